This is an optimization exercise on Yosys and OpenROAD, whose aim is small area, not a production implementation. Where RTL was checked, it was by simulation tests only, not by an equivalence proof against the original. The runs stand in the order in which they began. Some may have run side by side, so a run need not build on the results above it, and the first need not be the original design. Not every run is shown, and edits may drop behaviour that the tests do not exercise. No functional check of the RTL was part of run 7. Power and IR drop assume default switching activity.

File: config.mk
export PLATFORM = sky130hd
export DESIGN_NAME = ldpc_cnu_top
export DESIGN_NICKNAME = ldpc_cnu_top
export VERILOG_FILES = /design/flow/design.v
export SDC_FILE = /design/flow/constraint.sdc
export NUM_CORES = 4
export LEC_CHECK = 0
export CAP_MARGIN = 20
export CORE_MARGIN = 2
export CORE_UTILIZATION = 40
export SLEW_MARGIN = 20
File: constraint.sdc
create_clock -name core_clock -period 3.3 [get_ports {clk}]
set_input_delay 0.6600 -clock core_clock [delete_from_list [all_inputs] [get_ports {clk}]]
set_output_delay 0.6600 -clock core_clock [all_outputs]
set_load 0.01 [all_outputs]
File: design.v
`timescale 1ns/1ns
`timescale 1ns/1ns
`timescale 1ns/1ns
`timescale 1ns/1ns
`timescale 1ns/1ns
module ldpc_cnu_top
(
	input  logic         clk,
	input  logic         rst,
	input  logic         in_valid,
	input  logic [119:0] v2c,
	output logic         out_valid,
	output logic [119:0] c2v
);
	logic [6:0] vld;
	always_ff @(posedge clk) begin
		if (rst) begin
			vld <= '0;
		end else begin
			vld <= {vld[5:0], in_valid};
		end
	end
	assign out_valid = vld[6];
	wire [19:0] sgn;
	wire        par;
	logic [19:0] s1_sgn;
	assign sgn[0] = v2c[5];
	assign sgn[1] = v2c[11];
	assign sgn[2] = v2c[17];
	assign sgn[3] = v2c[23];
	assign sgn[4] = v2c[29];
	assign sgn[5] = v2c[35];
	assign sgn[6] = v2c[41];
	assign sgn[7] = v2c[47];
	assign sgn[8] = v2c[53];
	assign sgn[9] = v2c[59];
	assign sgn[10] = v2c[65];
	assign sgn[11] = v2c[71];
	assign sgn[12] = v2c[77];
	assign sgn[13] = v2c[83];
	assign sgn[14] = v2c[89];
	assign sgn[15] = v2c[95];
	assign sgn[16] = v2c[101];
	assign sgn[17] = v2c[107];
	assign sgn[18] = v2c[113];
	assign sgn[19] = v2c[119];
	assign par = ^sgn;
	always_ff @(posedge clk) begin
		s1_sgn <= sgn ^ {20{par}};
	end
	wire [4:0] m0 = v2c[4:0];
	wire [4:0] m1 = v2c[10:6];
	wire [4:0] m2 = v2c[16:12];
	wire [4:0] m3 = v2c[22:18];
	wire [4:0] m4 = v2c[28:24];
	wire [4:0] m5 = v2c[34:30];
	wire [4:0] m6 = v2c[40:36];
	wire [4:0] m7 = v2c[46:42];
	wire [4:0] m8 = v2c[52:48];
	wire [4:0] m9 = v2c[58:54];
	wire [4:0] m10 = v2c[64:60];
	wire [4:0] m11 = v2c[70:66];
	wire [4:0] m12 = v2c[76:72];
	wire [4:0] m13 = v2c[82:78];
	wire [4:0] m14 = v2c[88:84];
	wire [4:0] m15 = v2c[94:90];
	wire [4:0] m16 = v2c[100:96];
	wire [4:0] m17 = v2c[106:102];
	wire [4:0] m18 = v2c[112:108];
	wire [4:0] m19 = v2c[118:114];
	wire g0_b0_1 = ((~m1[4] & m0[4]) | ~(m1[4] & ~m0[4]) & ((~m1[3] & m0[3]) | ~(m1[3] & ~m0[3]) & ((~m1[2] & m0[2]) | ~(m1[2] & ~m0[2]) & ((~m1[1] & m0[1]) | ~(m1[1] & ~m0[1]) & (~m1[0] & m0[0])))));
	wire g0_b0_2 = ((~m2[4] & m0[4]) | ~(m2[4] & ~m0[4]) & ((~m2[3] & m0[3]) | ~(m2[3] & ~m0[3]) & ((~m2[2] & m0[2]) | ~(m2[2] & ~m0[2]) & ((~m2[1] & m0[1]) | ~(m2[1] & ~m0[1]) & (~m2[0] & m0[0])))));
	wire g0_b0_3 = ((~m3[4] & m0[4]) | ~(m3[4] & ~m0[4]) & ((~m3[3] & m0[3]) | ~(m3[3] & ~m0[3]) & ((~m3[2] & m0[2]) | ~(m3[2] & ~m0[2]) & ((~m3[1] & m0[1]) | ~(m3[1] & ~m0[1]) & (~m3[0] & m0[0])))));
	wire g0_b1_2 = ((~m2[4] & m1[4]) | ~(m2[4] & ~m1[4]) & ((~m2[3] & m1[3]) | ~(m2[3] & ~m1[3]) & ((~m2[2] & m1[2]) | ~(m2[2] & ~m1[2]) & ((~m2[1] & m1[1]) | ~(m2[1] & ~m1[1]) & (~m2[0] & m1[0])))));
	wire g0_b1_3 = ((~m3[4] & m1[4]) | ~(m3[4] & ~m1[4]) & ((~m3[3] & m1[3]) | ~(m3[3] & ~m1[3]) & ((~m3[2] & m1[2]) | ~(m3[2] & ~m1[2]) & ((~m3[1] & m1[1]) | ~(m3[1] & ~m1[1]) & (~m3[0] & m1[0])))));
	wire g0_b2_3 = ((~m3[4] & m2[4]) | ~(m3[4] & ~m2[4]) & ((~m3[3] & m2[3]) | ~(m3[3] & ~m2[3]) & ((~m3[2] & m2[2]) | ~(m3[2] & ~m2[2]) & ((~m3[1] & m2[1]) | ~(m3[1] & ~m2[1]) & (~m3[0] & m2[0])))));
	wire g0_s0_0 = ~(g0_b0_1 | g0_b0_2 | g0_b0_3);
	wire g0_s1_0 = (g0_b0_1 | g0_b0_2 | g0_b0_3) & ~((g0_b0_1 & g0_b0_2) | (g0_b0_1 & g0_b0_3) | (g0_b0_2 & g0_b0_3));
	wire g0_s0_1 = ~(~g0_b0_1 | g0_b1_2 | g0_b1_3);
	wire g0_s1_1 = (~g0_b0_1 | g0_b1_2 | g0_b1_3) & ~((~g0_b0_1 & g0_b1_2) | (~g0_b0_1 & g0_b1_3) | (g0_b1_2 & g0_b1_3));
	wire g0_s0_2 = ~(~g0_b0_2 | ~g0_b1_2 | g0_b2_3);
	wire g0_s1_2 = (~g0_b0_2 | ~g0_b1_2 | g0_b2_3) & ~((~g0_b0_2 & ~g0_b1_2) | (~g0_b0_2 & g0_b2_3) | (~g0_b1_2 & g0_b2_3));
	wire g0_s0_3 = ~(~g0_b0_3 | ~g0_b1_3 | ~g0_b2_3);
	wire g0_s1_3 = (~g0_b0_3 | ~g0_b1_3 | ~g0_b2_3) & ~((~g0_b0_3 & ~g0_b1_3) | (~g0_b0_3 & ~g0_b2_3) | (~g0_b1_3 & ~g0_b2_3));
	wire [4:0] g0_m1 = (m0 & {5{g0_s0_0}}) | (m1 & {5{g0_s0_1}}) | (m2 & {5{g0_s0_2}}) | (m3 & {5{g0_s0_3}});
	wire [4:0] g0_m2 = (m0 & {5{g0_s1_0}}) | (m1 & {5{g0_s1_1}}) | (m2 & {5{g0_s1_2}}) | (m3 & {5{g0_s1_3}});
	wire [1:0] g0_ix = (2'd0 & {2{g0_s0_0}}) | (2'd1 & {2{g0_s0_1}}) | (2'd2 & {2{g0_s0_2}}) | (2'd3 & {2{g0_s0_3}});
	wire g1_b0_1 = ((~m5[4] & m4[4]) | ~(m5[4] & ~m4[4]) & ((~m5[3] & m4[3]) | ~(m5[3] & ~m4[3]) & ((~m5[2] & m4[2]) | ~(m5[2] & ~m4[2]) & ((~m5[1] & m4[1]) | ~(m5[1] & ~m4[1]) & (~m5[0] & m4[0])))));
	wire g1_b0_2 = ((~m6[4] & m4[4]) | ~(m6[4] & ~m4[4]) & ((~m6[3] & m4[3]) | ~(m6[3] & ~m4[3]) & ((~m6[2] & m4[2]) | ~(m6[2] & ~m4[2]) & ((~m6[1] & m4[1]) | ~(m6[1] & ~m4[1]) & (~m6[0] & m4[0])))));
	wire g1_b0_3 = ((~m7[4] & m4[4]) | ~(m7[4] & ~m4[4]) & ((~m7[3] & m4[3]) | ~(m7[3] & ~m4[3]) & ((~m7[2] & m4[2]) | ~(m7[2] & ~m4[2]) & ((~m7[1] & m4[1]) | ~(m7[1] & ~m4[1]) & (~m7[0] & m4[0])))));
	wire g1_b1_2 = ((~m6[4] & m5[4]) | ~(m6[4] & ~m5[4]) & ((~m6[3] & m5[3]) | ~(m6[3] & ~m5[3]) & ((~m6[2] & m5[2]) | ~(m6[2] & ~m5[2]) & ((~m6[1] & m5[1]) | ~(m6[1] & ~m5[1]) & (~m6[0] & m5[0])))));
	wire g1_b1_3 = ((~m7[4] & m5[4]) | ~(m7[4] & ~m5[4]) & ((~m7[3] & m5[3]) | ~(m7[3] & ~m5[3]) & ((~m7[2] & m5[2]) | ~(m7[2] & ~m5[2]) & ((~m7[1] & m5[1]) | ~(m7[1] & ~m5[1]) & (~m7[0] & m5[0])))));
	wire g1_b2_3 = ((~m7[4] & m6[4]) | ~(m7[4] & ~m6[4]) & ((~m7[3] & m6[3]) | ~(m7[3] & ~m6[3]) & ((~m7[2] & m6[2]) | ~(m7[2] & ~m6[2]) & ((~m7[1] & m6[1]) | ~(m7[1] & ~m6[1]) & (~m7[0] & m6[0])))));
	wire g1_s0_0 = ~(g1_b0_1 | g1_b0_2 | g1_b0_3);
	wire g1_s1_0 = (g1_b0_1 | g1_b0_2 | g1_b0_3) & ~((g1_b0_1 & g1_b0_2) | (g1_b0_1 & g1_b0_3) | (g1_b0_2 & g1_b0_3));
	wire g1_s0_1 = ~(~g1_b0_1 | g1_b1_2 | g1_b1_3);
	wire g1_s1_1 = (~g1_b0_1 | g1_b1_2 | g1_b1_3) & ~((~g1_b0_1 & g1_b1_2) | (~g1_b0_1 & g1_b1_3) | (g1_b1_2 & g1_b1_3));
	wire g1_s0_2 = ~(~g1_b0_2 | ~g1_b1_2 | g1_b2_3);
	wire g1_s1_2 = (~g1_b0_2 | ~g1_b1_2 | g1_b2_3) & ~((~g1_b0_2 & ~g1_b1_2) | (~g1_b0_2 & g1_b2_3) | (~g1_b1_2 & g1_b2_3));
	wire g1_s0_3 = ~(~g1_b0_3 | ~g1_b1_3 | ~g1_b2_3);
	wire g1_s1_3 = (~g1_b0_3 | ~g1_b1_3 | ~g1_b2_3) & ~((~g1_b0_3 & ~g1_b1_3) | (~g1_b0_3 & ~g1_b2_3) | (~g1_b1_3 & ~g1_b2_3));
	wire [4:0] g1_m1 = (m4 & {5{g1_s0_0}}) | (m5 & {5{g1_s0_1}}) | (m6 & {5{g1_s0_2}}) | (m7 & {5{g1_s0_3}});
	wire [4:0] g1_m2 = (m4 & {5{g1_s1_0}}) | (m5 & {5{g1_s1_1}}) | (m6 & {5{g1_s1_2}}) | (m7 & {5{g1_s1_3}});
	wire [1:0] g1_ix = (2'd0 & {2{g1_s0_0}}) | (2'd1 & {2{g1_s0_1}}) | (2'd2 & {2{g1_s0_2}}) | (2'd3 & {2{g1_s0_3}});
	wire g2_b0_1 = ((~m9[4] & m8[4]) | ~(m9[4] & ~m8[4]) & ((~m9[3] & m8[3]) | ~(m9[3] & ~m8[3]) & ((~m9[2] & m8[2]) | ~(m9[2] & ~m8[2]) & ((~m9[1] & m8[1]) | ~(m9[1] & ~m8[1]) & (~m9[0] & m8[0])))));
	wire g2_b0_2 = ((~m10[4] & m8[4]) | ~(m10[4] & ~m8[4]) & ((~m10[3] & m8[3]) | ~(m10[3] & ~m8[3]) & ((~m10[2] & m8[2]) | ~(m10[2] & ~m8[2]) & ((~m10[1] & m8[1]) | ~(m10[1] & ~m8[1]) & (~m10[0] & m8[0])))));
	wire g2_b0_3 = ((~m11[4] & m8[4]) | ~(m11[4] & ~m8[4]) & ((~m11[3] & m8[3]) | ~(m11[3] & ~m8[3]) & ((~m11[2] & m8[2]) | ~(m11[2] & ~m8[2]) & ((~m11[1] & m8[1]) | ~(m11[1] & ~m8[1]) & (~m11[0] & m8[0])))));
	wire g2_b1_2 = ((~m10[4] & m9[4]) | ~(m10[4] & ~m9[4]) & ((~m10[3] & m9[3]) | ~(m10[3] & ~m9[3]) & ((~m10[2] & m9[2]) | ~(m10[2] & ~m9[2]) & ((~m10[1] & m9[1]) | ~(m10[1] & ~m9[1]) & (~m10[0] & m9[0])))));
	wire g2_b1_3 = ((~m11[4] & m9[4]) | ~(m11[4] & ~m9[4]) & ((~m11[3] & m9[3]) | ~(m11[3] & ~m9[3]) & ((~m11[2] & m9[2]) | ~(m11[2] & ~m9[2]) & ((~m11[1] & m9[1]) | ~(m11[1] & ~m9[1]) & (~m11[0] & m9[0])))));
	wire g2_b2_3 = ((~m11[4] & m10[4]) | ~(m11[4] & ~m10[4]) & ((~m11[3] & m10[3]) | ~(m11[3] & ~m10[3]) & ((~m11[2] & m10[2]) | ~(m11[2] & ~m10[2]) & ((~m11[1] & m10[1]) | ~(m11[1] & ~m10[1]) & (~m11[0] & m10[0])))));
	wire g2_s0_0 = ~(g2_b0_1 | g2_b0_2 | g2_b0_3);
	wire g2_s1_0 = (g2_b0_1 | g2_b0_2 | g2_b0_3) & ~((g2_b0_1 & g2_b0_2) | (g2_b0_1 & g2_b0_3) | (g2_b0_2 & g2_b0_3));
	wire g2_s0_1 = ~(~g2_b0_1 | g2_b1_2 | g2_b1_3);
	wire g2_s1_1 = (~g2_b0_1 | g2_b1_2 | g2_b1_3) & ~((~g2_b0_1 & g2_b1_2) | (~g2_b0_1 & g2_b1_3) | (g2_b1_2 & g2_b1_3));
	wire g2_s0_2 = ~(~g2_b0_2 | ~g2_b1_2 | g2_b2_3);
	wire g2_s1_2 = (~g2_b0_2 | ~g2_b1_2 | g2_b2_3) & ~((~g2_b0_2 & ~g2_b1_2) | (~g2_b0_2 & g2_b2_3) | (~g2_b1_2 & g2_b2_3));
	wire g2_s0_3 = ~(~g2_b0_3 | ~g2_b1_3 | ~g2_b2_3);
	wire g2_s1_3 = (~g2_b0_3 | ~g2_b1_3 | ~g2_b2_3) & ~((~g2_b0_3 & ~g2_b1_3) | (~g2_b0_3 & ~g2_b2_3) | (~g2_b1_3 & ~g2_b2_3));
	wire [4:0] g2_m1 = (m8 & {5{g2_s0_0}}) | (m9 & {5{g2_s0_1}}) | (m10 & {5{g2_s0_2}}) | (m11 & {5{g2_s0_3}});
	wire [4:0] g2_m2 = (m8 & {5{g2_s1_0}}) | (m9 & {5{g2_s1_1}}) | (m10 & {5{g2_s1_2}}) | (m11 & {5{g2_s1_3}});
	wire [1:0] g2_ix = (2'd0 & {2{g2_s0_0}}) | (2'd1 & {2{g2_s0_1}}) | (2'd2 & {2{g2_s0_2}}) | (2'd3 & {2{g2_s0_3}});
	wire g3_b0_1 = ((~m13[4] & m12[4]) | ~(m13[4] & ~m12[4]) & ((~m13[3] & m12[3]) | ~(m13[3] & ~m12[3]) & ((~m13[2] & m12[2]) | ~(m13[2] & ~m12[2]) & ((~m13[1] & m12[1]) | ~(m13[1] & ~m12[1]) & (~m13[0] & m12[0])))));
	wire g3_b0_2 = ((~m14[4] & m12[4]) | ~(m14[4] & ~m12[4]) & ((~m14[3] & m12[3]) | ~(m14[3] & ~m12[3]) & ((~m14[2] & m12[2]) | ~(m14[2] & ~m12[2]) & ((~m14[1] & m12[1]) | ~(m14[1] & ~m12[1]) & (~m14[0] & m12[0])))));
	wire g3_b0_3 = ((~m15[4] & m12[4]) | ~(m15[4] & ~m12[4]) & ((~m15[3] & m12[3]) | ~(m15[3] & ~m12[3]) & ((~m15[2] & m12[2]) | ~(m15[2] & ~m12[2]) & ((~m15[1] & m12[1]) | ~(m15[1] & ~m12[1]) & (~m15[0] & m12[0])))));
	wire g3_b1_2 = ((~m14[4] & m13[4]) | ~(m14[4] & ~m13[4]) & ((~m14[3] & m13[3]) | ~(m14[3] & ~m13[3]) & ((~m14[2] & m13[2]) | ~(m14[2] & ~m13[2]) & ((~m14[1] & m13[1]) | ~(m14[1] & ~m13[1]) & (~m14[0] & m13[0])))));
	wire g3_b1_3 = ((~m15[4] & m13[4]) | ~(m15[4] & ~m13[4]) & ((~m15[3] & m13[3]) | ~(m15[3] & ~m13[3]) & ((~m15[2] & m13[2]) | ~(m15[2] & ~m13[2]) & ((~m15[1] & m13[1]) | ~(m15[1] & ~m13[1]) & (~m15[0] & m13[0])))));
	wire g3_b2_3 = ((~m15[4] & m14[4]) | ~(m15[4] & ~m14[4]) & ((~m15[3] & m14[3]) | ~(m15[3] & ~m14[3]) & ((~m15[2] & m14[2]) | ~(m15[2] & ~m14[2]) & ((~m15[1] & m14[1]) | ~(m15[1] & ~m14[1]) & (~m15[0] & m14[0])))));
	wire g3_s0_0 = ~(g3_b0_1 | g3_b0_2 | g3_b0_3);
	wire g3_s1_0 = (g3_b0_1 | g3_b0_2 | g3_b0_3) & ~((g3_b0_1 & g3_b0_2) | (g3_b0_1 & g3_b0_3) | (g3_b0_2 & g3_b0_3));
	wire g3_s0_1 = ~(~g3_b0_1 | g3_b1_2 | g3_b1_3);
	wire g3_s1_1 = (~g3_b0_1 | g3_b1_2 | g3_b1_3) & ~((~g3_b0_1 & g3_b1_2) | (~g3_b0_1 & g3_b1_3) | (g3_b1_2 & g3_b1_3));
	wire g3_s0_2 = ~(~g3_b0_2 | ~g3_b1_2 | g3_b2_3);
	wire g3_s1_2 = (~g3_b0_2 | ~g3_b1_2 | g3_b2_3) & ~((~g3_b0_2 & ~g3_b1_2) | (~g3_b0_2 & g3_b2_3) | (~g3_b1_2 & g3_b2_3));
	wire g3_s0_3 = ~(~g3_b0_3 | ~g3_b1_3 | ~g3_b2_3);
	wire g3_s1_3 = (~g3_b0_3 | ~g3_b1_3 | ~g3_b2_3) & ~((~g3_b0_3 & ~g3_b1_3) | (~g3_b0_3 & ~g3_b2_3) | (~g3_b1_3 & ~g3_b2_3));
	wire [4:0] g3_m1 = (m12 & {5{g3_s0_0}}) | (m13 & {5{g3_s0_1}}) | (m14 & {5{g3_s0_2}}) | (m15 & {5{g3_s0_3}});
	wire [4:0] g3_m2 = (m12 & {5{g3_s1_0}}) | (m13 & {5{g3_s1_1}}) | (m14 & {5{g3_s1_2}}) | (m15 & {5{g3_s1_3}});
	wire [1:0] g3_ix = (2'd0 & {2{g3_s0_0}}) | (2'd1 & {2{g3_s0_1}}) | (2'd2 & {2{g3_s0_2}}) | (2'd3 & {2{g3_s0_3}});
	wire g4_b0_1 = ((~m17[4] & m16[4]) | ~(m17[4] & ~m16[4]) & ((~m17[3] & m16[3]) | ~(m17[3] & ~m16[3]) & ((~m17[2] & m16[2]) | ~(m17[2] & ~m16[2]) & ((~m17[1] & m16[1]) | ~(m17[1] & ~m16[1]) & (~m17[0] & m16[0])))));
	wire g4_b0_2 = ((~m18[4] & m16[4]) | ~(m18[4] & ~m16[4]) & ((~m18[3] & m16[3]) | ~(m18[3] & ~m16[3]) & ((~m18[2] & m16[2]) | ~(m18[2] & ~m16[2]) & ((~m18[1] & m16[1]) | ~(m18[1] & ~m16[1]) & (~m18[0] & m16[0])))));
	wire g4_b0_3 = ((~m19[4] & m16[4]) | ~(m19[4] & ~m16[4]) & ((~m19[3] & m16[3]) | ~(m19[3] & ~m16[3]) & ((~m19[2] & m16[2]) | ~(m19[2] & ~m16[2]) & ((~m19[1] & m16[1]) | ~(m19[1] & ~m16[1]) & (~m19[0] & m16[0])))));
	wire g4_b1_2 = ((~m18[4] & m17[4]) | ~(m18[4] & ~m17[4]) & ((~m18[3] & m17[3]) | ~(m18[3] & ~m17[3]) & ((~m18[2] & m17[2]) | ~(m18[2] & ~m17[2]) & ((~m18[1] & m17[1]) | ~(m18[1] & ~m17[1]) & (~m18[0] & m17[0])))));
	wire g4_b1_3 = ((~m19[4] & m17[4]) | ~(m19[4] & ~m17[4]) & ((~m19[3] & m17[3]) | ~(m19[3] & ~m17[3]) & ((~m19[2] & m17[2]) | ~(m19[2] & ~m17[2]) & ((~m19[1] & m17[1]) | ~(m19[1] & ~m17[1]) & (~m19[0] & m17[0])))));
	wire g4_b2_3 = ((~m19[4] & m18[4]) | ~(m19[4] & ~m18[4]) & ((~m19[3] & m18[3]) | ~(m19[3] & ~m18[3]) & ((~m19[2] & m18[2]) | ~(m19[2] & ~m18[2]) & ((~m19[1] & m18[1]) | ~(m19[1] & ~m18[1]) & (~m19[0] & m18[0])))));
	wire g4_s0_0 = ~(g4_b0_1 | g4_b0_2 | g4_b0_3);
	wire g4_s1_0 = (g4_b0_1 | g4_b0_2 | g4_b0_3) & ~((g4_b0_1 & g4_b0_2) | (g4_b0_1 & g4_b0_3) | (g4_b0_2 & g4_b0_3));
	wire g4_s0_1 = ~(~g4_b0_1 | g4_b1_2 | g4_b1_3);
	wire g4_s1_1 = (~g4_b0_1 | g4_b1_2 | g4_b1_3) & ~((~g4_b0_1 & g4_b1_2) | (~g4_b0_1 & g4_b1_3) | (g4_b1_2 & g4_b1_3));
	wire g4_s0_2 = ~(~g4_b0_2 | ~g4_b1_2 | g4_b2_3);
	wire g4_s1_2 = (~g4_b0_2 | ~g4_b1_2 | g4_b2_3) & ~((~g4_b0_2 & ~g4_b1_2) | (~g4_b0_2 & g4_b2_3) | (~g4_b1_2 & g4_b2_3));
	wire g4_s0_3 = ~(~g4_b0_3 | ~g4_b1_3 | ~g4_b2_3);
	wire g4_s1_3 = (~g4_b0_3 | ~g4_b1_3 | ~g4_b2_3) & ~((~g4_b0_3 & ~g4_b1_3) | (~g4_b0_3 & ~g4_b2_3) | (~g4_b1_3 & ~g4_b2_3));
	wire [4:0] g4_m1 = (m16 & {5{g4_s0_0}}) | (m17 & {5{g4_s0_1}}) | (m18 & {5{g4_s0_2}}) | (m19 & {5{g4_s0_3}});
	wire [4:0] g4_m2 = (m16 & {5{g4_s1_0}}) | (m17 & {5{g4_s1_1}}) | (m18 & {5{g4_s1_2}}) | (m19 & {5{g4_s1_3}});
	wire [1:0] g4_ix = (2'd0 & {2{g4_s0_0}}) | (2'd1 & {2{g4_s0_1}}) | (2'd2 & {2{g4_s0_2}}) | (2'd3 & {2{g4_s0_3}});
	logic [4:0] r1_m1_0;
	logic [4:0] r1_m2_0;
	logic [1:0] r1_ix_0;
	logic [4:0] r1_m1_1;
	logic [4:0] r1_m2_1;
	logic [1:0] r1_ix_1;
	logic [4:0] r1_m1_2;
	logic [4:0] r1_m2_2;
	logic [1:0] r1_ix_2;
	logic [4:0] r1_m1_3;
	logic [4:0] r1_m2_3;
	logic [1:0] r1_ix_3;
	logic [4:0] r1_m1_4;
	logic [4:0] r1_m2_4;
	logic [1:0] r1_ix_4;
	always_ff @(posedge clk) begin
		r1_m1_0 <= g0_m1;
		r1_m2_0 <= g0_m2;
		r1_ix_0 <= g0_ix;
		r1_m1_1 <= g1_m1;
		r1_m2_1 <= g1_m2;
		r1_ix_1 <= g1_ix;
		r1_m1_2 <= g2_m1;
		r1_m2_2 <= g2_m2;
		r1_ix_2 <= g2_ix;
		r1_m1_3 <= g3_m1;
		r1_m2_3 <= g3_m2;
		r1_ix_3 <= g3_ix;
		r1_m1_4 <= g4_m1;
		r1_m2_4 <= g4_m2;
		r1_ix_4 <= g4_ix;
	end
	wire t_b0_1 = ((~r1_m1_1[4] & r1_m1_0[4]) | ~(r1_m1_1[4] & ~r1_m1_0[4]) & ((~r1_m1_1[3] & r1_m1_0[3]) | ~(r1_m1_1[3] & ~r1_m1_0[3]) & ((~r1_m1_1[2] & r1_m1_0[2]) | ~(r1_m1_1[2] & ~r1_m1_0[2]) & ((~r1_m1_1[1] & r1_m1_0[1]) | ~(r1_m1_1[1] & ~r1_m1_0[1]) & (~r1_m1_1[0] & r1_m1_0[0])))));
	wire t_b0_2 = ((~r1_m1_2[4] & r1_m1_0[4]) | ~(r1_m1_2[4] & ~r1_m1_0[4]) & ((~r1_m1_2[3] & r1_m1_0[3]) | ~(r1_m1_2[3] & ~r1_m1_0[3]) & ((~r1_m1_2[2] & r1_m1_0[2]) | ~(r1_m1_2[2] & ~r1_m1_0[2]) & ((~r1_m1_2[1] & r1_m1_0[1]) | ~(r1_m1_2[1] & ~r1_m1_0[1]) & (~r1_m1_2[0] & r1_m1_0[0])))));
	wire t_b0_3 = ((~r1_m1_3[4] & r1_m1_0[4]) | ~(r1_m1_3[4] & ~r1_m1_0[4]) & ((~r1_m1_3[3] & r1_m1_0[3]) | ~(r1_m1_3[3] & ~r1_m1_0[3]) & ((~r1_m1_3[2] & r1_m1_0[2]) | ~(r1_m1_3[2] & ~r1_m1_0[2]) & ((~r1_m1_3[1] & r1_m1_0[1]) | ~(r1_m1_3[1] & ~r1_m1_0[1]) & (~r1_m1_3[0] & r1_m1_0[0])))));
	wire t_b0_4 = ((~r1_m1_4[4] & r1_m1_0[4]) | ~(r1_m1_4[4] & ~r1_m1_0[4]) & ((~r1_m1_4[3] & r1_m1_0[3]) | ~(r1_m1_4[3] & ~r1_m1_0[3]) & ((~r1_m1_4[2] & r1_m1_0[2]) | ~(r1_m1_4[2] & ~r1_m1_0[2]) & ((~r1_m1_4[1] & r1_m1_0[1]) | ~(r1_m1_4[1] & ~r1_m1_0[1]) & (~r1_m1_4[0] & r1_m1_0[0])))));
	wire t_b1_2 = ((~r1_m1_2[4] & r1_m1_1[4]) | ~(r1_m1_2[4] & ~r1_m1_1[4]) & ((~r1_m1_2[3] & r1_m1_1[3]) | ~(r1_m1_2[3] & ~r1_m1_1[3]) & ((~r1_m1_2[2] & r1_m1_1[2]) | ~(r1_m1_2[2] & ~r1_m1_1[2]) & ((~r1_m1_2[1] & r1_m1_1[1]) | ~(r1_m1_2[1] & ~r1_m1_1[1]) & (~r1_m1_2[0] & r1_m1_1[0])))));
	wire t_b1_3 = ((~r1_m1_3[4] & r1_m1_1[4]) | ~(r1_m1_3[4] & ~r1_m1_1[4]) & ((~r1_m1_3[3] & r1_m1_1[3]) | ~(r1_m1_3[3] & ~r1_m1_1[3]) & ((~r1_m1_3[2] & r1_m1_1[2]) | ~(r1_m1_3[2] & ~r1_m1_1[2]) & ((~r1_m1_3[1] & r1_m1_1[1]) | ~(r1_m1_3[1] & ~r1_m1_1[1]) & (~r1_m1_3[0] & r1_m1_1[0])))));
	wire t_b1_4 = ((~r1_m1_4[4] & r1_m1_1[4]) | ~(r1_m1_4[4] & ~r1_m1_1[4]) & ((~r1_m1_4[3] & r1_m1_1[3]) | ~(r1_m1_4[3] & ~r1_m1_1[3]) & ((~r1_m1_4[2] & r1_m1_1[2]) | ~(r1_m1_4[2] & ~r1_m1_1[2]) & ((~r1_m1_4[1] & r1_m1_1[1]) | ~(r1_m1_4[1] & ~r1_m1_1[1]) & (~r1_m1_4[0] & r1_m1_1[0])))));
	wire t_b2_3 = ((~r1_m1_3[4] & r1_m1_2[4]) | ~(r1_m1_3[4] & ~r1_m1_2[4]) & ((~r1_m1_3[3] & r1_m1_2[3]) | ~(r1_m1_3[3] & ~r1_m1_2[3]) & ((~r1_m1_3[2] & r1_m1_2[2]) | ~(r1_m1_3[2] & ~r1_m1_2[2]) & ((~r1_m1_3[1] & r1_m1_2[1]) | ~(r1_m1_3[1] & ~r1_m1_2[1]) & (~r1_m1_3[0] & r1_m1_2[0])))));
	wire t_b2_4 = ((~r1_m1_4[4] & r1_m1_2[4]) | ~(r1_m1_4[4] & ~r1_m1_2[4]) & ((~r1_m1_4[3] & r1_m1_2[3]) | ~(r1_m1_4[3] & ~r1_m1_2[3]) & ((~r1_m1_4[2] & r1_m1_2[2]) | ~(r1_m1_4[2] & ~r1_m1_2[2]) & ((~r1_m1_4[1] & r1_m1_2[1]) | ~(r1_m1_4[1] & ~r1_m1_2[1]) & (~r1_m1_4[0] & r1_m1_2[0])))));
	wire t_b3_4 = ((~r1_m1_4[4] & r1_m1_3[4]) | ~(r1_m1_4[4] & ~r1_m1_3[4]) & ((~r1_m1_4[3] & r1_m1_3[3]) | ~(r1_m1_4[3] & ~r1_m1_3[3]) & ((~r1_m1_4[2] & r1_m1_3[2]) | ~(r1_m1_4[2] & ~r1_m1_3[2]) & ((~r1_m1_4[1] & r1_m1_3[1]) | ~(r1_m1_4[1] & ~r1_m1_3[1]) & (~r1_m1_4[0] & r1_m1_3[0])))));
	wire t_s0_0 = ~(t_b0_1 | t_b0_2 | t_b0_3 | t_b0_4);
	wire t_s1_0 = (t_b0_1 | t_b0_2 | t_b0_3 | t_b0_4) & ~((t_b0_1 & t_b0_2) | (t_b0_1 & t_b0_3) | (t_b0_1 & t_b0_4) | (t_b0_2 & t_b0_3) | (t_b0_2 & t_b0_4) | (t_b0_3 & t_b0_4));
	wire t_s0_1 = ~(~t_b0_1 | t_b1_2 | t_b1_3 | t_b1_4);
	wire t_s1_1 = (~t_b0_1 | t_b1_2 | t_b1_3 | t_b1_4) & ~((~t_b0_1 & t_b1_2) | (~t_b0_1 & t_b1_3) | (~t_b0_1 & t_b1_4) | (t_b1_2 & t_b1_3) | (t_b1_2 & t_b1_4) | (t_b1_3 & t_b1_4));
	wire t_s0_2 = ~(~t_b0_2 | ~t_b1_2 | t_b2_3 | t_b2_4);
	wire t_s1_2 = (~t_b0_2 | ~t_b1_2 | t_b2_3 | t_b2_4) & ~((~t_b0_2 & ~t_b1_2) | (~t_b0_2 & t_b2_3) | (~t_b0_2 & t_b2_4) | (~t_b1_2 & t_b2_3) | (~t_b1_2 & t_b2_4) | (t_b2_3 & t_b2_4));
	wire t_s0_3 = ~(~t_b0_3 | ~t_b1_3 | ~t_b2_3 | t_b3_4);
	wire t_s1_3 = (~t_b0_3 | ~t_b1_3 | ~t_b2_3 | t_b3_4) & ~((~t_b0_3 & ~t_b1_3) | (~t_b0_3 & ~t_b2_3) | (~t_b0_3 & t_b3_4) | (~t_b1_3 & ~t_b2_3) | (~t_b1_3 & t_b3_4) | (~t_b2_3 & t_b3_4));
	wire t_s0_4 = ~(~t_b0_4 | ~t_b1_4 | ~t_b2_4 | ~t_b3_4);
	wire t_s1_4 = (~t_b0_4 | ~t_b1_4 | ~t_b2_4 | ~t_b3_4) & ~((~t_b0_4 & ~t_b1_4) | (~t_b0_4 & ~t_b2_4) | (~t_b0_4 & ~t_b3_4) | (~t_b1_4 & ~t_b2_4) | (~t_b1_4 & ~t_b3_4) | (~t_b2_4 & ~t_b3_4));
	wire [4:0] t_m1 = (r1_m1_0 & {5{t_s0_0}}) | (r1_m1_1 & {5{t_s0_1}}) | (r1_m1_2 & {5{t_s0_2}}) | (r1_m1_3 & {5{t_s0_3}}) | (r1_m1_4 & {5{t_s0_4}});
	wire [4:0] t_wb = (r1_m2_0 & {5{t_s0_0}}) | (r1_m2_1 & {5{t_s0_1}}) | (r1_m2_2 & {5{t_s0_2}}) | (r1_m2_3 & {5{t_s0_3}}) | (r1_m2_4 & {5{t_s0_4}});
	wire [4:0] t_ra = (r1_m1_0 & {5{t_s1_0}}) | (r1_m1_1 & {5{t_s1_1}}) | (r1_m1_2 & {5{t_s1_2}}) | (r1_m1_3 & {5{t_s1_3}}) | (r1_m1_4 & {5{t_s1_4}});
	wire [1:0] t_lx = (r1_ix_0 & {2{t_s0_0}}) | (r1_ix_1 & {2{t_s0_1}}) | (r1_ix_2 & {2{t_s0_2}}) | (r1_ix_3 & {2{t_s0_3}}) | (r1_ix_4 & {2{t_s0_4}});
	wire [2:0] t_gx = (3'd0 & {3{t_s0_0}}) | (3'd1 & {3{t_s0_1}}) | (3'd2 & {3{t_s0_2}}) | (3'd3 & {3{t_s0_3}}) | (3'd4 & {3{t_s0_4}});
	logic [19:0] r2_sgn;
	logic [4:0]  r2_m1;
	logic [4:0]  r2_wb;
	logic [4:0]  r2_ra;
	logic [1:0]  r2_lx;
	logic [2:0]  r2_gx;
	always_ff @(posedge clk) begin
		r2_sgn <= s1_sgn;
		r2_m1 <= t_m1;
		r2_wb <= t_wb;
		r2_ra <= t_ra;
		r2_lx <= t_lx;
		r2_gx <= t_gx;
	end
	wire u_c = ((~r2_ra[4] & r2_wb[4]) | ~(r2_ra[4] & ~r2_wb[4]) & ((~r2_ra[3] & r2_wb[3]) | ~(r2_ra[3] & ~r2_wb[3]) & ((~r2_ra[2] & r2_wb[2]) | ~(r2_ra[2] & ~r2_wb[2]) & ((~r2_ra[1] & r2_wb[1]) | ~(r2_ra[1] & ~r2_wb[1]) & (~r2_ra[0] & r2_wb[0])))));
	wire [4:0] u_m2 = u_c ? r2_ra : r2_wb;
	logic [19:0] q_sgn [5];
	logic [4:0]  q_m1 [5];
	logic [4:0]  q_m2 [5];
	logic [1:0]  q_lx [5];
	logic [2:0]  q_gx [5];
	always_ff @(posedge clk) begin
		q_sgn[0] <= r2_sgn;
		q_m1[0] <= r2_m1;
		q_m2[0] <= u_m2;
		q_lx[0] <= r2_lx;
		q_gx[0] <= r2_gx;
		for (int k = 1; k < 5; k++) begin
			q_sgn[k] <= q_sgn[k-1];
			q_m1[k] <= q_m1[k-1];
			q_m2[k] <= q_m2[k-1];
			q_lx[k] <= q_lx[k-1];
			q_gx[k] <= q_gx[k-1];
		end
	end
	assign c2v[5] = q_sgn[4][0];
	assign c2v[4:0] = (q_gx[4] == 3'd0 && q_lx[4] == 2'd0) ? q_m2[4] : q_m1[4];
	assign c2v[11] = q_sgn[4][1];
	assign c2v[10:6] = (q_gx[4] == 3'd0 && q_lx[4] == 2'd1) ? q_m2[4] : q_m1[4];
	assign c2v[17] = q_sgn[4][2];
	assign c2v[16:12] = (q_gx[4] == 3'd0 && q_lx[4] == 2'd2) ? q_m2[4] : q_m1[4];
	assign c2v[23] = q_sgn[4][3];
	assign c2v[22:18] = (q_gx[4] == 3'd0 && q_lx[4] == 2'd3) ? q_m2[4] : q_m1[4];
	assign c2v[29] = q_sgn[4][4];
	assign c2v[28:24] = (q_gx[4] == 3'd1 && q_lx[4] == 2'd0) ? q_m2[4] : q_m1[4];
	assign c2v[35] = q_sgn[4][5];
	assign c2v[34:30] = (q_gx[4] == 3'd1 && q_lx[4] == 2'd1) ? q_m2[4] : q_m1[4];
	assign c2v[41] = q_sgn[4][6];
	assign c2v[40:36] = (q_gx[4] == 3'd1 && q_lx[4] == 2'd2) ? q_m2[4] : q_m1[4];
	assign c2v[47] = q_sgn[4][7];
	assign c2v[46:42] = (q_gx[4] == 3'd1 && q_lx[4] == 2'd3) ? q_m2[4] : q_m1[4];
	assign c2v[53] = q_sgn[4][8];
	assign c2v[52:48] = (q_gx[4] == 3'd2 && q_lx[4] == 2'd0) ? q_m2[4] : q_m1[4];
	assign c2v[59] = q_sgn[4][9];
	assign c2v[58:54] = (q_gx[4] == 3'd2 && q_lx[4] == 2'd1) ? q_m2[4] : q_m1[4];
	assign c2v[65] = q_sgn[4][10];
	assign c2v[64:60] = (q_gx[4] == 3'd2 && q_lx[4] == 2'd2) ? q_m2[4] : q_m1[4];
	assign c2v[71] = q_sgn[4][11];
	assign c2v[70:66] = (q_gx[4] == 3'd2 && q_lx[4] == 2'd3) ? q_m2[4] : q_m1[4];
	assign c2v[77] = q_sgn[4][12];
	assign c2v[76:72] = (q_gx[4] == 3'd3 && q_lx[4] == 2'd0) ? q_m2[4] : q_m1[4];
	assign c2v[83] = q_sgn[4][13];
	assign c2v[82:78] = (q_gx[4] == 3'd3 && q_lx[4] == 2'd1) ? q_m2[4] : q_m1[4];
	assign c2v[89] = q_sgn[4][14];
	assign c2v[88:84] = (q_gx[4] == 3'd3 && q_lx[4] == 2'd2) ? q_m2[4] : q_m1[4];
	assign c2v[95] = q_sgn[4][15];
	assign c2v[94:90] = (q_gx[4] == 3'd3 && q_lx[4] == 2'd3) ? q_m2[4] : q_m1[4];
	assign c2v[101] = q_sgn[4][16];
	assign c2v[100:96] = (q_gx[4] == 3'd4 && q_lx[4] == 2'd0) ? q_m2[4] : q_m1[4];
	assign c2v[107] = q_sgn[4][17];
	assign c2v[106:102] = (q_gx[4] == 3'd4 && q_lx[4] == 2'd1) ? q_m2[4] : q_m1[4];
	assign c2v[113] = q_sgn[4][18];
	assign c2v[112:108] = (q_gx[4] == 3'd4 && q_lx[4] == 2'd2) ? q_m2[4] : q_m1[4];
	assign c2v[119] = q_sgn[4][19];
	assign c2v[118:114] = (q_gx[4] == 3'd4 && q_lx[4] == 2'd3) ? q_m2[4] : q_m1[4];
endmodule
File: run.sh
#!/bin/bash
# synth_recipe.tcl (not shown) runs the flow's synth.tcl, then flattens the netlist and writes it again
# the make line also repeats each setting of config.mk as NAME=value (left out here)
make -C /OpenROAD-flow-scripts/flow DESIGN_CONFIG=/design/flow/config.mk WORK_HOME=/design/flow/orfs CLKGATE_MAP_FILE= SYNTH_SCRIPT=/design/flow/synth_recipe.tcl finish
==> results of run 1 <==
==> routing by layer <==
metal  vias up  track usage (%)
li1       6029                -
met1      5655            28.61
met2       624            35.14
met3       115            2.447
met4         0            7.181
met5         -                0
==> metrics by stage <==
step                hold WS (ns)  std cells  utilization, %
CTS                       0.3218       2237           54.46
finish                    0.3223       2237           54.47
detailed placement        0.3121       2187           51.55
global placement          0.3097       2187           51.55
floorplan                 0.3096       1444               -
global route              0.3241       2237           54.47
==> kinds of logic (layout without fill, tap and decap cells) <==
logic type	after synthesis	after routing	synth area share (%)
AO/OA/AOI/OAI	364	364	20.46
AND/OR/NAND/NOR	432	432	16.54
multiplexers	104	104	8.550
flip-flops	302	302	44.14
buffers and inverters	153	498	4.293
XOR/XNOR	60	60	3.837
adder cells (fa/ha/maj)	29	29	2.174
==> area by class of cell <==
class,count,area (um2),area share (%)
clock buffers,36,802.0,4.380
clock inverters,14,173.9,0.9498
repair buffers,363,3333,18.20
flip-flops and latches,302,6046,33.02
well taps,448,560.5,3.061
inverters,85,319.1,1.743
multi-input cells,989,7076,38.64
==> state kept, by name, summed over array words and instances, names as in the netlist, 7 cells and up <==
register  flops
q_m1         25
q_lx         10
q_gx         15
r2_sgn       20
q_sgn       100
vld           7
q_m2         25
s1_sgn       20
==> report_power, final <==
group / total [uW] / internal [uW] / switching (uW)
registers: 5750 / 5100 / 648
logic: 4780 / 2510 / 2280
clock network: 3260 / 1960 / 1300
total: 13800 / 9570 / 4230
==> Yosys cell counts (all sizes together) (7+ instances only) <==
master / instances / area share [%]
a221oi: 37 / 2.4
inv: 85 / 2.3
a221o: 8 / 0.58
nand2b: 43 / 2.0
xnor2: 51 / 3.3
mux2: 104 / 8.6
or2: 18 / 0.82
o2111ai: 11 / 0.70
nor3: 33 / 1.2
dfxtp: 302 / 44
a22oi: 82 / 4.5
a32o: 10 / 0.73
nor2: 53 / 1.5
nor4: 8 / 0.37
nand2: 113 / 3.1
xor2: 9 / 0.58
a222oi: 16 / 1.2
a311o: 7 / 0.51
a32oi: 38 / 2.4
nor3b: 20 / 1.1
a21oi: 34 / 1.2
o21ai: 34 / 1.2
buf: 10 / 0.37
maj3: 29 / 2.2
clkbuf: 58 / 1.6
nand3: 48 / 1.8
nor2b: 51 / 2.3
and2: 9 / 0.41
nand4: 10 / 0.46
o22ai: 21 / 0.96
==> worst max-delay path: stages (launching register included) <==
cell and delay, ns:
dfxtp_1 0.38, nor3b_1 0.43, nor2b_2 0.39, mux2_2 0.37, clkdlybuf4s50_1 0.50
==> worst max path at each step <==
stage | from | to | cells past startpoint
3_3_place_gp | v2c[114] | r1_m2_4[2] | 9
3_5_place_dp | v2c[114] | r1_m2_4[0] | 9
5_1_grt | q_gx[4][0] | c2v[46] | 5
4_1_cts | q_gx[4][1] | c2v[18] | 4
6_report | q_gx[4][2] | c2v[118] | 4
2_1_floorplan | v2c[12] | r1_m1_0[1] | 8
==> what timing repair did <==
action	CTS	global route
endpoints found under the setup margin	5	22
hold buffers	0	0
setup buffers	0	0
gates resized for setup	1	1
pin swaps	0	0
==> flow_summary.json, run 1 <==
{
  "timing.rr.start": "r1_m1_4[0]",
  "root_buffer": "clkbuf_16",
  "dieWidth_um": 189.0,
  "yosysSeqAreaShare_pct": 44.14,
  "grt_pass1_vias": 11780,
  "dp_slack_ns": -0.02156,
  "fill_cells": 3014,
  "wirelength_met1_um": 16800,
  "totalWireLength_um": 39330,
  "wl_per_cell_um": 17.58,
  "hold_viol": 0,
  "insertion_delay_ns": 0.52,
  "timing.rr.end": "r2_wb[2]",
  "synth.net_count": 1567,
  "cts_max_level": 1,
  "dr.pass1.iters": 13,
  "cts_made_buffers": 29,
  "syn_inst": 1444,
  "crit_fanout": 5,
  "hp-class": "reg -> reg",
  "min_from": "q_m1[3][1]",
  "cp-start-kind": "flop",
  "period_share_pct": 98.13,
  "globalRouteTotalUtil_pct": 21.18,
  "outcome": "timing/DRC/antenna clean",
  "path_class": "reg -> out",
  "fp.dieArea_um2": 35740,
  "p_leak_uw": 0.007340,
  "async_flop_share_pct": 0,
  "worst_pin_slew_ns": 1.018,
  "ys_types": 72,
  "antenna_left": 0,
  "via_count": 12420,
  "layout_common_cells": "dfxtp_1, clkdlybuf4s50_1, buf_4",
  "postLayoutCellArea_um2": 18310,
  "syn_area_um2": 13700,
  "setup_viol": 0,
  "dp_hpwl_um": 29940,
  "gp_congestion": 0.9995,
  "maxSlewViolCount": 0,
  "placed_cell_area_um2": 17330,
  "finClkSkew_ns": 0.006890,
  "viasPerCell": 5.553,
  "grt_pass1_wl_um": 62720,
  "die_y_um": 189.0,
  "num_io_pins": 244,
  "cts.sinks": 302,
  "rsz0062_at_grt": "true",
  "clock.fmax_ghz": 0.3088,
  "drtIter0Drc": 1133,
  "power_density_nw_per_um2": 753.5,
  "ys_warn_count": 6,
  "crit_required_ns": 2.64,
  "peakVddDrop_mv": 0.4882,
  "synth-edff-count": 0,
  "synth_seq_cells": 302,
  "arrival_ns": 2.58,
  "r2r_cells": 9,
  "wl_met3_um": 3090,
  "route.detailed.drc": 0,
  "grt_max_degree": 21,
  "total_power_uw": 13800,
  "drv_cap": 0,
  "layout-drive-gt1-share_pct": 16.99,
  "critPathCaptureType": "output port",
  "r2r_slack_ns": 0.25,
  "route.met2.wl_um": 18160,
  "mostFrequentLayoutCell": "dfxtp_1",
  "cts_tree": "done",
  "synthToLayoutAreaGrowth_pct": 33.68,
  "grt_overflow": 0,
  "syn_avg_cell_area_um2": 9.485,
  "clock_path_buffers": 3,
  "synth-main-ff-cell": "dfxtp_1",
  "fin_ws_ns": 0.06157,
  "clk_pin_slew_ns": 0.06,
  "diodes": 0,
  "whs_path_depth": 0,
  "rows": 67,
  "initial_core_util_pct": 40.75,
  "topRoutingLayerUsed": "met4",
  "core-area_um2": 33620,
  "relSlewSlack_pct": 31.91,
  "min_to": "q_m1[4][1]",
  "final.setup.tns_ns": 0,
  "nNetsFinal": 1893,
  "io_buffer_count": 243,
  "antenna_found_initial": 0,
  "period_minus_slack_ns": 3.238
}
==> inputs of run 2 (changes only) <==
==> flow/run.sh (new file) <==
#!/bin/bash
# Standard ORFS layout with three changes: ports get the smallest buffer,
# the clock tree uses small clock buffers without dummy loads, and
# non-critical cells are downsized after global routing.
set -euo pipefail
bash standard.sh \
	"BUFFER_PORTS_ARGS=-buffer_cell sky130_fd_sc_hd__buf_1" \
	"CTS_ARGS=-sink_clustering_enable -repair_clock_nets -dont_use_dummy_load -buf_list {sky130_fd_sc_hd__clkbuf_4 sky130_fd_sc_hd__clkbuf_8}" \
	"RECOVER_POWER=100" \
	finish > flow_standard.log 2>&1
==> standard.sh (new file) <==
#!/bin/bash
# synth_recipe.tcl (not shown) runs the flow's synth.tcl, then flattens the netlist and writes it again
# the make line also repeats each setting of config.mk as NAME=value (left out here)
make -C /OpenROAD-flow-scripts/flow DESIGN_CONFIG=/design/flow/config.mk WORK_HOME=/design/flow/orfs CLKGATE_MAP_FILE= SYNTH_SCRIPT=/design/flow/synth_recipe.tcl "${@:-finish}"
--- a/config.mk
+++ b/config.mk
@@ -9,3 +9,4 @@
 export CORE_MARGIN = 2
-export CORE_UTILIZATION = 40
+export CORE_UTILIZATION = 60
+export GPL_TIMING_DRIVEN = 0
 export SLEW_MARGIN = 20
removed: run.sh
==> run 2 against run 1 <==
Setup slack gained 0.037 ns. Register-to-register slack lost 0.15 ns. Clock-buffer cell count grew 7. Sequential share of layout area grew 6.0 points. Die area shrank 33%. Synthesized cell count is the same. Routed wire length shrank 8.1%. Global-route usage grew 7.5 points. Final cell count shrank 11%. Highest routed layer unchanged.
==> flow_summary.json, run 2 <==
{
  "clockPowerShare_pct": 19.0,
  "root_buffer": "clkbuf_8",
  "yosys.area_share.xor_xnor_pct": 3.837,
  "rsz0062_at_grt": "false",
  "worst_pin_slew_ns": 1.036,
  "cts_max_level": 2,
  "nNetsFinal": 1838,
  "synth_top_area_share_pct": 44.14,
  "switching_share_pct": 34.06,
  "internal_power_uw": 7865,
  "largest_register_ffs": 100,
  "async_flop_share_pct": 0,
  "muxShareOfSynthArea_pct": 8.550,
  "viasPerCell": 6.221,
  "grt_pass1_vias": 11260,
  "fp.dieArea_um2": 24050,
  "hp-class": "reg -> reg",
  "placed_cell_area_um2": 14910,
  "route.detailed.drc": 0,
  "synth_top_area_cell": "dfxtp_1",
  "maxSlewViolCount": 0,
  "cp.buffers_inverters": 2,
  "synth-edff-count": 0,
  "globalRouteTotalUtil_pct": 28.66,
  "dp_slack_ns": 0.06498,
  "p_sw_uw": 4063,
  "gp_congestion": 0.9817,
  "totalWireLength_um": 36140,
  "path_cells": "inv_1 > a2111oi_0 > a2111oi_0 > a311o_1 > and2_0 > nor3b_1 > clkbuf_2 > a222oi_1 > nand2_1",
  "arrival_ns": 3.54,
  "grt_pass1_wl_um": 56860,
  "cts.sinks": 302,
  "outcome": "timing/DRC/antenna clean",
  "slowest_stage": "dfxtp_1",
  "syn_avg_cell_area_um2": 9.485,
  "syn_area_um2": 13700,
  "cts_tree": "done",
  "die_y_um": 155.1,
  "antenna_found_initial": 0,
  "wl_per_cell_um": 18.09,
  "synthAdderAreaFrac_pct": 2.174,
  "synth.net_count": 1567,
  "dp_hpwl_um": 26330,
  "diodes": 0,
  "drv_cap": 0,
  "path_class": "reg -> reg",
  "insertion_delay_ns": 0.53,
  "period_share_pct": 97.02,
  "clock_path_buffers": 3,
  "rows": 55,
  "relSlewSlack_pct": 29.98,
  "clk_pin_slew_ns": 0.06,
  "finClkSkew_ns": 0.05359,
  "power_density_nw_per_um2": 769.7,
  "fin_ws_ns": 0.09823,
  "via_count": 12430,
  "antenna_left": 0,
  "critical_path.max_stage_delay_ns": 0.52,
  "synth_comb_area_leader": "compound AO/OA/AOI/OAI gates",
  "ys_warn_count": 6,
  "syn_inst": 1444,
  "globalRouteMet3Util_pct": 5.794,
  "core-area_um2": 22500,
  "synth_compound_area_share_pct": 20.46,
  "peakVddDrop_mv": 0.3715,
  "num_io_pins": 244,
  "max_flop_register": "q_sgn",
  "finish.utilization_pct": 68.87,
  "grt_util_met2_pct": 49.31,
  "setup_viol": 0,
  "ys_types": 72,
  "pwr-share-seq_pct": 46.8,
  "layout-drive-gt1-share_pct": 10.33,
  "critPathCaptureType": "flop",
  "cp-start-kind": "flop",
  "period_minus_slack_ns": 3.202,
  "synth_seq_cells": 302,
  "combPwrFrac_pct": 34.2,
  "top_usage_layer": "met2",
  "io_buffer_count": 227,
  "path_common_cell": "a2111oi_0",
  "layout_common_cells": "dfxtp_1, buf_1, nand2_1",
  "initial_core_util_pct": 60.87,
  "mostFrequentLayoutCell": "dfxtp_1",
  "yosysSeqAreaShare_pct": 44.14,
  "dieWidth_um": 155.1,
  "final.setup.tns_ns": 0,
  "synthToLayoutAreaGrowth_pct": 13.15,
  "dr.pass1.iters": 6,
  "postLayoutCellArea_um2": 15500,
  "cp_top_family": "compound AO/OA/AOI/OAI gates",
  "cts_made_buffers": 43,
  "crit_required_ns": 3.64,
  "synth-main-ff-cell": "dfxtp_1",
  "yosysMostFrequentCell": "dfxtp_1",
  "synth.top_cells.by_count": "dfxtp_1, nand2_1, mux2_2",
  "drtIter0Drc": 1056,
  "whs_ns": 0.2938,
  "clock.fmax_ghz": 0.3123,
  "grt_max_degree": 13,
  "crit_fanout": 10,
  "grt_use_met1_pct": 35.60,
  "synth-simple-area-share_pct": 16.54,
  "grt_overflow": 0,
  "hold_viol": 0,
  "reg.largest.list": "q_sgn x100, q_m1 x25, q_m2 x25",
  "p_leak_uw": 0.006029,
  "synth_area_leaders": "dfxtp_1, mux2_2, a22oi_1"
}
run 2: final cells by class:
class	count	area, um2
fillers	1812	7005
flip-flops and latches	302	6046
plain buffers	67	261.5
inverters	85	319.1
clock buffers	43	591.8
well taps	285	356.6
repair buffers	227	852.1
multi-input cells	989	7071
run 2: cell families after synthesis:
family | count (synthesis)
xor gates and xnor gates | 60
buffers and inverters | 153
adders and majority gates | 29
muxes | 104
DFF | 302
and+or+nand+nor | 432
AOI/OAI and AO/OA | 364
run 2: timing repair:
item,in CTS,in global routing
gates resized for setup,0,9
endpoints found under the setup margin,0,10
setup buffers,0,0
hold buffers,0,0
run 2: per-layer routing:
layer	wire (um)	up-vias	share of wire [%]
met5	0	-	0
met4	1224	0	3.4
met3	3326	106	9.2
met2	17060	705	47
met1	14530	5727	40
li1	-	5891	-
run 2: worst paths after layout:
check | cells after the start | start | slack [ns] | end
hold reg to reg | 0 | r2_sgn[13] | 0.29 | q_sgn[0][13]
hold / removal | 0 | r2_sgn[13] | 0.29 | q_sgn[0][13]
setup reg to reg | 9 | r1_m1_0[2] | 0.1 | r2_lx[0]
setup / recovery | 9 | r1_m1_0[2] | 0.1 | r2_lx[0]
run 2: power groups by stage:
| stage | combinational [uW] | clock (uW) | sequential (uW) |
|---|---|---|---|
| 2_1_floorplan | 2770 | 0 | 5510 |
| 3_3_place_gp | 3930 | 0 | 5540 |
| 3_5_place_dp | 3980 | 0 | 5630 |
| 4_1_cts | 4010 | 2350 | 5580 |
| 5_1_grt | 4410 | 2500 | 5690 |
| 6_report | 4080 | 2270 | 5580 |
run 2: stage by stage:
stage / instances / total power [uW]
floorplan: 1444 / 8281
global placement: 1956 / 9474
detailed placement: 1956 / 9605
CTS: 1999 / 11950
global route: 1998 / 12600
finish: 1998 / 11930
==> inputs of run 3 (changes only) <==
--- a/flow/run.sh
+++ b/flow/run.sh
@@ -7,3 +7,3 @@
 	"BUFFER_PORTS_ARGS=-buffer_cell sky130_fd_sc_hd__buf_1" \
-	"CTS_ARGS=-sink_clustering_enable -repair_clock_nets -dont_use_dummy_load -buf_list {sky130_fd_sc_hd__clkbuf_4 sky130_fd_sc_hd__clkbuf_8}" \
+	"CTS_ARGS=-sink_clustering_enable -repair_clock_nets -dont_use_dummy_load -sink_clustering_size 20 -sink_clustering_max_diameter 80 -buf_list {sky130_fd_sc_hd__clkbuf_8}" \
 	"RECOVER_POWER=100" \
==> run 3 against run 2 <==
Setup slack improved by 0.060 ns. Sequential power fell by 0.7%. Register-to-register slack improved by 0.06 ns. Flip-flop and latch count did not move. Hold slack improved by 0.023 ns. Total power fell by 6.7%. Critical endpoint unchanged. Largest cell class unchanged.
==> flow_summary.json, run 3 <==
{
  "path_class": "reg -> reg",
  "initial_core_util_pct": 60.87,
  "max_flop_register": "q_sgn",
  "globalRouteTotalUtil_pct": 27.92,
  "cp_top_family": "compound AO/OA/AOI/OAI gates",
  "synth.top_cells.by_count": "dfxtp_1, nand2_1, mux2_2",
  "syn_avg_cell_area_um2": 9.485,
  "grt_max_degree": 21,
  "period_share_pct": 95.21,
  "maxSlewViolCount": 0,
  "cp-start-kind": "flop",
  "postLayoutCellArea_um2": 15180,
  "pwr-share-seq_pct": 49.8,
  "r2r_slack_ns": 0.16,
  "ys_types": 72,
  "critical_path.max_stage_delay_ns": 0.51,
  "layout.cells.non_filler": 1974,
  "dr.pass1.iters": 10,
  "crit_required_ns": 3.66,
  "dieWidth_um": 155.1,
  "clock.fmax_ghz": 0.3183,
  "rsz0062_at_grt": "false",
  "synth-edff-count": 0,
  "insertion_delay_ns": 0.52,
  "p_sw_uw": 3905,
  "dp_cells": 1956,
  "wl_per_cell_um": 18.04,
  "arrival_ns": 3.50,
  "switching_share_pct": 35.09,
  "synth_top_area_share_pct": 44.14,
  "root_buffer": "clkbuf_8",
  "clk_pin_slew_ns": 0.10,
  "period_minus_slack_ns": 3.142,
  "reg.largest.list": "q_sgn x100, q_m1 x25, q_m2 x25",
  "route.detailed.drc": 0,
  "peakVddDrop_mv": 0.3992,
  "cp.buffers_inverters": 3,
  "async_flop_share_pct": 0,
  "via_count": 12180,
  "clock_path_buffers": 3,
  "synth_seq_cells": 302,
  "internal_power_uw": 7223,
  "gp_congestion": 0.9817,
  "fp.dieArea_um2": 24050,
  "rows": 55,
  "cts_max_level": 1,
  "layout-drive-gt1-share_pct": 9.177,
  "synth.net_count": 1567,
  "mostFrequentLayoutCell": "dfxtp_1",
  "dp_hpwl_um": 26330,
  "die_y_um": 155.1,
  "power_density_nw_per_um2": 733.0,
  "cts.sinks": 302,
  "r2r_cells": 10,
  "nNetsFinal": 1814,
  "synth-main-ff-cell": "dfxtp_1",
  "post_cts_buffers": 0,
  "antenna_left": 0,
  "cp.depth": 10,
  "yosysMostFrequentCell": "dfxtp_1",
  "dp_slack_ns": 0.06498,
  "grt_pass1_vias": 10880,
  "critPathCaptureType": "flop",
  "synthToLayoutAreaGrowth_pct": 10.83,
  "diodes": 0,
  "cts_made_buffers": 19,
  "clockPowerShare_pct": 13.5,
  "worst_pin_slew_ns": 1.056,
  "path_cells": "clkbuf_1 > nand2b_1 > maj3_1 > a221oi_2 > a21o_1 > buf_2 > nor3b_1 > clkbuf_2 > a222oi_1 > nand2_1",
  "syn_area_um2": 13700,
  "hold_viol": 0,
  "core-area_um2": 22500,
  "antenna_found_initial": 0,
  "setup_viol": 0,
  "whs_path_depth": 0,
  "cts_tree": "done",
  "crit_fanout": 10,
  "grt_overflow": 0,
  "p_leak_uw": 0.005864,
  "yosysSeqAreaShare_pct": 44.14,
  "finClkSkew_ns": 0.02914,
  "largest_register_ffs": 100,
  "totalWireLength_um": 35620,
  "final.setup.tns_ns": 0,
  "io_buffer_count": 227,
  "num_io_pins": 244,
  "grt_pass1_wl_um": 55600,
  "outcome": "timing/DRC/antenna clean",
  "finish.utilization_pct": 67.46,
  "relSlewSlack_pct": 28.95,
  "placed_cell_area_um2": 14910,
  "synth_area_leaders": "dfxtp_1, mux2_2, a22oi_1",
  "drtIter0Drc": 1097,
  "slowest_stage": "a222oi_1",
  "combPwrFrac_pct": 36.7,
  "drv_cap": 0,
  "layout_common_cells": "dfxtp_1, buf_1, nand2_1",
  "cts_hold_buffers": 0,
  "viasPerCell": 6.170,
  "synth_top_area_cell": "dfxtp_1",
  "fin_ws_ns": 0.1581,
  "ys_warn_count": 6,
  "syn_inst": 1444,
  "hp-class": "reg -> reg"
}
==> run 3: power by group through the flow <==
stage | Combinational [uW] | Clock, uW | Sequential, uW
after global routing | 4410 | 1670 | 5670
final | 4080 | 1500 | 5540
after global placement | 3930 | 0 | 5540
after detailed placement | 3980 | 0 | 5630
after CTS | 4010 | 1560 | 5550
after floorplan | 2770 | 0 | 5510
==> run 3: cell type report <==
type | count | area (um2)
plain buffers | 67 | 262.8
clock buffers | 19 | 261.5
fillers | 1858 | 7323
inverters | 85 | 319.1
multi-input cells | 989 | 7081
flip-flops and latches | 302 | 6047
well taps | 285 | 356.6
repair buffers | 227 | 852.1
==> run 3: cells by family after synthesis <==
kind of cell	after synthesis	share of synthesized area, %
mux	104	8.550
flops	302	44.14
compound gates	364	20.46
xor+xnor	60	3.837
buf+inv	153	4.293
simple gates	432	16.54
fa+ha+maj	29	2.174
==> run 3: per-stage QoR <==
| step | hold slack (ns) | power (uW) |
|---|---|---|
| detailed placement | 0.3121 | 9605 |
| global placement | 0.3096 | 9474 |
| global route | 0.3153 | 11750 |
| floorplan | 0.3096 | 8281 |
| CTS | 0.3162 | 11120 |
| finish | 0.3168 | 11130 |
==> run 3: worst paths after layout <==
| check | startpoint | endpoint |
|---|---|---|
| min | q_m2[0][2] | q_m2[1][2] |
| min reg2reg | q_m2[0][2] | q_m2[1][2] |
| max | r1_m1_1[0] | r2_lx[0] |
| max reg2reg | r1_m1_1[0] | r2_lx[0] |
==> run 3: repair_timing <==
item	in CTS	in global routing
gates resized for setup	0	12
setup endpoints to repair	0	10
hold endpoints to repair	0	0
==> run 3: per-layer routing <==
| metal | GRT usage [%] | vias to the layer above | routed length, um |
|---|---|---|---|
| met3 | 4.429 | 101 | 3110 |
| met1 | 35.66 | 5545 | 14600 |
| li1 | - | 5845 | - |
| met5 | 0 | - | 0 |
| met2 | 48.00 | 688 | 16600 |
| met4 | 10.01 | 0 | 1300 |
==> inputs of run 4 (changes only) <==
==> design.v (replaced) <==
`timescale 1ns/1ns
`timescale 1ns/1ns
`timescale 1ns/1ns
`timescale 1ns/1ns
`timescale 1ns/1ns
module ldpc_cnu_top
(
	input  logic         clk,
	input  logic         rst,
	input  logic         in_valid,
	input  logic [119:0] v2c,
	output logic         out_valid,
	output logic [119:0] c2v
);
	logic [6:0] vld;
	always_ff @(posedge clk) begin
		if (rst) begin
			vld <= '0;
		end else begin
			vld <= {vld[5:0], in_valid};
		end
	end
	assign out_valid = vld[6];
	wire [19:0] sgn;
	wire        par;
	logic [19:0] s1_sgn;
	assign sgn[0] = v2c[5];
	assign sgn[1] = v2c[11];
	assign sgn[2] = v2c[17];
	assign sgn[3] = v2c[23];
	assign sgn[4] = v2c[29];
	assign sgn[5] = v2c[35];
	assign sgn[6] = v2c[41];
	assign sgn[7] = v2c[47];
	assign sgn[8] = v2c[53];
	assign sgn[9] = v2c[59];
	assign sgn[10] = v2c[65];
	assign sgn[11] = v2c[71];
	assign sgn[12] = v2c[77];
	assign sgn[13] = v2c[83];
	assign sgn[14] = v2c[89];
	assign sgn[15] = v2c[95];
	assign sgn[16] = v2c[101];
	assign sgn[17] = v2c[107];
	assign sgn[18] = v2c[113];
	assign sgn[19] = v2c[119];
	assign par = ^sgn;
	always_ff @(posedge clk) begin
		s1_sgn <= sgn ^ {20{par}};
	end
	wire [4:0] m0 = v2c[4:0];
	wire [4:0] m1 = v2c[10:6];
	wire [4:0] m2 = v2c[16:12];
	wire [4:0] m3 = v2c[22:18];
	wire [4:0] m4 = v2c[28:24];
	wire [4:0] m5 = v2c[34:30];
	wire [4:0] m6 = v2c[40:36];
	wire [4:0] m7 = v2c[46:42];
	wire [4:0] m8 = v2c[52:48];
	wire [4:0] m9 = v2c[58:54];
	wire [4:0] m10 = v2c[64:60];
	wire [4:0] m11 = v2c[70:66];
	wire [4:0] m12 = v2c[76:72];
	wire [4:0] m13 = v2c[82:78];
	wire [4:0] m14 = v2c[88:84];
	wire [4:0] m15 = v2c[94:90];
	wire [4:0] m16 = v2c[100:96];
	wire [4:0] m17 = v2c[106:102];
	wire [4:0] m18 = v2c[112:108];
	wire [4:0] m19 = v2c[118:114];
	wire g0_b0_1;
	cnu_lt5 u_g0_b0_1 (.an(m1_n), .b(m0), .y(g0_b0_1));
	wire g0_b0_2;
	cnu_lt5 u_g0_b0_2 (.an(m2_n), .b(m0), .y(g0_b0_2));
	wire g0_b0_3;
	cnu_lt5 u_g0_b0_3 (.an(m3_n), .b(m0), .y(g0_b0_3));
	wire g0_b1_2;
	cnu_lt5 u_g0_b1_2 (.an(m2_n), .b(m1), .y(g0_b1_2));
	wire g0_b1_3;
	cnu_lt5 u_g0_b1_3 (.an(m3_n), .b(m1), .y(g0_b1_3));
	wire g0_b2_3;
	cnu_lt5 u_g0_b2_3 (.an(m3_n), .b(m2), .y(g0_b2_3));
	wire g0_s0_0 = ~(g0_b0_1 | g0_b0_2 | g0_b0_3);
	wire g0_s1_0 = (g0_b0_1 | g0_b0_2 | g0_b0_3) & ~((g0_b0_1 & g0_b0_2) | (g0_b0_1 & g0_b0_3) | (g0_b0_2 & g0_b0_3));
	wire g0_s0_1 = ~(~g0_b0_1 | g0_b1_2 | g0_b1_3);
	wire g0_s1_1 = (~g0_b0_1 | g0_b1_2 | g0_b1_3) & ~((~g0_b0_1 & g0_b1_2) | (~g0_b0_1 & g0_b1_3) | (g0_b1_2 & g0_b1_3));
	wire g0_s0_2 = ~(~g0_b0_2 | ~g0_b1_2 | g0_b2_3);
	wire g0_s1_2 = (~g0_b0_2 | ~g0_b1_2 | g0_b2_3) & ~((~g0_b0_2 & ~g0_b1_2) | (~g0_b0_2 & g0_b2_3) | (~g0_b1_2 & g0_b2_3));
	wire g0_s0_3 = ~(~g0_b0_3 | ~g0_b1_3 | ~g0_b2_3);
	wire g0_s1_3 = (~g0_b0_3 | ~g0_b1_3 | ~g0_b2_3) & ~((~g0_b0_3 & ~g0_b1_3) | (~g0_b0_3 & ~g0_b2_3) | (~g0_b1_3 & ~g0_b2_3));
	wire [4:0] g0_m1 = (m0 & {5{g0_s0_0}}) | (m1 & {5{g0_s0_1}}) | (m2 & {5{g0_s0_2}}) | (m3 & {5{g0_s0_3}});
	wire [4:0] g0_m2 = (m0 & {5{g0_s1_0}}) | (m1 & {5{g0_s1_1}}) | (m2 & {5{g0_s1_2}}) | (m3 & {5{g0_s1_3}});
	wire [1:0] g0_ix = (2'd0 & {2{g0_s0_0}}) | (2'd1 & {2{g0_s0_1}}) | (2'd2 & {2{g0_s0_2}}) | (2'd3 & {2{g0_s0_3}});
	wire g1_b0_1;
	cnu_lt5 u_g1_b0_1 (.an(m5_n), .b(m4), .y(g1_b0_1));
	wire g1_b0_2;
	cnu_lt5 u_g1_b0_2 (.an(m6_n), .b(m4), .y(g1_b0_2));
	wire g1_b0_3;
	cnu_lt5 u_g1_b0_3 (.an(m7_n), .b(m4), .y(g1_b0_3));
	wire g1_b1_2;
	cnu_lt5 u_g1_b1_2 (.an(m6_n), .b(m5), .y(g1_b1_2));
	wire g1_b1_3;
	cnu_lt5 u_g1_b1_3 (.an(m7_n), .b(m5), .y(g1_b1_3));
	wire g1_b2_3;
	cnu_lt5 u_g1_b2_3 (.an(m7_n), .b(m6), .y(g1_b2_3));
	wire g1_s0_0 = ~(g1_b0_1 | g1_b0_2 | g1_b0_3);
	wire g1_s1_0 = (g1_b0_1 | g1_b0_2 | g1_b0_3) & ~((g1_b0_1 & g1_b0_2) | (g1_b0_1 & g1_b0_3) | (g1_b0_2 & g1_b0_3));
	wire g1_s0_1 = ~(~g1_b0_1 | g1_b1_2 | g1_b1_3);
	wire g1_s1_1 = (~g1_b0_1 | g1_b1_2 | g1_b1_3) & ~((~g1_b0_1 & g1_b1_2) | (~g1_b0_1 & g1_b1_3) | (g1_b1_2 & g1_b1_3));
	wire g1_s0_2 = ~(~g1_b0_2 | ~g1_b1_2 | g1_b2_3);
	wire g1_s1_2 = (~g1_b0_2 | ~g1_b1_2 | g1_b2_3) & ~((~g1_b0_2 & ~g1_b1_2) | (~g1_b0_2 & g1_b2_3) | (~g1_b1_2 & g1_b2_3));
	wire g1_s0_3 = ~(~g1_b0_3 | ~g1_b1_3 | ~g1_b2_3);
	wire g1_s1_3 = (~g1_b0_3 | ~g1_b1_3 | ~g1_b2_3) & ~((~g1_b0_3 & ~g1_b1_3) | (~g1_b0_3 & ~g1_b2_3) | (~g1_b1_3 & ~g1_b2_3));
	wire [4:0] g1_m1 = (m4 & {5{g1_s0_0}}) | (m5 & {5{g1_s0_1}}) | (m6 & {5{g1_s0_2}}) | (m7 & {5{g1_s0_3}});
	wire [4:0] g1_m2 = (m4 & {5{g1_s1_0}}) | (m5 & {5{g1_s1_1}}) | (m6 & {5{g1_s1_2}}) | (m7 & {5{g1_s1_3}});
	wire [1:0] g1_ix = (2'd0 & {2{g1_s0_0}}) | (2'd1 & {2{g1_s0_1}}) | (2'd2 & {2{g1_s0_2}}) | (2'd3 & {2{g1_s0_3}});
	wire g2_b0_1;
	cnu_lt5 u_g2_b0_1 (.an(m9_n), .b(m8), .y(g2_b0_1));
	wire g2_b0_2;
	cnu_lt5 u_g2_b0_2 (.an(m10_n), .b(m8), .y(g2_b0_2));
	wire g2_b0_3;
	cnu_lt5 u_g2_b0_3 (.an(m11_n), .b(m8), .y(g2_b0_3));
	wire g2_b1_2;
	cnu_lt5 u_g2_b1_2 (.an(m10_n), .b(m9), .y(g2_b1_2));
	wire g2_b1_3;
	cnu_lt5 u_g2_b1_3 (.an(m11_n), .b(m9), .y(g2_b1_3));
	wire g2_b2_3;
	cnu_lt5 u_g2_b2_3 (.an(m11_n), .b(m10), .y(g2_b2_3));
	wire g2_s0_0 = ~(g2_b0_1 | g2_b0_2 | g2_b0_3);
	wire g2_s1_0 = (g2_b0_1 | g2_b0_2 | g2_b0_3) & ~((g2_b0_1 & g2_b0_2) | (g2_b0_1 & g2_b0_3) | (g2_b0_2 & g2_b0_3));
	wire g2_s0_1 = ~(~g2_b0_1 | g2_b1_2 | g2_b1_3);
	wire g2_s1_1 = (~g2_b0_1 | g2_b1_2 | g2_b1_3) & ~((~g2_b0_1 & g2_b1_2) | (~g2_b0_1 & g2_b1_3) | (g2_b1_2 & g2_b1_3));
	wire g2_s0_2 = ~(~g2_b0_2 | ~g2_b1_2 | g2_b2_3);
	wire g2_s1_2 = (~g2_b0_2 | ~g2_b1_2 | g2_b2_3) & ~((~g2_b0_2 & ~g2_b1_2) | (~g2_b0_2 & g2_b2_3) | (~g2_b1_2 & g2_b2_3));
	wire g2_s0_3 = ~(~g2_b0_3 | ~g2_b1_3 | ~g2_b2_3);
	wire g2_s1_3 = (~g2_b0_3 | ~g2_b1_3 | ~g2_b2_3) & ~((~g2_b0_3 & ~g2_b1_3) | (~g2_b0_3 & ~g2_b2_3) | (~g2_b1_3 & ~g2_b2_3));
	wire [4:0] g2_m1 = (m8 & {5{g2_s0_0}}) | (m9 & {5{g2_s0_1}}) | (m10 & {5{g2_s0_2}}) | (m11 & {5{g2_s0_3}});
	wire [4:0] g2_m2 = (m8 & {5{g2_s1_0}}) | (m9 & {5{g2_s1_1}}) | (m10 & {5{g2_s1_2}}) | (m11 & {5{g2_s1_3}});
	wire [1:0] g2_ix = (2'd0 & {2{g2_s0_0}}) | (2'd1 & {2{g2_s0_1}}) | (2'd2 & {2{g2_s0_2}}) | (2'd3 & {2{g2_s0_3}});
	wire g3_b0_1;
	cnu_lt5 u_g3_b0_1 (.an(m13_n), .b(m12), .y(g3_b0_1));
	wire g3_b0_2;
	cnu_lt5 u_g3_b0_2 (.an(m14_n), .b(m12), .y(g3_b0_2));
	wire g3_b0_3;
	cnu_lt5 u_g3_b0_3 (.an(m15_n), .b(m12), .y(g3_b0_3));
	wire g3_b1_2;
	cnu_lt5 u_g3_b1_2 (.an(m14_n), .b(m13), .y(g3_b1_2));
	wire g3_b1_3;
	cnu_lt5 u_g3_b1_3 (.an(m15_n), .b(m13), .y(g3_b1_3));
	wire g3_b2_3;
	cnu_lt5 u_g3_b2_3 (.an(m15_n), .b(m14), .y(g3_b2_3));
	wire g3_s0_0 = ~(g3_b0_1 | g3_b0_2 | g3_b0_3);
	wire g3_s1_0 = (g3_b0_1 | g3_b0_2 | g3_b0_3) & ~((g3_b0_1 & g3_b0_2) | (g3_b0_1 & g3_b0_3) | (g3_b0_2 & g3_b0_3));
	wire g3_s0_1 = ~(~g3_b0_1 | g3_b1_2 | g3_b1_3);
	wire g3_s1_1 = (~g3_b0_1 | g3_b1_2 | g3_b1_3) & ~((~g3_b0_1 & g3_b1_2) | (~g3_b0_1 & g3_b1_3) | (g3_b1_2 & g3_b1_3));
	wire g3_s0_2 = ~(~g3_b0_2 | ~g3_b1_2 | g3_b2_3);
	wire g3_s1_2 = (~g3_b0_2 | ~g3_b1_2 | g3_b2_3) & ~((~g3_b0_2 & ~g3_b1_2) | (~g3_b0_2 & g3_b2_3) | (~g3_b1_2 & g3_b2_3));
	wire g3_s0_3 = ~(~g3_b0_3 | ~g3_b1_3 | ~g3_b2_3);
	wire g3_s1_3 = (~g3_b0_3 | ~g3_b1_3 | ~g3_b2_3) & ~((~g3_b0_3 & ~g3_b1_3) | (~g3_b0_3 & ~g3_b2_3) | (~g3_b1_3 & ~g3_b2_3));
	wire [4:0] g3_m1 = (m12 & {5{g3_s0_0}}) | (m13 & {5{g3_s0_1}}) | (m14 & {5{g3_s0_2}}) | (m15 & {5{g3_s0_3}});
	wire [4:0] g3_m2 = (m12 & {5{g3_s1_0}}) | (m13 & {5{g3_s1_1}}) | (m14 & {5{g3_s1_2}}) | (m15 & {5{g3_s1_3}});
	wire [1:0] g3_ix = (2'd0 & {2{g3_s0_0}}) | (2'd1 & {2{g3_s0_1}}) | (2'd2 & {2{g3_s0_2}}) | (2'd3 & {2{g3_s0_3}});
	wire g4_b0_1;
	cnu_lt5 u_g4_b0_1 (.an(m17_n), .b(m16), .y(g4_b0_1));
	wire g4_b0_2;
	cnu_lt5 u_g4_b0_2 (.an(m18_n), .b(m16), .y(g4_b0_2));
	wire g4_b0_3;
	cnu_lt5 u_g4_b0_3 (.an(m19_n), .b(m16), .y(g4_b0_3));
	wire g4_b1_2;
	cnu_lt5 u_g4_b1_2 (.an(m18_n), .b(m17), .y(g4_b1_2));
	wire g4_b1_3;
	cnu_lt5 u_g4_b1_3 (.an(m19_n), .b(m17), .y(g4_b1_3));
	wire g4_b2_3;
	cnu_lt5 u_g4_b2_3 (.an(m19_n), .b(m18), .y(g4_b2_3));
	wire g4_s0_0 = ~(g4_b0_1 | g4_b0_2 | g4_b0_3);
	wire g4_s1_0 = (g4_b0_1 | g4_b0_2 | g4_b0_3) & ~((g4_b0_1 & g4_b0_2) | (g4_b0_1 & g4_b0_3) | (g4_b0_2 & g4_b0_3));
	wire g4_s0_1 = ~(~g4_b0_1 | g4_b1_2 | g4_b1_3);
	wire g4_s1_1 = (~g4_b0_1 | g4_b1_2 | g4_b1_3) & ~((~g4_b0_1 & g4_b1_2) | (~g4_b0_1 & g4_b1_3) | (g4_b1_2 & g4_b1_3));
	wire g4_s0_2 = ~(~g4_b0_2 | ~g4_b1_2 | g4_b2_3);
	wire g4_s1_2 = (~g4_b0_2 | ~g4_b1_2 | g4_b2_3) & ~((~g4_b0_2 & ~g4_b1_2) | (~g4_b0_2 & g4_b2_3) | (~g4_b1_2 & g4_b2_3));
	wire g4_s0_3 = ~(~g4_b0_3 | ~g4_b1_3 | ~g4_b2_3);
	wire g4_s1_3 = (~g4_b0_3 | ~g4_b1_3 | ~g4_b2_3) & ~((~g4_b0_3 & ~g4_b1_3) | (~g4_b0_3 & ~g4_b2_3) | (~g4_b1_3 & ~g4_b2_3));
	wire [4:0] g4_m1 = (m16 & {5{g4_s0_0}}) | (m17 & {5{g4_s0_1}}) | (m18 & {5{g4_s0_2}}) | (m19 & {5{g4_s0_3}});
	wire [4:0] g4_m2 = (m16 & {5{g4_s1_0}}) | (m17 & {5{g4_s1_1}}) | (m18 & {5{g4_s1_2}}) | (m19 & {5{g4_s1_3}});
	wire [1:0] g4_ix = (2'd0 & {2{g4_s0_0}}) | (2'd1 & {2{g4_s0_1}}) | (2'd2 & {2{g4_s0_2}}) | (2'd3 & {2{g4_s0_3}});
	logic [4:0] r1_m1_0;
	logic [4:0] r1_m2_0;
	logic [1:0] r1_ix_0;
	logic [4:0] r1_m1_1;
	logic [4:0] r1_m2_1;
	logic [1:0] r1_ix_1;
	logic [4:0] r1_m1_2;
	logic [4:0] r1_m2_2;
	logic [1:0] r1_ix_2;
	logic [4:0] r1_m1_3;
	logic [4:0] r1_m2_3;
	logic [1:0] r1_ix_3;
	logic [4:0] r1_m1_4;
	logic [4:0] r1_m2_4;
	logic [1:0] r1_ix_4;
	always_ff @(posedge clk) begin
		r1_m1_0 <= g0_m1;
		r1_m2_0 <= g0_m2;
		r1_ix_0 <= g0_ix;
		r1_m1_1 <= g1_m1;
		r1_m2_1 <= g1_m2;
		r1_ix_1 <= g1_ix;
		r1_m1_2 <= g2_m1;
		r1_m2_2 <= g2_m2;
		r1_ix_2 <= g2_ix;
		r1_m1_3 <= g3_m1;
		r1_m2_3 <= g3_m2;
		r1_ix_3 <= g3_ix;
		r1_m1_4 <= g4_m1;
		r1_m2_4 <= g4_m2;
		r1_ix_4 <= g4_ix;
	end
	wire t_b0_1;
	cnu_lt5 u_t_b0_1 (.an(r1_m1_1_n), .b(r1_m1_0), .y(t_b0_1));
	wire t_b0_2;
	cnu_lt5 u_t_b0_2 (.an(r1_m1_2_n), .b(r1_m1_0), .y(t_b0_2));
	wire t_b0_3;
	cnu_lt5 u_t_b0_3 (.an(r1_m1_3_n), .b(r1_m1_0), .y(t_b0_3));
	wire t_b0_4;
	cnu_lt5 u_t_b0_4 (.an(r1_m1_4_n), .b(r1_m1_0), .y(t_b0_4));
	wire t_b1_2;
	cnu_lt5 u_t_b1_2 (.an(r1_m1_2_n), .b(r1_m1_1), .y(t_b1_2));
	wire t_b1_3;
	cnu_lt5 u_t_b1_3 (.an(r1_m1_3_n), .b(r1_m1_1), .y(t_b1_3));
	wire t_b1_4;
	cnu_lt5 u_t_b1_4 (.an(r1_m1_4_n), .b(r1_m1_1), .y(t_b1_4));
	wire t_b2_3;
	cnu_lt5 u_t_b2_3 (.an(r1_m1_3_n), .b(r1_m1_2), .y(t_b2_3));
	wire t_b2_4;
	cnu_lt5 u_t_b2_4 (.an(r1_m1_4_n), .b(r1_m1_2), .y(t_b2_4));
	wire t_b3_4;
	cnu_lt5 u_t_b3_4 (.an(r1_m1_4_n), .b(r1_m1_3), .y(t_b3_4));
	wire t_s0_0 = ~(t_b0_1 | t_b0_2 | t_b0_3 | t_b0_4);
	wire t_s1_0 = (t_b0_1 | t_b0_2 | t_b0_3 | t_b0_4) & ~((t_b0_1 & t_b0_2) | (t_b0_1 & t_b0_3) | (t_b0_1 & t_b0_4) | (t_b0_2 & t_b0_3) | (t_b0_2 & t_b0_4) | (t_b0_3 & t_b0_4));
	wire t_s0_1 = ~(~t_b0_1 | t_b1_2 | t_b1_3 | t_b1_4);
	wire t_s1_1 = (~t_b0_1 | t_b1_2 | t_b1_3 | t_b1_4) & ~((~t_b0_1 & t_b1_2) | (~t_b0_1 & t_b1_3) | (~t_b0_1 & t_b1_4) | (t_b1_2 & t_b1_3) | (t_b1_2 & t_b1_4) | (t_b1_3 & t_b1_4));
	wire t_s0_2 = ~(~t_b0_2 | ~t_b1_2 | t_b2_3 | t_b2_4);
	wire t_s1_2 = (~t_b0_2 | ~t_b1_2 | t_b2_3 | t_b2_4) & ~((~t_b0_2 & ~t_b1_2) | (~t_b0_2 & t_b2_3) | (~t_b0_2 & t_b2_4) | (~t_b1_2 & t_b2_3) | (~t_b1_2 & t_b2_4) | (t_b2_3 & t_b2_4));
	wire t_s0_3 = ~(~t_b0_3 | ~t_b1_3 | ~t_b2_3 | t_b3_4);
	wire t_s1_3 = (~t_b0_3 | ~t_b1_3 | ~t_b2_3 | t_b3_4) & ~((~t_b0_3 & ~t_b1_3) | (~t_b0_3 & ~t_b2_3) | (~t_b0_3 & t_b3_4) | (~t_b1_3 & ~t_b2_3) | (~t_b1_3 & t_b3_4) | (~t_b2_3 & t_b3_4));
	wire t_s0_4 = ~(~t_b0_4 | ~t_b1_4 | ~t_b2_4 | ~t_b3_4);
	wire t_s1_4 = (~t_b0_4 | ~t_b1_4 | ~t_b2_4 | ~t_b3_4) & ~((~t_b0_4 & ~t_b1_4) | (~t_b0_4 & ~t_b2_4) | (~t_b0_4 & ~t_b3_4) | (~t_b1_4 & ~t_b2_4) | (~t_b1_4 & ~t_b3_4) | (~t_b2_4 & ~t_b3_4));
	wire [4:0] t_m1 = (r1_m1_0 & {5{t_s0_0}}) | (r1_m1_1 & {5{t_s0_1}}) | (r1_m1_2 & {5{t_s0_2}}) | (r1_m1_3 & {5{t_s0_3}}) | (r1_m1_4 & {5{t_s0_4}});
	wire [4:0] t_wb = (r1_m2_0 & {5{t_s0_0}}) | (r1_m2_1 & {5{t_s0_1}}) | (r1_m2_2 & {5{t_s0_2}}) | (r1_m2_3 & {5{t_s0_3}}) | (r1_m2_4 & {5{t_s0_4}});
	wire [4:0] t_ra = (r1_m1_0 & {5{t_s1_0}}) | (r1_m1_1 & {5{t_s1_1}}) | (r1_m1_2 & {5{t_s1_2}}) | (r1_m1_3 & {5{t_s1_3}}) | (r1_m1_4 & {5{t_s1_4}});
	wire [1:0] t_lx = (r1_ix_0 & {2{t_s0_0}}) | (r1_ix_1 & {2{t_s0_1}}) | (r1_ix_2 & {2{t_s0_2}}) | (r1_ix_3 & {2{t_s0_3}}) | (r1_ix_4 & {2{t_s0_4}});
	wire [2:0] t_gx = (3'd0 & {3{t_s0_0}}) | (3'd1 & {3{t_s0_1}}) | (3'd2 & {3{t_s0_2}}) | (3'd3 & {3{t_s0_3}}) | (3'd4 & {3{t_s0_4}});
	logic [19:0] r2_sgn;
	logic [4:0]  r2_m1;
	logic [4:0]  r2_wb;
	logic [4:0]  r2_ra;
	logic [1:0]  r2_lx;
	logic [2:0]  r2_gx;
	always_ff @(posedge clk) begin
		r2_sgn <= s1_sgn;
		r2_m1 <= t_m1;
		r2_wb <= t_wb;
		r2_ra <= t_ra;
		r2_lx <= t_lx;
		r2_gx <= t_gx;
	end
	wire u_c;
	cnu_lt5 u_u_c (.an(r2_ra_n), .b(r2_wb), .y(u_c));
	wire [4:0] u_m2 = u_c ? r2_ra : r2_wb;
	logic [19:0] q_sgn [5];
	logic [4:0]  q_m1 [5];
	logic [4:0]  q_m2 [5];
	logic [1:0]  q_lx [5];
	logic [2:0]  q_gx [5];
	always_ff @(posedge clk) begin
		q_sgn[0] <= r2_sgn;
		q_m1[0] <= ~r2_m1;
		q_m2[0] <= ~u_m2;
		q_lx[0] <= r2_lx;
		q_gx[0] <= r2_gx;
		for (int k = 1; k < 5; k++) begin
			q_sgn[k] <= q_sgn[k-1];
			q_m1[k] <= q_m1[k-1];
			q_m2[k] <= q_m2[k-1];
			q_lx[k] <= q_lx[k-1];
			q_gx[k] <= q_gx[k-1];
		end
	end
	assign c2v[5] = q_sgn[4][0];
	wire o_s0 = (q_gx[4] == 3'd0) & (q_lx[4] == 2'd0);
	wire o_n0 = ~o_s0;
	cnu_aoi22 u_o0_0 (.a1(o_s0), .a2(q_m2[4][0]), .b1(o_n0), .b2(q_m1[4][0]), .y(c2v[0]));
	cnu_aoi22 u_o0_1 (.a1(o_s0), .a2(q_m2[4][1]), .b1(o_n0), .b2(q_m1[4][1]), .y(c2v[1]));
	cnu_aoi22 u_o0_2 (.a1(o_s0), .a2(q_m2[4][2]), .b1(o_n0), .b2(q_m1[4][2]), .y(c2v[2]));
	cnu_aoi22 u_o0_3 (.a1(o_s0), .a2(q_m2[4][3]), .b1(o_n0), .b2(q_m1[4][3]), .y(c2v[3]));
	cnu_aoi22 u_o0_4 (.a1(o_s0), .a2(q_m2[4][4]), .b1(o_n0), .b2(q_m1[4][4]), .y(c2v[4]));
	assign c2v[11] = q_sgn[4][1];
	wire o_s1 = (q_gx[4] == 3'd0) & (q_lx[4] == 2'd1);
	wire o_n1 = ~o_s1;
	cnu_aoi22 u_o1_0 (.a1(o_s1), .a2(q_m2[4][0]), .b1(o_n1), .b2(q_m1[4][0]), .y(c2v[6]));
	cnu_aoi22 u_o1_1 (.a1(o_s1), .a2(q_m2[4][1]), .b1(o_n1), .b2(q_m1[4][1]), .y(c2v[7]));
	cnu_aoi22 u_o1_2 (.a1(o_s1), .a2(q_m2[4][2]), .b1(o_n1), .b2(q_m1[4][2]), .y(c2v[8]));
	cnu_aoi22 u_o1_3 (.a1(o_s1), .a2(q_m2[4][3]), .b1(o_n1), .b2(q_m1[4][3]), .y(c2v[9]));
	cnu_aoi22 u_o1_4 (.a1(o_s1), .a2(q_m2[4][4]), .b1(o_n1), .b2(q_m1[4][4]), .y(c2v[10]));
	assign c2v[17] = q_sgn[4][2];
	wire o_s2 = (q_gx[4] == 3'd0) & (q_lx[4] == 2'd2);
	wire o_n2 = ~o_s2;
	cnu_aoi22 u_o2_0 (.a1(o_s2), .a2(q_m2[4][0]), .b1(o_n2), .b2(q_m1[4][0]), .y(c2v[12]));
	cnu_aoi22 u_o2_1 (.a1(o_s2), .a2(q_m2[4][1]), .b1(o_n2), .b2(q_m1[4][1]), .y(c2v[13]));
	cnu_aoi22 u_o2_2 (.a1(o_s2), .a2(q_m2[4][2]), .b1(o_n2), .b2(q_m1[4][2]), .y(c2v[14]));
	cnu_aoi22 u_o2_3 (.a1(o_s2), .a2(q_m2[4][3]), .b1(o_n2), .b2(q_m1[4][3]), .y(c2v[15]));
	cnu_aoi22 u_o2_4 (.a1(o_s2), .a2(q_m2[4][4]), .b1(o_n2), .b2(q_m1[4][4]), .y(c2v[16]));
	assign c2v[23] = q_sgn[4][3];
	wire o_s3 = (q_gx[4] == 3'd0) & (q_lx[4] == 2'd3);
	wire o_n3 = ~o_s3;
	cnu_aoi22 u_o3_0 (.a1(o_s3), .a2(q_m2[4][0]), .b1(o_n3), .b2(q_m1[4][0]), .y(c2v[18]));
	cnu_aoi22 u_o3_1 (.a1(o_s3), .a2(q_m2[4][1]), .b1(o_n3), .b2(q_m1[4][1]), .y(c2v[19]));
	cnu_aoi22 u_o3_2 (.a1(o_s3), .a2(q_m2[4][2]), .b1(o_n3), .b2(q_m1[4][2]), .y(c2v[20]));
	cnu_aoi22 u_o3_3 (.a1(o_s3), .a2(q_m2[4][3]), .b1(o_n3), .b2(q_m1[4][3]), .y(c2v[21]));
	cnu_aoi22 u_o3_4 (.a1(o_s3), .a2(q_m2[4][4]), .b1(o_n3), .b2(q_m1[4][4]), .y(c2v[22]));
	assign c2v[29] = q_sgn[4][4];
	wire o_s4 = (q_gx[4] == 3'd1) & (q_lx[4] == 2'd0);
	wire o_n4 = ~o_s4;
	cnu_aoi22 u_o4_0 (.a1(o_s4), .a2(q_m2[4][0]), .b1(o_n4), .b2(q_m1[4][0]), .y(c2v[24]));
	cnu_aoi22 u_o4_1 (.a1(o_s4), .a2(q_m2[4][1]), .b1(o_n4), .b2(q_m1[4][1]), .y(c2v[25]));
	cnu_aoi22 u_o4_2 (.a1(o_s4), .a2(q_m2[4][2]), .b1(o_n4), .b2(q_m1[4][2]), .y(c2v[26]));
	cnu_aoi22 u_o4_3 (.a1(o_s4), .a2(q_m2[4][3]), .b1(o_n4), .b2(q_m1[4][3]), .y(c2v[27]));
	cnu_aoi22 u_o4_4 (.a1(o_s4), .a2(q_m2[4][4]), .b1(o_n4), .b2(q_m1[4][4]), .y(c2v[28]));
	assign c2v[35] = q_sgn[4][5];
	wire o_s5 = (q_gx[4] == 3'd1) & (q_lx[4] == 2'd1);
	wire o_n5 = ~o_s5;
	cnu_aoi22 u_o5_0 (.a1(o_s5), .a2(q_m2[4][0]), .b1(o_n5), .b2(q_m1[4][0]), .y(c2v[30]));
	cnu_aoi22 u_o5_1 (.a1(o_s5), .a2(q_m2[4][1]), .b1(o_n5), .b2(q_m1[4][1]), .y(c2v[31]));
	cnu_aoi22 u_o5_2 (.a1(o_s5), .a2(q_m2[4][2]), .b1(o_n5), .b2(q_m1[4][2]), .y(c2v[32]));
	cnu_aoi22 u_o5_3 (.a1(o_s5), .a2(q_m2[4][3]), .b1(o_n5), .b2(q_m1[4][3]), .y(c2v[33]));
	cnu_aoi22 u_o5_4 (.a1(o_s5), .a2(q_m2[4][4]), .b1(o_n5), .b2(q_m1[4][4]), .y(c2v[34]));
	assign c2v[41] = q_sgn[4][6];
	wire o_s6 = (q_gx[4] == 3'd1) & (q_lx[4] == 2'd2);
	wire o_n6 = ~o_s6;
	cnu_aoi22 u_o6_0 (.a1(o_s6), .a2(q_m2[4][0]), .b1(o_n6), .b2(q_m1[4][0]), .y(c2v[36]));
	cnu_aoi22 u_o6_1 (.a1(o_s6), .a2(q_m2[4][1]), .b1(o_n6), .b2(q_m1[4][1]), .y(c2v[37]));
	cnu_aoi22 u_o6_2 (.a1(o_s6), .a2(q_m2[4][2]), .b1(o_n6), .b2(q_m1[4][2]), .y(c2v[38]));
	cnu_aoi22 u_o6_3 (.a1(o_s6), .a2(q_m2[4][3]), .b1(o_n6), .b2(q_m1[4][3]), .y(c2v[39]));
	cnu_aoi22 u_o6_4 (.a1(o_s6), .a2(q_m2[4][4]), .b1(o_n6), .b2(q_m1[4][4]), .y(c2v[40]));
	assign c2v[47] = q_sgn[4][7];
	wire o_s7 = (q_gx[4] == 3'd1) & (q_lx[4] == 2'd3);
	wire o_n7 = ~o_s7;
	cnu_aoi22 u_o7_0 (.a1(o_s7), .a2(q_m2[4][0]), .b1(o_n7), .b2(q_m1[4][0]), .y(c2v[42]));
	cnu_aoi22 u_o7_1 (.a1(o_s7), .a2(q_m2[4][1]), .b1(o_n7), .b2(q_m1[4][1]), .y(c2v[43]));
	cnu_aoi22 u_o7_2 (.a1(o_s7), .a2(q_m2[4][2]), .b1(o_n7), .b2(q_m1[4][2]), .y(c2v[44]));
	cnu_aoi22 u_o7_3 (.a1(o_s7), .a2(q_m2[4][3]), .b1(o_n7), .b2(q_m1[4][3]), .y(c2v[45]));
	cnu_aoi22 u_o7_4 (.a1(o_s7), .a2(q_m2[4][4]), .b1(o_n7), .b2(q_m1[4][4]), .y(c2v[46]));
	assign c2v[53] = q_sgn[4][8];
	wire o_s8 = (q_gx[4] == 3'd2) & (q_lx[4] == 2'd0);
	wire o_n8 = ~o_s8;
	cnu_aoi22 u_o8_0 (.a1(o_s8), .a2(q_m2[4][0]), .b1(o_n8), .b2(q_m1[4][0]), .y(c2v[48]));
	cnu_aoi22 u_o8_1 (.a1(o_s8), .a2(q_m2[4][1]), .b1(o_n8), .b2(q_m1[4][1]), .y(c2v[49]));
	cnu_aoi22 u_o8_2 (.a1(o_s8), .a2(q_m2[4][2]), .b1(o_n8), .b2(q_m1[4][2]), .y(c2v[50]));
	cnu_aoi22 u_o8_3 (.a1(o_s8), .a2(q_m2[4][3]), .b1(o_n8), .b2(q_m1[4][3]), .y(c2v[51]));
	cnu_aoi22 u_o8_4 (.a1(o_s8), .a2(q_m2[4][4]), .b1(o_n8), .b2(q_m1[4][4]), .y(c2v[52]));
	assign c2v[59] = q_sgn[4][9];
	wire o_s9 = (q_gx[4] == 3'd2) & (q_lx[4] == 2'd1);
	wire o_n9 = ~o_s9;
	cnu_aoi22 u_o9_0 (.a1(o_s9), .a2(q_m2[4][0]), .b1(o_n9), .b2(q_m1[4][0]), .y(c2v[54]));
	cnu_aoi22 u_o9_1 (.a1(o_s9), .a2(q_m2[4][1]), .b1(o_n9), .b2(q_m1[4][1]), .y(c2v[55]));
	cnu_aoi22 u_o9_2 (.a1(o_s9), .a2(q_m2[4][2]), .b1(o_n9), .b2(q_m1[4][2]), .y(c2v[56]));
	cnu_aoi22 u_o9_3 (.a1(o_s9), .a2(q_m2[4][3]), .b1(o_n9), .b2(q_m1[4][3]), .y(c2v[57]));
	cnu_aoi22 u_o9_4 (.a1(o_s9), .a2(q_m2[4][4]), .b1(o_n9), .b2(q_m1[4][4]), .y(c2v[58]));
	assign c2v[65] = q_sgn[4][10];
	wire o_s10 = (q_gx[4] == 3'd2) & (q_lx[4] == 2'd2);
	wire o_n10 = ~o_s10;
	cnu_aoi22 u_o10_0 (.a1(o_s10), .a2(q_m2[4][0]), .b1(o_n10), .b2(q_m1[4][0]), .y(c2v[60]));
	cnu_aoi22 u_o10_1 (.a1(o_s10), .a2(q_m2[4][1]), .b1(o_n10), .b2(q_m1[4][1]), .y(c2v[61]));
	cnu_aoi22 u_o10_2 (.a1(o_s10), .a2(q_m2[4][2]), .b1(o_n10), .b2(q_m1[4][2]), .y(c2v[62]));
	cnu_aoi22 u_o10_3 (.a1(o_s10), .a2(q_m2[4][3]), .b1(o_n10), .b2(q_m1[4][3]), .y(c2v[63]));
	cnu_aoi22 u_o10_4 (.a1(o_s10), .a2(q_m2[4][4]), .b1(o_n10), .b2(q_m1[4][4]), .y(c2v[64]));
	assign c2v[71] = q_sgn[4][11];
	wire o_s11 = (q_gx[4] == 3'd2) & (q_lx[4] == 2'd3);
	wire o_n11 = ~o_s11;
	cnu_aoi22 u_o11_0 (.a1(o_s11), .a2(q_m2[4][0]), .b1(o_n11), .b2(q_m1[4][0]), .y(c2v[66]));
	cnu_aoi22 u_o11_1 (.a1(o_s11), .a2(q_m2[4][1]), .b1(o_n11), .b2(q_m1[4][1]), .y(c2v[67]));
	cnu_aoi22 u_o11_2 (.a1(o_s11), .a2(q_m2[4][2]), .b1(o_n11), .b2(q_m1[4][2]), .y(c2v[68]));
	cnu_aoi22 u_o11_3 (.a1(o_s11), .a2(q_m2[4][3]), .b1(o_n11), .b2(q_m1[4][3]), .y(c2v[69]));
	cnu_aoi22 u_o11_4 (.a1(o_s11), .a2(q_m2[4][4]), .b1(o_n11), .b2(q_m1[4][4]), .y(c2v[70]));
	assign c2v[77] = q_sgn[4][12];
	wire o_s12 = (q_gx[4] == 3'd3) & (q_lx[4] == 2'd0);
	wire o_n12 = ~o_s12;
	cnu_aoi22 u_o12_0 (.a1(o_s12), .a2(q_m2[4][0]), .b1(o_n12), .b2(q_m1[4][0]), .y(c2v[72]));
	cnu_aoi22 u_o12_1 (.a1(o_s12), .a2(q_m2[4][1]), .b1(o_n12), .b2(q_m1[4][1]), .y(c2v[73]));
	cnu_aoi22 u_o12_2 (.a1(o_s12), .a2(q_m2[4][2]), .b1(o_n12), .b2(q_m1[4][2]), .y(c2v[74]));
	cnu_aoi22 u_o12_3 (.a1(o_s12), .a2(q_m2[4][3]), .b1(o_n12), .b2(q_m1[4][3]), .y(c2v[75]));
	cnu_aoi22 u_o12_4 (.a1(o_s12), .a2(q_m2[4][4]), .b1(o_n12), .b2(q_m1[4][4]), .y(c2v[76]));
	assign c2v[83] = q_sgn[4][13];
	wire o_s13 = (q_gx[4] == 3'd3) & (q_lx[4] == 2'd1);
	wire o_n13 = ~o_s13;
	cnu_aoi22 u_o13_0 (.a1(o_s13), .a2(q_m2[4][0]), .b1(o_n13), .b2(q_m1[4][0]), .y(c2v[78]));
	cnu_aoi22 u_o13_1 (.a1(o_s13), .a2(q_m2[4][1]), .b1(o_n13), .b2(q_m1[4][1]), .y(c2v[79]));
	cnu_aoi22 u_o13_2 (.a1(o_s13), .a2(q_m2[4][2]), .b1(o_n13), .b2(q_m1[4][2]), .y(c2v[80]));
	cnu_aoi22 u_o13_3 (.a1(o_s13), .a2(q_m2[4][3]), .b1(o_n13), .b2(q_m1[4][3]), .y(c2v[81]));
	cnu_aoi22 u_o13_4 (.a1(o_s13), .a2(q_m2[4][4]), .b1(o_n13), .b2(q_m1[4][4]), .y(c2v[82]));
	assign c2v[89] = q_sgn[4][14];
	wire o_s14 = (q_gx[4] == 3'd3) & (q_lx[4] == 2'd2);
	wire o_n14 = ~o_s14;
	cnu_aoi22 u_o14_0 (.a1(o_s14), .a2(q_m2[4][0]), .b1(o_n14), .b2(q_m1[4][0]), .y(c2v[84]));
	cnu_aoi22 u_o14_1 (.a1(o_s14), .a2(q_m2[4][1]), .b1(o_n14), .b2(q_m1[4][1]), .y(c2v[85]));
	cnu_aoi22 u_o14_2 (.a1(o_s14), .a2(q_m2[4][2]), .b1(o_n14), .b2(q_m1[4][2]), .y(c2v[86]));
	cnu_aoi22 u_o14_3 (.a1(o_s14), .a2(q_m2[4][3]), .b1(o_n14), .b2(q_m1[4][3]), .y(c2v[87]));
	cnu_aoi22 u_o14_4 (.a1(o_s14), .a2(q_m2[4][4]), .b1(o_n14), .b2(q_m1[4][4]), .y(c2v[88]));
	assign c2v[95] = q_sgn[4][15];
	wire o_s15 = (q_gx[4] == 3'd3) & (q_lx[4] == 2'd3);
	wire o_n15 = ~o_s15;
	cnu_aoi22 u_o15_0 (.a1(o_s15), .a2(q_m2[4][0]), .b1(o_n15), .b2(q_m1[4][0]), .y(c2v[90]));
	cnu_aoi22 u_o15_1 (.a1(o_s15), .a2(q_m2[4][1]), .b1(o_n15), .b2(q_m1[4][1]), .y(c2v[91]));
	cnu_aoi22 u_o15_2 (.a1(o_s15), .a2(q_m2[4][2]), .b1(o_n15), .b2(q_m1[4][2]), .y(c2v[92]));
	cnu_aoi22 u_o15_3 (.a1(o_s15), .a2(q_m2[4][3]), .b1(o_n15), .b2(q_m1[4][3]), .y(c2v[93]));
	cnu_aoi22 u_o15_4 (.a1(o_s15), .a2(q_m2[4][4]), .b1(o_n15), .b2(q_m1[4][4]), .y(c2v[94]));
	assign c2v[101] = q_sgn[4][16];
	wire o_s16 = (q_gx[4] == 3'd4) & (q_lx[4] == 2'd0);
	wire o_n16 = ~o_s16;
	cnu_aoi22 u_o16_0 (.a1(o_s16), .a2(q_m2[4][0]), .b1(o_n16), .b2(q_m1[4][0]), .y(c2v[96]));
	cnu_aoi22 u_o16_1 (.a1(o_s16), .a2(q_m2[4][1]), .b1(o_n16), .b2(q_m1[4][1]), .y(c2v[97]));
	cnu_aoi22 u_o16_2 (.a1(o_s16), .a2(q_m2[4][2]), .b1(o_n16), .b2(q_m1[4][2]), .y(c2v[98]));
	cnu_aoi22 u_o16_3 (.a1(o_s16), .a2(q_m2[4][3]), .b1(o_n16), .b2(q_m1[4][3]), .y(c2v[99]));
	cnu_aoi22 u_o16_4 (.a1(o_s16), .a2(q_m2[4][4]), .b1(o_n16), .b2(q_m1[4][4]), .y(c2v[100]));
	assign c2v[107] = q_sgn[4][17];
	wire o_s17 = (q_gx[4] == 3'd4) & (q_lx[4] == 2'd1);
	wire o_n17 = ~o_s17;
	cnu_aoi22 u_o17_0 (.a1(o_s17), .a2(q_m2[4][0]), .b1(o_n17), .b2(q_m1[4][0]), .y(c2v[102]));
	cnu_aoi22 u_o17_1 (.a1(o_s17), .a2(q_m2[4][1]), .b1(o_n17), .b2(q_m1[4][1]), .y(c2v[103]));
	cnu_aoi22 u_o17_2 (.a1(o_s17), .a2(q_m2[4][2]), .b1(o_n17), .b2(q_m1[4][2]), .y(c2v[104]));
	cnu_aoi22 u_o17_3 (.a1(o_s17), .a2(q_m2[4][3]), .b1(o_n17), .b2(q_m1[4][3]), .y(c2v[105]));
	cnu_aoi22 u_o17_4 (.a1(o_s17), .a2(q_m2[4][4]), .b1(o_n17), .b2(q_m1[4][4]), .y(c2v[106]));
	assign c2v[113] = q_sgn[4][18];
	wire o_s18 = (q_gx[4] == 3'd4) & (q_lx[4] == 2'd2);
	wire o_n18 = ~o_s18;
	cnu_aoi22 u_o18_0 (.a1(o_s18), .a2(q_m2[4][0]), .b1(o_n18), .b2(q_m1[4][0]), .y(c2v[108]));
	cnu_aoi22 u_o18_1 (.a1(o_s18), .a2(q_m2[4][1]), .b1(o_n18), .b2(q_m1[4][1]), .y(c2v[109]));
	cnu_aoi22 u_o18_2 (.a1(o_s18), .a2(q_m2[4][2]), .b1(o_n18), .b2(q_m1[4][2]), .y(c2v[110]));
	cnu_aoi22 u_o18_3 (.a1(o_s18), .a2(q_m2[4][3]), .b1(o_n18), .b2(q_m1[4][3]), .y(c2v[111]));
	cnu_aoi22 u_o18_4 (.a1(o_s18), .a2(q_m2[4][4]), .b1(o_n18), .b2(q_m1[4][4]), .y(c2v[112]));
	assign c2v[119] = q_sgn[4][19];
	wire o_s19 = (q_gx[4] == 3'd4) & (q_lx[4] == 2'd3);
	wire o_n19 = ~o_s19;
	cnu_aoi22 u_o19_0 (.a1(o_s19), .a2(q_m2[4][0]), .b1(o_n19), .b2(q_m1[4][0]), .y(c2v[114]));
	cnu_aoi22 u_o19_1 (.a1(o_s19), .a2(q_m2[4][1]), .b1(o_n19), .b2(q_m1[4][1]), .y(c2v[115]));
	cnu_aoi22 u_o19_2 (.a1(o_s19), .a2(q_m2[4][2]), .b1(o_n19), .b2(q_m1[4][2]), .y(c2v[116]));
	cnu_aoi22 u_o19_3 (.a1(o_s19), .a2(q_m2[4][3]), .b1(o_n19), .b2(q_m1[4][3]), .y(c2v[117]));
	cnu_aoi22 u_o19_4 (.a1(o_s19), .a2(q_m2[4][4]), .b1(o_n19), .b2(q_m1[4][4]), .y(c2v[118]));
	wire [4:0] m1_n = ~m1;
	wire [4:0] m2_n = ~m2;
	wire [4:0] m3_n = ~m3;
	wire [4:0] m5_n = ~m5;
	wire [4:0] m6_n = ~m6;
	wire [4:0] m7_n = ~m7;
	wire [4:0] m9_n = ~m9;
	wire [4:0] m10_n = ~m10;
	wire [4:0] m11_n = ~m11;
	wire [4:0] m13_n = ~m13;
	wire [4:0] m14_n = ~m14;
	wire [4:0] m15_n = ~m15;
	wire [4:0] m17_n = ~m17;
	wire [4:0] m18_n = ~m18;
	wire [4:0] m19_n = ~m19;
	wire [4:0] r1_m1_1_n = ~r1_m1_1;
	wire [4:0] r1_m1_2_n = ~r1_m1_2;
	wire [4:0] r1_m1_3_n = ~r1_m1_3;
	wire [4:0] r1_m1_4_n = ~r1_m1_4;
	wire [4:0] r2_ra_n = ~r2_ra;
endmodule
module cnu_aoi22
(
	input  logic a1,
	input  logic a2,
	input  logic b1,
	input  logic b2,
	output logic y
);
	assign y = ~((a1 & a2) | (b1 & b2));
endmodule
module cnu_lt5
(
	input  logic [4:0] an,
	input  logic [4:0] b,
	output logic       y
);
	logic [4:0] c;
	assign c[0] = an[0] & b[0];
	for (genvar k = 1; k < 5; k++) begin : g_bit
		cnu_maj3 u_maj (.a(an[k]), .b(b[k]), .c(c[k-1]), .y(c[k]));
	end
	assign y = c[4];
endmodule
module cnu_maj3
(
	input  logic a,
	input  logic b,
	input  logic c,
	output logic y
);
	assign y = (a & b) | (a & c) | (b & c);
endmodule
==> flow/run.sh (replaced) <==
#!/bin/bash
# Standard ORFS layout with four changes: logic cells are swapped for the
# smallest of their family after floorplan (timing repair later sizes up
# what it needs), ports get the smallest buffer, the clock tree uses
# clkbuf_8 in clusters of up to 18 sinks without dummy loads, and
# non-critical cells are downsized after global routing.
set -euo pipefail
V=(
	"BUFFER_PORTS_ARGS=-buffer_cell sky130_fd_sc_hd__buf_1"
	"CTS_ARGS=-sink_clustering_enable -repair_clock_nets -dont_use_dummy_load -sink_clustering_size 18 -sink_clustering_max_diameter 80 -buf_list {sky130_fd_sc_hd__clkbuf_8}"
	"RECOVER_POWER=100"
)
bash standard.sh "${V[@]}" synth > flow_synth.log 2>&1
bash standard.sh "${V[@]}" floorplan > flow_floorplan.log 2>&1
openroad -no_init -exit flow/downsize.tcl > flow_downsize.log 2>&1
bash standard.sh "${V[@]}" finish > flow_finish.log 2>&1
==> flow/downsize.tcl (new file) <==
# Swap every logic cell for the smallest cell of its family; the later
# timing repair (CTS and global route stages) sizes up what timing needs.
set res orfs/results/sky130hd/ldpc_cnu_top/base
read_db $res/2_floorplan.odb
array set m {
  sky130_fd_sc_hd__a2111o_2 sky130_fd_sc_hd__a2111o_1
  sky130_fd_sc_hd__a2111o_4 sky130_fd_sc_hd__a2111o_1
  sky130_fd_sc_hd__a2111oi_1 sky130_fd_sc_hd__a2111oi_0
  sky130_fd_sc_hd__a2111oi_2 sky130_fd_sc_hd__a2111oi_0
  sky130_fd_sc_hd__a2111oi_4 sky130_fd_sc_hd__a2111oi_0
  sky130_fd_sc_hd__a211o_2 sky130_fd_sc_hd__a211o_1
  sky130_fd_sc_hd__a211o_4 sky130_fd_sc_hd__a211o_1
  sky130_fd_sc_hd__a211oi_2 sky130_fd_sc_hd__a211oi_1
  sky130_fd_sc_hd__a211oi_4 sky130_fd_sc_hd__a211oi_1
  sky130_fd_sc_hd__a21bo_4 sky130_fd_sc_hd__a21bo_1
  sky130_fd_sc_hd__a21boi_2 sky130_fd_sc_hd__a21boi_0
  sky130_fd_sc_hd__a21boi_4 sky130_fd_sc_hd__a21boi_0
  sky130_fd_sc_hd__a21o_2 sky130_fd_sc_hd__a21o_1
  sky130_fd_sc_hd__a21o_4 sky130_fd_sc_hd__a21o_1
  sky130_fd_sc_hd__a21oi_2 sky130_fd_sc_hd__a21oi_1
  sky130_fd_sc_hd__a21oi_4 sky130_fd_sc_hd__a21oi_1
  sky130_fd_sc_hd__a221o_2 sky130_fd_sc_hd__a221o_1
  sky130_fd_sc_hd__a221o_4 sky130_fd_sc_hd__a221o_1
  sky130_fd_sc_hd__a221oi_2 sky130_fd_sc_hd__a221oi_1
  sky130_fd_sc_hd__a221oi_4 sky130_fd_sc_hd__a221oi_1
  sky130_fd_sc_hd__a22o_2 sky130_fd_sc_hd__a22o_1
  sky130_fd_sc_hd__a22o_4 sky130_fd_sc_hd__a22o_1
  sky130_fd_sc_hd__a22oi_2 sky130_fd_sc_hd__a22oi_1
  sky130_fd_sc_hd__a22oi_4 sky130_fd_sc_hd__a22oi_1
  sky130_fd_sc_hd__a2bb2o_2 sky130_fd_sc_hd__a2bb2o_1
  sky130_fd_sc_hd__a2bb2o_4 sky130_fd_sc_hd__a2bb2o_1
  sky130_fd_sc_hd__a2bb2oi_2 sky130_fd_sc_hd__a2bb2oi_1
  sky130_fd_sc_hd__a2bb2oi_4 sky130_fd_sc_hd__a2bb2oi_1
  sky130_fd_sc_hd__a311o_2 sky130_fd_sc_hd__a311o_1
  sky130_fd_sc_hd__a311o_4 sky130_fd_sc_hd__a311o_1
  sky130_fd_sc_hd__a311oi_2 sky130_fd_sc_hd__a311oi_1
  sky130_fd_sc_hd__a311oi_4 sky130_fd_sc_hd__a311oi_1
  sky130_fd_sc_hd__a31o_4 sky130_fd_sc_hd__a31o_1
  sky130_fd_sc_hd__a31oi_2 sky130_fd_sc_hd__a31oi_1
  sky130_fd_sc_hd__a31oi_4 sky130_fd_sc_hd__a31oi_1
  sky130_fd_sc_hd__a32o_2 sky130_fd_sc_hd__a32o_1
  sky130_fd_sc_hd__a32o_4 sky130_fd_sc_hd__a32o_1
  sky130_fd_sc_hd__a32oi_2 sky130_fd_sc_hd__a32oi_1
  sky130_fd_sc_hd__a32oi_4 sky130_fd_sc_hd__a32oi_1
  sky130_fd_sc_hd__a41o_2 sky130_fd_sc_hd__a41o_1
  sky130_fd_sc_hd__a41o_4 sky130_fd_sc_hd__a41o_1
  sky130_fd_sc_hd__a41oi_2 sky130_fd_sc_hd__a41oi_1
  sky130_fd_sc_hd__a41oi_4 sky130_fd_sc_hd__a41oi_1
  sky130_fd_sc_hd__and2_2 sky130_fd_sc_hd__and2_0
  sky130_fd_sc_hd__and2_4 sky130_fd_sc_hd__and2_0
  sky130_fd_sc_hd__and2b_2 sky130_fd_sc_hd__and2b_1
  sky130_fd_sc_hd__and2b_4 sky130_fd_sc_hd__and2b_1
  sky130_fd_sc_hd__and3_2 sky130_fd_sc_hd__and3_1
  sky130_fd_sc_hd__and3_4 sky130_fd_sc_hd__and3_1
  sky130_fd_sc_hd__and3b_2 sky130_fd_sc_hd__and3b_1
  sky130_fd_sc_hd__and3b_4 sky130_fd_sc_hd__and3b_1
  sky130_fd_sc_hd__and4_2 sky130_fd_sc_hd__and4_1
  sky130_fd_sc_hd__and4_4 sky130_fd_sc_hd__and4_1
  sky130_fd_sc_hd__and4b_2 sky130_fd_sc_hd__and4b_1
  sky130_fd_sc_hd__and4b_4 sky130_fd_sc_hd__and4b_1
  sky130_fd_sc_hd__and4bb_4 sky130_fd_sc_hd__and4bb_1
  sky130_fd_sc_hd__bufbuf_16 sky130_fd_sc_hd__bufbuf_8
  sky130_fd_sc_hd__fa_2 sky130_fd_sc_hd__fa_1
  sky130_fd_sc_hd__fa_4 sky130_fd_sc_hd__fa_1
  sky130_fd_sc_hd__ha_2 sky130_fd_sc_hd__ha_1
  sky130_fd_sc_hd__ha_4 sky130_fd_sc_hd__ha_1
  sky130_fd_sc_hd__inv_12 sky130_fd_sc_hd__inv_1
  sky130_fd_sc_hd__inv_16 sky130_fd_sc_hd__inv_1
  sky130_fd_sc_hd__inv_4 sky130_fd_sc_hd__inv_1
  sky130_fd_sc_hd__inv_6 sky130_fd_sc_hd__inv_1
  sky130_fd_sc_hd__inv_8 sky130_fd_sc_hd__inv_1
  sky130_fd_sc_hd__maj3_2 sky130_fd_sc_hd__maj3_1
  sky130_fd_sc_hd__maj3_4 sky130_fd_sc_hd__maj3_1
  sky130_fd_sc_hd__mux2_4 sky130_fd_sc_hd__mux2_1
  sky130_fd_sc_hd__mux2_8 sky130_fd_sc_hd__mux2_1
  sky130_fd_sc_hd__mux2i_2 sky130_fd_sc_hd__mux2i_1
  sky130_fd_sc_hd__mux2i_4 sky130_fd_sc_hd__mux2i_1
  sky130_fd_sc_hd__mux4_1 sky130_fd_sc_hd__mux4_2
  sky130_fd_sc_hd__mux4_4 sky130_fd_sc_hd__mux4_2
  sky130_fd_sc_hd__nand2_2 sky130_fd_sc_hd__nand2_1
  sky130_fd_sc_hd__nand2_4 sky130_fd_sc_hd__nand2_1
  sky130_fd_sc_hd__nand2_8 sky130_fd_sc_hd__nand2_1
  sky130_fd_sc_hd__nand2b_2 sky130_fd_sc_hd__nand2b_1
  sky130_fd_sc_hd__nand2b_4 sky130_fd_sc_hd__nand2b_1
  sky130_fd_sc_hd__nand3_2 sky130_fd_sc_hd__nand3_1
  sky130_fd_sc_hd__nand3_4 sky130_fd_sc_hd__nand3_1
  sky130_fd_sc_hd__nand3b_2 sky130_fd_sc_hd__nand3b_1
  sky130_fd_sc_hd__nand3b_4 sky130_fd_sc_hd__nand3b_1
  sky130_fd_sc_hd__nand4_2 sky130_fd_sc_hd__nand4_1
  sky130_fd_sc_hd__nand4_4 sky130_fd_sc_hd__nand4_1
  sky130_fd_sc_hd__nand4b_2 sky130_fd_sc_hd__nand4b_1
  sky130_fd_sc_hd__nand4b_4 sky130_fd_sc_hd__nand4b_1
  sky130_fd_sc_hd__nand4bb_2 sky130_fd_sc_hd__nand4bb_1
  sky130_fd_sc_hd__nand4bb_4 sky130_fd_sc_hd__nand4bb_1
  sky130_fd_sc_hd__nor2_2 sky130_fd_sc_hd__nor2_1
  sky130_fd_sc_hd__nor2_4 sky130_fd_sc_hd__nor2_1
  sky130_fd_sc_hd__nor2_8 sky130_fd_sc_hd__nor2_1
  sky130_fd_sc_hd__nor2b_2 sky130_fd_sc_hd__nor2b_1
  sky130_fd_sc_hd__nor2b_4 sky130_fd_sc_hd__nor2b_1
  sky130_fd_sc_hd__nor3_2 sky130_fd_sc_hd__nor3_1
  sky130_fd_sc_hd__nor3_4 sky130_fd_sc_hd__nor3_1
  sky130_fd_sc_hd__nor3b_2 sky130_fd_sc_hd__nor3b_1
  sky130_fd_sc_hd__nor3b_4 sky130_fd_sc_hd__nor3b_1
  sky130_fd_sc_hd__nor4_2 sky130_fd_sc_hd__nor4_1
  sky130_fd_sc_hd__nor4_4 sky130_fd_sc_hd__nor4_1
  sky130_fd_sc_hd__nor4b_2 sky130_fd_sc_hd__nor4b_1
  sky130_fd_sc_hd__nor4b_4 sky130_fd_sc_hd__nor4b_1
  sky130_fd_sc_hd__nor4bb_2 sky130_fd_sc_hd__nor4bb_1
  sky130_fd_sc_hd__nor4bb_4 sky130_fd_sc_hd__nor4bb_1
  sky130_fd_sc_hd__o2111a_2 sky130_fd_sc_hd__o2111a_1
  sky130_fd_sc_hd__o2111a_4 sky130_fd_sc_hd__o2111a_1
  sky130_fd_sc_hd__o2111ai_2 sky130_fd_sc_hd__o2111ai_1
  sky130_fd_sc_hd__o2111ai_4 sky130_fd_sc_hd__o2111ai_1
  sky130_fd_sc_hd__o211a_4 sky130_fd_sc_hd__o211a_1
  sky130_fd_sc_hd__o211ai_2 sky130_fd_sc_hd__o211ai_1
  sky130_fd_sc_hd__o211ai_4 sky130_fd_sc_hd__o211ai_1
  sky130_fd_sc_hd__o21a_2 sky130_fd_sc_hd__o21a_1
  sky130_fd_sc_hd__o21a_4 sky130_fd_sc_hd__o21a_1
  sky130_fd_sc_hd__o21ai_2 sky130_fd_sc_hd__o21ai_0
  sky130_fd_sc_hd__o21ai_4 sky130_fd_sc_hd__o21ai_0
  sky130_fd_sc_hd__o21ba_4 sky130_fd_sc_hd__o21ba_1
  sky130_fd_sc_hd__o21bai_2 sky130_fd_sc_hd__o21bai_1
  sky130_fd_sc_hd__o21bai_4 sky130_fd_sc_hd__o21bai_1
  sky130_fd_sc_hd__o221a_4 sky130_fd_sc_hd__o221a_1
  sky130_fd_sc_hd__o221ai_2 sky130_fd_sc_hd__o221ai_1
  sky130_fd_sc_hd__o221ai_4 sky130_fd_sc_hd__o221ai_1
  sky130_fd_sc_hd__o22a_2 sky130_fd_sc_hd__o22a_1
  sky130_fd_sc_hd__o22a_4 sky130_fd_sc_hd__o22a_1
  sky130_fd_sc_hd__o22ai_2 sky130_fd_sc_hd__o22ai_1
  sky130_fd_sc_hd__o22ai_4 sky130_fd_sc_hd__o22ai_1
  sky130_fd_sc_hd__o2bb2a_2 sky130_fd_sc_hd__o2bb2a_1
  sky130_fd_sc_hd__o2bb2a_4 sky130_fd_sc_hd__o2bb2a_1
  sky130_fd_sc_hd__o2bb2ai_2 sky130_fd_sc_hd__o2bb2ai_1
  sky130_fd_sc_hd__o2bb2ai_4 sky130_fd_sc_hd__o2bb2ai_1
  sky130_fd_sc_hd__o311a_2 sky130_fd_sc_hd__o311a_1
  sky130_fd_sc_hd__o311a_4 sky130_fd_sc_hd__o311a_1
  sky130_fd_sc_hd__o311ai_2 sky130_fd_sc_hd__o311ai_0
  sky130_fd_sc_hd__o311ai_4 sky130_fd_sc_hd__o311ai_0
  sky130_fd_sc_hd__o31a_2 sky130_fd_sc_hd__o31a_1
  sky130_fd_sc_hd__o31a_4 sky130_fd_sc_hd__o31a_1
  sky130_fd_sc_hd__o31ai_2 sky130_fd_sc_hd__o31ai_1
  sky130_fd_sc_hd__o31ai_4 sky130_fd_sc_hd__o31ai_1
  sky130_fd_sc_hd__o32a_2 sky130_fd_sc_hd__o32a_1
  sky130_fd_sc_hd__o32a_4 sky130_fd_sc_hd__o32a_1
  sky130_fd_sc_hd__o32ai_2 sky130_fd_sc_hd__o32ai_1
  sky130_fd_sc_hd__o32ai_4 sky130_fd_sc_hd__o32ai_1
  sky130_fd_sc_hd__o41a_2 sky130_fd_sc_hd__o41a_1
  sky130_fd_sc_hd__o41a_4 sky130_fd_sc_hd__o41a_1
  sky130_fd_sc_hd__o41ai_2 sky130_fd_sc_hd__o41ai_1
  sky130_fd_sc_hd__o41ai_4 sky130_fd_sc_hd__o41ai_1
  sky130_fd_sc_hd__or2_4 sky130_fd_sc_hd__or2_0
  sky130_fd_sc_hd__or2b_2 sky130_fd_sc_hd__or2b_1
  sky130_fd_sc_hd__or2b_4 sky130_fd_sc_hd__or2b_1
  sky130_fd_sc_hd__or3_2 sky130_fd_sc_hd__or3_1
  sky130_fd_sc_hd__or3_4 sky130_fd_sc_hd__or3_1
  sky130_fd_sc_hd__or3b_4 sky130_fd_sc_hd__or3b_1
  sky130_fd_sc_hd__or4_2 sky130_fd_sc_hd__or4_1
  sky130_fd_sc_hd__or4_4 sky130_fd_sc_hd__or4_1
  sky130_fd_sc_hd__or4b_4 sky130_fd_sc_hd__or4b_1
  sky130_fd_sc_hd__or4bb_2 sky130_fd_sc_hd__or4bb_1
  sky130_fd_sc_hd__or4bb_4 sky130_fd_sc_hd__or4bb_1
  sky130_fd_sc_hd__xnor2_2 sky130_fd_sc_hd__xnor2_1
  sky130_fd_sc_hd__xnor2_4 sky130_fd_sc_hd__xnor2_1
  sky130_fd_sc_hd__xnor3_2 sky130_fd_sc_hd__xnor3_1
  sky130_fd_sc_hd__xnor3_4 sky130_fd_sc_hd__xnor3_1
  sky130_fd_sc_hd__xor2_2 sky130_fd_sc_hd__xor2_1
  sky130_fd_sc_hd__xor2_4 sky130_fd_sc_hd__xor2_1
  sky130_fd_sc_hd__xor3_2 sky130_fd_sc_hd__xor3_1
  sky130_fd_sc_hd__xor3_4 sky130_fd_sc_hd__xor3_1
}
set db [ord::get_db]
set n 0
foreach inst [[ord::get_db_block] getInsts] {
	set master [[$inst getMaster] getName]
	if {[info exists m($master)]} {
		$inst swapMaster [$db findMaster $m($master)]
		incr n
	}
}
puts "downsized $n instances"
write_db $res/2_floorplan.odb
--- a/config.mk
+++ b/config.mk
@@ -12 +12,2 @@
 export SLEW_MARGIN = 20
+export SYNTH_HIERARCHICAL = 1
==> run 4 against run 3 <==
Final cell count fell by 14%. Sequential power rose by 2%. First-iteration DRC count fell by 47%. Non-clock buffer count fell by 24. Critical endpoint is now r2_m1[2]. Largest cell class is now sequential cells.
==> flow_summary.json, run 4 <==
{
  "outcome": "timing/DRC/antenna clean",
  "dr.pass1.iters": 6,
  "io_buffer_count": 243,
  "synth_seq_cells": 302,
  "antenna_left": 0,
  "cp-start-kind": "flop",
  "relSlewSlack_pct": 42.92,
  "maxSlewViolCount": 0,
  "synth_top_area_share_pct": 47.59,
  "path_class": "reg -> reg",
  "dieWidth_um": 149.5,
  "cts_max_level": 1,
  "synth-main-ff-cell": "dfxtp_1",
  "postLayoutCellArea_um2": 13680,
  "yosysMostFrequentCell": "dfxtp_1",
  "setup_viol": 0,
  "critical_path.max_stage_delay_ns": 0.37,
  "yosysSeqAreaShare_pct": 47.59,
  "peakVddDrop_mv": 0.3186,
  "grt_pass1_vias": 8612,
  "synthToLayoutAreaGrowth_pct": 7.672,
  "insertion_delay_ns": 0.52,
  "syn_area_um2": 12700,
  "period_share_pct": 96.70,
  "crit_required_ns": 3.73,
  "path_cells": "inv_1 > and2_1 > maj3_1 > maj3_1 > maj3_1 > maj3_2 > buf_4 > nor4b_4 > clkbuf_2 > a22oi_1 > nand2_1",
  "grt_max_degree": 21,
  "critPathCaptureType": "flop",
  "core-area_um2": 20890,
  "synth_area_leaders": "dfxtp_1, maj3_2, a22oi_2",
  "grt_util_met2_pct": 40.28,
  "nNetsFinal": 1556,
  "dp_hpwl_um": 19700,
  "cts.sinks": 302,
  "clock_path_buffers": 3,
  "clockPowerShare_pct": 14.6,
  "arrival_ns": 3.62,
  "worst_pin_slew_ns": 0.8550,
  "finClkSkew_ns": 0.04548,
  "syn_inst": 1162,
  "cts_made_buffers": 20,
  "antenna_found_initial": 0,
  "reg.largest.list": "q_sgn x100, q_m1 x25, q_m2 x25",
  "largest_register_ffs": 100,
  "grt_pass1_wl_um": 41320,
  "via_count": 9451,
  "rsz0062_at_grt": "true",
  "synth.net_count": 1285,
  "initial_core_util_pct": 60.82,
  "cts_tree": "done",
  "synth.top_cells.by_count": "dfxtp_1, maj3_2, inv_1",
  "async_flop_share_pct": 0,
  "route.detailed.drc": 0,
  "top_usage_layer": "met2",
  "syn_avg_cell_area_um2": 10.93,
  "cts_hold_buffers": 0,
  "drv_cap": 0,
  "clk_pin_slew_ns": 0.10,
  "max_flop_register": "q_sgn",
  "synth_top_area_cell": "dfxtp_1",
  "globalRouteMet3Util_pct": 2.256,
  "layout-drive-gt1-share_pct": 4.962,
  "combPwrFrac_pct": 31.1,
  "grt_overflow": 0,
  "path_common_cell": "maj3_1",
  "placed_cell_area_um2": 13250,
  "clock.fmax_ghz": 0.3134,
  "switching_share_pct": 33.23,
  "globalRouteTotalUtil_pct": 22.25,
  "power_density_nw_per_um2": 763.7,
  "internal_power_uw": 6975,
  "ys_types": 37,
  "die_y_um": 149.5,
  "mostFrequentLayoutCell": "dfxtp_1",
  "gp_congestion": 0.9255,
  "fp.dieArea_um2": 22350,
  "hp-class": "reg -> reg",
  "drtIter0Drc": 577,
  "period_minus_slack_ns": 3.191,
  "p_leak_uw": 0.005987,
  "totalWireLength_um": 26290,
  "synth-edff-count": 0,
  "pwr-share-seq_pct": 54.3,
  "num_io_pins": 244,
  "root_buffer": "clkbuf_8",
  "hold_viol": 0,
  "viasPerCell": 5.540,
  "wl_per_cell_um": 15.41,
  "grt_use_met1_pct": 27.64,
  "ys_warn_count": 17,
  "layout_common_cells": "dfxtp_1, buf_1, a22oi_1",
  "final.setup.tns_ns": 0,
  "crit_fanout": 10,
  "slowest_stage": "dfxtp_2",
  "p_sw_uw": 3472,
  "diodes": 0,
  "rows": 53
}
## run 4: cell count changes after synthesis, moves of 32 or more
| cell | delta |
|---|---|
| nor2_1 | -37 |
| mux2_2 | -104 |
| a221oi_1 | -37 |
| a22oi_2 | +100 |
| nor2b_1 | -41 |
| a32oi_1 | -38 |
| maj3_2 | +158 |
| nand3_1 | -35 |
| nand2_1 | -41 |
| clkbuf_1 | -39 |
| and2_1 | +35 |
| nand2b_1 | -32 |
| inv_1 | +45 |
## run 4: worst paths after layout
check / start / to / slack (ns) / cells after the start
setup reg to reg: r1_m1_4[0] / r2_m1[2] / 0.11 / 11
setup / recovery: r1_m1_4[0] / r2_m1[2] / 0.11 / 11
hold reg to reg: q_m2[3][1] / q_m2[4][1] / 0.30 / 0
hold / removal: q_m2[3][1] / q_m2[4][1] / 0.30 / 0
## run 4: logic make-up after synthesis
kind of cell             after synthesis  synth area share, %
AO/OA/AOI/OAI                        271                20.02
XOR/XNOR                              58                4.166
adder cells (fa/ha/maj)              164                14.54
buffers and inverters                151                4.579
flip-flops                           302                47.59
multiplexers                           5               0.3939
AND/OR/NAND/NOR                      211                8.716
## run 4: power groups by stage
stage | Combinational, uW | Clock [uW] | Sequential (uW)
after floorplan | 2440 | 0 | 5680
after global placement | 3060 | 0 | 5700
after detailed placement | 3110 | 0 | 5750
after CTS | 3180 | 1590 | 5670
after global routing | 3580 | 1740 | 5810
final | 3250 | 1520 | 5670
## run 4: worst max-delay path, delay by kind of cell, from the launching register on
| kind | cells | cell delay (ns) |
|---|---|---|
| and+or+nand+nor | 3 | 0.59 |
| DFF | 1 | 0.37 |
| adders and majority gates | 4 | 1.46 |
| AOI/OAI and AO/OA | 1 | 0.13 |
| buffers and inverters | 3 | 0.56 |
## run 4: metal layers
layer / vias up / share of wire (%)
met5: - / 0
met4: 0 / 2.7
met3: 49 / 6.0
met2: 358 / 49
met1: 4367 / 42
li1: 4677 / -
## run 4: Yosys stat by module (local to each module, per instance)
module | copies in the design | area (um2) | flip-flops and latches | cells
cnu_aoi22 | 100 | 12.51 | 0 | 1
cnu_lt5 | 41 | 6.256 | 0 | 1
cnu_maj3 | 164 | 11.26 | 0 | 1
ldpc_cnu_top | 1 | 9350 | 302 | 857
## run 4: per-stage QoR
step	setup slack [ns]	cells	utilization [%]	power (uW)	hold slack [ns]
after floorplan	0.2960	1162	-	8120	0.3096
after global placement	-0.4122	1680	63.42	8763	0.3096
after detailed placement	-0.4804	1680	63.42	8868	0.3121
after CTS	0.004695	1699	65.07	10450	0.3162
after global routing	-0.06569	1706	65.49	11120	0.3265
final	0.1090	1706	65.49	10450	0.3042
## run 4: final cells by class
class	count	area [um2]
Sequential cell	302	6053
Inverter	130	488.0
Clock buffer	20	275.3
Fill cell	1817	7209
Multi-Input combinational cell	709	5443
Buffer	16	81.33
Timing Repair Buffer	254	994.7
Tap cell	275	344.1
## run 4: what timing repair did
item,in CTS,in global routing
resized for setup,23,28
pin swaps,5,14
setup buffers,4,7
hold endpoints to repair,0,0
setup endpoints to repair,19,40
==> inputs of run 5 (changes only) <==
==> design.v (replaced) <==
`timescale 1ns/1ns
`timescale 1ns/1ns
`timescale 1ns/1ns
`timescale 1ns/1ns
`timescale 1ns/1ns
module ldpc_cnu_top
(
	input  logic         clk,
	input  logic         rst,
	input  logic         in_valid,
	input  logic [119:0] v2c,
	output logic         out_valid,
	output logic [119:0] c2v
);
	logic [6:0] vld;
	always_ff @(posedge clk) begin
		if (rst) begin
			vld <= '0;
		end else begin
			vld <= {vld[5:0], in_valid};
		end
	end
	assign out_valid = vld[6];
	wire [19:0] sgn;
	wire        par;
	logic [19:0] s1_sgn;
	assign sgn[0] = v2c[5];
	assign sgn[1] = v2c[11];
	assign sgn[2] = v2c[17];
	assign sgn[3] = v2c[23];
	assign sgn[4] = v2c[29];
	assign sgn[5] = v2c[35];
	assign sgn[6] = v2c[41];
	assign sgn[7] = v2c[47];
	assign sgn[8] = v2c[53];
	assign sgn[9] = v2c[59];
	assign sgn[10] = v2c[65];
	assign sgn[11] = v2c[71];
	assign sgn[12] = v2c[77];
	assign sgn[13] = v2c[83];
	assign sgn[14] = v2c[89];
	assign sgn[15] = v2c[95];
	assign sgn[16] = v2c[101];
	assign sgn[17] = v2c[107];
	assign sgn[18] = v2c[113];
	assign sgn[19] = v2c[119];
	assign par = ^sgn;
	always_ff @(posedge clk) begin
		s1_sgn <= sgn ^ {20{par}};
	end
	wire [4:0] m0 = v2c[4:0];
	wire [4:0] m1 = v2c[10:6];
	wire [4:0] m2 = v2c[16:12];
	wire [4:0] m3 = v2c[22:18];
	wire [4:0] m4 = v2c[28:24];
	wire [4:0] m5 = v2c[34:30];
	wire [4:0] m6 = v2c[40:36];
	wire [4:0] m7 = v2c[46:42];
	wire [4:0] m8 = v2c[52:48];
	wire [4:0] m9 = v2c[58:54];
	wire [4:0] m10 = v2c[64:60];
	wire [4:0] m11 = v2c[70:66];
	wire [4:0] m12 = v2c[76:72];
	wire [4:0] m13 = v2c[82:78];
	wire [4:0] m14 = v2c[88:84];
	wire [4:0] m15 = v2c[94:90];
	wire [4:0] m16 = v2c[100:96];
	wire [4:0] m17 = v2c[106:102];
	wire [4:0] m18 = v2c[112:108];
	wire [4:0] m19 = v2c[118:114];
	wire g0_b0_1;
	cnu_lt5 u_g0_b0_1 (.an(m1_n), .b(m0), .y(g0_b0_1));
	wire g0_b0_2;
	cnu_lt5 u_g0_b0_2 (.an(m2_n), .b(m0), .y(g0_b0_2));
	wire g0_b0_3;
	cnu_lt5 u_g0_b0_3 (.an(m3_n), .b(m0), .y(g0_b0_3));
	wire g0_b1_2;
	cnu_lt5 u_g0_b1_2 (.an(m2_n), .b(m1), .y(g0_b1_2));
	wire g0_b1_3;
	cnu_lt5 u_g0_b1_3 (.an(m3_n), .b(m1), .y(g0_b1_3));
	wire g0_b2_3;
	cnu_lt5 u_g0_b2_3 (.an(m3_n), .b(m2), .y(g0_b2_3));
	wire g0_s0_0 = ~(g0_b0_1 | g0_b0_2 | g0_b0_3);
	wire g0_s1_0 = (g0_b0_1 | g0_b0_2 | g0_b0_3) & ~((g0_b0_1 & g0_b0_2) | (g0_b0_1 & g0_b0_3) | (g0_b0_2 & g0_b0_3));
	wire g0_s0_1 = ~(~g0_b0_1 | g0_b1_2 | g0_b1_3);
	wire g0_s1_1 = (~g0_b0_1 | g0_b1_2 | g0_b1_3) & ~((~g0_b0_1 & g0_b1_2) | (~g0_b0_1 & g0_b1_3) | (g0_b1_2 & g0_b1_3));
	wire g0_s0_2 = ~(~g0_b0_2 | ~g0_b1_2 | g0_b2_3);
	wire g0_s1_2 = (~g0_b0_2 | ~g0_b1_2 | g0_b2_3) & ~((~g0_b0_2 & ~g0_b1_2) | (~g0_b0_2 & g0_b2_3) | (~g0_b1_2 & g0_b2_3));
	wire g0_s0_3 = ~(~g0_b0_3 | ~g0_b1_3 | ~g0_b2_3);
	wire g0_s1_3 = (~g0_b0_3 | ~g0_b1_3 | ~g0_b2_3) & ~((~g0_b0_3 & ~g0_b1_3) | (~g0_b0_3 & ~g0_b2_3) | (~g0_b1_3 & ~g0_b2_3));
	wire [4:0] g0_m1 = (m0 | ~{5{g0_s0_0}}) & (m1 | ~{5{g0_s0_1}}) & (m2 | ~{5{g0_s0_2}}) & (m3 | ~{5{g0_s0_3}});
	wire [4:0] g0_m2 = (m0 | ~{5{g0_s1_0}}) & (m1 | ~{5{g0_s1_1}}) & (m2 | ~{5{g0_s1_2}}) & (m3 | ~{5{g0_s1_3}});
	wire [1:0] g0_ix = (2'd0 | ~{2{g0_s0_0}}) & (2'd1 | ~{2{g0_s0_1}}) & (2'd2 | ~{2{g0_s0_2}}) & (2'd3 | ~{2{g0_s0_3}});
	wire g1_b0_1;
	cnu_lt5 u_g1_b0_1 (.an(m5_n), .b(m4), .y(g1_b0_1));
	wire g1_b0_2;
	cnu_lt5 u_g1_b0_2 (.an(m6_n), .b(m4), .y(g1_b0_2));
	wire g1_b0_3;
	cnu_lt5 u_g1_b0_3 (.an(m7_n), .b(m4), .y(g1_b0_3));
	wire g1_b1_2;
	cnu_lt5 u_g1_b1_2 (.an(m6_n), .b(m5), .y(g1_b1_2));
	wire g1_b1_3;
	cnu_lt5 u_g1_b1_3 (.an(m7_n), .b(m5), .y(g1_b1_3));
	wire g1_b2_3;
	cnu_lt5 u_g1_b2_3 (.an(m7_n), .b(m6), .y(g1_b2_3));
	wire g1_s0_0 = ~(g1_b0_1 | g1_b0_2 | g1_b0_3);
	wire g1_s1_0 = (g1_b0_1 | g1_b0_2 | g1_b0_3) & ~((g1_b0_1 & g1_b0_2) | (g1_b0_1 & g1_b0_3) | (g1_b0_2 & g1_b0_3));
	wire g1_s0_1 = ~(~g1_b0_1 | g1_b1_2 | g1_b1_3);
	wire g1_s1_1 = (~g1_b0_1 | g1_b1_2 | g1_b1_3) & ~((~g1_b0_1 & g1_b1_2) | (~g1_b0_1 & g1_b1_3) | (g1_b1_2 & g1_b1_3));
	wire g1_s0_2 = ~(~g1_b0_2 | ~g1_b1_2 | g1_b2_3);
	wire g1_s1_2 = (~g1_b0_2 | ~g1_b1_2 | g1_b2_3) & ~((~g1_b0_2 & ~g1_b1_2) | (~g1_b0_2 & g1_b2_3) | (~g1_b1_2 & g1_b2_3));
	wire g1_s0_3 = ~(~g1_b0_3 | ~g1_b1_3 | ~g1_b2_3);
	wire g1_s1_3 = (~g1_b0_3 | ~g1_b1_3 | ~g1_b2_3) & ~((~g1_b0_3 & ~g1_b1_3) | (~g1_b0_3 & ~g1_b2_3) | (~g1_b1_3 & ~g1_b2_3));
	wire [4:0] g1_m1 = (m4 | ~{5{g1_s0_0}}) & (m5 | ~{5{g1_s0_1}}) & (m6 | ~{5{g1_s0_2}}) & (m7 | ~{5{g1_s0_3}});
	wire [4:0] g1_m2 = (m4 | ~{5{g1_s1_0}}) & (m5 | ~{5{g1_s1_1}}) & (m6 | ~{5{g1_s1_2}}) & (m7 | ~{5{g1_s1_3}});
	wire [1:0] g1_ix = (2'd0 | ~{2{g1_s0_0}}) & (2'd1 | ~{2{g1_s0_1}}) & (2'd2 | ~{2{g1_s0_2}}) & (2'd3 | ~{2{g1_s0_3}});
	wire g2_b0_1;
	cnu_lt5 u_g2_b0_1 (.an(m9_n), .b(m8), .y(g2_b0_1));
	wire g2_b0_2;
	cnu_lt5 u_g2_b0_2 (.an(m10_n), .b(m8), .y(g2_b0_2));
	wire g2_b0_3;
	cnu_lt5 u_g2_b0_3 (.an(m11_n), .b(m8), .y(g2_b0_3));
	wire g2_b1_2;
	cnu_lt5 u_g2_b1_2 (.an(m10_n), .b(m9), .y(g2_b1_2));
	wire g2_b1_3;
	cnu_lt5 u_g2_b1_3 (.an(m11_n), .b(m9), .y(g2_b1_3));
	wire g2_b2_3;
	cnu_lt5 u_g2_b2_3 (.an(m11_n), .b(m10), .y(g2_b2_3));
	wire g2_s0_0 = ~(g2_b0_1 | g2_b0_2 | g2_b0_3);
	wire g2_s1_0 = (g2_b0_1 | g2_b0_2 | g2_b0_3) & ~((g2_b0_1 & g2_b0_2) | (g2_b0_1 & g2_b0_3) | (g2_b0_2 & g2_b0_3));
	wire g2_s0_1 = ~(~g2_b0_1 | g2_b1_2 | g2_b1_3);
	wire g2_s1_1 = (~g2_b0_1 | g2_b1_2 | g2_b1_3) & ~((~g2_b0_1 & g2_b1_2) | (~g2_b0_1 & g2_b1_3) | (g2_b1_2 & g2_b1_3));
	wire g2_s0_2 = ~(~g2_b0_2 | ~g2_b1_2 | g2_b2_3);
	wire g2_s1_2 = (~g2_b0_2 | ~g2_b1_2 | g2_b2_3) & ~((~g2_b0_2 & ~g2_b1_2) | (~g2_b0_2 & g2_b2_3) | (~g2_b1_2 & g2_b2_3));
	wire g2_s0_3 = ~(~g2_b0_3 | ~g2_b1_3 | ~g2_b2_3);
	wire g2_s1_3 = (~g2_b0_3 | ~g2_b1_3 | ~g2_b2_3) & ~((~g2_b0_3 & ~g2_b1_3) | (~g2_b0_3 & ~g2_b2_3) | (~g2_b1_3 & ~g2_b2_3));
	wire [4:0] g2_m1 = (m8 | ~{5{g2_s0_0}}) & (m9 | ~{5{g2_s0_1}}) & (m10 | ~{5{g2_s0_2}}) & (m11 | ~{5{g2_s0_3}});
	wire [4:0] g2_m2 = (m8 | ~{5{g2_s1_0}}) & (m9 | ~{5{g2_s1_1}}) & (m10 | ~{5{g2_s1_2}}) & (m11 | ~{5{g2_s1_3}});
	wire [1:0] g2_ix = (2'd0 | ~{2{g2_s0_0}}) & (2'd1 | ~{2{g2_s0_1}}) & (2'd2 | ~{2{g2_s0_2}}) & (2'd3 | ~{2{g2_s0_3}});
	wire g3_b0_1;
	cnu_lt5 u_g3_b0_1 (.an(m13_n), .b(m12), .y(g3_b0_1));
	wire g3_b0_2;
	cnu_lt5 u_g3_b0_2 (.an(m14_n), .b(m12), .y(g3_b0_2));
	wire g3_b0_3;
	cnu_lt5 u_g3_b0_3 (.an(m15_n), .b(m12), .y(g3_b0_3));
	wire g3_b1_2;
	cnu_lt5 u_g3_b1_2 (.an(m14_n), .b(m13), .y(g3_b1_2));
	wire g3_b1_3;
	cnu_lt5 u_g3_b1_3 (.an(m15_n), .b(m13), .y(g3_b1_3));
	wire g3_b2_3;
	cnu_lt5 u_g3_b2_3 (.an(m15_n), .b(m14), .y(g3_b2_3));
	wire g3_s0_0 = ~(g3_b0_1 | g3_b0_2 | g3_b0_3);
	wire g3_s1_0 = (g3_b0_1 | g3_b0_2 | g3_b0_3) & ~((g3_b0_1 & g3_b0_2) | (g3_b0_1 & g3_b0_3) | (g3_b0_2 & g3_b0_3));
	wire g3_s0_1 = ~(~g3_b0_1 | g3_b1_2 | g3_b1_3);
	wire g3_s1_1 = (~g3_b0_1 | g3_b1_2 | g3_b1_3) & ~((~g3_b0_1 & g3_b1_2) | (~g3_b0_1 & g3_b1_3) | (g3_b1_2 & g3_b1_3));
	wire g3_s0_2 = ~(~g3_b0_2 | ~g3_b1_2 | g3_b2_3);
	wire g3_s1_2 = (~g3_b0_2 | ~g3_b1_2 | g3_b2_3) & ~((~g3_b0_2 & ~g3_b1_2) | (~g3_b0_2 & g3_b2_3) | (~g3_b1_2 & g3_b2_3));
	wire g3_s0_3 = ~(~g3_b0_3 | ~g3_b1_3 | ~g3_b2_3);
	wire g3_s1_3 = (~g3_b0_3 | ~g3_b1_3 | ~g3_b2_3) & ~((~g3_b0_3 & ~g3_b1_3) | (~g3_b0_3 & ~g3_b2_3) | (~g3_b1_3 & ~g3_b2_3));
	wire [4:0] g3_m1 = (m12 | ~{5{g3_s0_0}}) & (m13 | ~{5{g3_s0_1}}) & (m14 | ~{5{g3_s0_2}}) & (m15 | ~{5{g3_s0_3}});
	wire [4:0] g3_m2 = (m12 | ~{5{g3_s1_0}}) & (m13 | ~{5{g3_s1_1}}) & (m14 | ~{5{g3_s1_2}}) & (m15 | ~{5{g3_s1_3}});
	wire [1:0] g3_ix = (2'd0 | ~{2{g3_s0_0}}) & (2'd1 | ~{2{g3_s0_1}}) & (2'd2 | ~{2{g3_s0_2}}) & (2'd3 | ~{2{g3_s0_3}});
	wire g4_b0_1;
	cnu_lt5 u_g4_b0_1 (.an(m17_n), .b(m16), .y(g4_b0_1));
	wire g4_b0_2;
	cnu_lt5 u_g4_b0_2 (.an(m18_n), .b(m16), .y(g4_b0_2));
	wire g4_b0_3;
	cnu_lt5 u_g4_b0_3 (.an(m19_n), .b(m16), .y(g4_b0_3));
	wire g4_b1_2;
	cnu_lt5 u_g4_b1_2 (.an(m18_n), .b(m17), .y(g4_b1_2));
	wire g4_b1_3;
	cnu_lt5 u_g4_b1_3 (.an(m19_n), .b(m17), .y(g4_b1_3));
	wire g4_b2_3;
	cnu_lt5 u_g4_b2_3 (.an(m19_n), .b(m18), .y(g4_b2_3));
	wire g4_s0_0 = ~(g4_b0_1 | g4_b0_2 | g4_b0_3);
	wire g4_s1_0 = (g4_b0_1 | g4_b0_2 | g4_b0_3) & ~((g4_b0_1 & g4_b0_2) | (g4_b0_1 & g4_b0_3) | (g4_b0_2 & g4_b0_3));
	wire g4_s0_1 = ~(~g4_b0_1 | g4_b1_2 | g4_b1_3);
	wire g4_s1_1 = (~g4_b0_1 | g4_b1_2 | g4_b1_3) & ~((~g4_b0_1 & g4_b1_2) | (~g4_b0_1 & g4_b1_3) | (g4_b1_2 & g4_b1_3));
	wire g4_s0_2 = ~(~g4_b0_2 | ~g4_b1_2 | g4_b2_3);
	wire g4_s1_2 = (~g4_b0_2 | ~g4_b1_2 | g4_b2_3) & ~((~g4_b0_2 & ~g4_b1_2) | (~g4_b0_2 & g4_b2_3) | (~g4_b1_2 & g4_b2_3));
	wire g4_s0_3 = ~(~g4_b0_3 | ~g4_b1_3 | ~g4_b2_3);
	wire g4_s1_3 = (~g4_b0_3 | ~g4_b1_3 | ~g4_b2_3) & ~((~g4_b0_3 & ~g4_b1_3) | (~g4_b0_3 & ~g4_b2_3) | (~g4_b1_3 & ~g4_b2_3));
	wire [4:0] g4_m1 = (m16 | ~{5{g4_s0_0}}) & (m17 | ~{5{g4_s0_1}}) & (m18 | ~{5{g4_s0_2}}) & (m19 | ~{5{g4_s0_3}});
	wire [4:0] g4_m2 = (m16 | ~{5{g4_s1_0}}) & (m17 | ~{5{g4_s1_1}}) & (m18 | ~{5{g4_s1_2}}) & (m19 | ~{5{g4_s1_3}});
	wire [1:0] g4_ix = (2'd0 | ~{2{g4_s0_0}}) & (2'd1 | ~{2{g4_s0_1}}) & (2'd2 | ~{2{g4_s0_2}}) & (2'd3 | ~{2{g4_s0_3}});
	logic [4:0] r1_m1_0;
	logic [4:0] r1_m2_0;
	logic [1:0] r1_ix_0;
	logic [4:0] r1_m1_1;
	logic [4:0] r1_m2_1;
	logic [1:0] r1_ix_1;
	logic [4:0] r1_m1_2;
	logic [4:0] r1_m2_2;
	logic [1:0] r1_ix_2;
	logic [4:0] r1_m1_3;
	logic [4:0] r1_m2_3;
	logic [1:0] r1_ix_3;
	logic [4:0] r1_m1_4;
	logic [4:0] r1_m2_4;
	logic [1:0] r1_ix_4;
	always_ff @(posedge clk) begin
		r1_m1_0 <= g0_m1;
		r1_m2_0 <= g0_m2;
		r1_ix_0 <= g0_ix;
		r1_m1_1 <= g1_m1;
		r1_m2_1 <= g1_m2;
		r1_ix_1 <= g1_ix;
		r1_m1_2 <= g2_m1;
		r1_m2_2 <= g2_m2;
		r1_ix_2 <= g2_ix;
		r1_m1_3 <= g3_m1;
		r1_m2_3 <= g3_m2;
		r1_ix_3 <= g3_ix;
		r1_m1_4 <= g4_m1;
		r1_m2_4 <= g4_m2;
		r1_ix_4 <= g4_ix;
	end
	wire t_b0_1;
	cnu_lt5 u_t_b0_1 (.an(r1_m1_1_n), .b(r1_m1_0), .y(t_b0_1));
	wire t_b0_2;
	cnu_lt5 u_t_b0_2 (.an(r1_m1_2_n), .b(r1_m1_0), .y(t_b0_2));
	wire t_b0_3;
	cnu_lt5 u_t_b0_3 (.an(r1_m1_3_n), .b(r1_m1_0), .y(t_b0_3));
	wire t_b0_4;
	cnu_lt5 u_t_b0_4 (.an(r1_m1_4_n), .b(r1_m1_0), .y(t_b0_4));
	wire t_b1_2;
	cnu_lt5 u_t_b1_2 (.an(r1_m1_2_n), .b(r1_m1_1), .y(t_b1_2));
	wire t_b1_3;
	cnu_lt5 u_t_b1_3 (.an(r1_m1_3_n), .b(r1_m1_1), .y(t_b1_3));
	wire t_b1_4;
	cnu_lt5 u_t_b1_4 (.an(r1_m1_4_n), .b(r1_m1_1), .y(t_b1_4));
	wire t_b2_3;
	cnu_lt5 u_t_b2_3 (.an(r1_m1_3_n), .b(r1_m1_2), .y(t_b2_3));
	wire t_b2_4;
	cnu_lt5 u_t_b2_4 (.an(r1_m1_4_n), .b(r1_m1_2), .y(t_b2_4));
	wire t_b3_4;
	cnu_lt5 u_t_b3_4 (.an(r1_m1_4_n), .b(r1_m1_3), .y(t_b3_4));
	wire t_s0_0 = ~(t_b0_1 | t_b0_2 | t_b0_3 | t_b0_4);
	wire t_s1_0 = (t_b0_1 | t_b0_2 | t_b0_3 | t_b0_4) & ~((t_b0_1 & t_b0_2) | (t_b0_1 & t_b0_3) | (t_b0_1 & t_b0_4) | (t_b0_2 & t_b0_3) | (t_b0_2 & t_b0_4) | (t_b0_3 & t_b0_4));
	wire t_s0_1 = ~(~t_b0_1 | t_b1_2 | t_b1_3 | t_b1_4);
	wire t_s1_1 = (~t_b0_1 | t_b1_2 | t_b1_3 | t_b1_4) & ~((~t_b0_1 & t_b1_2) | (~t_b0_1 & t_b1_3) | (~t_b0_1 & t_b1_4) | (t_b1_2 & t_b1_3) | (t_b1_2 & t_b1_4) | (t_b1_3 & t_b1_4));
	wire t_s0_2 = ~(~t_b0_2 | ~t_b1_2 | t_b2_3 | t_b2_4);
	wire t_s1_2 = (~t_b0_2 | ~t_b1_2 | t_b2_3 | t_b2_4) & ~((~t_b0_2 & ~t_b1_2) | (~t_b0_2 & t_b2_3) | (~t_b0_2 & t_b2_4) | (~t_b1_2 & t_b2_3) | (~t_b1_2 & t_b2_4) | (t_b2_3 & t_b2_4));
	wire t_s0_3 = ~(~t_b0_3 | ~t_b1_3 | ~t_b2_3 | t_b3_4);
	wire t_s1_3 = (~t_b0_3 | ~t_b1_3 | ~t_b2_3 | t_b3_4) & ~((~t_b0_3 & ~t_b1_3) | (~t_b0_3 & ~t_b2_3) | (~t_b0_3 & t_b3_4) | (~t_b1_3 & ~t_b2_3) | (~t_b1_3 & t_b3_4) | (~t_b2_3 & t_b3_4));
	wire t_s0_4 = ~(~t_b0_4 | ~t_b1_4 | ~t_b2_4 | ~t_b3_4);
	wire t_s1_4 = (~t_b0_4 | ~t_b1_4 | ~t_b2_4 | ~t_b3_4) & ~((~t_b0_4 & ~t_b1_4) | (~t_b0_4 & ~t_b2_4) | (~t_b0_4 & ~t_b3_4) | (~t_b1_4 & ~t_b2_4) | (~t_b1_4 & ~t_b3_4) | (~t_b2_4 & ~t_b3_4));
	wire [4:0] t_m1 = (r1_m1_0 | ~{5{t_s0_0}}) & (r1_m1_1 | ~{5{t_s0_1}}) & (r1_m1_2 | ~{5{t_s0_2}}) & (r1_m1_3 | ~{5{t_s0_3}}) & (r1_m1_4 | ~{5{t_s0_4}});
	wire [4:0] t_wb = (r1_m2_0 | ~{5{t_s0_0}}) & (r1_m2_1 | ~{5{t_s0_1}}) & (r1_m2_2 | ~{5{t_s0_2}}) & (r1_m2_3 | ~{5{t_s0_3}}) & (r1_m2_4 | ~{5{t_s0_4}});
	wire [4:0] t_ra = (r1_m1_0 | ~{5{t_s1_0}}) & (r1_m1_1 | ~{5{t_s1_1}}) & (r1_m1_2 | ~{5{t_s1_2}}) & (r1_m1_3 | ~{5{t_s1_3}}) & (r1_m1_4 | ~{5{t_s1_4}});
	wire [1:0] t_lx = (r1_ix_0 | ~{2{t_s0_0}}) & (r1_ix_1 | ~{2{t_s0_1}}) & (r1_ix_2 | ~{2{t_s0_2}}) & (r1_ix_3 | ~{2{t_s0_3}}) & (r1_ix_4 | ~{2{t_s0_4}});
	wire [2:0] t_gx = (3'd0 | ~{3{t_s0_0}}) & (3'd1 | ~{3{t_s0_1}}) & (3'd2 | ~{3{t_s0_2}}) & (3'd3 | ~{3{t_s0_3}}) & (3'd4 | ~{3{t_s0_4}});
	logic [19:0] r2_sgn;
	logic [4:0]  r2_m1;
	logic [4:0]  r2_wb;
	logic [4:0]  r2_ra;
	logic [1:0]  r2_lx;
	logic [2:0]  r2_gx;
	always_ff @(posedge clk) begin
		r2_sgn <= s1_sgn;
		r2_m1 <= t_m1;
		r2_wb <= t_wb;
		r2_ra <= t_ra;
		r2_lx <= t_lx;
		r2_gx <= t_gx;
	end
	wire u_c;
	cnu_lt5 u_u_c (.an(r2_ra_n), .b(r2_wb), .y(u_c));
	wire [4:0] u_m2 = u_c ? r2_ra : r2_wb;
	logic [19:0] q_sgn [5];
	logic [4:0]  q_m1 [5];
	logic [4:0]  q_m2 [5];
	logic [1:0]  q_lx [5];
	logic [2:0]  q_gx [5];
	always_ff @(posedge clk) begin
		q_sgn[0] <= r2_sgn;
		q_m1[0] <= ~r2_m1;
		q_m2[0] <= ~u_m2;
		q_lx[0] <= r2_lx;
		q_gx[0] <= r2_gx;
		for (int k = 1; k < 5; k++) begin
			q_sgn[k] <= q_sgn[k-1];
			q_m1[k] <= q_m1[k-1];
			q_m2[k] <= q_m2[k-1];
			q_lx[k] <= q_lx[k-1];
			q_gx[k] <= q_gx[k-1];
		end
	end
	assign c2v[5] = q_sgn[4][0];
	wire o_s0 = (q_gx[4] == 3'd0) & (q_lx[4] == 2'd0);
	wire o_n0 = ~o_s0;
	cnu_oai22 u_o0_0 (.a1(o_n0), .a2(q_m2[4][0]), .b1(o_s0), .b2(q_m1[4][0]), .y(c2v[0]));
	cnu_oai22 u_o0_1 (.a1(o_n0), .a2(q_m2[4][1]), .b1(o_s0), .b2(q_m1[4][1]), .y(c2v[1]));
	cnu_oai22 u_o0_2 (.a1(o_n0), .a2(q_m2[4][2]), .b1(o_s0), .b2(q_m1[4][2]), .y(c2v[2]));
	cnu_oai22 u_o0_3 (.a1(o_n0), .a2(q_m2[4][3]), .b1(o_s0), .b2(q_m1[4][3]), .y(c2v[3]));
	cnu_oai22 u_o0_4 (.a1(o_n0), .a2(q_m2[4][4]), .b1(o_s0), .b2(q_m1[4][4]), .y(c2v[4]));
	assign c2v[11] = q_sgn[4][1];
	wire o_s1 = (q_gx[4] == 3'd0) & (q_lx[4] == 2'd1);
	wire o_n1 = ~o_s1;
	cnu_oai22 u_o1_0 (.a1(o_n1), .a2(q_m2[4][0]), .b1(o_s1), .b2(q_m1[4][0]), .y(c2v[6]));
	cnu_oai22 u_o1_1 (.a1(o_n1), .a2(q_m2[4][1]), .b1(o_s1), .b2(q_m1[4][1]), .y(c2v[7]));
	cnu_oai22 u_o1_2 (.a1(o_n1), .a2(q_m2[4][2]), .b1(o_s1), .b2(q_m1[4][2]), .y(c2v[8]));
	cnu_oai22 u_o1_3 (.a1(o_n1), .a2(q_m2[4][3]), .b1(o_s1), .b2(q_m1[4][3]), .y(c2v[9]));
	cnu_oai22 u_o1_4 (.a1(o_n1), .a2(q_m2[4][4]), .b1(o_s1), .b2(q_m1[4][4]), .y(c2v[10]));
	assign c2v[17] = q_sgn[4][2];
	wire o_s2 = (q_gx[4] == 3'd0) & (q_lx[4] == 2'd2);
	wire o_n2 = ~o_s2;
	cnu_oai22 u_o2_0 (.a1(o_n2), .a2(q_m2[4][0]), .b1(o_s2), .b2(q_m1[4][0]), .y(c2v[12]));
	cnu_oai22 u_o2_1 (.a1(o_n2), .a2(q_m2[4][1]), .b1(o_s2), .b2(q_m1[4][1]), .y(c2v[13]));
	cnu_oai22 u_o2_2 (.a1(o_n2), .a2(q_m2[4][2]), .b1(o_s2), .b2(q_m1[4][2]), .y(c2v[14]));
	cnu_oai22 u_o2_3 (.a1(o_n2), .a2(q_m2[4][3]), .b1(o_s2), .b2(q_m1[4][3]), .y(c2v[15]));
	cnu_oai22 u_o2_4 (.a1(o_n2), .a2(q_m2[4][4]), .b1(o_s2), .b2(q_m1[4][4]), .y(c2v[16]));
	assign c2v[23] = q_sgn[4][3];
	wire o_s3 = (q_gx[4] == 3'd0) & (q_lx[4] == 2'd3);
	wire o_n3 = ~o_s3;
	cnu_oai22 u_o3_0 (.a1(o_n3), .a2(q_m2[4][0]), .b1(o_s3), .b2(q_m1[4][0]), .y(c2v[18]));
	cnu_oai22 u_o3_1 (.a1(o_n3), .a2(q_m2[4][1]), .b1(o_s3), .b2(q_m1[4][1]), .y(c2v[19]));
	cnu_oai22 u_o3_2 (.a1(o_n3), .a2(q_m2[4][2]), .b1(o_s3), .b2(q_m1[4][2]), .y(c2v[20]));
	cnu_oai22 u_o3_3 (.a1(o_n3), .a2(q_m2[4][3]), .b1(o_s3), .b2(q_m1[4][3]), .y(c2v[21]));
	cnu_oai22 u_o3_4 (.a1(o_n3), .a2(q_m2[4][4]), .b1(o_s3), .b2(q_m1[4][4]), .y(c2v[22]));
	assign c2v[29] = q_sgn[4][4];
	wire o_s4 = (q_gx[4] == 3'd1) & (q_lx[4] == 2'd0);
	wire o_n4 = ~o_s4;
	cnu_oai22 u_o4_0 (.a1(o_n4), .a2(q_m2[4][0]), .b1(o_s4), .b2(q_m1[4][0]), .y(c2v[24]));
	cnu_oai22 u_o4_1 (.a1(o_n4), .a2(q_m2[4][1]), .b1(o_s4), .b2(q_m1[4][1]), .y(c2v[25]));
	cnu_oai22 u_o4_2 (.a1(o_n4), .a2(q_m2[4][2]), .b1(o_s4), .b2(q_m1[4][2]), .y(c2v[26]));
	cnu_oai22 u_o4_3 (.a1(o_n4), .a2(q_m2[4][3]), .b1(o_s4), .b2(q_m1[4][3]), .y(c2v[27]));
	cnu_oai22 u_o4_4 (.a1(o_n4), .a2(q_m2[4][4]), .b1(o_s4), .b2(q_m1[4][4]), .y(c2v[28]));
	assign c2v[35] = q_sgn[4][5];
	wire o_s5 = (q_gx[4] == 3'd1) & (q_lx[4] == 2'd1);
	wire o_n5 = ~o_s5;
	cnu_oai22 u_o5_0 (.a1(o_n5), .a2(q_m2[4][0]), .b1(o_s5), .b2(q_m1[4][0]), .y(c2v[30]));
	cnu_oai22 u_o5_1 (.a1(o_n5), .a2(q_m2[4][1]), .b1(o_s5), .b2(q_m1[4][1]), .y(c2v[31]));
	cnu_oai22 u_o5_2 (.a1(o_n5), .a2(q_m2[4][2]), .b1(o_s5), .b2(q_m1[4][2]), .y(c2v[32]));
	cnu_oai22 u_o5_3 (.a1(o_n5), .a2(q_m2[4][3]), .b1(o_s5), .b2(q_m1[4][3]), .y(c2v[33]));
	cnu_oai22 u_o5_4 (.a1(o_n5), .a2(q_m2[4][4]), .b1(o_s5), .b2(q_m1[4][4]), .y(c2v[34]));
	assign c2v[41] = q_sgn[4][6];
	wire o_s6 = (q_gx[4] == 3'd1) & (q_lx[4] == 2'd2);
	wire o_n6 = ~o_s6;
	cnu_oai22 u_o6_0 (.a1(o_n6), .a2(q_m2[4][0]), .b1(o_s6), .b2(q_m1[4][0]), .y(c2v[36]));
	cnu_oai22 u_o6_1 (.a1(o_n6), .a2(q_m2[4][1]), .b1(o_s6), .b2(q_m1[4][1]), .y(c2v[37]));
	cnu_oai22 u_o6_2 (.a1(o_n6), .a2(q_m2[4][2]), .b1(o_s6), .b2(q_m1[4][2]), .y(c2v[38]));
	cnu_oai22 u_o6_3 (.a1(o_n6), .a2(q_m2[4][3]), .b1(o_s6), .b2(q_m1[4][3]), .y(c2v[39]));
	cnu_oai22 u_o6_4 (.a1(o_n6), .a2(q_m2[4][4]), .b1(o_s6), .b2(q_m1[4][4]), .y(c2v[40]));
	assign c2v[47] = q_sgn[4][7];
	wire o_s7 = (q_gx[4] == 3'd1) & (q_lx[4] == 2'd3);
	wire o_n7 = ~o_s7;
	cnu_oai22 u_o7_0 (.a1(o_n7), .a2(q_m2[4][0]), .b1(o_s7), .b2(q_m1[4][0]), .y(c2v[42]));
	cnu_oai22 u_o7_1 (.a1(o_n7), .a2(q_m2[4][1]), .b1(o_s7), .b2(q_m1[4][1]), .y(c2v[43]));
	cnu_oai22 u_o7_2 (.a1(o_n7), .a2(q_m2[4][2]), .b1(o_s7), .b2(q_m1[4][2]), .y(c2v[44]));
	cnu_oai22 u_o7_3 (.a1(o_n7), .a2(q_m2[4][3]), .b1(o_s7), .b2(q_m1[4][3]), .y(c2v[45]));
	cnu_oai22 u_o7_4 (.a1(o_n7), .a2(q_m2[4][4]), .b1(o_s7), .b2(q_m1[4][4]), .y(c2v[46]));
	assign c2v[53] = q_sgn[4][8];
	wire o_s8 = (q_gx[4] == 3'd2) & (q_lx[4] == 2'd0);
	wire o_n8 = ~o_s8;
	cnu_oai22 u_o8_0 (.a1(o_n8), .a2(q_m2[4][0]), .b1(o_s8), .b2(q_m1[4][0]), .y(c2v[48]));
	cnu_oai22 u_o8_1 (.a1(o_n8), .a2(q_m2[4][1]), .b1(o_s8), .b2(q_m1[4][1]), .y(c2v[49]));
	cnu_oai22 u_o8_2 (.a1(o_n8), .a2(q_m2[4][2]), .b1(o_s8), .b2(q_m1[4][2]), .y(c2v[50]));
	cnu_oai22 u_o8_3 (.a1(o_n8), .a2(q_m2[4][3]), .b1(o_s8), .b2(q_m1[4][3]), .y(c2v[51]));
	cnu_oai22 u_o8_4 (.a1(o_n8), .a2(q_m2[4][4]), .b1(o_s8), .b2(q_m1[4][4]), .y(c2v[52]));
	assign c2v[59] = q_sgn[4][9];
	wire o_s9 = (q_gx[4] == 3'd2) & (q_lx[4] == 2'd1);
	wire o_n9 = ~o_s9;
	cnu_oai22 u_o9_0 (.a1(o_n9), .a2(q_m2[4][0]), .b1(o_s9), .b2(q_m1[4][0]), .y(c2v[54]));
	cnu_oai22 u_o9_1 (.a1(o_n9), .a2(q_m2[4][1]), .b1(o_s9), .b2(q_m1[4][1]), .y(c2v[55]));
	cnu_oai22 u_o9_2 (.a1(o_n9), .a2(q_m2[4][2]), .b1(o_s9), .b2(q_m1[4][2]), .y(c2v[56]));
	cnu_oai22 u_o9_3 (.a1(o_n9), .a2(q_m2[4][3]), .b1(o_s9), .b2(q_m1[4][3]), .y(c2v[57]));
	cnu_oai22 u_o9_4 (.a1(o_n9), .a2(q_m2[4][4]), .b1(o_s9), .b2(q_m1[4][4]), .y(c2v[58]));
	assign c2v[65] = q_sgn[4][10];
	wire o_s10 = (q_gx[4] == 3'd2) & (q_lx[4] == 2'd2);
	wire o_n10 = ~o_s10;
	cnu_oai22 u_o10_0 (.a1(o_n10), .a2(q_m2[4][0]), .b1(o_s10), .b2(q_m1[4][0]), .y(c2v[60]));
	cnu_oai22 u_o10_1 (.a1(o_n10), .a2(q_m2[4][1]), .b1(o_s10), .b2(q_m1[4][1]), .y(c2v[61]));
	cnu_oai22 u_o10_2 (.a1(o_n10), .a2(q_m2[4][2]), .b1(o_s10), .b2(q_m1[4][2]), .y(c2v[62]));
	cnu_oai22 u_o10_3 (.a1(o_n10), .a2(q_m2[4][3]), .b1(o_s10), .b2(q_m1[4][3]), .y(c2v[63]));
	cnu_oai22 u_o10_4 (.a1(o_n10), .a2(q_m2[4][4]), .b1(o_s10), .b2(q_m1[4][4]), .y(c2v[64]));
	assign c2v[71] = q_sgn[4][11];
	wire o_s11 = (q_gx[4] == 3'd2) & (q_lx[4] == 2'd3);
	wire o_n11 = ~o_s11;
	cnu_oai22 u_o11_0 (.a1(o_n11), .a2(q_m2[4][0]), .b1(o_s11), .b2(q_m1[4][0]), .y(c2v[66]));
	cnu_oai22 u_o11_1 (.a1(o_n11), .a2(q_m2[4][1]), .b1(o_s11), .b2(q_m1[4][1]), .y(c2v[67]));
	cnu_oai22 u_o11_2 (.a1(o_n11), .a2(q_m2[4][2]), .b1(o_s11), .b2(q_m1[4][2]), .y(c2v[68]));
	cnu_oai22 u_o11_3 (.a1(o_n11), .a2(q_m2[4][3]), .b1(o_s11), .b2(q_m1[4][3]), .y(c2v[69]));
	cnu_oai22 u_o11_4 (.a1(o_n11), .a2(q_m2[4][4]), .b1(o_s11), .b2(q_m1[4][4]), .y(c2v[70]));
	assign c2v[77] = q_sgn[4][12];
	wire o_s12 = (q_gx[4] == 3'd3) & (q_lx[4] == 2'd0);
	wire o_n12 = ~o_s12;
	cnu_oai22 u_o12_0 (.a1(o_n12), .a2(q_m2[4][0]), .b1(o_s12), .b2(q_m1[4][0]), .y(c2v[72]));
	cnu_oai22 u_o12_1 (.a1(o_n12), .a2(q_m2[4][1]), .b1(o_s12), .b2(q_m1[4][1]), .y(c2v[73]));
	cnu_oai22 u_o12_2 (.a1(o_n12), .a2(q_m2[4][2]), .b1(o_s12), .b2(q_m1[4][2]), .y(c2v[74]));
	cnu_oai22 u_o12_3 (.a1(o_n12), .a2(q_m2[4][3]), .b1(o_s12), .b2(q_m1[4][3]), .y(c2v[75]));
	cnu_oai22 u_o12_4 (.a1(o_n12), .a2(q_m2[4][4]), .b1(o_s12), .b2(q_m1[4][4]), .y(c2v[76]));
	assign c2v[83] = q_sgn[4][13];
	wire o_s13 = (q_gx[4] == 3'd3) & (q_lx[4] == 2'd1);
	wire o_n13 = ~o_s13;
	cnu_oai22 u_o13_0 (.a1(o_n13), .a2(q_m2[4][0]), .b1(o_s13), .b2(q_m1[4][0]), .y(c2v[78]));
	cnu_oai22 u_o13_1 (.a1(o_n13), .a2(q_m2[4][1]), .b1(o_s13), .b2(q_m1[4][1]), .y(c2v[79]));
	cnu_oai22 u_o13_2 (.a1(o_n13), .a2(q_m2[4][2]), .b1(o_s13), .b2(q_m1[4][2]), .y(c2v[80]));
	cnu_oai22 u_o13_3 (.a1(o_n13), .a2(q_m2[4][3]), .b1(o_s13), .b2(q_m1[4][3]), .y(c2v[81]));
	cnu_oai22 u_o13_4 (.a1(o_n13), .a2(q_m2[4][4]), .b1(o_s13), .b2(q_m1[4][4]), .y(c2v[82]));
	assign c2v[89] = q_sgn[4][14];
	wire o_s14 = (q_gx[4] == 3'd3) & (q_lx[4] == 2'd2);
	wire o_n14 = ~o_s14;
	cnu_oai22 u_o14_0 (.a1(o_n14), .a2(q_m2[4][0]), .b1(o_s14), .b2(q_m1[4][0]), .y(c2v[84]));
	cnu_oai22 u_o14_1 (.a1(o_n14), .a2(q_m2[4][1]), .b1(o_s14), .b2(q_m1[4][1]), .y(c2v[85]));
	cnu_oai22 u_o14_2 (.a1(o_n14), .a2(q_m2[4][2]), .b1(o_s14), .b2(q_m1[4][2]), .y(c2v[86]));
	cnu_oai22 u_o14_3 (.a1(o_n14), .a2(q_m2[4][3]), .b1(o_s14), .b2(q_m1[4][3]), .y(c2v[87]));
	cnu_oai22 u_o14_4 (.a1(o_n14), .a2(q_m2[4][4]), .b1(o_s14), .b2(q_m1[4][4]), .y(c2v[88]));
	assign c2v[95] = q_sgn[4][15];
	wire o_s15 = (q_gx[4] == 3'd3) & (q_lx[4] == 2'd3);
	wire o_n15 = ~o_s15;
	cnu_oai22 u_o15_0 (.a1(o_n15), .a2(q_m2[4][0]), .b1(o_s15), .b2(q_m1[4][0]), .y(c2v[90]));
	cnu_oai22 u_o15_1 (.a1(o_n15), .a2(q_m2[4][1]), .b1(o_s15), .b2(q_m1[4][1]), .y(c2v[91]));
	cnu_oai22 u_o15_2 (.a1(o_n15), .a2(q_m2[4][2]), .b1(o_s15), .b2(q_m1[4][2]), .y(c2v[92]));
	cnu_oai22 u_o15_3 (.a1(o_n15), .a2(q_m2[4][3]), .b1(o_s15), .b2(q_m1[4][3]), .y(c2v[93]));
	cnu_oai22 u_o15_4 (.a1(o_n15), .a2(q_m2[4][4]), .b1(o_s15), .b2(q_m1[4][4]), .y(c2v[94]));
	assign c2v[101] = q_sgn[4][16];
	wire o_s16 = (q_gx[4] == 3'd4) & (q_lx[4] == 2'd0);
	wire o_n16 = ~o_s16;
	cnu_oai22 u_o16_0 (.a1(o_n16), .a2(q_m2[4][0]), .b1(o_s16), .b2(q_m1[4][0]), .y(c2v[96]));
	cnu_oai22 u_o16_1 (.a1(o_n16), .a2(q_m2[4][1]), .b1(o_s16), .b2(q_m1[4][1]), .y(c2v[97]));
	cnu_oai22 u_o16_2 (.a1(o_n16), .a2(q_m2[4][2]), .b1(o_s16), .b2(q_m1[4][2]), .y(c2v[98]));
	cnu_oai22 u_o16_3 (.a1(o_n16), .a2(q_m2[4][3]), .b1(o_s16), .b2(q_m1[4][3]), .y(c2v[99]));
	cnu_oai22 u_o16_4 (.a1(o_n16), .a2(q_m2[4][4]), .b1(o_s16), .b2(q_m1[4][4]), .y(c2v[100]));
	assign c2v[107] = q_sgn[4][17];
	wire o_s17 = (q_gx[4] == 3'd4) & (q_lx[4] == 2'd1);
	wire o_n17 = ~o_s17;
	cnu_oai22 u_o17_0 (.a1(o_n17), .a2(q_m2[4][0]), .b1(o_s17), .b2(q_m1[4][0]), .y(c2v[102]));
	cnu_oai22 u_o17_1 (.a1(o_n17), .a2(q_m2[4][1]), .b1(o_s17), .b2(q_m1[4][1]), .y(c2v[103]));
	cnu_oai22 u_o17_2 (.a1(o_n17), .a2(q_m2[4][2]), .b1(o_s17), .b2(q_m1[4][2]), .y(c2v[104]));
	cnu_oai22 u_o17_3 (.a1(o_n17), .a2(q_m2[4][3]), .b1(o_s17), .b2(q_m1[4][3]), .y(c2v[105]));
	cnu_oai22 u_o17_4 (.a1(o_n17), .a2(q_m2[4][4]), .b1(o_s17), .b2(q_m1[4][4]), .y(c2v[106]));
	assign c2v[113] = q_sgn[4][18];
	wire o_s18 = (q_gx[4] == 3'd4) & (q_lx[4] == 2'd2);
	wire o_n18 = ~o_s18;
	cnu_oai22 u_o18_0 (.a1(o_n18), .a2(q_m2[4][0]), .b1(o_s18), .b2(q_m1[4][0]), .y(c2v[108]));
	cnu_oai22 u_o18_1 (.a1(o_n18), .a2(q_m2[4][1]), .b1(o_s18), .b2(q_m1[4][1]), .y(c2v[109]));
	cnu_oai22 u_o18_2 (.a1(o_n18), .a2(q_m2[4][2]), .b1(o_s18), .b2(q_m1[4][2]), .y(c2v[110]));
	cnu_oai22 u_o18_3 (.a1(o_n18), .a2(q_m2[4][3]), .b1(o_s18), .b2(q_m1[4][3]), .y(c2v[111]));
	cnu_oai22 u_o18_4 (.a1(o_n18), .a2(q_m2[4][4]), .b1(o_s18), .b2(q_m1[4][4]), .y(c2v[112]));
	assign c2v[119] = q_sgn[4][19];
	wire o_s19 = (q_gx[4] == 3'd4) & (q_lx[4] == 2'd3);
	wire o_n19 = ~o_s19;
	cnu_oai22 u_o19_0 (.a1(o_n19), .a2(q_m2[4][0]), .b1(o_s19), .b2(q_m1[4][0]), .y(c2v[114]));
	cnu_oai22 u_o19_1 (.a1(o_n19), .a2(q_m2[4][1]), .b1(o_s19), .b2(q_m1[4][1]), .y(c2v[115]));
	cnu_oai22 u_o19_2 (.a1(o_n19), .a2(q_m2[4][2]), .b1(o_s19), .b2(q_m1[4][2]), .y(c2v[116]));
	cnu_oai22 u_o19_3 (.a1(o_n19), .a2(q_m2[4][3]), .b1(o_s19), .b2(q_m1[4][3]), .y(c2v[117]));
	cnu_oai22 u_o19_4 (.a1(o_n19), .a2(q_m2[4][4]), .b1(o_s19), .b2(q_m1[4][4]), .y(c2v[118]));
	wire [4:0] m1_n = ~m1;
	wire [4:0] m2_n = ~m2;
	wire [4:0] m3_n = ~m3;
	wire [4:0] m5_n = ~m5;
	wire [4:0] m6_n = ~m6;
	wire [4:0] m7_n = ~m7;
	wire [4:0] m9_n = ~m9;
	wire [4:0] m10_n = ~m10;
	wire [4:0] m11_n = ~m11;
	wire [4:0] m13_n = ~m13;
	wire [4:0] m14_n = ~m14;
	wire [4:0] m15_n = ~m15;
	wire [4:0] m17_n = ~m17;
	wire [4:0] m18_n = ~m18;
	wire [4:0] m19_n = ~m19;
	wire [4:0] r1_m1_1_n = ~r1_m1_1;
	wire [4:0] r1_m1_2_n = ~r1_m1_2;
	wire [4:0] r1_m1_3_n = ~r1_m1_3;
	wire [4:0] r1_m1_4_n = ~r1_m1_4;
	wire [4:0] r2_ra_n = ~r2_ra;
endmodule
module cnu_oai22
(
	input  logic a1,
	input  logic a2,
	input  logic b1,
	input  logic b2,
	output logic y
);
	assign y = ~((a1 | a2) & (b1 | b2));
endmodule
module cnu_lt5
(
	input  logic [4:0] an,
	input  logic [4:0] b,
	output logic       y
);
	logic [4:0] c;
	assign c[0] = an[0] & b[0];
	for (genvar k = 1; k < 5; k++) begin : g_bit
		cnu_maj3 u_maj (.a(an[k]), .b(b[k]), .c(c[k-1]), .y(c[k]));
	end
	assign y = c[4];
endmodule
module cnu_maj3
(
	input  logic a,
	input  logic b,
	input  logic c,
	output logic y
);
	assign y = (a & b) | (a & c) | (b & c);
endmodule
==> run 5 against run 4 <==
Largest cell class unchanged. Design area shrank 1.5%. Still clean. Combinational power shrank 6%. Flip-flop and latch count is the same. Critical endpoint is now r2_wb[3]. Synthesized area shrank 5.2%.
==> flow_summary.json, run 5 <==
{
  "synth_area_leaders": "dfxtp_1, maj3_2, o22ai_1",
  "io_buffer_count": 243,
  "synth-main-ff-cell": "dfxtp_1",
  "drtIter0Drc": 743,
  "worst_pin_slew_ns": 0.7991,
  "grt_max_degree": 21,
  "ys_warn_count": 17,
  "internal_power_uw": 6973,
  "hold_viol": 0,
  "drv_cap": 0,
  "r2r_slack_ns": 0.10,
  "min_from": "q_m2[2][3]",
  "layout.cells.non_filler": 1740,
  "min_to": "q_m2[3][3]",
  "insertion_delay_ns": 0.52,
  "r2r_cells": 10,
  "arrival_ns": 3.59,
  "clock_path_buffers": 3,
  "syn_avg_cell_area_um2": 9.955,
  "initial_core_util_pct": 61.49,
  "reg.largest.list": "q_sgn x100, q_m1 x25, q_m2 x25",
  "diodes": 0,
  "setup_viol": 0,
  "yosysMostFrequentCell": "dfxtp_1",
  "power_density_nw_per_um2": 769.1,
  "dp_cells": 1718,
  "via_count": 9740,
  "clk_pin_slew_ns": 0.11,
  "synthToLayoutAreaGrowth_pct": 11.89,
  "period_minus_slack_ns": 3.196,
  "synth_top_area_share_pct": 50.19,
  "p_sw_uw": 3393,
  "core-area_um2": 19590,
  "synth.top_cells.by_count": "dfxtp_1, o22ai_1, maj3_2",
  "wl_per_cell_um": 14.67,
  "async_flop_share_pct": 0,
  "antenna_left": 0,
  "root_buffer": "clkbuf_8",
  "crit_start": "r1_m1_1[0]",
  "relSlewSlack_pct": 46.66,
  "layout-drive-gt1-share_pct": 4.475,
  "layout_common_cells": "dfxtp_1, buf_1, o22ai_1",
  "grt_overflow": 0,
  "synth-edff-count": 0,
  "pwr-share-seq_pct": 55.8,
  "timing.rr.end": "r2_wb[3]",
  "rows": 51,
  "outcome": "timing/DRC/antenna clean",
  "rsz0062_at_grt": "false",
  "mostFrequentLayoutCell": "dfxtp_1",
  "timing.rr.start": "r1_m1_1[0]",
  "finClkSkew_ns": 0.03826,
  "antenna_found_initial": 0,
  "period_share_pct": 96.83,
  "hp-class": "reg -> reg",
  "fin_ws_ns": 0.1045,
  "yosysSeqAreaShare_pct": 50.19,
  "largest_register_ffs": 100,
  "whs_path_depth": 0,
  "total_power_uw": 10370,
  "max_flop_register": "q_sgn",
  "peakVddDrop_mv": 0.3513,
  "cts.sinks": 302,
  "fp.dieArea_um2": 21230,
  "synth_top_area_cell": "dfxtp_1",
  "synth.net_count": 1333,
  "dp_slack_ns": -0.4833,
  "whs_ns": 0.3018,
  "p_leak_uw": 0.005270,
  "critPathCaptureType": "flop",
  "critical_path.max_stage_delay_ns": 0.59,
  "cts_max_level": 1,
  "route.detailed.drc": 0,
  "maxSlewViolCount": 0,
  "syn_area_um2": 12050,
  "path_class": "reg -> reg",
  "synth_seq_cells": 302,
  "dp_hpwl_um": 19150,
  "gp_congestion": 0.9751,
  "crit_required_ns": 3.70,
  "grt_pass1_vias": 8729,
  "slowest_stage": "or4_4",
  "num_io_pins": 244,
  "combPwrFrac_pct": 29.5,
  "dr.pass1.iters": 5,
  "switching_share_pct": 32.74,
  "nNetsFinal": 1600,
  "cts_tree": "done",
  "dieWidth_um": 145.7,
  "die_y_um": 145.7,
  "clock.fmax_ghz": 0.3129,
  "totalWireLength_um": 25530,
  "syn_inst": 1210,
  "path_common_cell": "maj3_1",
  "viasPerCell": 5.598,
  "final.setup.tns_ns": 0,
  "ys_types": 36,
  "globalRouteTotalUtil_pct": 22.66,
  "crit_fanout": 10,
  "cts_made_buffers": 20,
  "path_cells": "inv_1 > and2_0 > maj3_1 > maj3_1 > maj3_1 > maj3_2 > or4_4 > clkbuf_4 > nor2_1 > nor3_1",
  "clockPowerShare_pct": 14.8,
  "cts_hold_buffers": 0,
  "cp-start-kind": "flop",
  "grt_pass1_wl_um": 40680
}
[run 5: cell count changes in the layout (fill, tap and decap cells not counted), sizes merged, moves of 8 or more]
cell,delta
a22oi,-187
xor2,+8
nand2b,-9
o22ai,+224
a21oi,+10
a22o,-15
and2,+9
nand2,-32
nor2,+61
clkbuf,+8
a221o,-15
or2,-9
a222oi,-17
[run 5: modules after synthesis (local to each module, per instance)]
module / cells / area, um2 / flops+latches
cnu_maj3: 1 / 11.26 / 0
ldpc_cnu_top: 905 / 9316 / 302
cnu_oai22: 1 / 6.256 / 0
cnu_lt5: 1 / 6.256 / 0
[run 5: cells by family after synthesis]
logic type,synth area share (%)
buf+inv,5.027
mux,0.4986
xor+xnor,4.955
fa+ha+maj,15.33
simple gates,9.868
compound gates,14.13
flops,50.19
[run 5: worst max path at each step]
| stage | endpoint | slack (ns) | depth (start not counted) |
|---|---|---|---|
| after floorplan | r2_gx[2] | 0.33 | 11 |
| after global placement | r1_m2_4[2] | -0.33 | 11 |
| after detailed placement | r1_m2_0[2] | -0.48 | 11 |
| after CTS | r2_wb[1] | 0.01 | 11 |
| after global routing | r2_ra[4] | 0.001 | 12 |
| final | r2_wb[3] | 0.10 | 10 |
[run 5: layout make-up]
type / instances / area [um2]
Tap cell: 265 / 331.6
Buffer: 22 / 103.9
Inverter: 129 / 484.2
Multi-Input combinational cell: 751 / 5253
Fill cell: 1596 / 6112
Timing Repair Buffer: 251 / 972.2
Clock buffer: 20 / 275.3
Sequential cell: 302 / 6058
[run 5: stage by stage]
stage,util [%],area (um2)
detailed placement,66.63,13050
global placement,66.63,13050
floorplan,-,12050
CTS,68.47,13410
finish,68.80,13480
global route,68.80,13480
[run 5: power groups by stage]
stage	registers (uW)	logic (uW)	clock network, uW
after global routing	5920	3330	1740
after floorplan	5680	2210	0
after global placement	5810	2930	0
final	5780	3050	1530
after CTS	5780	3020	1600
after detailed placement	5860	2960	0
[run 5: worst max-delay path: cells and delay by family, from the launching register on]
| kind | cells | cell delay (ns) |
|---|---|---|
| and+or+nand+nor | 4 | 0.98 |
| DFF | 1 | 0.40 |
| buffers and inverters | 2 | 0.24 |
| adders and majority gates | 4 | 1.45 |
[run 5: timing repair]
action,in CTS,in global routing
pin swaps,2,10
resized for setup,26,24
setup buffers,2,6
endpoints found under the setup margin,20,28
[run 5: per-layer routing]
metal	GRT usage, %	up-vias	routed length, um
met2	40.05	518	12140
met4	9.559	0	966
met5	0	-	0
li1	-	4814	-
met1	28.05	4325	10680
met3	2.633	83	1746
==> inputs of run 6 (changes only) <==
--- a/config.mk
+++ b/config.mk
@@ -9,3 +9,3 @@
 export CORE_MARGIN = 2
-export CORE_UTILIZATION = 60
+export CORE_UTILIZATION = 72
 export GPL_TIMING_DRIVEN = 0
==> run 6 against run 5 <==
Synthesized area did not move. Largest power group unchanged. Still clean on timing, DRC and antenna. Fmax is 0.99% lower. Clock power is essentially flat. Critical path depth is 1 higher. Non-clock buffer count decreased by 4.
==> flow_summary.json, run 6 <==
{
  "rsz0062_at_grt": "true",
  "yosysMostFrequentCell": "dfxtp_1",
  "yosysSeqAreaShare_pct": 50.19,
  "syn_avg_cell_area_um2": 9.955,
  "cp_top_family": "adder cells",
  "synth_area_leaders": "dfxtp_1, maj3_2, o22ai_1",
  "cts_tree": "done",
  "outcome": "timing/DRC/antenna clean",
  "grt_max_degree": 21,
  "critPathCaptureType": "flop",
  "async_flop_share_pct": 0,
  "dieWidth_um": 133.3,
  "min_from": "q_gx[2][0]",
  "io_buffer_count": 243,
  "layout_common_cells": "dfxtp_1, buf_1, o22ai_1",
  "initial_core_util_pct": 73.15,
  "fp.dieArea_um2": 17780,
  "insertion_delay_ns": 0.50,
  "totalWireLength_um": 28980,
  "path_cells": "inv_1 > and2_1 > maj3_1 > maj3_1 > maj3_1 > maj3_1 > nor2_1 > nand2_2 > clkbuf_2 > o22ai_1 > nor3_1",
  "placed_cell_area_um2": 13000,
  "antenna_found_initial": 0,
  "cts.sinks": 302,
  "reg.largest.list": "q_sgn x100, q_m1 x25, q_m2 x25",
  "relSlewSlack_pct": 43.51,
  "largest_register_ffs": 100,
  "syn_area_um2": 12050,
  "r2r_slack_ns": 0.07,
  "dp_cells": 1673,
  "total_power_uw": 10620,
  "finClkSkew_ns": 0.02689,
  "timing.rr.start": "r1_m1_4[0]",
  "final.setup.tns_ns": 0,
  "worst_pin_slew_ns": 0.8463,
  "slowest_stage": "maj3_1",
  "power_density_nw_per_um2": 790.7,
  "whs_path_depth": 0,
  "syn_inst": 1210,
  "root_buffer": "clkbuf_8",
  "nNetsFinal": 1596,
  "ys_types": 36,
  "cp-start-kind": "flop",
  "critical_path.max_stage_delay_ns": 0.50,
  "grt_pass1_vias": 9542,
  "arrival_ns": 3.61,
  "postLayoutCellArea_um2": 13430,
  "synth.top_cells.by_count": "dfxtp_1, o22ai_1, maj3_2",
  "cp.buffers_inverters": 2,
  "drtIter0Drc": 1011,
  "max_flop_register": "q_sgn",
  "clock_path_buffers": 3,
  "layout.cells.non_filler": 1691,
  "maxSlewViolCount": 0,
  "synth-main-ff-cell": "dfxtp_1",
  "synthToLayoutAreaGrowth_pct": 11.53,
  "drv_cap": 0,
  "synth.net_count": 1333,
  "via_count": 10120,
  "period_minus_slack_ns": 3.227,
  "hp-class": "reg -> reg",
  "cts_max_level": 1,
  "synth_top_area_share_pct": 50.19,
  "synth-edff-count": 0,
  "min_to": "q_gx[3][0]",
  "viasPerCell": 5.983,
  "finish.utilization_pct": 81.59,
  "crit_fanout": 10,
  "globalRouteTotalUtil_pct": 31.69,
  "synth_seq_cells": 302,
  "diodes": 0,
  "layout-drive-gt1-share_pct": 4.623,
  "path_class": "reg -> reg",
  "peakVddDrop_mv": 0.4939,
  "rows": 47,
  "clk_pin_slew_ns": 0.10,
  "cts_hold_buffers": 0,
  "dp_hpwl_um": 21710,
  "synth_top_area_cell": "dfxtp_1",
  "cts_made_buffers": 20,
  "p_leak_uw": 0.005266,
  "path_common_cell": "maj3_1",
  "crit_required_ns": 3.69,
  "gp_congestion": 0.9527,
  "timing.rr.end": "r2_wb[4]",
  "core-area_um2": 16470,
  "wl_per_cell_um": 17.14,
  "cp.depth": 11,
  "dr.pass1.iters": 7,
  "antenna_left": 0,
  "r2r_cells": 11,
  "die_y_um": 133.3,
  "mostFrequentLayoutCell": "dfxtp_1",
  "route.detailed.drc": 0,
  "period_share_pct": 97.80,
  "setup_viol": 0,
  "grt_pass1_wl_um": 46060,
  "num_io_pins": 244,
  "grt_overflow": 0,
  "hold_viol": 0,
  "clock.fmax_ghz": 0.3099,
  "ys_warn_count": 17
}
run 6: cells by family (layout without fill, tap and decap cells):
group           after synthesis  in the layout  share of synthesized area, %
mux                           6              6                        0.4986
flops                       302            302                         50.19
simple gates                239            239                         9.868
compound gates              279            279                         14.13
buf+inv                     157            418                         5.027
xor+xnor                     63             63                         4.955
fa+ha+maj                   164            164                         15.33
run 6: through the flow:
step / setup slack [ns] / hold slack, ns
floorplan: 0.3282 / 0.3096
global placement: -0.3740 / 0.3097
detailed placement: -0.4595 / 0.3121
CTS: 0.003027 / 0.3224
global route: -0.02576 / 0.3335
finish: 0.07269 / 0.3231
run 6: how the worst max path moves through the flow:
stage,start,endpoint,slack (ns)
6_report,r1_m1_4[0],r2_wb[4],0.07
5_1_grt,r1_m1_4[0],r2_ra[2],-0.03
4_1_cts,r1_m1_4[0],r2_ra[3],0.003
3_5_place_dp,r1_m1_3[0],r2_ra[1],-0.46
3_3_place_gp,r1_m1_3[0],r2_ra[2],-0.37
2_1_floorplan,r1_m1_3[0],r2_gx[2],0.33
run 6: modules after synthesis, one instance, submodules excluded:
module        cells inside  flops+latches
cnu_maj3                 1              0
cnu_lt5                  1              0
cnu_oai22                1              0
ldpc_cnu_top           905            302
run 6: what timing repair did:
action	4_1_cts	5_1_grt
setup buffers	1	3
gates resized for setup	33	26
pin swaps	3	7
endpoints found under the hold margin	0	0
endpoints found under the setup margin	20	35
run 6: worst register-to-register path: stages, from the launching register on:
cell	delay [ns]
dfxtp_2	0.36
inv_1	0.09
and2_1	0.17
maj3_1	0.36
maj3_1	0.36
maj3_1	0.39
maj3_1	0.50
nor2_1	0.23
nand2_2	0.14
clkbuf_2	0.22
o22ai_1	0.24
nor3_1	0.08
run 6: layout make-up:
cell class	count	area, um2
clock buffer	20	275.3
tap	220	275.3
timing repair buffer	247	942.2
sequential	302	6056
buffer	22	112.6
inverter	129	484.2
fill	1015	3032
multi-input combinational	751	5289
run 6: metal layers:
layer | vias to the layer above | global-route usage (%) | share of wire, % | wire length [um]
met1 | 4592 | 35.98 | 37 | 10810
met4 | 0 | 14.07 | 4.5 | 1316
li1 | 4817 | - | - | -
met2 | 586 | 58.76 | 51 | 14760
met3 | 122 | 4.795 | 7.3 | 2103
met5 | - | 0 | 0 | 0
run 6: report_power, final:
group	total (uW)	switching [uW]	internal, uW
clock network	1530	978	549
logic	3190	1880	1300
registers	5910	777	5130
==> inputs of run 7 (changes only) <==
--- a/design.v
+++ b/design.v
@@ -71,13 +71,19 @@
 	wire g0_b0_1;
-	cnu_lt5 u_g0_b0_1 (.an(m1_n), .b(m0), .y(g0_b0_1));
+	wire g0_c0_1 = ~(m1[0] | m0_n[0]);
+	cnu_lt5c u_g0_b0_1 (.an(m1_n[4:1]), .b(m0[4:1]), .c0(g0_c0_1), .y(g0_b0_1));
 	wire g0_b0_2;
-	cnu_lt5 u_g0_b0_2 (.an(m2_n), .b(m0), .y(g0_b0_2));
+	wire g0_c0_2 = ~(m2[0] | m0_n[0]);
+	cnu_lt5c u_g0_b0_2 (.an(m2_n[4:1]), .b(m0[4:1]), .c0(g0_c0_2), .y(g0_b0_2));
 	wire g0_b0_3;
-	cnu_lt5 u_g0_b0_3 (.an(m3_n), .b(m0), .y(g0_b0_3));
+	wire g0_c0_3 = ~(m3[0] | m0_n[0]);
+	cnu_lt5c u_g0_b0_3 (.an(m3_n[4:1]), .b(m0[4:1]), .c0(g0_c0_3), .y(g0_b0_3));
 	wire g0_b1_2;
-	cnu_lt5 u_g0_b1_2 (.an(m2_n), .b(m1), .y(g0_b1_2));
+	wire g0_c1_2 = ~(m2[0] | m1_n[0]);
+	cnu_lt5c u_g0_b1_2 (.an(m2_n[4:1]), .b(m1[4:1]), .c0(g0_c1_2), .y(g0_b1_2));
 	wire g0_b1_3;
-	cnu_lt5 u_g0_b1_3 (.an(m3_n), .b(m1), .y(g0_b1_3));
+	wire g0_c1_3 = ~(m3[0] | m1_n[0]);
+	cnu_lt5c u_g0_b1_3 (.an(m3_n[4:1]), .b(m1[4:1]), .c0(g0_c1_3), .y(g0_b1_3));
 	wire g0_b2_3;
-	cnu_lt5 u_g0_b2_3 (.an(m3_n), .b(m2), .y(g0_b2_3));
+	wire g0_c2_3 = ~(m3[0] | m2_n[0]);
+	cnu_lt5c u_g0_b2_3 (.an(m3_n[4:1]), .b(m2[4:1]), .c0(g0_c2_3), .y(g0_b2_3));
 	wire g0_s0_0 = ~(g0_b0_1 | g0_b0_2 | g0_b0_3);
@@ -94,13 +100,19 @@
 	wire g1_b0_1;
-	cnu_lt5 u_g1_b0_1 (.an(m5_n), .b(m4), .y(g1_b0_1));
+	wire g1_c0_1 = ~(m5[0] | m4_n[0]);
+	cnu_lt5c u_g1_b0_1 (.an(m5_n[4:1]), .b(m4[4:1]), .c0(g1_c0_1), .y(g1_b0_1));
 	wire g1_b0_2;
-	cnu_lt5 u_g1_b0_2 (.an(m6_n), .b(m4), .y(g1_b0_2));
+	wire g1_c0_2 = ~(m6[0] | m4_n[0]);
+	cnu_lt5c u_g1_b0_2 (.an(m6_n[4:1]), .b(m4[4:1]), .c0(g1_c0_2), .y(g1_b0_2));
 	wire g1_b0_3;
-	cnu_lt5 u_g1_b0_3 (.an(m7_n), .b(m4), .y(g1_b0_3));
+	wire g1_c0_3 = ~(m7[0] | m4_n[0]);
+	cnu_lt5c u_g1_b0_3 (.an(m7_n[4:1]), .b(m4[4:1]), .c0(g1_c0_3), .y(g1_b0_3));
 	wire g1_b1_2;
-	cnu_lt5 u_g1_b1_2 (.an(m6_n), .b(m5), .y(g1_b1_2));
+	wire g1_c1_2 = ~(m6[0] | m5_n[0]);
+	cnu_lt5c u_g1_b1_2 (.an(m6_n[4:1]), .b(m5[4:1]), .c0(g1_c1_2), .y(g1_b1_2));
 	wire g1_b1_3;
-	cnu_lt5 u_g1_b1_3 (.an(m7_n), .b(m5), .y(g1_b1_3));
+	wire g1_c1_3 = ~(m7[0] | m5_n[0]);
+	cnu_lt5c u_g1_b1_3 (.an(m7_n[4:1]), .b(m5[4:1]), .c0(g1_c1_3), .y(g1_b1_3));
 	wire g1_b2_3;
-	cnu_lt5 u_g1_b2_3 (.an(m7_n), .b(m6), .y(g1_b2_3));
+	wire g1_c2_3 = ~(m7[0] | m6_n[0]);
+	cnu_lt5c u_g1_b2_3 (.an(m7_n[4:1]), .b(m6[4:1]), .c0(g1_c2_3), .y(g1_b2_3));
 	wire g1_s0_0 = ~(g1_b0_1 | g1_b0_2 | g1_b0_3);
@@ -117,13 +129,19 @@
 	wire g2_b0_1;
-	cnu_lt5 u_g2_b0_1 (.an(m9_n), .b(m8), .y(g2_b0_1));
+	wire g2_c0_1 = ~(m9[0] | m8_n[0]);
+	cnu_lt5c u_g2_b0_1 (.an(m9_n[4:1]), .b(m8[4:1]), .c0(g2_c0_1), .y(g2_b0_1));
 	wire g2_b0_2;
-	cnu_lt5 u_g2_b0_2 (.an(m10_n), .b(m8), .y(g2_b0_2));
+	wire g2_c0_2 = ~(m10[0] | m8_n[0]);
+	cnu_lt5c u_g2_b0_2 (.an(m10_n[4:1]), .b(m8[4:1]), .c0(g2_c0_2), .y(g2_b0_2));
 	wire g2_b0_3;
-	cnu_lt5 u_g2_b0_3 (.an(m11_n), .b(m8), .y(g2_b0_3));
+	wire g2_c0_3 = ~(m11[0] | m8_n[0]);
+	cnu_lt5c u_g2_b0_3 (.an(m11_n[4:1]), .b(m8[4:1]), .c0(g2_c0_3), .y(g2_b0_3));
 	wire g2_b1_2;
-	cnu_lt5 u_g2_b1_2 (.an(m10_n), .b(m9), .y(g2_b1_2));
+	wire g2_c1_2 = ~(m10[0] | m9_n[0]);
+	cnu_lt5c u_g2_b1_2 (.an(m10_n[4:1]), .b(m9[4:1]), .c0(g2_c1_2), .y(g2_b1_2));
 	wire g2_b1_3;
-	cnu_lt5 u_g2_b1_3 (.an(m11_n), .b(m9), .y(g2_b1_3));
+	wire g2_c1_3 = ~(m11[0] | m9_n[0]);
+	cnu_lt5c u_g2_b1_3 (.an(m11_n[4:1]), .b(m9[4:1]), .c0(g2_c1_3), .y(g2_b1_3));
 	wire g2_b2_3;
-	cnu_lt5 u_g2_b2_3 (.an(m11_n), .b(m10), .y(g2_b2_3));
+	wire g2_c2_3 = ~(m11[0] | m10_n[0]);
+	cnu_lt5c u_g2_b2_3 (.an(m11_n[4:1]), .b(m10[4:1]), .c0(g2_c2_3), .y(g2_b2_3));
 	wire g2_s0_0 = ~(g2_b0_1 | g2_b0_2 | g2_b0_3);
@@ -140,13 +158,19 @@
 	wire g3_b0_1;
-	cnu_lt5 u_g3_b0_1 (.an(m13_n), .b(m12), .y(g3_b0_1));
+	wire g3_c0_1 = ~(m13[0] | m12_n[0]);
+	cnu_lt5c u_g3_b0_1 (.an(m13_n[4:1]), .b(m12[4:1]), .c0(g3_c0_1), .y(g3_b0_1));
 	wire g3_b0_2;
-	cnu_lt5 u_g3_b0_2 (.an(m14_n), .b(m12), .y(g3_b0_2));
+	wire g3_c0_2 = ~(m14[0] | m12_n[0]);
+	cnu_lt5c u_g3_b0_2 (.an(m14_n[4:1]), .b(m12[4:1]), .c0(g3_c0_2), .y(g3_b0_2));
 	wire g3_b0_3;
-	cnu_lt5 u_g3_b0_3 (.an(m15_n), .b(m12), .y(g3_b0_3));
+	wire g3_c0_3 = ~(m15[0] | m12_n[0]);
+	cnu_lt5c u_g3_b0_3 (.an(m15_n[4:1]), .b(m12[4:1]), .c0(g3_c0_3), .y(g3_b0_3));
 	wire g3_b1_2;
-	cnu_lt5 u_g3_b1_2 (.an(m14_n), .b(m13), .y(g3_b1_2));
+	wire g3_c1_2 = ~(m14[0] | m13_n[0]);
+	cnu_lt5c u_g3_b1_2 (.an(m14_n[4:1]), .b(m13[4:1]), .c0(g3_c1_2), .y(g3_b1_2));
 	wire g3_b1_3;
-	cnu_lt5 u_g3_b1_3 (.an(m15_n), .b(m13), .y(g3_b1_3));
+	wire g3_c1_3 = ~(m15[0] | m13_n[0]);
+	cnu_lt5c u_g3_b1_3 (.an(m15_n[4:1]), .b(m13[4:1]), .c0(g3_c1_3), .y(g3_b1_3));
 	wire g3_b2_3;
-	cnu_lt5 u_g3_b2_3 (.an(m15_n), .b(m14), .y(g3_b2_3));
+	wire g3_c2_3 = ~(m15[0] | m14_n[0]);
+	cnu_lt5c u_g3_b2_3 (.an(m15_n[4:1]), .b(m14[4:1]), .c0(g3_c2_3), .y(g3_b2_3));
 	wire g3_s0_0 = ~(g3_b0_1 | g3_b0_2 | g3_b0_3);
@@ -163,13 +187,19 @@
 	wire g4_b0_1;
-	cnu_lt5 u_g4_b0_1 (.an(m17_n), .b(m16), .y(g4_b0_1));
+	wire g4_c0_1 = ~(m17[0] | m16_n[0]);
+	cnu_lt5c u_g4_b0_1 (.an(m17_n[4:1]), .b(m16[4:1]), .c0(g4_c0_1), .y(g4_b0_1));
 	wire g4_b0_2;
-	cnu_lt5 u_g4_b0_2 (.an(m18_n), .b(m16), .y(g4_b0_2));
+	wire g4_c0_2 = ~(m18[0] | m16_n[0]);
+	cnu_lt5c u_g4_b0_2 (.an(m18_n[4:1]), .b(m16[4:1]), .c0(g4_c0_2), .y(g4_b0_2));
 	wire g4_b0_3;
-	cnu_lt5 u_g4_b0_3 (.an(m19_n), .b(m16), .y(g4_b0_3));
+	wire g4_c0_3 = ~(m19[0] | m16_n[0]);
+	cnu_lt5c u_g4_b0_3 (.an(m19_n[4:1]), .b(m16[4:1]), .c0(g4_c0_3), .y(g4_b0_3));
 	wire g4_b1_2;
-	cnu_lt5 u_g4_b1_2 (.an(m18_n), .b(m17), .y(g4_b1_2));
+	wire g4_c1_2 = ~(m18[0] | m17_n[0]);
+	cnu_lt5c u_g4_b1_2 (.an(m18_n[4:1]), .b(m17[4:1]), .c0(g4_c1_2), .y(g4_b1_2));
 	wire g4_b1_3;
-	cnu_lt5 u_g4_b1_3 (.an(m19_n), .b(m17), .y(g4_b1_3));
+	wire g4_c1_3 = ~(m19[0] | m17_n[0]);
+	cnu_lt5c u_g4_b1_3 (.an(m19_n[4:1]), .b(m17[4:1]), .c0(g4_c1_3), .y(g4_b1_3));
 	wire g4_b2_3;
-	cnu_lt5 u_g4_b2_3 (.an(m19_n), .b(m18), .y(g4_b2_3));
+	wire g4_c2_3 = ~(m19[0] | m18_n[0]);
+	cnu_lt5c u_g4_b2_3 (.an(m19_n[4:1]), .b(m18[4:1]), .c0(g4_c2_3), .y(g4_b2_3));
 	wire g4_s0_0 = ~(g4_b0_1 | g4_b0_2 | g4_b0_3);
@@ -218,21 +248,31 @@
 	wire t_b0_1;
-	cnu_lt5 u_t_b0_1 (.an(r1_m1_1_n), .b(r1_m1_0), .y(t_b0_1));
+	wire t_c0_1 = ~(r1_m1_1[0] | r1_m1_0_n[0]);
+	cnu_lt5c u_t_b0_1 (.an(r1_m1_1_n[4:1]), .b(r1_m1_0[4:1]), .c0(t_c0_1), .y(t_b0_1));
 	wire t_b0_2;
-	cnu_lt5 u_t_b0_2 (.an(r1_m1_2_n), .b(r1_m1_0), .y(t_b0_2));
+	wire t_c0_2 = ~(r1_m1_2[0] | r1_m1_0_n[0]);
+	cnu_lt5c u_t_b0_2 (.an(r1_m1_2_n[4:1]), .b(r1_m1_0[4:1]), .c0(t_c0_2), .y(t_b0_2));
 	wire t_b0_3;
-	cnu_lt5 u_t_b0_3 (.an(r1_m1_3_n), .b(r1_m1_0), .y(t_b0_3));
+	wire t_c0_3 = ~(r1_m1_3[0] | r1_m1_0_n[0]);
+	cnu_lt5c u_t_b0_3 (.an(r1_m1_3_n[4:1]), .b(r1_m1_0[4:1]), .c0(t_c0_3), .y(t_b0_3));
 	wire t_b0_4;
-	cnu_lt5 u_t_b0_4 (.an(r1_m1_4_n), .b(r1_m1_0), .y(t_b0_4));
+	wire t_c0_4 = ~(r1_m1_4[0] | r1_m1_0_n[0]);
+	cnu_lt5c u_t_b0_4 (.an(r1_m1_4_n[4:1]), .b(r1_m1_0[4:1]), .c0(t_c0_4), .y(t_b0_4));
 	wire t_b1_2;
-	cnu_lt5 u_t_b1_2 (.an(r1_m1_2_n), .b(r1_m1_1), .y(t_b1_2));
+	wire t_c1_2 = ~(r1_m1_2[0] | r1_m1_1_n[0]);
+	cnu_lt5c u_t_b1_2 (.an(r1_m1_2_n[4:1]), .b(r1_m1_1[4:1]), .c0(t_c1_2), .y(t_b1_2));
 	wire t_b1_3;
-	cnu_lt5 u_t_b1_3 (.an(r1_m1_3_n), .b(r1_m1_1), .y(t_b1_3));
+	wire t_c1_3 = ~(r1_m1_3[0] | r1_m1_1_n[0]);
+	cnu_lt5c u_t_b1_3 (.an(r1_m1_3_n[4:1]), .b(r1_m1_1[4:1]), .c0(t_c1_3), .y(t_b1_3));
 	wire t_b1_4;
-	cnu_lt5 u_t_b1_4 (.an(r1_m1_4_n), .b(r1_m1_1), .y(t_b1_4));
+	wire t_c1_4 = ~(r1_m1_4[0] | r1_m1_1_n[0]);
+	cnu_lt5c u_t_b1_4 (.an(r1_m1_4_n[4:1]), .b(r1_m1_1[4:1]), .c0(t_c1_4), .y(t_b1_4));
 	wire t_b2_3;
-	cnu_lt5 u_t_b2_3 (.an(r1_m1_3_n), .b(r1_m1_2), .y(t_b2_3));
+	wire t_c2_3 = ~(r1_m1_3[0] | r1_m1_2_n[0]);
+	cnu_lt5c u_t_b2_3 (.an(r1_m1_3_n[4:1]), .b(r1_m1_2[4:1]), .c0(t_c2_3), .y(t_b2_3));
 	wire t_b2_4;
-	cnu_lt5 u_t_b2_4 (.an(r1_m1_4_n), .b(r1_m1_2), .y(t_b2_4));
+	wire t_c2_4 = ~(r1_m1_4[0] | r1_m1_2_n[0]);
+	cnu_lt5c u_t_b2_4 (.an(r1_m1_4_n[4:1]), .b(r1_m1_2[4:1]), .c0(t_c2_4), .y(t_b2_4));
 	wire t_b3_4;
-	cnu_lt5 u_t_b3_4 (.an(r1_m1_4_n), .b(r1_m1_3), .y(t_b3_4));
+	wire t_c3_4 = ~(r1_m1_4[0] | r1_m1_3_n[0]);
+	cnu_lt5c u_t_b3_4 (.an(r1_m1_4_n[4:1]), .b(r1_m1_3[4:1]), .c0(t_c3_4), .y(t_b3_4));
 	wire t_s0_0 = ~(t_b0_1 | t_b0_2 | t_b0_3 | t_b0_4);
@@ -267,3 +307,4 @@
 	wire u_c;
-	cnu_lt5 u_u_c (.an(r2_ra_n), .b(r2_wb), .y(u_c));
+	wire u_c0 = ~(r2_ra[0] | r2_wb_n[0]);
+	cnu_lt5c u_u_c (.an(r2_ra_n[4:1]), .b(r2_wb[4:1]), .c0(u_c0), .y(u_c));
 	wire [4:0] u_m2 = u_c ? r2_ra : r2_wb;
@@ -448,2 +489,3 @@
 	cnu_oai22 u_o19_4 (.a1(o_n19), .a2(q_m2[4][4]), .b1(o_s19), .b2(q_m1[4][4]), .y(c2v[118]));
+	wire [4:0] m0_n = ~m0;
 	wire [4:0] m1_n = ~m1;
@@ -451,2 +493,3 @@
 	wire [4:0] m3_n = ~m3;
+	wire [4:0] m4_n = ~m4;
 	wire [4:0] m5_n = ~m5;
@@ -454,2 +497,3 @@
 	wire [4:0] m7_n = ~m7;
+	wire [4:0] m8_n = ~m8;
 	wire [4:0] m9_n = ~m9;
@@ -457,2 +501,3 @@
 	wire [4:0] m11_n = ~m11;
+	wire [4:0] m12_n = ~m12;
 	wire [4:0] m13_n = ~m13;
@@ -460,2 +505,3 @@
 	wire [4:0] m15_n = ~m15;
+	wire [4:0] m16_n = ~m16;
 	wire [4:0] m17_n = ~m17;
@@ -463,2 +509,3 @@
 	wire [4:0] m19_n = ~m19;
+	wire [4:0] r1_m1_0_n = ~r1_m1_0;
 	wire [4:0] r1_m1_1_n = ~r1_m1_1;
@@ -467,2 +514,3 @@
 	wire [4:0] r1_m1_4_n = ~r1_m1_4;
+	wire [4:0] r2_wb_n = ~r2_wb;
 	wire [4:0] r2_ra_n = ~r2_ra;
@@ -479,6 +527,7 @@
 endmodule
-module cnu_lt5
+module cnu_lt5c
 (
-	input  logic [4:0] an,
-	input  logic [4:0] b,
+	input  logic [4:1] an,
+	input  logic [4:1] b,
+	input  logic       c0,
 	output logic       y
@@ -486,3 +535,3 @@
 	logic [4:0] c;
-	assign c[0] = an[0] & b[0];
+	assign c[0] = c0;
 	for (genvar k = 1; k < 5; k++) begin : g_bit
--- a/config.mk
+++ b/config.mk
@@ -9,3 +9,3 @@
 export CORE_MARGIN = 2
-export CORE_UTILIZATION = 72
+export CORE_UTILIZATION = 60
 export GPL_TIMING_DRIVEN = 0
==> run 7 against run 6 <==
Design area decreased by 0.78%. Register-to-register slack got worse by 0.02 ns. Critical path depth decreased by 2. Global-route usage decreased by 8.2 points. Non-clock buffer count increased by 1. Sequential power decreased by 2%. Core utilization decreased by 13 points. Sequential share of layout area increased by 0.35 points. Critical endpoint is now r2_wb[2]. Largest power group unchanged.
==> flow_summary.json, run 7 <==
{
  "whs_ns": 0.2823,
  "root_buffer": "clkbuf_8",
  "async_flop_share_pct": 0,
  "path_class": "reg -> reg",
  "layout.cells.non_filler": 1711,
  "critPathCaptureType": "flop",
  "hold_viol": 0,
  "finClkSkew_ns": 0.06214,
  "cts_max_level": 1,
  "relSlewSlack_pct": 42.15,
  "pwr-share-seq_pct": 56.0,
  "nNetsFinal": 1571,
  "fin_ws_ns": 0.05108,
  "switching_share_pct": 32.81,
  "whs_path_depth": 0,
  "die_y_um": 145.0,
  "max_flop_register": "q_sgn",
  "num_io_pins": 244,
  "route.detailed.drc": 0,
  "combPwrFrac_pct": 29.3,
  "crit_fanout": 10,
  "cp_top_family": "adder cells",
  "finish.utilization_pct": 68.49,
  "largest_register_ffs": 100,
  "p_leak_uw": 0.005082,
  "synth_top_area_share_pct": 50.71,
  "p_sw_uw": 3383,
  "path_cells": "nor2b_1 > maj3_1 > maj3_1 > maj3_1 > maj3_2 > or4_4 > clkbuf_8 > o22ai_2 > nor3_1",
  "synthToLayoutAreaGrowth_pct": 11.81,
  "internal_power_uw": 6930,
  "dieWidth_um": 145.0,
  "yosysSeqAreaShare_pct": 50.71,
  "critical_path.max_stage_delay_ns": 0.59,
  "worst_pin_slew_ns": 0.8677,
  "period_minus_slack_ns": 3.249,
  "setup_viol": 0,
  "rows": 51,
  "via_count": 9726,
  "cp-start-kind": "flop",
  "period_share_pct": 98.45,
  "r2r_slack_ns": 0.05,
  "path_common_cell": "maj3_1",
  "dp_slack_ns": -0.4737,
  "core-area_um2": 19460,
  "dr.pass1.iters": 7,
  "globalRouteTotalUtil_pct": 23.52,
  "yosysMostFrequentCell": "dfxtp_1",
  "synth_area_leaders": "dfxtp_1, maj3_2, o22ai_1",
  "slowest_stage": "or4_4",
  "diodes": 0,
  "synth_seq_cells": 302,
  "mostFrequentLayoutCell": "dfxtp_1",
  "fp.dieArea_um2": 21010,
  "drv_cap": 0,
  "hp-class": "reg -> reg",
  "io_buffer_count": 243,
  "insertion_delay_ns": 0.54,
  "viasPerCell": 5.684,
  "cts_hold_buffers": 0,
  "cp.buffers_inverters": 1,
  "syn_avg_cell_area_um2": 10.07,
  "r2r_cells": 9,
  "synth-main-ff-cell": "dfxtp_1",
  "clock.fmax_ghz": 0.3078,
  "clock_path_buffers": 3,
  "cts.sinks": 302,
  "arrival_ns": 3.62,
  "maxSlewViolCount": 0,
  "peakVddDrop_mv": 0.3223,
  "grt_pass1_wl_um": 41730,
  "antenna_left": 0,
  "reg.largest.list": "q_sgn x100, q_m1 x25, q_m2 x25",
  "clockPowerShare_pct": 14.6,
  "synth.net_count": 1307,
  "final.setup.tns_ns": 0,
  "power_density_nw_per_um2": 773.8,
  "fill_cells": 1679,
  "layout_common_cells": "dfxtp_1, buf_1, o22ai_1",
  "cts_made_buffers": 20,
  "dp_hpwl_um": 19840,
  "outcome": "timing/DRC/antenna clean",
  "antenna_found_initial": 0,
  "initial_core_util_pct": 61.25,
  "syn_inst": 1184,
  "clk_pin_slew_ns": 0.10,
  "synth_top_area_cell": "dfxtp_1",
  "totalWireLength_um": 26320,
  "grt_max_degree": 21,
  "dp_cells": 1692,
  "ys_warn_count": 17,
  "synth-edff-count": 0,
  "crit_required_ns": 3.67,
  "grt_pass1_vias": 8721,
  "drtIter0Drc": 640,
  "gp_congestion": 0.9520,
  "cts_tree": "done",
  "synth.top_cells.by_count": "dfxtp_1, o22ai_1, maj3_2",
  "wl_per_cell_um": 15.38,
  "cp.depth": 9,
  "layout-drive-gt1-share_pct": 4.149,
  "ys_types": 35,
  "grt_overflow": 0,
  "syn_area_um2": 11920
}
-- run 7: cell count changes after synthesis, sizes merged, moves of 5 or more --
cell / previous run / this run
nand2: 40 / 30
nor2b: 10 / 51
o21ai: 22 / 15
o22ai: 224 / 229
a21oi: 25 / 31
and2: 52 / 13
inv: 129 / 105
-- run 7: final cells by class --
cell class                 count  area, um2  share of cell area (%)
sequential                   302       6055                   45.42
multi-input combinational    749       5221                   39.17
timing repair buffer         249      953.4                   7.153
inverter                     105      394.1                   2.957
tap                          265      331.6                   2.488
clock buffer                  20      275.3                   2.065
buffer                        21      98.84                  0.7416
-- run 7: logic make-up (layout without fill, tap and decap cells) --
kind of cell | count (synthesis) | after routing | synth area share [%]
buf+inv | 133 | 395 | 4.314
simple gates | 238 | 238 | 10.05
fa+ha+maj | 164 | 164 | 15.49
compound gates | 279 | 279 | 14.20
flops | 302 | 302 | 50.71
mux | 5 | 5 | 0.4198
xor+xnor | 63 | 63 | 4.807
-- run 7: worst paths after layout --
check / start / to
worst max register to register: r1_m1_0[0] / r2_wb[2]
worst min-delay path: q_m2[1][3] / q_m2[2][3]
worst min register to register: q_m2[1][3] / q_m2[2][3]
worst max-delay path: r1_m1_0[0] / r2_wb[2]
-- run 7: through the flow --
step	area [um2]	power [uW]
after floorplan	11920	7817
after global placement	12950	8721
after detailed placement	12950	8816
after CTS	13280	10360
after global routing	13330	10900
final	13330	10310
-- run 7: repair_timing --
item	4_1_cts	5_1_grt
gates resized for setup	28	11
pin swaps	0	7
setup buffers	0	6
setup endpoints to repair	18	16
-- run 7: Yosys stat by module (local to each module, per instance), excerpt --
module / cells inside / times used / cell area (um2)
cnu_maj3: 1 / 164 / 11.26
ldpc_cnu_top: 920 / 1 / 9449
cnu_oai22: 1 / 100 / 6.256
-- run 7: power by group through the flow --
stage | Sequential (uW) | Combinational, uW | Clock, uW
3_5_place_dp | 5860 | 2950 | 0
4_1_cts | 5780 | 2990 | 1580
3_3_place_gp | 5800 | 2920 | 0
6_report | 5780 | 3030 | 1510
2_1_floorplan | 5670 | 2150 | 0
5_1_grt | 5920 | 3280 | 1690
-- run 7: metal layers --
metal	wire length [um]	global-route usage [%]	up-vias	part of all wire [%]
met5	0	0	-	0
met2	12670	42.19	492	48
met3	1843	2.987	80	7.0
met4	906	9.109	0	3.4
met1	10900	28.77	4416	41
li1	-	-	4738	-
==> inputs of run 8 (changes only) <==
--- a/design.v
+++ b/design.v
@@ -71,18 +71,24 @@
 	wire g0_b0_1;
-	wire g0_c0_1 = ~(m1[0] | m0_n[0]);
+	wire g0_c0_1;
+	cnu_nor2 u_g0_c0_1 (.a(m1[0]), .b(m0_n[0]), .y(g0_c0_1));
 	cnu_lt5c u_g0_b0_1 (.an(m1_n[4:1]), .b(m0[4:1]), .c0(g0_c0_1), .y(g0_b0_1));
 	wire g0_b0_2;
-	wire g0_c0_2 = ~(m2[0] | m0_n[0]);
+	wire g0_c0_2;
+	cnu_nor2 u_g0_c0_2 (.a(m2[0]), .b(m0_n[0]), .y(g0_c0_2));
 	cnu_lt5c u_g0_b0_2 (.an(m2_n[4:1]), .b(m0[4:1]), .c0(g0_c0_2), .y(g0_b0_2));
 	wire g0_b0_3;
-	wire g0_c0_3 = ~(m3[0] | m0_n[0]);
+	wire g0_c0_3;
+	cnu_nor2 u_g0_c0_3 (.a(m3[0]), .b(m0_n[0]), .y(g0_c0_3));
 	cnu_lt5c u_g0_b0_3 (.an(m3_n[4:1]), .b(m0[4:1]), .c0(g0_c0_3), .y(g0_b0_3));
 	wire g0_b1_2;
-	wire g0_c1_2 = ~(m2[0] | m1_n[0]);
+	wire g0_c1_2;
+	cnu_nor2 u_g0_c1_2 (.a(m2[0]), .b(m1_n[0]), .y(g0_c1_2));
 	cnu_lt5c u_g0_b1_2 (.an(m2_n[4:1]), .b(m1[4:1]), .c0(g0_c1_2), .y(g0_b1_2));
 	wire g0_b1_3;
-	wire g0_c1_3 = ~(m3[0] | m1_n[0]);
+	wire g0_c1_3;
+	cnu_nor2 u_g0_c1_3 (.a(m3[0]), .b(m1_n[0]), .y(g0_c1_3));
 	cnu_lt5c u_g0_b1_3 (.an(m3_n[4:1]), .b(m1[4:1]), .c0(g0_c1_3), .y(g0_b1_3));
 	wire g0_b2_3;
-	wire g0_c2_3 = ~(m3[0] | m2_n[0]);
+	wire g0_c2_3;
+	cnu_nor2 u_g0_c2_3 (.a(m3[0]), .b(m2_n[0]), .y(g0_c2_3));
 	cnu_lt5c u_g0_b2_3 (.an(m3_n[4:1]), .b(m2[4:1]), .c0(g0_c2_3), .y(g0_b2_3));
@@ -100,18 +106,24 @@
 	wire g1_b0_1;
-	wire g1_c0_1 = ~(m5[0] | m4_n[0]);
+	wire g1_c0_1;
+	cnu_nor2 u_g1_c0_1 (.a(m5[0]), .b(m4_n[0]), .y(g1_c0_1));
 	cnu_lt5c u_g1_b0_1 (.an(m5_n[4:1]), .b(m4[4:1]), .c0(g1_c0_1), .y(g1_b0_1));
 	wire g1_b0_2;
-	wire g1_c0_2 = ~(m6[0] | m4_n[0]);
+	wire g1_c0_2;
+	cnu_nor2 u_g1_c0_2 (.a(m6[0]), .b(m4_n[0]), .y(g1_c0_2));
 	cnu_lt5c u_g1_b0_2 (.an(m6_n[4:1]), .b(m4[4:1]), .c0(g1_c0_2), .y(g1_b0_2));
 	wire g1_b0_3;
-	wire g1_c0_3 = ~(m7[0] | m4_n[0]);
+	wire g1_c0_3;
+	cnu_nor2 u_g1_c0_3 (.a(m7[0]), .b(m4_n[0]), .y(g1_c0_3));
 	cnu_lt5c u_g1_b0_3 (.an(m7_n[4:1]), .b(m4[4:1]), .c0(g1_c0_3), .y(g1_b0_3));
 	wire g1_b1_2;
-	wire g1_c1_2 = ~(m6[0] | m5_n[0]);
+	wire g1_c1_2;
+	cnu_nor2 u_g1_c1_2 (.a(m6[0]), .b(m5_n[0]), .y(g1_c1_2));
 	cnu_lt5c u_g1_b1_2 (.an(m6_n[4:1]), .b(m5[4:1]), .c0(g1_c1_2), .y(g1_b1_2));
 	wire g1_b1_3;
-	wire g1_c1_3 = ~(m7[0] | m5_n[0]);
+	wire g1_c1_3;
+	cnu_nor2 u_g1_c1_3 (.a(m7[0]), .b(m5_n[0]), .y(g1_c1_3));
 	cnu_lt5c u_g1_b1_3 (.an(m7_n[4:1]), .b(m5[4:1]), .c0(g1_c1_3), .y(g1_b1_3));
 	wire g1_b2_3;
-	wire g1_c2_3 = ~(m7[0] | m6_n[0]);
+	wire g1_c2_3;
+	cnu_nor2 u_g1_c2_3 (.a(m7[0]), .b(m6_n[0]), .y(g1_c2_3));
 	cnu_lt5c u_g1_b2_3 (.an(m7_n[4:1]), .b(m6[4:1]), .c0(g1_c2_3), .y(g1_b2_3));
@@ -129,18 +141,24 @@
 	wire g2_b0_1;
-	wire g2_c0_1 = ~(m9[0] | m8_n[0]);
+	wire g2_c0_1;
+	cnu_nor2 u_g2_c0_1 (.a(m9[0]), .b(m8_n[0]), .y(g2_c0_1));
 	cnu_lt5c u_g2_b0_1 (.an(m9_n[4:1]), .b(m8[4:1]), .c0(g2_c0_1), .y(g2_b0_1));
 	wire g2_b0_2;
-	wire g2_c0_2 = ~(m10[0] | m8_n[0]);
+	wire g2_c0_2;
+	cnu_nor2 u_g2_c0_2 (.a(m10[0]), .b(m8_n[0]), .y(g2_c0_2));
 	cnu_lt5c u_g2_b0_2 (.an(m10_n[4:1]), .b(m8[4:1]), .c0(g2_c0_2), .y(g2_b0_2));
 	wire g2_b0_3;
-	wire g2_c0_3 = ~(m11[0] | m8_n[0]);
+	wire g2_c0_3;
+	cnu_nor2 u_g2_c0_3 (.a(m11[0]), .b(m8_n[0]), .y(g2_c0_3));
 	cnu_lt5c u_g2_b0_3 (.an(m11_n[4:1]), .b(m8[4:1]), .c0(g2_c0_3), .y(g2_b0_3));
 	wire g2_b1_2;
-	wire g2_c1_2 = ~(m10[0] | m9_n[0]);
+	wire g2_c1_2;
+	cnu_nor2 u_g2_c1_2 (.a(m10[0]), .b(m9_n[0]), .y(g2_c1_2));
 	cnu_lt5c u_g2_b1_2 (.an(m10_n[4:1]), .b(m9[4:1]), .c0(g2_c1_2), .y(g2_b1_2));
 	wire g2_b1_3;
-	wire g2_c1_3 = ~(m11[0] | m9_n[0]);
+	wire g2_c1_3;
+	cnu_nor2 u_g2_c1_3 (.a(m11[0]), .b(m9_n[0]), .y(g2_c1_3));
 	cnu_lt5c u_g2_b1_3 (.an(m11_n[4:1]), .b(m9[4:1]), .c0(g2_c1_3), .y(g2_b1_3));
 	wire g2_b2_3;
-	wire g2_c2_3 = ~(m11[0] | m10_n[0]);
+	wire g2_c2_3;
+	cnu_nor2 u_g2_c2_3 (.a(m11[0]), .b(m10_n[0]), .y(g2_c2_3));
 	cnu_lt5c u_g2_b2_3 (.an(m11_n[4:1]), .b(m10[4:1]), .c0(g2_c2_3), .y(g2_b2_3));
@@ -158,18 +176,24 @@
 	wire g3_b0_1;
-	wire g3_c0_1 = ~(m13[0] | m12_n[0]);
+	wire g3_c0_1;
+	cnu_nor2 u_g3_c0_1 (.a(m13[0]), .b(m12_n[0]), .y(g3_c0_1));
 	cnu_lt5c u_g3_b0_1 (.an(m13_n[4:1]), .b(m12[4:1]), .c0(g3_c0_1), .y(g3_b0_1));
 	wire g3_b0_2;
-	wire g3_c0_2 = ~(m14[0] | m12_n[0]);
+	wire g3_c0_2;
+	cnu_nor2 u_g3_c0_2 (.a(m14[0]), .b(m12_n[0]), .y(g3_c0_2));
 	cnu_lt5c u_g3_b0_2 (.an(m14_n[4:1]), .b(m12[4:1]), .c0(g3_c0_2), .y(g3_b0_2));
 	wire g3_b0_3;
-	wire g3_c0_3 = ~(m15[0] | m12_n[0]);
+	wire g3_c0_3;
+	cnu_nor2 u_g3_c0_3 (.a(m15[0]), .b(m12_n[0]), .y(g3_c0_3));
 	cnu_lt5c u_g3_b0_3 (.an(m15_n[4:1]), .b(m12[4:1]), .c0(g3_c0_3), .y(g3_b0_3));
 	wire g3_b1_2;
-	wire g3_c1_2 = ~(m14[0] | m13_n[0]);
+	wire g3_c1_2;
+	cnu_nor2 u_g3_c1_2 (.a(m14[0]), .b(m13_n[0]), .y(g3_c1_2));
 	cnu_lt5c u_g3_b1_2 (.an(m14_n[4:1]), .b(m13[4:1]), .c0(g3_c1_2), .y(g3_b1_2));
 	wire g3_b1_3;
-	wire g3_c1_3 = ~(m15[0] | m13_n[0]);
+	wire g3_c1_3;
+	cnu_nor2 u_g3_c1_3 (.a(m15[0]), .b(m13_n[0]), .y(g3_c1_3));
 	cnu_lt5c u_g3_b1_3 (.an(m15_n[4:1]), .b(m13[4:1]), .c0(g3_c1_3), .y(g3_b1_3));
 	wire g3_b2_3;
-	wire g3_c2_3 = ~(m15[0] | m14_n[0]);
+	wire g3_c2_3;
+	cnu_nor2 u_g3_c2_3 (.a(m15[0]), .b(m14_n[0]), .y(g3_c2_3));
 	cnu_lt5c u_g3_b2_3 (.an(m15_n[4:1]), .b(m14[4:1]), .c0(g3_c2_3), .y(g3_b2_3));
@@ -187,18 +211,24 @@
 	wire g4_b0_1;
-	wire g4_c0_1 = ~(m17[0] | m16_n[0]);
+	wire g4_c0_1;
+	cnu_nor2 u_g4_c0_1 (.a(m17[0]), .b(m16_n[0]), .y(g4_c0_1));
 	cnu_lt5c u_g4_b0_1 (.an(m17_n[4:1]), .b(m16[4:1]), .c0(g4_c0_1), .y(g4_b0_1));
 	wire g4_b0_2;
-	wire g4_c0_2 = ~(m18[0] | m16_n[0]);
+	wire g4_c0_2;
+	cnu_nor2 u_g4_c0_2 (.a(m18[0]), .b(m16_n[0]), .y(g4_c0_2));
 	cnu_lt5c u_g4_b0_2 (.an(m18_n[4:1]), .b(m16[4:1]), .c0(g4_c0_2), .y(g4_b0_2));
 	wire g4_b0_3;
-	wire g4_c0_3 = ~(m19[0] | m16_n[0]);
+	wire g4_c0_3;
+	cnu_nor2 u_g4_c0_3 (.a(m19[0]), .b(m16_n[0]), .y(g4_c0_3));
 	cnu_lt5c u_g4_b0_3 (.an(m19_n[4:1]), .b(m16[4:1]), .c0(g4_c0_3), .y(g4_b0_3));
 	wire g4_b1_2;
-	wire g4_c1_2 = ~(m18[0] | m17_n[0]);
+	wire g4_c1_2;
+	cnu_nor2 u_g4_c1_2 (.a(m18[0]), .b(m17_n[0]), .y(g4_c1_2));
 	cnu_lt5c u_g4_b1_2 (.an(m18_n[4:1]), .b(m17[4:1]), .c0(g4_c1_2), .y(g4_b1_2));
 	wire g4_b1_3;
-	wire g4_c1_3 = ~(m19[0] | m17_n[0]);
+	wire g4_c1_3;
+	cnu_nor2 u_g4_c1_3 (.a(m19[0]), .b(m17_n[0]), .y(g4_c1_3));
 	cnu_lt5c u_g4_b1_3 (.an(m19_n[4:1]), .b(m17[4:1]), .c0(g4_c1_3), .y(g4_b1_3));
 	wire g4_b2_3;
-	wire g4_c2_3 = ~(m19[0] | m18_n[0]);
+	wire g4_c2_3;
+	cnu_nor2 u_g4_c2_3 (.a(m19[0]), .b(m18_n[0]), .y(g4_c2_3));
 	cnu_lt5c u_g4_b2_3 (.an(m19_n[4:1]), .b(m18[4:1]), .c0(g4_c2_3), .y(g4_b2_3));
@@ -248,30 +278,40 @@
 	wire t_b0_1;
-	wire t_c0_1 = ~(r1_m1_1[0] | r1_m1_0_n[0]);
+	wire t_c0_1;
+	cnu_nor2 u_t_c0_1 (.a(r1_m1_1[0]), .b(r1_m1_0_n[0]), .y(t_c0_1));
 	cnu_lt5c u_t_b0_1 (.an(r1_m1_1_n[4:1]), .b(r1_m1_0[4:1]), .c0(t_c0_1), .y(t_b0_1));
 	wire t_b0_2;
-	wire t_c0_2 = ~(r1_m1_2[0] | r1_m1_0_n[0]);
+	wire t_c0_2;
+	cnu_nor2 u_t_c0_2 (.a(r1_m1_2[0]), .b(r1_m1_0_n[0]), .y(t_c0_2));
 	cnu_lt5c u_t_b0_2 (.an(r1_m1_2_n[4:1]), .b(r1_m1_0[4:1]), .c0(t_c0_2), .y(t_b0_2));
 	wire t_b0_3;
-	wire t_c0_3 = ~(r1_m1_3[0] | r1_m1_0_n[0]);
+	wire t_c0_3;
+	cnu_nor2 u_t_c0_3 (.a(r1_m1_3[0]), .b(r1_m1_0_n[0]), .y(t_c0_3));
 	cnu_lt5c u_t_b0_3 (.an(r1_m1_3_n[4:1]), .b(r1_m1_0[4:1]), .c0(t_c0_3), .y(t_b0_3));
 	wire t_b0_4;
-	wire t_c0_4 = ~(r1_m1_4[0] | r1_m1_0_n[0]);
+	wire t_c0_4;
+	cnu_nor2 u_t_c0_4 (.a(r1_m1_4[0]), .b(r1_m1_0_n[0]), .y(t_c0_4));
 	cnu_lt5c u_t_b0_4 (.an(r1_m1_4_n[4:1]), .b(r1_m1_0[4:1]), .c0(t_c0_4), .y(t_b0_4));
 	wire t_b1_2;
-	wire t_c1_2 = ~(r1_m1_2[0] | r1_m1_1_n[0]);
+	wire t_c1_2;
+	cnu_nor2 u_t_c1_2 (.a(r1_m1_2[0]), .b(r1_m1_1_n[0]), .y(t_c1_2));
 	cnu_lt5c u_t_b1_2 (.an(r1_m1_2_n[4:1]), .b(r1_m1_1[4:1]), .c0(t_c1_2), .y(t_b1_2));
 	wire t_b1_3;
-	wire t_c1_3 = ~(r1_m1_3[0] | r1_m1_1_n[0]);
+	wire t_c1_3;
+	cnu_nor2 u_t_c1_3 (.a(r1_m1_3[0]), .b(r1_m1_1_n[0]), .y(t_c1_3));
 	cnu_lt5c u_t_b1_3 (.an(r1_m1_3_n[4:1]), .b(r1_m1_1[4:1]), .c0(t_c1_3), .y(t_b1_3));
 	wire t_b1_4;
-	wire t_c1_4 = ~(r1_m1_4[0] | r1_m1_1_n[0]);
+	wire t_c1_4;
+	cnu_nor2 u_t_c1_4 (.a(r1_m1_4[0]), .b(r1_m1_1_n[0]), .y(t_c1_4));
 	cnu_lt5c u_t_b1_4 (.an(r1_m1_4_n[4:1]), .b(r1_m1_1[4:1]), .c0(t_c1_4), .y(t_b1_4));
 	wire t_b2_3;
-	wire t_c2_3 = ~(r1_m1_3[0] | r1_m1_2_n[0]);
+	wire t_c2_3;
+	cnu_nor2 u_t_c2_3 (.a(r1_m1_3[0]), .b(r1_m1_2_n[0]), .y(t_c2_3));
 	cnu_lt5c u_t_b2_3 (.an(r1_m1_3_n[4:1]), .b(r1_m1_2[4:1]), .c0(t_c2_3), .y(t_b2_3));
 	wire t_b2_4;
-	wire t_c2_4 = ~(r1_m1_4[0] | r1_m1_2_n[0]);
+	wire t_c2_4;
+	cnu_nor2 u_t_c2_4 (.a(r1_m1_4[0]), .b(r1_m1_2_n[0]), .y(t_c2_4));
 	cnu_lt5c u_t_b2_4 (.an(r1_m1_4_n[4:1]), .b(r1_m1_2[4:1]), .c0(t_c2_4), .y(t_b2_4));
 	wire t_b3_4;
-	wire t_c3_4 = ~(r1_m1_4[0] | r1_m1_3_n[0]);
+	wire t_c3_4;
+	cnu_nor2 u_t_c3_4 (.a(r1_m1_4[0]), .b(r1_m1_3_n[0]), .y(t_c3_4));
 	cnu_lt5c u_t_b3_4 (.an(r1_m1_4_n[4:1]), .b(r1_m1_3[4:1]), .c0(t_c3_4), .y(t_b3_4));
@@ -307,3 +347,4 @@
 	wire u_c;
-	wire u_c0 = ~(r2_ra[0] | r2_wb_n[0]);
+	wire u_c0;
+	cnu_nor2 u_u_c0 (.a(r2_ra[0]), .b(r2_wb_n[0]), .y(u_c0));
 	cnu_lt5c u_u_c (.an(r2_ra_n[4:1]), .b(r2_wb[4:1]), .c0(u_c0), .y(u_c));
@@ -541,2 +582,10 @@
 endmodule
+module cnu_nor2
+(
+	input  logic a,
+	input  logic b,
+	output logic y
+);
+	assign y = ~(a | b);
+endmodule
 module cnu_maj3
==> run 8 against run 7 <==
Still clean on timing, DRC and antenna. Global-route usage shrank 0.46 points. Clock-buffer cell count is the same. Core utilization is essentially flat. Via count shrank 1.5%. Design area shrank 0.29%. Highest routed layer unchanged. Fmax grew 0.52%. Register-to-register slack gained 0.02 ns. Hold slack lost 0.018 ns.
==> flow_summary.json, run 8 <==
{
  "synth.net_count": 1317,
  "hp-class": "reg -> reg",
  "largest_register_ffs": 100,
  "dr.pass1.iters": 5,
  "syn_area_um2": 11850,
  "yosys.area_share.xor_xnor_pct": 4.836,
  "setup_viol": 0,
  "p_sw_uw": 3380,
  "clock.fmax_ghz": 0.3094,
  "root_buffer": "clkbuf_8",
  "finish.utilization_pct": 68.51,
  "cts.sinks": 302,
  "outcome": "timing/DRC/antenna clean",
  "synth-edff-count": 0,
  "grt_max_degree": 21,
  "reg.largest.list": "q_sgn x100, q_m1 x25, q_m2 x25",
  "synth_top_area_cell": "dfxtp_1",
  "gp_congestion": 0.9144,
  "yosysMostFrequentCell": "dfxtp_1",
  "crit_start": "r1_m1_2[0]",
  "max_flop_register": "q_sgn",
  "arrival_ns": 3.59,
  "synthToLayoutAreaGrowth_pct": 12.15,
  "finClkSkew_ns": 0.08358,
  "async_flop_share_pct": 0,
  "combPwrFrac_pct": 29.8,
  "period_minus_slack_ns": 3.232,
  "cts_hold_buffers": 0,
  "antenna_found_initial": 1,
  "dp_hpwl_um": 19240,
  "initial_core_util_pct": 61.09,
  "path_common_cell": "maj3_1",
  "layout.cells.non_filler": 1727,
  "synth_compound_area_share_pct": 14.34,
  "insertion_delay_ns": 0.54,
  "synthAdderAreaFrac_pct": 15.58,
  "dieWidth_um": 144.5,
  "syn_avg_cell_area_um2": 9.925,
  "die_y_um": 144.5,
  "synth-main-ff-cell": "dfxtp_1",
  "rows": 51,
  "maxSlewViolCount": 0,
  "crit_fanout": 10,
  "cts_tree": "done",
  "path_cells": "inv_1 > nor2_1 > maj3_1 > maj3_1 > maj3_1 > maj3_2 > nand4b_1 > buf_2 > o22ai_1 > nor3_1",
  "synth-simple-area-share_pct": 8.922,
  "grt_overflow": 0,
  "synth_seq_cells": 302,
  "relSlewSlack_pct": 47.02,
  "pwr-share-seq_pct": 55.6,
  "ys_warn_count": 17,
  "endpoint": "r2_wb[1]",
  "syn_inst": 1194,
  "clk_pin_slew_ns": 0.11,
  "route.detailed.drc": 0,
  "synth.top_cells.by_count": "dfxtp_1, o22ai_1, maj3_2",
  "grt_pass1_wl_um": 39430,
  "nNetsFinal": 1586,
  "viasPerCell": 5.549,
  "critical_path.max_stage_delay_ns": 0.40,
  "clockPowerShare_pct": 14.6,
  "synth_comb_area_leader": "adder cells",
  "r2r_cells": 10,
  "core-area_um2": 19400,
  "mostFrequentLayoutCell": "dfxtp_1",
  "drv_cap": 0,
  "ys_types": 37,
  "crit_required_ns": 3.66,
  "globalRouteTotalUtil_pct": 23.06,
  "clock_path_buffers": 3,
  "r2r_slack_ns": 0.07,
  "worst_pin_slew_ns": 0.7936,
  "timing.rr.end": "r2_wb[1]",
  "num_io_pins": 244,
  "wl_per_cell_um": 14.71,
  "period_share_pct": 97.95,
  "power_density_nw_per_um2": 776.5,
  "grt_pass1_vias": 8525,
  "critPathCaptureType": "flop",
  "totalWireLength_um": 25400,
  "slowest_stage": "maj3_2",
  "internal_power_uw": 6940,
  "synth_top_area_share_pct": 51.02,
  "dp_cells": 1702,
  "drtIter0Drc": 535,
  "fp.dieArea_um2": 20890,
  "via_count": 9583,
  "switching_share_pct": 32.75,
  "yosysSeqAreaShare_pct": 51.02,
  "synth_area_leaders": "dfxtp_1, maj3_2, o22ai_1",
  "peakVddDrop_mv": 0.5724,
  "layout-drive-gt1-share_pct": 4.381,
  "cts_max_level": 1,
  "path_class": "reg -> reg",
  "cts_made_buffers": 20,
  "muxShareOfSynthArea_pct": 0.4223,
  "antenna_left": 0,
  "cp-start-kind": "flop",
  "timing.rr.start": "r1_m1_2[0]",
  "hold_viol": 0,
  "p_leak_uw": 0.005228,
  "layout_common_cells": "dfxtp_1, buf_1, o22ai_1",
  "rsz0062_at_grt": "true",
  "io_buffer_count": 243
}
run 8: changes by cell type after synthesis, sizes merged, moves of 4 or more:
cell and delta:
xnor2 +4, nor2b -41, xor2 -4, a21oi -16
clkbuf -4, nor4 -5, nand2 +7, nor2 +42
o21ai +5, inv +21
run 8: stage by stage:
| step | worst slack, ns | setup TNS (ns) | cell area (um2) | total power, uW | hold slack, ns |
|---|---|---|---|---|---|
| 2_1_floorplan | 0.3844 | 0 | 11850 | 7830 | 0.3096 |
| 3_3_place_gp | -0.3239 | -7.512 | 12880 | 8691 | 0.3096 |
| 3_5_place_dp | -0.3426 | -9.009 | 12880 | 8794 | 0.3121 |
| 4_1_cts | 0.002666 | 0 | 13220 | 10370 | 0.2616 |
| 5_1_grt | -0.002901 | -0.002901 | 13290 | 10990 | 0.2779 |
| 6_report | 0.06779 | 0 | 13290 | 10320 | 0.2641 |
run 8: worst min-delay path by stage:
stage / startpoint / to / slack, ns / cells past startpoint
after floorplan: r2_gx[0] / q_gx[0][0] / 0.31 / 0
after global placement: q_m1[1][2] / q_m1[2][2] / 0.31 / 0
after detailed placement: q_gx[2][1] / q_gx[3][1] / 0.31 / 0
after CTS: s1_sgn[14] / r2_sgn[14] / 0.26 / 0
after global routing: s1_sgn[14] / r2_sgn[14] / 0.28 / 0
final: s1_sgn[14] / r2_sgn[14] / 0.26 / 0
run 8: logic make-up (layout without fill, tap and decap cells):
group | count (synthesis) | after routing
buffers and inverters | 150 | 417
AO/OA/AOI/OAI | 276 | 276
AND/OR/NAND/NOR | 234 | 234
multiplexers | 5 | 5
adder cells (fa/ha/maj) | 164 | 164
XOR/XNOR | 63 | 63
flip-flops | 302 | 302
other | 0 | 1
run 8: power by group through the flow:
| stage | Clock, uW | Sequential [uW] | Combinational [uW] |
|---|---|---|---|
| 6_report | 1510 | 5740 | 3080 |
| 3_3_place_gp | 0 | 5760 | 2930 |
| 4_1_cts | 1580 | 5740 | 3040 |
| 3_5_place_dp | 0 | 5830 | 2960 |
| 2_1_floorplan | 0 | 5660 | 2160 |
| 5_1_grt | 1700 | 5890 | 3400 |
run 8: routing by layer:
layer  GRT usage [%]  up-vias  wire length, um
met4           6.949        0              658
met3           2.682       53             1671
li1                -     4773                -
met1           28.14     4306            10720
met2           42.58      451            12350
met5               0        -                0
run 8: modules after synthesis (local to each module, per instance), a selection:
module / cell area, um2 / flops+latches / cells inside
cnu_maj3: 11.26 / 0 / 1
cnu_nor2: 3.754 / 0 / 1
cnu_oai22: 6.256 / 0 / 1
ldpc_cnu_top: 9224 / 302 / 889
run 8: cell type report:
| class | instances | area (um2) |
|---|---|---|
| Buffer | 20 | 88.84 |
| Inverter | 126 | 473.0 |
| Multi-Input combinational cell | 742 | 5094 |
| Clock buffer | 20 | 275.3 |
| Fill cell | 1642 | 6108 |
| Antenna cell | 1 | 2.502 |
| Tap cell | 265 | 331.6 |
| Sequential cell | 302 | 6053 |
| Timing Repair Buffer | 251 | 972.2 |
run 8: repair_timing:
| action | 4_1_cts | 5_1_grt |
|---|---|---|
| setup buffers | 0 | 8 |
| endpoints found under the hold margin | 0 | 0 |
| gates resized for setup | 31 | 15 |
| pin swaps | 3 | 5 |
| setup endpoints to repair | 19 | 19 |
run 8: critical path: cells and delay by family (launching register included):
kind | cells | cell delay [ns]
fa+ha+maj | 4 | 1.53
simple gates | 3 | 0.64
buf+inv | 2 | 0.38
flops | 1 | 0.37
compound gates | 1 | 0.13
==> inputs of run 9 (changes only) <==
--- a/flow/run.sh
+++ b/flow/run.sh
@@ -4,3 +4,3 @@
 # what it needs), ports get the smallest buffer, the clock tree uses
-# clkbuf_8 in clusters of up to 18 sinks without dummy loads, and
+# clkbuf_4 in clusters of up to 10 sinks without dummy loads, and
 # non-critical cells are downsized after global routing.
@@ -9,3 +9,3 @@
 	"BUFFER_PORTS_ARGS=-buffer_cell sky130_fd_sc_hd__buf_1"
-	"CTS_ARGS=-sink_clustering_enable -repair_clock_nets -dont_use_dummy_load -sink_clustering_size 18 -sink_clustering_max_diameter 80 -buf_list {sky130_fd_sc_hd__clkbuf_8}"
+	"CTS_ARGS=-sink_clustering_enable -repair_clock_nets -dont_use_dummy_load -sink_clustering_size 10 -sink_clustering_max_diameter 50 -buf_list {sky130_fd_sc_hd__clkbuf_4}"
 	"RECOVER_POWER=100"
==> run 9 against run 8 <==
Via count is 0.44% higher. First-iteration DRC count is 7.3% higher. Design area is 0.29% lower. Clock-buffer cell count is 19 higher. Register-to-register slack hardly changed. Synthesized area stayed put. Flip-flop and latch count stayed put. Synthesized cell count stayed put. Clock skew is 0.020 ns higher. Core utilization is 0.20 points lower. Hold slack better by 0.0047 ns. Critical path type unchanged. Highest routed layer unchanged.
==> flow_summary.json, run 9 <==
{
  "setup_viol": 0,
  "drtIter0Drc": 574,
  "syn_inst": 1194,
  "grt_pass1_wl_um": 39750,
  "synth_area_leaders": "dfxtp_1, maj3_2, o22ai_1",
  "synth_compound_area_share_pct": 14.34,
  "ys_warn_count": 17,
  "period_share_pct": 97.76,
  "synthAdderAreaFrac_pct": 15.58,
  "peakVddDrop_mv": 0.5091,
  "mostFrequentLayoutCell": "dfxtp_1",
  "dp_hpwl_um": 19240,
  "relSlewSlack_pct": 45.60,
  "largest_register_ffs": 100,
  "route.detailed.drc": 0,
  "cp_top_family": "adder cells",
  "cp.buffers_inverters": 2,
  "synthToLayoutAreaGrowth_pct": 11.83,
  "cts_max_level": 2,
  "globalRouteTotalUtil_pct": 23.55,
  "die_y_um": 144.5,
  "synth_top_area_cell": "dfxtp_1",
  "antenna_found_initial": 2,
  "wirelength_met1_um": 10820,
  "fill_cells": 1656,
  "wl_met3_um": 1634,
  "syn_area_um2": 11850,
  "root_buffer": "clkbuf_4",
  "critical_path.max_stage_delay_ns": 0.47,
  "clock.fmax_ghz": 0.3100,
  "finish.utilization_pct": 68.31,
  "num_io_pins": 244,
  "grt_pass1_vias": 8679,
  "cp-start-kind": "flop",
  "placed_cell_area_um2": 12880,
  "maxSlewViolCount": 0,
  "gp_congestion": 0.9144,
  "layout_common_cells": "dfxtp_1, buf_1, o22ai_1",
  "path_common_cell": "maj3_1",
  "critPathCaptureType": "flop",
  "synth-simple-area-share_pct": 8.922,
  "drv_cap": 0,
  "hp-class": "in -> reg",
  "yosys.area_share.xor_xnor_pct": 4.836,
  "arrival_ns": 3.63,
  "synth.net_count": 1317,
  "via_count": 9625,
  "synth_comb_area_leader": "adder cells",
  "syn_avg_cell_area_um2": 9.925,
  "layout-drive-gt1-share_pct": 4.949,
  "muxShareOfSynthArea_pct": 0.4223,
  "cts_made_buffers": 39,
  "slowest_stage": "maj3_1",
  "fp.dieArea_um2": 20890,
  "cts_tree": "done",
  "reg.largest.list": "q_sgn x100, q_m1 x25, q_m2 x25",
  "io_buffer_count": 243,
  "synth.top_cells.by_count": "dfxtp_1, o22ai_1, maj3_2",
  "power_density_nw_per_um2": 777.5,
  "worst_pin_slew_ns": 0.8148,
  "dieWidth_um": 144.5,
  "crit_fanout": 10,
  "synth-edff-count": 0,
  "insertion_delay_ns": 0.64,
  "wl_per_cell_um": 14.61,
  "period_minus_slack_ns": 3.226,
  "yosysMostFrequentCell": "dfxtp_1",
  "cts.sinks": 302,
  "dr.pass1.iters": 5,
  "max_flop_register": "q_sgn",
  "topRoutingLayerUsed": "met4",
  "grt_max_degree": 21,
  "antenna_left": 0,
  "async_flop_share_pct": 0,
  "path_class": "reg -> reg",
  "postLayoutCellArea_um2": 13250,
  "p_leak_uw": 0.005239,
  "grt_overflow": 0,
  "viasPerCell": 5.525,
  "hold_viol": 0,
  "synth_top_area_share_pct": 51.02,
  "path_cells": "inv_1 > maj3_1 > maj3_1 > maj3_1 > maj3_1 > nand4b_1 > clkbuf_2 > o22ai_1 > nor3_1",
  "synth-main-ff-cell": "dfxtp_1",
  "core-area_um2": 19400,
  "initial_core_util_pct": 61.09,
  "clock_path_buffers": 3,
  "totalWireLength_um": 25460,
  "outcome": "timing/DRC/antenna clean",
  "synth_seq_cells": 302,
  "route.met2.wl_um": 12230,
  "rows": 51,
  "clk_pin_slew_ns": 0.10,
  "yosysSeqAreaShare_pct": 51.02,
  "finClkSkew_ns": 0.1040,
  "nNetsFinal": 1600,
  "crit_required_ns": 3.70,
  "ys_types": 37
}
run 9: cell counts after synthesis:
Identical to the previous run, type by type.
run 9: report_power, final:
part | switching (uW) | internal (uW)
registers | 623 | 5110
clock network | 996 | 547
logic | 1770 | 1250
total | 3390 | 6910
run 9: area by class of cell:
cell class | count | area [um2] | area share, %
buffer | 20 | 88.84 | 0.6704
antenna | 2 | 5.005 | 0.03777
clock buffer | 39 | 292.8 | 2.209
multi-input combinational | 742 | 5074 | 38.29
inverter | 126 | 473.0 | 3.569
tap | 265 | 331.6 | 2.502
timing repair buffer | 246 | 934.6 | 7.053
sequential | 302 | 6052 | 45.67
run 9: what timing repair did:
| item | CTS | global route |
|---|---|---|
| setup endpoints to repair | 16 | 18 |
| resized for setup | 26 | 11 |
| pin swaps | 0 | 2 |
| hold buffers | 0 | 0 |
| setup buffers | 0 | 3 |
run 9: logic make-up (layout without fill, tap and decap cells):
kind of cell / count (synthesis) / after routing
flip-flops: 302 / 302
AO/OA/AOI/OAI: 276 / 276
buffers and inverters: 150 / 431
other: 0 / 2
adder cells (fa/ha/maj): 164 / 164
multiplexers: 5 / 5
XOR/XNOR: 63 / 63
AND/OR/NAND/NOR: 234 / 234
run 9: per-module statistics from Yosys (local to each module, per instance), excerpt:
module        copies in the design  cells inside  cell area, um2  flops+latches
cnu_nor2                        41             1           3.754              0
cnu_oai22                      100             1           6.256              0
cnu_maj3                       164             1           11.26              0
ldpc_cnu_top                     1           889            9224            302
run 9: worst reg2reg max path: stages, from the launching register on:
cell,delay (ns)
dfxtp_1,0.43
inv_1,0.14
maj3_1,0.36
maj3_1,0.37
maj3_1,0.37
maj3_1,0.47
nand4b_1,0.31
clkbuf_2,0.25
o22ai_1,0.25
nor3_1,0.12
run 9: worst paths after layout:
path	from	to	slack (ns)	cells past startpoint
worst max-delay path	r1_m1_4[1]	r2_wb[2]	0.07	9
worst min-delay path	v2c[23]	s1_sgn[3]	0.27	2
worst max register to register	r1_m1_4[1]	r2_wb[2]	0.07	9
worst min register to register	q_m2[0][3]	q_m2[1][3]	0.27	0
run 9: routing by layer:
| layer | vias to the layer above | track usage [%] |
|---|---|---|
| li1 | 4822 | - |
| met1 | 4334 | 28.04 |
| met2 | 419 | 42.40 |
| met3 | 50 | 3.841 |
| met4 | 0 | 9.249 |
| met5 | - | 0 |
run 9: per-stage QoR:
stage	setup slack (ns)	instances	hold WS, ns	setup TNS, ns	power (uW)
final	0.07391	1742	0.2688	0	10300
after global routing	-0.01731	1741	0.2151	-0.03255	11020
after CTS	0.005953	1740	0.2126	0	10400
after detailed placement	-0.3426	1702	0.3121	-9.009	8794
after global placement	-0.3239	1702	0.3096	-7.512	8691
after floorplan	0.3844	1194	0.3096	0	7830
==> inputs of run 10 (changes only) <==
--- a/flow/downsize.tcl
+++ b/flow/downsize.tcl
@@ -1,5 +1,7 @@
-# Swap every logic cell for the smallest cell of its family; the later
+# Remove the buffers synthesis inserted and swap every logic cell for the smallest cell of its family; the later
 # timing repair (CTS and global route stages) sizes up what timing needs.
 set res orfs/results/sky130hd/ldpc_cnu_top/base
+read_liberty $::env(FLOW_HOME)/platforms/sky130hd/lib/sky130_fd_sc_hd__tt_025C_1v80.lib
 read_db $res/2_floorplan.odb
+remove_buffers
 array set m {
--- a/config.mk
+++ b/config.mk
@@ -11,2 +11,3 @@
 export GPL_TIMING_DRIVEN = 0
+export SETUP_SLACK_MARGIN = 0.05
 export SLEW_MARGIN = 20
==> run 10 against run 9 <==
Still clean on timing, DRC and antenna. Routed wire length is 1.1% lower. Sequential share of layout area is 0.11 points higher. Synthesized cell count stayed put. Synthesized area stayed put. Global-route usage is 0.94 points lower. First-iteration DRC count is 18% higher. Flip-flop and latch count stayed put. Clock power is 3% lower. Register-to-register slack better by 0.05 ns. Critical path depth is 1 higher. Sequential power hardly changed. Critical path type unchanged.
==> flow_summary.json, run 10 <==
{
  "outcome": "timing/DRC/antenna clean",
  "core-area_um2": 19400,
  "placed_cell_area_um2": 12780,
  "root_buffer": "clkbuf_4",
  "slowest_stage": "maj3_1",
  "arrival_ns": 3.64,
  "maxSlewViolCount": 0,
  "globalRouteTotalUtil_pct": 22.61,
  "clock_path_buffers": 3,
  "synth.net_count": 1317,
  "syn_avg_cell_area_um2": 9.925,
  "route.detailed.drc": 0,
  "synth.top_cells.by_count": "dfxtp_1, o22ai_1, maj3_2",
  "yosysMostFrequentCell": "dfxtp_1",
  "grt_max_degree": 21,
  "cts_max_level": 2,
  "mostFrequentLayoutCell": "dfxtp_1",
  "path_cells": "inv_1 > nor2_1 > maj3_1 > maj3_1 > maj3_1 > maj3_1 > nor2_1 > nand3_4 > o22ai_1 > nor3_1",
  "grt_overflow": 0,
  "min_to": "vld[0]",
  "synth-simple-area-share_pct": 8.922,
  "num_io_pins": 244,
  "cts.sinks": 302,
  "totalWireLength_um": 25190,
  "path_common_cell": "maj3_1",
  "dr.pass1.iters": 8,
  "synth_top_area_cell": "dfxtp_1",
  "whs_path_depth": 2,
  "syn_area_um2": 11850,
  "layout-drive-gt1-share_pct": 4.870,
  "dp_slack_ns": -0.2631,
  "r2r_slack_ns": 0.12,
  "fp.dieArea_um2": 20890,
  "antenna_found_initial": 1,
  "largest_register_ffs": 100,
  "crit_fanout": 14,
  "ys_types": 37,
  "dp_hpwl_um": 18530,
  "yosysSeqAreaShare_pct": 51.02,
  "dieWidth_um": 144.5,
  "synth_comb_area_leader": "adder cells",
  "nNetsFinal": 1583,
  "period_share_pct": 96.28,
  "wl_per_cell_um": 14.61,
  "path_class": "reg -> reg",
  "whs_ns": 0.2670,
  "relSlewSlack_pct": 21.22,
  "register_area_um2": 6048,
  "power_density_nw_per_um2": 776.8,
  "synth_area_leaders": "dfxtp_1, maj3_2, o22ai_1",
  "fill_cells": 1597,
  "gp_congestion": 0.9255,
  "synth-edff-count": 0,
  "finish.utilization_pct": 68.11,
  "grt_pass1_wl_um": 38690,
  "cts_tree": "done",
  "muxShareOfSynthArea_pct": 0.4223,
  "synth-main-ff-cell": "dfxtp_1",
  "drtIter0Drc": 678,
  "finClkSkew_ns": 0.08806,
  "io_buffer_count": 243,
  "clock.fmax_ghz": 0.3147,
  "ys_warn_count": 17,
  "multi_input_area_um2": 5106,
  "synthAdderAreaFrac_pct": 15.58,
  "initial_core_util_pct": 61.09,
  "yosys.area_share.xor_xnor_pct": 4.836,
  "die_y_um": 144.5,
  "period_minus_slack_ns": 3.177,
  "final.setup.tns_ns": 0,
  "layout_common_cells": "dfxtp_1, buf_1, o22ai_1",
  "setup_viol": 0,
  "peakVddDrop_mv": 0.5349,
  "via_count": 9634,
  "drv_cap": 0,
  "p_leak_uw": 0.005226,
  "syn_inst": 1194,
  "max_flop_register": "q_sgn",
  "cts_hold_buffers": 0,
  "critical_path.max_stage_delay_ns": 0.48,
  "cts_made_buffers": 36,
  "min_from": "in_valid",
  "r2r_cells": 10,
  "worst_pin_slew_ns": 1.182,
  "rows": 51,
  "reg.largest.list": "q_sgn x100, q_m1 x25, q_m2 x25",
  "synth_top_area_share_pct": 51.02,
  "synthToLayoutAreaGrowth_pct": 11.49,
  "crit_required_ns": 3.76,
  "antenna_left": 0,
  "insertion_delay_ns": 0.62,
  "critPathCaptureType": "flop",
  "async_flop_share_pct": 0,
  "cp-start-kind": "flop",
  "viasPerCell": 5.588,
  "timing.rr.end": "r2_lx[1]",
  "synth_seq_cells": 302,
  "postLayoutCellArea_um2": 13210,
  "fin_ws_ns": 0.1226,
  "hold_viol": 0,
  "cp_top_family": "adder cells",
  "grt_pass1_vias": 8465,
  "synth_compound_area_share_pct": 14.34,
  "cp.buffers_inverters": 1,
  "timing.rr.start": "r1_m1_2[0]",
  "hp-class": "in -> reg",
  "clk_pin_slew_ns": 0.10
}
==> run 10: changes by cell type in the layout (fill, tap and decap cells not counted), sizes merged <==
cell / delta
clkbuf: -22
buf: +5
diode: -1
==> run 10: how the worst max path moves through the flow <==
stage	from	to	slack, ns	cells after the start
2_1_floorplan	r1_m1_0[0]	r2_gx[0]	0.38	11
3_5_place_dp	v2c[24]	r1_m2_1[0]	-0.26	11
5_1_grt	r1_m1_3[0]	r2_wb[4]	-0.005	10
4_1_cts	r1_m1_2[0]	r2_lx[0]	0.06	10
3_3_place_gp	v2c[48]	r1_m2_2[0]	-0.22	11
6_report	r1_m1_2[0]	r2_lx[1]	0.12	10
==> run 10: cells by family after synthesis <==
family / count (synthesis)
flip-flops: 302
AO/OA/AOI/OAI: 276
AND/OR/NAND/NOR: 234
adder cells (fa/ha/maj): 164
buffers and inverters: 150
XOR/XNOR: 63
multiplexers: 5
==> run 10: what timing repair did <==
item                                    4_1_cts  5_1_grt
resized for setup                            13       17
pin swaps                                     1        6
setup buffers                                 5        4
endpoints found under the setup margin       20       16
==> run 10: worst register-to-register path: cells and delay by family (launching register included) <==
family	cells	cell delay [ns]
fa+ha+maj	4	1.56
simple gates	4	0.63
compound gates	1	0.40
flops	1	0.36
buf+inv	1	0.12
==> run 10: per-layer routing <==
| metal | global-route usage, % | vias up | part of all wire (%) |
|---|---|---|---|
| met5 | 0 | - | 0 |
| met1 | 27.78 | 4302 | 42 |
| met2 | 40.16 | 499 | 47 |
| met3 | 3.709 | 69 | 7.9 |
| li1 | - | 4764 | - |
| met4 | 7.869 | 0 | 2.9 |
==> run 10: per-module statistics from Yosys (local to each module, per instance), a selection <==
module | cells inside | times used | flip-flops and latches | cell area [um2]
cnu_maj3 | 1 | 164 | 0 | 11.26
ldpc_cnu_top | 889 | 1 | 302 | 9224
cnu_nor2 | 1 | 41 | 0 | 3.754
cnu_oai22 | 1 | 100 | 0 | 6.256
==> run 10: metrics by stage <==
step | total power [uW] | cells
after CTS | 10240 | 1719
after floorplan | 7830 | 1194
after global placement | 8588 | 1678
final | 10260 | 1724
after detailed placement | 8685 | 1678
after global routing | 10920 | 1724
==> run 10: final cells by class <==
type / instances / share of cell area [%]
diodes: 1 / 0.01894
flip-flops and latches: 302 / 45.78
well taps: 265 / 2.510
inverters: 126 / 3.580
clock buffers: 36 / 2.046
repair buffers: 252 / 7.415
multi-input cells: 742 / 38.65
==> run 10: where the power goes <==
part,switching (uW),internal (uW)
Sequential,644,5110
Clock,988,506
Combinational,1750,1260
Total,3380,6880
==> inputs of run 11 (changes only) <==
--- a/flow/run.sh
+++ b/flow/run.sh
@@ -4,3 +4,3 @@
 # what it needs), ports get the smallest buffer, the clock tree uses
-# clkbuf_4 in clusters of up to 10 sinks without dummy loads, and
+# clkbuf_4 in clusters of up to 12 sinks without dummy loads, and
 # non-critical cells are downsized after global routing.
@@ -9,3 +9,3 @@
 	"BUFFER_PORTS_ARGS=-buffer_cell sky130_fd_sc_hd__buf_1"
-	"CTS_ARGS=-sink_clustering_enable -repair_clock_nets -dont_use_dummy_load -sink_clustering_size 10 -sink_clustering_max_diameter 50 -buf_list {sky130_fd_sc_hd__clkbuf_4}"
+	"CTS_ARGS=-sink_clustering_enable -repair_clock_nets -dont_use_dummy_load -sink_clustering_size 12 -sink_clustering_max_diameter 50 -buf_list {sky130_fd_sc_hd__clkbuf_4}"
 	"RECOVER_POWER=100"
==> run 11 against run 10 <==
Critical path depth is 1 lower. Largest cell class unchanged. Total power is 1.5% lower. Routed wire length is 1.1% lower. Largest power group unchanged. Flip-flop and latch count stayed put. Still clean. Non-clock buffer count is 2 lower. Clock-buffer cell count is 6 lower. Design area is 0.57% lower. Sequential power hardly changed. Synthesized area stayed put. Global-route usage is 0.19 points lower. Clock skew is 0.045 ns lower. Synthesized cell count stayed put.
==> flow_summary.json, run 11 <==
{
  "outcome": "timing/DRC/antenna clean",
  "synth_seq_cells": 302,
  "period_share_pct": 98.01,
  "synth-edff-count": 0,
  "die_y_um": 144.5,
  "syn_avg_cell_area_um2": 9.925,
  "io_buffer_count": 243,
  "cts_tree": "done",
  "path_class": "reg -> reg",
  "grt_pass1_vias": 8424,
  "grt_pass1_wl_um": 38650,
  "layout_common_cells": "dfxtp_1, buf_1, o22ai_1",
  "clock.fmax_ghz": 0.3092,
  "p_leak_uw": 0.005183,
  "synth_area_leaders": "dfxtp_1, maj3_2, o22ai_1",
  "num_io_pins": 244,
  "synth.net_count": 1317,
  "yosysMostFrequentCell": "dfxtp_1",
  "max_flop_register": "q_sgn",
  "power_density_nw_per_um2": 769.5,
  "route.detailed.drc": 0,
  "totalWireLength_um": 24920,
  "synth_top_area_cell": "dfxtp_1",
  "finClkSkew_ns": 0.04258,
  "synth-main-ff-cell": "dfxtp_1",
  "nNetsFinal": 1575,
  "dieWidth_um": 144.5,
  "crit_fanout": 15,
  "maxSlewViolCount": 0,
  "worst_pin_slew_ns": 1.176,
  "synthToLayoutAreaGrowth_pct": 10.85,
  "synth.top_cells.by_count": "dfxtp_1, o22ai_1, maj3_2",
  "viasPerCell": 5.589,
  "via_count": 9591,
  "globalRouteTotalUtil_pct": 22.41,
  "synth_top_area_share_pct": 51.02,
  "wl_per_cell_um": 14.52,
  "mostFrequentLayoutCell": "dfxtp_1",
  "grt_overflow": 0,
  "syn_inst": 1194,
  "placed_cell_area_um2": 12780,
  "antenna_left": 0,
  "ys_warn_count": 17,
  "fp.dieArea_um2": 20890,
  "finish.utilization_pct": 67.72,
  "antenna_found_initial": 1,
  "ys_types": 37,
  "clock_path_buffers": 3,
  "drv_cap": 0,
  "dp_hpwl_um": 18530,
  "cts_hold_buffers": 0,
  "final.setup.tns_ns": 0,
  "critPathCaptureType": "flop",
  "postLayoutCellArea_um2": 13140,
  "peakVddDrop_mv": 0.5349,
  "syn_area_um2": 11850,
  "yosysSeqAreaShare_pct": 51.02,
  "total_power_uw": 10110,
  "crit_required_ns": 3.85,
  "dp_cells": 1678,
  "cp-start-kind": "flop",
  "cts_made_buffers": 30,
  "layout-drive-gt1-share_pct": 4.207,
  "largest_register_ffs": 100,
  "arrival_ns": 3.78,
  "hold_viol": 0,
  "fill_cells": 1608,
  "cts.sinks": 302,
  "layout.cells.non_filler": 1716,
  "gp_congestion": 0.9255,
  "cts_max_level": 1,
  "initial_core_util_pct": 61.09,
  "reg.largest.list": "q_sgn x100, q_m1 x25, q_m2 x25",
  "insertion_delay_ns": 0.66,
  "root_buffer": "clkbuf_4",
  "async_flop_share_pct": 0,
  "core-area_um2": 19400,
  "relSlewSlack_pct": 21.62,
  "dr.pass1.iters": 6,
  "setup_viol": 0,
  "rows": 51,
  "hp-class": "in -> reg",
  "grt_max_degree": 21,
  "rsz0062_at_grt": "true",
  "clk_pin_slew_ns": 0.12,
  "drtIter0Drc": 621,
  "period_minus_slack_ns": 3.234
}
[run 11: timing repair]
action                     in CTS  in global routing
hold endpoints to repair        0                  0
pin swaps                       1                  4
setup endpoints to repair      20                 17
setup buffers                   5                  2
resized for setup              15                 12
[run 11: path summary, 6_finish.rpt]
check / slack (ns) / cells past startpoint / start / endpoint
max: 0.07 / 9 / r1_m1_0[0] / r2_wb[4]
min reg2reg: 0.31 / 0 / q_sgn[0][5] / q_sgn[1][5]
min: 0.22 / 2 / in_valid / vld[0]
max reg2reg: 0.07 / 9 / r1_m1_0[0] / r2_wb[4]
[run 11: report_power, final]
part / switching [uW] / internal [uW] / leakage [uW]
clock network: 962 / 418 / 0.000138
registers: 640 / 5110 / 0.00252
logic: 1740 / 1240 / 0.00252
[run 11: per-stage QoR]
stage	worst slack (ns)	hold WS, ns
3_3_place_gp	-0.2235	0.3095
6_report	0.06553	0.2166
5_1_grt	0.004084	0.1659
3_5_place_dp	-0.2631	0.3121
2_1_floorplan	0.3844	0.3096
4_1_cts	0.04593	0.1578
[run 11: cell families after synthesis]
kind of cell               after synthesis  share of synthesized area (%)
adders and majority gates              164                          15.58
buffers and inverters                  150                          4.878
muxes                                    5                         0.4224
DFF                                    302                          51.02
and+or+nand+nor                        234                          8.922
AOI/OAI and AO/OA                      276                          14.34
xor gates and xnor gates                63                          4.836
[run 11: layout make-up]
type,count,area (um2),share of cell area (%)
Timing Repair Buffer,250,962.2,7.325
Inverter,126,473.0,3.600
Tap cell,265,331.6,2.524
Antenna cell,1,2.502,0.01905
Clock buffer,30,225.2,1.714
Multi-Input combinational cell,742,5092,38.77
Sequential cell,302,6050,46.05
[run 11: critical path: stages, from the launching register on]
cell	delay (ns)
dfxtp_1	0.34
inv_1	0.12
nor2_1	0.07
maj3_1	0.37
maj3_1	0.39
maj3_1	0.37
maj3_1	0.48
or4_4	0.70
nor2_1	0.22
nor3_1	0.07
[run 11: metal layers]
metal / track usage [%] / vias to the layer above / part of all wire, % / wire, um
met2: 39.81 / 457 / 48 / 11970
met1: 28.19 / 4327 / 43 / 10650
met5: 0 / - / 0 / 0
met4: 6.643 / 0 / 2.1 / 535
li1: - / 4753 / - / -
met3: 3.444 / 54 / 7.1 / 1762
[run 11: per-module statistics from Yosys, one instance, submodules excluded, a selection]
| module | flip-flops and latches | cell area (um2) |
|---|---|---|
| cnu_maj3 | 0 | 11.26 |
| cnu_nor2 | 0 | 3.754 |
| cnu_oai22 | 0 | 6.256 |
| ldpc_cnu_top | 302 | 9224 |

==> separate check: timing with driven ports <==
The flow's constraints put no driver on any port. The routed layouts listed below were extracted and timed again, unchanged, in two steps.
Step 1 assumes that a clkbuf_16 drives the clock port and a buf_2 every other input.
Step 2 also shifts input and output timing later by t, the mid clock arrival at the registers, as if the neighbouring blocks saw the same clock.
Three values: no drivers, after step 1, after step 2; two values: the first two.
run	shift t [ns]	setup WS [ns]	hold slack, ns
run 1	0.566	0.062 / 0.017 / -0.042	0.322 / 0.322 / 0.322
run 2	0.544	0.098 / 0.098 / -0.269	0.294 / 0.294 / 0.294
run 3	0.549	0.158 / 0.158 / -0.218	0.317 / 0.317 / 0.317
run 4	0.533	0.109 / 0.109 / -0.376	0.304 / 0.304 / 0.304
run 5	0.547	0.104 / 0.104 / -0.384	0.302 / 0.302 / 0.302
run 6	0.534	0.073 / 0.073 / -0.399	0.323 / 0.323 / 0.323
run 7	0.548	0.051 / 0.051 / -0.336	0.282 / 0.282 / 0.282
run 8	0.544	0.068 / 0.068 / -0.318	0.264 / 0.264 / 0.264
run 9	0.634	0.074 / 0.074 / -0.329	0.269 / 0.247 / 0.271
run 10	0.618	0.123 / 0.123 / -0.330	0.267 / 0.251 / 0.297
run 11	0.678	0.066 / 0.066 / -0.332	0.217 / 0.203 / 0.315
With both steps, setup timing fails in every run listed, where it was met with ideal ports. For run 5, which loses most, drivers alone change the setup slack by 0.000 ns; drivers and shift together by -0.488 ns.
